From an optimization exercise on the open Yosys and OpenROAD flow, aimed at small area, a short achievable clock period and few clock cycles; shortcuts taken in it are not production practice. Only simulation tests tie the RTL to the original design; equivalence was not proved. The runs stand in the order in which they began. Some may have run side by side, so a run need not build on the results above it, and the first need not be the original design. Not every run is shown, and edits may drop behaviour that the tests do not exercise. Power and IR drop assume default switching activity.

<file path="flow/constraint.sdc">
create_clock -name core_clock -period 6.0 [get_ports {clk}]
set_input_delay 1.2000 -clock core_clock [delete_from_list [all_inputs] [get_ports {clk}]]
set_output_delay 1.2000 -clock core_clock [all_outputs]
set_load 0.01 [all_outputs]
</file>
<file path="flow/run.sh">
#!/bin/bash
# synth_recipe.tcl (not shown) runs the flow's synth.tcl, then flattens the netlist and writes it again
# the make line also repeats each setting of config.mk as NAME=value (left out here)
make -C /OpenROAD-flow-scripts/flow DESIGN_CONFIG=/design/flow/config.mk WORK_HOME=/design/flow/orfs CLKGATE_MAP_FILE= SYNTH_SCRIPT=/design/flow/synth_recipe.tcl finish
</file>
<file path="flow/design.v">
`default_nettype none
package sknobs_hw_pkg;
   localparam int unsigned KT_NUM_ENTRIES = 16;
   localparam int unsigned KT_KEY_W       = 32;
   localparam int unsigned KT_VAL_W       = 64;
   typedef enum logic [1:0] {
      IDLE   = 2'd0,
      SEARCH = 2'd1,
      RESP   = 2'd2,
      WRITE  = 2'd3
   } kt_state_e;
   typedef enum logic {
      OP_GET = 1'b0,
      OP_SET = 1'b1
   } kt_op_e;
   typedef struct packed {
      logic [KT_KEY_W-1:0] key;
      logic [KT_VAL_W-1:0] value;
   } kt_entry_t;
endpackage
`default_nettype wire
`default_nettype none
module sknobs_kt_storage
#(
   parameter int unsigned NUM_ENTRIES = sknobs_hw_pkg::KT_NUM_ENTRIES,
   parameter int unsigned KEY_W       = sknobs_hw_pkg::KT_KEY_W,
   parameter int unsigned VAL_W       = sknobs_hw_pkg::KT_VAL_W
) (
   input  logic                   clk,
   input  logic [NUM_ENTRIES-1:0] wr_en,
   input  logic [KEY_W-1:0]       wr_key,
   input  logic [VAL_W-1:0]       wr_value,
   input  logic [KEY_W-1:0]       cmp_key,
   input  logic [NUM_ENTRIES-1:0] cmp_mask,
   output logic [NUM_ENTRIES-1:0] cmp_match,
   input  logic [NUM_ENTRIES-1:0] rd_sel,
   output logic [VAL_W-1:0]       rd_value
);
   logic [KEY_W-1:0] key_q   [NUM_ENTRIES];
   logic [VAL_W-1:0] value_q [NUM_ENTRIES];
   always_ff @(posedge clk) begin
      for (int i = 0; i < int'(NUM_ENTRIES); i++) begin
         if (wr_en[i]) begin
            key_q[i]   <= wr_key;
            value_q[i] <= wr_value;
         end
      end
   end
   always_comb begin
      for (int i = 0; i < int'(NUM_ENTRIES); i++) begin
         cmp_match[i] = cmp_mask[i] && (key_q[i] == cmp_key);
      end
   end
   always_comb begin
      rd_value = '0;
      for (int i = 0; i < int'(NUM_ENTRIES); i++) begin
         rd_value = rd_value | (value_q[i] & {VAL_W{rd_sel[i]}});
      end
   end
endmodule
`default_nettype wire
`default_nettype none
module sknobs_knob_table
#(
   parameter int unsigned NUM_ENTRIES = sknobs_hw_pkg::KT_NUM_ENTRIES,
   parameter int unsigned KEY_W       = sknobs_hw_pkg::KT_KEY_W,
   parameter int unsigned VAL_W       = sknobs_hw_pkg::KT_VAL_W,
   parameter int unsigned IDX_W       = $clog2(NUM_ENTRIES)
) (
   input  logic             clk,
   input  logic             rst,
   input  logic             clear,
   input  logic             set_valid,
   output logic             set_ready,
   input  logic [KEY_W-1:0] set_key,
   input  logic [VAL_W-1:0] set_value,
   output logic             set_err,
   input  logic             get_valid,
   output logic             get_ready,
   input  logic [KEY_W-1:0] get_key,
   input  logic [VAL_W-1:0] get_default,
   output logic             rsp_valid,
   input  logic             rsp_ready,
   output logic [VAL_W-1:0] rsp_value,
   output logic             rsp_exists,
   output logic [IDX_W:0]   count,
   output logic             full
);
   localparam int unsigned CNT_W = IDX_W + 1;
   logic                   r_valid_q;       
   logic                   r_set_q;         
   logic [KEY_W-1:0]       r_key_q;
   logic [VAL_W-1:0]       r_val_q;         
   logic [NUM_ENTRIES-1:0] r_hit_q;         
   logic                   r_fwd_q;         
   logic                   p_app_q;         
   logic [CNT_W-1:0]       count_q;         
   logic                   rsp_valid_q;
   logic [VAL_W-1:0]       rsp_value_q;
   logic                   rsp_exists_q;
   logic                   stall;
   logic [KEY_W-1:0]       a_key;
   logic [VAL_W-1:0]       a_val;
   logic [NUM_ENTRIES-1:0] a_mask, a_match;
   logic                   a_fwd;
   assign stall = r_valid_q && !r_set_q && rsp_valid_q && !rsp_ready;
   assign a_key = set_valid ? set_key : get_key;
   assign a_val = set_valid ? set_value : get_default;
   assign a_fwd = r_valid_q && r_set_q && (r_key_q == a_key);
   always_comb begin
      for (int i = 0; i < int'(NUM_ENTRIES); i++) begin
         a_mask[i] = (count_q > CNT_W'(i));
      end
   end
   logic [NUM_ENTRIES-1:0] cnt_oh, cntm1_oh, eff, wr_en;
   logic                   fwd_app, anyhit, is_set, app, rej, do_get;
   logic [VAL_W-1:0]       rd_value;
   always_comb begin
      for (int i = 0; i < int'(NUM_ENTRIES); i++) begin
         cnt_oh[i]   = (count_q == CNT_W'(i));
         cntm1_oh[i] = (count_q == CNT_W'(i + 1));
      end
   end
   assign fwd_app = r_fwd_q && p_app_q;
   assign eff     = r_hit_q | (fwd_app ? cntm1_oh : '0);
   assign anyhit  = (|r_hit_q) || fwd_app;
   assign is_set  = r_valid_q && r_set_q;
   assign app     = is_set && !anyhit && !count_q[IDX_W];
   assign rej     = is_set && !anyhit && count_q[IDX_W];
   assign wr_en   = is_set ? (anyhit ? eff : cnt_oh) : '0;
   assign do_get  = r_valid_q && !r_set_q && !stall;
   sknobs_kt_storage #(
      .NUM_ENTRIES (NUM_ENTRIES),
      .KEY_W       (KEY_W),
      .VAL_W       (VAL_W)
   ) u_storage (
      .clk       (clk),
      .wr_en     (wr_en),
      .wr_key    (r_key_q),
      .wr_value  (r_val_q),
      .cmp_key   (a_key),
      .cmp_mask  (a_mask),
      .cmp_match (a_match),
      .rd_sel    (eff),
      .rd_value  (rd_value)
   );
   always_ff @(posedge clk) begin
      if (!stall) begin
         r_set_q <= set_valid;
         r_key_q <= a_key;
         r_val_q <= a_val;
         r_hit_q <= a_match;
         r_fwd_q <= a_fwd;
      end
      if (do_get) begin
         rsp_value_q  <= anyhit ? rd_value : r_val_q;
         rsp_exists_q <= anyhit;
      end
      if (rst) begin
         r_valid_q   <= 1'b0;
         p_app_q     <= 1'b0;
         count_q     <= '0;
         rsp_valid_q <= 1'b0;
      end else begin
         if (!stall) begin
            r_valid_q <= set_valid || get_valid;
            p_app_q   <= app;
         end
         if (clear) count_q <= '0;
         else if (app) count_q <= count_q + CNT_W'(1);
         if (do_get) rsp_valid_q <= 1'b1;
         else if (rsp_ready) rsp_valid_q <= 1'b0;
      end
   end
   assign set_ready  = !stall;
   assign get_ready  = !stall;
   assign rsp_valid  = rsp_valid_q;
   assign rsp_value  = rsp_value_q;
   assign rsp_exists = rsp_exists_q;
   assign set_err    = rej;
   assign count      = app ? (count_q + CNT_W'(1)) : count_q;
   assign full       = count_q[IDX_W] || (app && (count_q == CNT_W'(NUM_ENTRIES - 1)));
endmodule
`default_nettype wire
</file>
<file path="flow/config.mk">
export PLATFORM = sky130hd
export DESIGN_NAME = sknobs_knob_table
export DESIGN_NICKNAME = sknobs_knob_table
export VERILOG_FILES = /design/flow/design.v
export SDC_FILE = /design/flow/constraint.sdc
export NUM_CORES = 4
export LEC_CHECK = 0
export CAP_MARGIN = 20
export CORE_MARGIN = 2
export CORE_UTILIZATION = 40
export SLEW_MARGIN = 20
</file>
==> impl_metrics.toml, run 1 <==
[floorplanning]
die_x_um = 422
rows = 153
dieArea_um2 = 178000
io-pin-count = 273
dieHeight_um = 422
initial_utilization_pct = 40.3
design.core.area_um2 = 174000

[placement]
io_buffers = 272
hpwl_um = 134000
dp.cells = 6723
gp_congestion = 0.851

[status]
status = "complete, no violations"

[routing]
routed.top_layer = "met5"
via_count = 44100
wl_met3_um = 24700
wl_per_cell_um = 33.9
wl_met2_um = 113000
drc = 0
ant_nets = 0
postRouteWirelength_um = 239000
wl_met1_um = 89800
drt_iter0_drc = 7108
drt-pass1-iter-count = 9
viasPerCell = 6.26

[global_route]
antenna_found_initial = 6
grt.total_usage_pct = 26.2
grt_pass1_wl_um = 332000
grt_start_max_net_pins = 97
grt_pass1_vias = 43500
grt-ovfl-total = 0

[clocking]
ctsRootBufferMaster = "clkbuf_16"
cts_tree = "built"
post_cts_buffers = 0
cts-htree-levels = 4
cts.clk_slew.worst_paths_ns = 0.06
ctsHoldBuffers = 0
cts_buffers = 176
clock_path_buffers = 3
cts_resized = 0
insertion_delay_ns = 0.85
clock_sinks = 1723

[pwr]
p_switching_w = 0.00596
swShare_pct = 22.5
p_leak_nw = 25.3
p_clk_share_pct = 42.2
p_int_w = 0.0205
p_comb_share_pct = 5.8
ir_drop_v = 0.000266
power_density_nw_per_um2 = 321
p_seq_share_pct = 52.1

[worst_setup_path]
arrival_ns = 4.45
r2r_slack_ns = 1.45
slowest_delay_ns = 0.94
crit_end = "count[1]"
slowest_stage = "nor3_1"
r2r-end = "rsp_value_q[19]"
cp_max_fo = 9
startpoint = "r_hit_q[7]"
cp_data_required_time_ns = 4.80
crit_path_start_kind = "register"
worst-path-stages = 5
critPathKind = "register to output pin"
crit_family = "simple AND/OR/NAND/NOR gates"
r2r_start = "count_q[1]"
cp_num_buf_inv = 1
worstPathCellList = "nor4_1 > nand3_1 > nor3_1 > mux2_2 > clkdlybuf4s50_1"
end_kind = "output pin"
rr_worst_depth = 10

[logic_synthesis]
synthArstFlopShare_pct = 0
synth.avg_cell_area_um2 = 16.6
syn_inst = 4229
yosysWarnings = 4
ys.flop_type = "edfxtp_1"
synth_edf_count = 1715
synth_cell_types = 69
syn_area_um2 = 70000
synth-seq-cells = 1723
synthesis.nets = 4432
yosysSeqAreaShare_pct = 73.8

[timing]
fin_tns_setup_ns = 0
finalMaxSlewViolations = 0
min_period_ns = 5.65
rsz0062_at_grt = "false"
fin_crit_sh_pct = 94.1
finalClockSkew_ns = 0.0706
hold_violations = 0
finalSetupViolCount = 0
fmax_mhz = 177
worst_pin_slew_ns = 1.22
slew_headroom_pct = 18.1

[flow_run]
max_cap_viol_count = 0

[cells_and_area]
fin_nets = 4780
area_growth_syn_to_layout_pct = 17.5
layout-drive-gt1-share_pct = 12.6
fin_cells = 7045

[hold_path]
hp-class = "register to register"
-- cells by family (layout without fill, tap and decap cells) --
group	count (synthesis)	after routing	synth area share [%]
fa+ha+maj	5	5	0.0893
flops	1723	1723	73.8
xor+xnor	547	547	6.84
other cells	0	1	0
simple gates	682	682	5.49
mux	107	107	1.80
buf+inv	326	816	2.30
compound gates	839	839	9.73
-- worst register-to-register path, stage by stage (launching register included) --
cell and delay (ns):
dfxtp_1 0.30, buf_4 0.21, inv_1 0.18, ha_1 0.71, nor2b_2 0.84, buf_4 0.41
and2_1 0.45, buf_4 0.53, a22o_1 0.23, a2111oi_0 0.06, a31oi_1 0.39
-- through the flow --
step | hold slack (ns) | setup WS (ns) | util [%] | total power, W | instance area [um2]
global placement | 0.432 | 1.22 | 43.9 | 0.0155 | 76400
global route | 0.463 | 0.377 | 47.3 | 0.0271 | 82300
floorplan | 0.507 | 0.614 | - | 0.0147 | 70100
detailed placement | 0.435 | 1.26 | 43.9 | 0.0155 | 76400
CTS | 0.448 | 0.371 | 47.3 | 0.0265 | 82300
finish | 0.449 | 0.355 | 47.3 | 0.0265 | 82300
-- area by class of cell --
class,instances,area (um2)
diodes,1,2.50
clock buffers,210,4550
clock inverters,110,1300
fillers,14600,91700
inverters,39,154
multi-input cells,2180,17300
flip-flops and latches,1723,51700
well taps,2325,2910
repair buffers,457,4410
-- cell usage after synthesis, types with 20 or more instances --
cell       instances  area share (%)
edfxtp_1        1715              74
xnor2_1          473             5.9
a22oi_1          380             4.1
nand2_1          135            0.72
clkbuf_1         131            0.70
nand4_1          118             1.1
nor4_1           116             1.0
nand3_1           94            0.67
a222oi_1          85             1.2
a221oi_1          77            0.96
xor2_1            74            0.93
mux2_2            71             1.1
a22o_1            67            0.84
buf_2             61            0.44
and3_1            51            0.46
nor2_1            46            0.25
buf_4             42            0.45
inv_1             39            0.21
buf_1             36            0.19
nor3_1            36            0.26
a31oi_1           30            0.27
mux2i_1           28            0.40
a2111oi_0         27            0.34
o32a_1            26            0.37
a211oi_1          25            0.27
a21oi_1           23            0.16
and4_1            20            0.25
-- power groups by stage --
stage | Combinational (W) | Sequential [W] | Clock (W)
floorplan | 0.000732 | 0.0140 | 0
global route | 0.00158 | 0.0138 | 0.0117
detailed placement | 0.00151 | 0.0140 | 0
finish | 0.00152 | 0.0138 | 0.0112
CTS | 0.00152 | 0.0138 | 0.0112
global placement | 0.00151 | 0.0140 | 0
-- worst min-delay path by stage --
| stage | from | to | slack (ns) | cells past startpoint |
|---|---|---|---|---|
| floorplan | r_valid_q | rsp_valid_q | 0.51 | 2 |
| global placement | r_key_q[7] | u_storage.key_q[6][7] | 0.43 | 0 |
| detailed placement | r_key_q[7] | u_storage.key_q[6][7] | 0.44 | 0 |
| CTS | r_key_q[7] | u_storage.key_q[6][7] | 0.45 | 0 |
| global route | r_key_q[7] | u_storage.key_q[6][7] | 0.46 | 0 |
| finish | r_key_q[7] | u_storage.key_q[6][7] | 0.45 | 0 |
-- state kept, by name, indices dropped and copies added (netlist names) --
name	count
p_app_q	1
u_storage.key_q	512
rsp_value_q	64
count_q	5
r_hit_q	16
u_storage.value_q	1024
r_valid_q	1
r_set_q	1
r_val_q	64
rsp_exists_q	1
r_key_q	32
r_fwd_q	1
rsp_valid_q	1
-- cells in the final DEF (no fill, tap or decap), drive strengths merged, types with 41 or more instances in the layout --
master         netlist  final
xnor2              473    473
a22oi              380    380
inv                 39     45
clkbuf             131    211
a22o                67     67
a222oi              85     85
nand2              135    135
nor3                41     41
nor2                47     47
nor4               123    123
and3                51     51
a221oi              77     77
clkinv               0     79
nand4              118    118
clkdlybuf4s50        0    271
mux2                71     71
xor2                74     74
nand3               94     94
edfxtp            1715   1715
buf                156    185
-- metal layers --
metal,vias up,global-route usage (%)
li1,17900,-
met1,22500,34.4
met2,3126,42.4
met3,636,4.79
met4,2,11.7
met5,-,0
Testbench counts, summed over its fixed seeds: cycles 8,013.
==> run 2, diff against run 1 <==
--- a/flow/design.v
+++ b/flow/design.v
@@ -87,48 +87,43 @@
    output logic             full
 );
    localparam int unsigned CNT_W = IDX_W + 1;
+   logic [CNT_W-1:0]       count_q;         
+   logic                   err_q;           
    logic                   r_valid_q;       
    logic                   r_set_q;         
    logic [KEY_W-1:0]       r_key_q;
    logic [VAL_W-1:0]       r_val_q;         
-   logic [NUM_ENTRIES-1:0] r_hit_q;         
-   logic                   r_fwd_q;         
-   logic                   p_app_q;         
-   logic [CNT_W-1:0]       count_q;         
+   logic [NUM_ENTRIES-1:0] r_idx_q;         
+   logic                   r_any_q;         
+   logic                   r_app_q;         
    logic                   rsp_valid_q;
    logic [VAL_W-1:0]       rsp_value_q;
    logic                   rsp_exists_q;
+   logic                   pend_q;          
    logic                   stall;
    logic [KEY_W-1:0]       a_key;
    logic [VAL_W-1:0]       a_val;
-   logic [NUM_ENTRIES-1:0] a_mask, a_match;
-   logic                   a_fwd;
-   assign stall = r_valid_q && !r_set_q && rsp_valid_q && !rsp_ready;
-   assign a_key = set_valid ? set_key : get_key;
-   assign a_val = set_valid ? set_value : get_default;
-   assign a_fwd = r_valid_q && r_set_q && (r_key_q == a_key);
+   logic [NUM_ENTRIES-1:0] a_mask, a_match, cnt_oh, a_idx;
+   logic                   a_fwd, a_any, a_new, full_w;
+   assign stall  = pend_q && !rsp_ready;
+   assign full_w = count_q[IDX_W];
+   assign a_key  = set_valid ? set_key : get_key;
+   assign a_val  = get_valid ? get_default : set_value;
+   assign a_fwd  = r_valid_q && r_set_q && (|r_idx_q) && (r_key_q == a_key);
    always_comb begin
       for (int i = 0; i < int'(NUM_ENTRIES); i++) begin
-         a_mask[i] = (count_q > CNT_W'(i));
+         a_mask[i] = (count_q > CNT_W'(i)) && !(r_app_q && r_idx_q[i]);
+         cnt_oh[i] = (count_q == CNT_W'(i));
       end
    end
-   logic [NUM_ENTRIES-1:0] cnt_oh, cntm1_oh, eff, wr_en;
-   logic                   fwd_app, anyhit, is_set, app, rej, do_get;
+   assign a_any = (|a_match) || a_fwd;
+   assign a_new = set_valid && !a_any;
+   assign a_idx = a_match | (a_fwd ? r_idx_q : '0) | ((a_new && !full_w) ? cnt_oh : '0);
+   logic [NUM_ENTRIES-1:0] wr_en;
+   logic                   do_get;
    logic [VAL_W-1:0]       rd_value;
-   always_comb begin
-      for (int i = 0; i < int'(NUM_ENTRIES); i++) begin
-         cnt_oh[i]   = (count_q == CNT_W'(i));
-         cntm1_oh[i] = (count_q == CNT_W'(i + 1));
-      end
-   end
-   assign fwd_app = r_fwd_q && p_app_q;
-   assign eff     = r_hit_q | (fwd_app ? cntm1_oh : '0);
-   assign anyhit  = (|r_hit_q) || fwd_app;
-   assign is_set  = r_valid_q && r_set_q;
-   assign app     = is_set && !anyhit && !count_q[IDX_W];
-   assign rej     = is_set && !anyhit && count_q[IDX_W];
-   assign wr_en   = is_set ? (anyhit ? eff : cnt_oh) : '0;
-   assign do_get  = r_valid_q && !r_set_q && !stall;
+   assign wr_en  = (r_valid_q && r_set_q) ? r_idx_q : '0;
+   assign do_get = r_valid_q && !r_set_q && !stall;
    sknobs_kt_storage #(
       .NUM_ENTRIES (NUM_ENTRIES),
       .KEY_W       (KEY_W),
@@ -141,35 +136,37 @@
       .cmp_key   (a_key),
       .cmp_mask  (a_mask),
       .cmp_match (a_match),
-      .rd_sel    (eff),
+      .rd_sel    (r_idx_q),
       .rd_value  (rd_value)
    );
    always_ff @(posedge clk) begin
+      r_key_q <= a_key;
       if (!stall) begin
          r_set_q <= set_valid;
-         r_key_q <= a_key;
          r_val_q <= a_val;
-         r_hit_q <= a_match;
-         r_fwd_q <= a_fwd;
+         r_idx_q <= a_idx;
+         r_any_q <= a_any;
       end
       if (do_get) begin
-         rsp_value_q  <= anyhit ? rd_value : r_val_q;
-         rsp_exists_q <= anyhit;
+         rsp_value_q  <= r_any_q ? rd_value : r_val_q;
+         rsp_exists_q <= r_any_q;
       end
       if (rst) begin
+         count_q     <= '0;
+         err_q       <= 1'b0;
          r_valid_q   <= 1'b0;
-         p_app_q     <= 1'b0;
-         count_q     <= '0;
+         r_app_q     <= 1'b0;
          rsp_valid_q <= 1'b0;
+         pend_q      <= 1'b0;
       end else begin
-         if (!stall) begin
-            r_valid_q <= set_valid || get_valid;
-            p_app_q   <= app;
-         end
+         err_q   <= !stall && a_new && full_w;
+         r_app_q <= !stall && a_new && !full_w;
          if (clear) count_q <= '0;
-         else if (app) count_q <= count_q + CNT_W'(1);
+         else if (!stall && a_new && !full_w) count_q <= count_q + CNT_W'(1);
+         if (!stall) r_valid_q <= set_valid || get_valid;
          if (do_get) rsp_valid_q <= 1'b1;
          else if (rsp_ready) rsp_valid_q <= 1'b0;
+         pend_q <= (stall || get_valid) && (do_get || (rsp_valid_q && !rsp_ready));
       end
    end
    assign set_ready  = !stall;
@@ -177,8 +174,8 @@
    assign rsp_valid  = rsp_valid_q;
    assign rsp_value  = rsp_value_q;
    assign rsp_exists = rsp_exists_q;
-   assign set_err    = rej;
-   assign count      = app ? (count_q + CNT_W'(1)) : count_q;
-   assign full       = count_q[IDX_W] || (app && (count_q == CNT_W'(NUM_ENTRIES - 1)));
+   assign set_err    = err_q;
+   assign count      = count_q;
+   assign full       = full_w;
 endmodule
 `default_nettype wire
--- a/flow/config.mk
+++ b/flow/config.mk
@@ -8,4 +8,5 @@
 export CAP_MARGIN = 20
 export CORE_MARGIN = 2
 export CORE_UTILIZATION = 40
+export SETUP_SLACK_MARGIN = 2.8
 export SLEW_MARGIN = 20
==> run 2 against run 1 <==
Fmax increased by 63%. Cell count is 4.8% lower. Global-route usage fell by 2.2 points. Clock power fell by 5%. Core utilization up 2.3 points. Still clean. Clock-buffer cell count increased by 22. Hold slack improved by 0.081 ns. Die area is 5.1% lower. Power decreased by 0.79%. Design area shrank 0.50%. Synthesized cell count down 11%.
==> impl_metrics.toml, run 2 <==
[cells_and_area]
fin_cells = 6704
final_common_cell = "edfxtp_1"
fin_nets = 4577
reg_top3 = "u_storage.value_q (1024), u_storage.key_q (512)"
area_growth_syn_to_layout_pct = 23.2
largest_register_ffs = 1024
top_register = "u_storage.value_q"
layout-drive-gt1-share_pct = 19.5
final_cell_mix = "edfxtp_1 (1683), xnor2_1 (447), a22oi_1 (322)"

[routing]
drt-pass1-iter-count = 25
postRouteWirelength_um = 208000
drt_iter0_drc = 5587
ant_nets = 0
viasPerCell = 5.84
wl_per_cell_um = 31.1
via_count = 39100
drc = 0

[logic_synthesis]
synth_edf_count = 1683
yosysTopAreaCellShare_pct = 76.1
yosysWarnings = 4
synthTopCellsByCount = "edfxtp_1 (1683), xnor2_1 (493), a22oi_1 (322), nor2_1 (135), nor4_1 (124)"
syn_area_um2 = 66400
syn_inst = 3783
synth.avg_cell_area_um2 = 17.6
synth.area.top_cells = "edfxtp_1 (76%), xnor2_1 (6.5%), a22oi_1 (3.6%)"
ys.flop_type = "edfxtp_1"
synthArstFlopShare_pct = 0
yosysSeqAreaShare_pct = 77.3
synth_cell_types = 60
synth-seq-cells = 1725
synthesis.nets = 3986
yosysMostFrequentCell = "edfxtp_1"
yosysTopAreaCell = "edfxtp_1"

[timing]
fin_crit_sh_pct = 57.7
fin_ws_ns = 2.54
fmax_mhz = 289
finalClockSkew_ns = 0.0561
hold_violations = 0
rsz0062_at_grt = "true"
finalSetupViolCount = 0
slew_headroom_pct = 11.9
fin_tns_setup_ns = 0
worst_pin_slew_ns = 1.32
min_period_ns = 3.46
finalMaxSlewViolations = 0

[worst_setup_path]
arrival_ns = 4.00
crit_path_start_kind = "input pin"
cp_max_fo = 6
cp_data_required_time_ns = 6.54
slowest_stage = "clkdlybuf4s50_1"
slowest_delay_ns = 0.44
critPathKind = "input pin to register"
worstPathCellList = "clkdlybuf4s50_1 > mux2i_4 > buf_12 > buf_12 > xnor2_1 > nor4_2 > nand4_1 > nor4_2 > buf_4 > nor4_4 > buf_6 > nand3_4 > or2_4 > o31ai_4"
end_kind = "register"

[floorplanning]
initial_utilization_pct = 40.3
dieHeight_um = 412
rows = 149
die_x_um = 412
io-pin-count = 273
dieArea_um2 = 169000
design.core.area_um2 = 165000

[clocking]
cts_buffers = 175
cts.clk_slew.worst_paths_ns = 0.07
ctsHoldBuffers = 0
clock_path_buffers = 3
insertion_delay_ns = 0.84
clock_sinks = 1725
cts_tree = "built"
cts-htree-levels = 4
ctsRootBufferMaster = "clkbuf_16"

[pwr]
ir_drop_v = 0.000295
total_power_w = 0.0262
power_density_nw_per_um2 = 320
p_leak_nw = 26.2

[global_route]
grt_pass1_vias = 37700
grt-ovfl-total = 0
grt.total_usage_pct = 24.0
antenna_found_initial = 7
grt_start_max_net_pins = 97
grt_pass1_wl_um = 289000

[flow_run]
max_cap_viol_count = 0

[placement]
dp.cells = 6201
io_buffers = 272
hpwl_um = 109000
place_ws_ns = 0.682
gp_congestion = 0.902

[status]
status = "complete, no violations"

[hold_path]
hp-class = "register to register"
==> run 2: cell types whose count changed after synthesis, moves of 36 or more <==
cell      previous run  this run
nand2_1            135        21
nor2_1              46       135
a222oi_1            85         0
a22oi_1            380       322
buf_2               61         5
a21oi_1             23        67
nand4_1            118        76
xor2_1              74        38
==> run 2: layout make-up <==
class	instances	area, um2
Inverter	36	139
Timing Repair Buffer	623	6730
Clock inverter	85	861
Sequential cell	1725	51400
Antenna cell	1	2.50
Tap cell	2189	2740
Multi-Input combinational cell	1813	15300
Clock buffer	232	4690
Fill cell	13400	83100
==> run 2: worst max-delay path, delay by kind of cell <==
kind | cells | cell delay, ns
multiplexers | 1 | 0.22
buffers and inverters | 5 | 1.07
AO/OA/AOI/OAI | 1 | 0.08
XOR/XNOR | 1 | 0.08
AND/OR/NAND/NOR | 6 | 1.33
==> run 2: cell families (layout without fill, tap and decap cells) <==
group	count (synthesis)	after routing	synth area share, %
xor+xnor	533	533	7.05
compound gates	656	656	7.67
flops	1725	1725	77.3
simple gates	516	522	4.15
mux	97	97	1.61
fa+ha+maj	5	5	0.0942
other cells	0	1	0
buf+inv	251	976	2.10
==> run 2: path summary, 6_finish.rpt <==
| path | from | end | slack, ns | depth (start not counted) |
|---|---|---|---|---|
| setup / recovery | set_key[17] | r_idx_q[5] | 2.54 | 14 |
| hold / removal | r_key_q[1] | u_storage.key_q[14][1] | 0.53 | 0 |
| setup reg to reg | count_q[1] | r_idx_q[5] | 2.67 | 11 |
| hold reg to reg | r_key_q[1] | u_storage.key_q[14][1] | 0.53 | 0 |
==> run 2: layer usage <==
metal	global-route usage, %	vias up	wire, um
met3	4.64	313	20600
met5	0	-	8
li1	-	16300	-
met4	6.52	2	5400
met2	37.9	2165	98000
met1	34.0	20400	84200
==> run 2: per-stage QoR <==
step	utilization (%)	hold slack, ns	area [um2]
floorplan	-	0.446	66600
global placement	44.0	0.528	72700
detailed placement	44.0	0.526	72700
CTS	48.9	0.533	80700
global route	49.6	0.548	81900
finish	49.6	0.530	81900
==> run 2: power by group <==
part           switching, W  internal, W  total [W]
Combinational       0.00109     0.000846    0.00193
Clock               0.00469      0.00588     0.0106
Sequential         0.000246       0.0135     0.0137
==> run 2: what timing repair did <==
item	CTS	global route
gates cloned	9	2
resized for setup	217	119
setup buffers	127	47
endpoints found under the setup margin	274	148
pin swaps	64	36
endpoints found under the hold margin	0	0
Testbench counts for the RTL of run 2, summed over its fixed seeds: cycles 8,013.
==> run 3, diff against run 2 <==
--- a/flow/config.mk
+++ b/flow/config.mk
@@ -7,6 +7,6 @@
 export LEC_CHECK = 0
 export CAP_MARGIN = 20
 export CORE_MARGIN = 2
-export CORE_UTILIZATION = 40
+export CORE_UTILIZATION = 65
 export SETUP_SLACK_MARGIN = 2.8
 export SLEW_MARGIN = 20
==> run 3 against run 2 <==
Die area shrank 38%. Clock power is essentially flat. Critical endpoint is now r_idx_q[11]. Fmax grew 1.3%. Hold slack lost 0.013 ns.
==> impl_metrics.toml, run 3 <==
[timing]
min_period_ns = 3.42
hold_violations = 0
fin_crit_sh_pct = 57.0
fin_tns_setup_ns = 0
finalSetupViolCount = 0
slew_headroom_pct = 14.0
worst_pin_slew_ns = 1.29
rsz0062_at_grt = "true"
finalClockSkew_ns = 0.0392
fmax_mhz = 293
finalMaxSlewViolations = 0

[logic_synthesis]
synth_cell_types = 60
synth.area.top_cells = "edfxtp_1 (76%), xnor2_1 (6.5%), a22oi_1 (3.6%)"
yosysTopAreaCell = "edfxtp_1"
ys.flop_type = "edfxtp_1"
synthArstFlopShare_pct = 0
synthesis.nets = 3986
yosysWarnings = 4
synthTopCellsByCount = "edfxtp_1 (1683), xnor2_1 (493), a22oi_1 (322), nor2_1 (135), nor4_1 (124)"
yosysMostFrequentCell = "edfxtp_1"
syn_inst = 3783
synth-seq-cells = 1725
synth.avg_cell_area_um2 = 17.6
yosysSeqAreaShare_pct = 77.3
synth_edf_count = 1683
syn_area_um2 = 66400
yosysTopAreaCellShare_pct = 76.1

[routing]
postRouteWirelength_um = 210000
ant_nets = 0
viasPerCell = 6.98
wl_met2_um = 96900
drc = 0
wl_met3_um = 29300
routed.top_layer = "met4"
via_count = 41200
wl_per_cell_um = 35.5
wl_met1_um = 75000
drt-pass1-iter-count = 5
drt_iter0_drc = 7030

[worst_setup_path]
crit_family = "simple AND/OR/NAND/NOR gates"
slowest_stage = "mux2i_4"
critPathKind = "input pin to register"
cp_max_fo = 7
cp_data_required_time_ns = 6.52
worstPathCellList = "buf_16 > buf_16 > mux2i_4 > buf_6 > buf_8 > buf_4 > xnor2_1 > nor4_1 > nand4_1 > nor3_4 > nor4_4 > nand3_2 > buf_6 > nor3_2 > a21bo_2"
arrival_ns = 3.94
crit_path_start_kind = "input pin"
cp_num_buf_inv = 6
slowest_delay_ns = 0.39
end_kind = "register"

[hold_path]
hp-class = "register to register"

[pwr]
p_leak_nw = 26.4
ir_drop_v = 0.000355
power_density_nw_per_um2 = 327
total_power_w = 0.0266

[clocking]
cts-htree-levels = 4
ctsHoldBuffers = 0
clock_path_buffers = 3
ctsRootBufferMaster = "clkbuf_16"
cts_buffers = 168
clock_sinks = 1725
insertion_delay_ns = 0.79
cts_tree = "built"
cts.clk_slew.worst_paths_ns = 0.07

[global_route]
grt_pass1_vias = 39800
grt_start_max_net_pins = 82
grt_pass1_wl_um = 290000
antenna_found_initial = 5
grt.total_usage_pct = 39.9
grt-ovfl-total = 0

[floorplanning]
rows = 117
initial_utilization_pct = 65.4
dieHeight_um = 324
io-pin-count = 273
die_x_um = 324
dieArea_um2 = 105000
design.core.area_um2 = 102000

[status]
status = "complete, no violations"

[placement]
hpwl_um = 111000
io_buffers = 272
gp_congestion = 0.938

[cells_and_area]
final_common_cell = "edfxtp_1"
layout-drive-gt1-share_pct = 20.5
final_cell_mix = "edfxtp_1 (1683), xnor2_1 (451), a22oi_1 (322)"
fin_nets = 4597
fillers = 5282
largest_register_ffs = 1024
top_register = "u_storage.value_q"
area_growth_syn_to_layout_pct = 22.2
reg_top3 = "u_storage.value_q (1024), u_storage.key_q (512)"

[flow_run]
max_cap_viol_count = 0
## run 3: cell counts after synthesis
No cell type changed its count.
## run 3: timing repair
action / CTS / global route
setup endpoints to repair: 32 / 32
gates cloned: 8 / 3
setup buffers: 159 / 41
pin swaps: 84 / 46
resized for setup: 271 / 91
## run 3: path summary, 6_finish.rpt
path               start                endpoint  slack (ns)  depth (start not counted)
max            set_valid             r_idx_q[11]        2.58                         15
min reg2reg   r_key_q[1]  u_storage.key_q[12][1]        0.52                          0
max reg2reg  r_key_q[24]             r_idx_q[11]        2.67                          9
min           r_key_q[1]  u_storage.key_q[12][1]        0.52                          0
## run 3: layer usage
| metal | vias up | GRT usage, % |
|---|---|---|
| met4 | 0 | 15.7 |
| met2 | 3640 | 60.8 |
| met1 | 20700 | 56.6 |
| met3 | 564 | 9.32 |
| met5 | - | 0 |
| li1 | 16300 | - |
## run 3: through the flow
step / instance area (um2) / hold WS (ns) / cells / setup WS [ns] / util, %
floorplan: 66600 / 0.446 / 3783 / 1.89 / -
global placement: 71600 / 0.424 / 5380 / 0.228 / 70.4
detailed placement: 71600 / 0.449 / 5381 / 0.552 / 70.5
CTS: 80200 / 0.467 / 5857 / 2.62 / 79.0
global route: 81200 / 0.487 / 5901 / 2.59 / 79.9
finish: 81200 / 0.517 / 5905 / 2.58 / 79.9
## run 3: kinds of logic (layout without fill, tap and decap cells)
group	count (synthesis)	count (layout)	synth area share (%)
AO/OA/AOI/OAI	656	656	7.67
XOR/XNOR	533	533	7.05
adder cells (fa/ha/maj)	5	5	0.0942
buffers and inverters	251	999	2.10
flip-flops	1725	1725	77.3
multiplexers	97	97	1.61
other	0	4	0
AND/OR/NAND/NOR	516	518	4.15
## run 3: final cells by class
class	instances	area (um2)	share of cell area (%)
multi-input cells	1809	15400	19.0
clock inverters	94	1080	1.32
repair buffers	654	6870	8.46
clock buffers	215	4580	5.64
well taps	1368	1710	2.11
inverters	36	139	0.171
flip-flops and latches	1725	51400	63.3
diodes	4	10.0	0.0123
## run 3: power breakdown
group	internal, W	switching (W)
Sequential	0.0135	0.000258
Clock	0.00635	0.00449
Combinational	0.000873	0.00112
==> run 4, diff against run 3 <==
==> flow/flow/run.sh (new file) <==
#!/bin/bash
# Standard ORFS layout (standard.sh) with two placement/CTS choices changed:
#  - port buffers use buf_2 instead of the default delay-buffer cell;
#  - CTS clusters up to 24 sinks per clkbuf_16 leaf and inserts no dummy loads.
# Every tool's full output goes to a log file in this folder (and ORFS's own logs).
set -euo pipefail
export BUFFER_PORTS_ARGS="-buffer_cell sky130_fd_sc_hd__buf_2"
export CTS_ARGS="-sink_clustering_enable -repair_clock_nets -dont_use_dummy_load -buf_list sky130_fd_sc_hd__clkbuf_16 -sink_clustering_size 24 -sink_clustering_max_diameter 60"
bash standard.sh finish > orfs_make.log 2>&1
cp orfs/logs/*/sknobs_knob_table/base/*.log . 2>/dev/null || true
test -f out/final.def
==> flow/standard.sh (new file) <==
#!/bin/bash
# synth_recipe.tcl (not shown) runs the flow's synth.tcl, then flattens the netlist and writes it again
# the make line also repeats each setting of config.mk as NAME=value (left out here)
make -C /OpenROAD-flow-scripts/flow DESIGN_CONFIG=/design/flow/config.mk WORK_HOME=/design/flow/orfs CLKGATE_MAP_FILE= SYNTH_SCRIPT=/design/flow/synth_recipe.tcl "${@:-finish}"
--- a/flow/config.mk
+++ b/flow/config.mk
@@ -8,5 +8,5 @@
 export CAP_MARGIN = 20
 export CORE_MARGIN = 2
 export CORE_UTILIZATION = 65
-export SETUP_SLACK_MARGIN = 2.8
+export SETUP_SLACK_MARGIN = 2.6
 export SLEW_MARGIN = 20
removed: flow/run.sh
==> run 4 against run 3 <==
Sequential share of layout area up 4.6 points. Fmax down 5.4%. Combinational power down 13%. Largest cell class unchanged. Register-to-register slack worse by 0.28 ns. Highest routed layer is now met5. Setup slack worse by 0.19 ns. Hold slack worse by 0.041 ns. Synthesized cell count unchanged. Non-clock buffer count down 72. Die area unchanged. First-iteration DRC count down 6.1%. Via count down 3.0%.
==> impl_metrics.toml, run 4 <==
[logic_synthesis]
syn_inst = 3783
yosysSeqAreaShare_pct = 77.3
syn_area_um2 = 66400
ys.flop_type = "edfxtp_1"
synth.area.top_cells = "edfxtp_1 (76%), xnor2_1 (6.5%), a22oi_1 (3.6%)"
synth_cell_types = 60
synthArstFlopShare_pct = 0
synth.avg_cell_area_um2 = 17.6
synth-seq-cells = 1725
yosysMostFrequentCell = "edfxtp_1"
yosysWarnings = 4
synthesis.nets = 3986
synth_edf_count = 1683
yosysTopAreaCell = "edfxtp_1"
synthTopCellsByCount = "edfxtp_1 (1683), xnor2_1 (493), a22oi_1 (322), nor2_1 (135), nor4_1 (124)"
yosysTopAreaCellShare_pct = 76.1

[routing]
wl_per_cell_um = 36.2
viasPerCell = 7.09
postRouteWirelength_um = 204000
drt-pass1-iter-count = 6
drc = 0
ant_nets = 0
drt_iter0_drc = 6604
via_count = 40000

[worst_setup_path]
arrival_ns = 4.04
end_kind = "register"
slowest_stage = "dfxtp_1"
cp_max_fo = 16
worstPathCellList = "nand3_1 > o21ai_0 > and4_1 > nand4_1 > nor3_4 > nor4_4 > nand3_2 > or2_4 > o21ai_2"
crit_path_start_kind = "register"
critPathKind = "register to register"
cp_data_required_time_ns = 6.43
slowest_delay_ns = 0.83

[global_route]
grt-ovfl-total = 0
grt.total_usage_pct = 38.9
grt_use_met2_pct = 59.3
grt_start_max_net_pins = 70
grt_pass1_vias = 38200
use_met3_pct = 8.55
met1_usage_pct = 57.0
gr-max-usage-layer = "met2"
antenna_found_initial = 5
grt_pass1_wl_um = 282000

[flow_run]
max_cap_viol_count = 0

[cells_and_area]
final_cell_mix = "edfxtp_1 (1683), xnor2_1 (474), a22oi_1 (322)"
area_growth_syn_to_layout_pct = 13.9
fin_nets = 4477
final_common_cell = "edfxtp_1"
layout-drive-gt1-share_pct = 22.2
largest_register_ffs = 1024
fin_cells = 5640
fillers = 6091
top_register = "u_storage.value_q"
n_antenna_cell = 0
reg_top3 = "u_storage.value_q (1024), u_storage.key_q (512)"

[clocking]
clock_sinks = 1725
clock_path_buffers = 3
cts.clk_slew.worst_paths_ns = 0.08
cts_buffers = 119
cts_tree = "built"
cts-htree-levels = 3
insertion_delay_ns = 0.73
ctsRootBufferMaster = "clkbuf_16"
ctsHoldBuffers = 0

[timing]
worst_pin_slew_ns = 1.19
finalClockSkew_ns = 0.0581
slew_headroom_pct = 20.7
hold_violations = 0
finalMaxSlewViolations = 0
finalSetupViolCount = 0
hold-worst-slack_ns = 0.476
min_period_ns = 3.61
fin_crit_sh_pct = 60.2
fmax_mhz = 277
rsz0062_at_grt = "true"

[pwr]
ir_drop_v = 0.000291
p_leak_nw = 24.3
power_density_nw_per_um2 = 299
total_power_w = 0.0226

[floorplanning]
io-pin-count = 273
design.core.area_um2 = 102000
die_x_um = 324
rows = 117
dieArea_um2 = 105000
initial_utilization_pct = 65.4
dieHeight_um = 324

[status]
status = "complete, no violations"

[placement]
dp.cells = 5372
hpwl_um = 113000
io_buffers = 272
gp_congestion = 0.943

[hold_path]
hp-class = "register to register"
## run 4: cell counts after synthesis
No cell type changed its count.
## run 4: what timing repair did
item | 4_1_cts | 5_1_grt
gates resized for setup | 166 | 45
endpoints found under the setup margin | 26 | 24
setup buffers | 96 | 47
pin swaps | 42 | 46
cloned | 4 | 0
## run 4: metal layers
layer | vias to the layer above | wire length (um)
met4 | 2 | 6820
met2 | 3325 | 93500
met1 | 20300 | 76100
li1 | 15900 | -
met5 | - | 11
met3 | 444 | 27900
## run 4: worst paths after layout
check,start,to,slack [ns],cells after the start
max,count_q[2],r_idx_q[3],2.39,9
min,r_key_q[7],u_storage.key_q[6][7],0.48,0
max reg2reg,count_q[2],r_idx_q[3],2.39,9
min reg2reg,r_key_q[7],u_storage.key_q[6][7],0.48,0
## run 4: per-stage QoR
stage	utilization [%]	TNS, ns	worst slack (ns)	instance area (um2)
CTS	73.8	0	2.54	75000
global placement	69.0	-4.01	-0.269	70100
global route	74.5	0	2.44	75700
detailed placement	69.0	0	0.0929	70100
finish	74.5	0	2.39	75700
floorplan	-	0	1.89	66600
## run 4: layout make-up
cell class | count | area (um2) | share of cell area (%)
sequential | 1725 | 51400 | 67.9
multi-input combinational | 1810 | 15000 | 19.9
timing repair buffer | 582 | 4400 | 5.81
clock buffer | 119 | 2980 | 3.94
tap | 1368 | 1710 | 2.26
inverter | 36 | 139 | 0.184
## run 4: cell families (layout without fill, tap and decap cells)
| family | after synthesis | in the layout | share of synthesized area, % |
|---|---|---|---|
| flip-flops | 1725 | 1725 | 77.3 |
| AO/OA/AOI/OAI | 656 | 656 | 7.67 |
| XOR/XNOR | 533 | 533 | 7.05 |
| AND/OR/NAND/NOR | 516 | 519 | 4.15 |
| buffers and inverters | 251 | 737 | 2.10 |
| multiplexers | 97 | 97 | 1.61 |
| adder cells (fa/ha/maj) | 5 | 5 | 0.0942 |
## run 4: critical path, delay by kind of cell (launching register included)
family | cells | cell delay (ns)
compound gates | 2 | 0.75
flops | 1 | 0.83
simple gates | 7 | 1.74
## run 4: power by group
group / internal, W / switching, W
logic: 0.000671 / 0.00107
clock network: 0.00347 / 0.00370
registers: 0.0135 / 0.000244
==> run 5, diff against run 4 <==
--- a/flow/design.v
+++ b/flow/design.v
@@ -94,8 +94,9 @@
    logic [KEY_W-1:0]       r_key_q;
    logic [VAL_W-1:0]       r_val_q;         
    logic [NUM_ENTRIES-1:0] r_idx_q;         
-   logic                   r_any_q;         
    logic                   r_app_q;         
+   logic [NUM_ENTRIES-1:0] wvalid_q;        
+   logic [NUM_ENTRIES-1:0] next_q;          
    logic                   rsp_valid_q;
    logic [VAL_W-1:0]       rsp_value_q;
    logic                   rsp_exists_q;
@@ -103,27 +104,25 @@
    logic                   stall;
    logic [KEY_W-1:0]       a_key;
    logic [VAL_W-1:0]       a_val;
-   logic [NUM_ENTRIES-1:0] a_mask, a_match, cnt_oh, a_idx;
+   logic [NUM_ENTRIES-1:0] a_match, a_idx;
    logic                   a_fwd, a_any, a_new, full_w;
    assign stall  = pend_q && !rsp_ready;
    assign full_w = count_q[IDX_W];
-   assign a_key  = set_valid ? set_key : get_key;
-   assign a_val  = get_valid ? get_default : set_value;
+   assign a_key  = {get_valid ? get_key[KEY_W-1:KEY_W/2] : set_key[KEY_W-1:KEY_W/2],
+                    set_valid ? set_key[KEY_W/2-1:0]     : get_key[KEY_W/2-1:0]};
+   assign a_val  = {set_valid ? set_value[VAL_W-1:VAL_W/2] : get_default[VAL_W-1:VAL_W/2],
+                    get_valid ? get_default[VAL_W/2-1:0]   : set_value[VAL_W/2-1:0]};
    assign a_fwd  = r_valid_q && r_set_q && (|r_idx_q) && (r_key_q == a_key);
-   always_comb begin
-      for (int i = 0; i < int'(NUM_ENTRIES); i++) begin
-         a_mask[i] = (count_q > CNT_W'(i)) && !(r_app_q && r_idx_q[i]);
-         cnt_oh[i] = (count_q == CNT_W'(i));
-      end
-   end
    assign a_any = (|a_match) || a_fwd;
    assign a_new = set_valid && !a_any;
-   assign a_idx = a_match | (a_fwd ? r_idx_q : '0) | ((a_new && !full_w) ? cnt_oh : '0);
+   assign a_idx = a_match | (a_fwd ? r_idx_q : '0) | (a_new ? next_q : '0);
    logic [NUM_ENTRIES-1:0] wr_en;
    logic                   do_get;
    logic [VAL_W-1:0]       rd_value;
+   logic                   r_any;
    assign wr_en  = (r_valid_q && r_set_q) ? r_idx_q : '0;
    assign do_get = r_valid_q && !r_set_q && !stall;
+   assign r_any  = |r_idx_q;
    sknobs_kt_storage #(
       .NUM_ENTRIES (NUM_ENTRIES),
       .KEY_W       (KEY_W),
@@ -134,7 +133,7 @@
       .wr_key    (r_key_q),
       .wr_value  (r_val_q),
       .cmp_key   (a_key),
-      .cmp_mask  (a_mask),
+      .cmp_mask  (wvalid_q),
       .cmp_match (a_match),
       .rd_sel    (r_idx_q),
       .rd_value  (rd_value)
@@ -145,14 +144,15 @@
          r_set_q <= set_valid;
          r_val_q <= a_val;
          r_idx_q <= a_idx;
-         r_any_q <= a_any;
       end
       if (do_get) begin
-         rsp_value_q  <= r_any_q ? rd_value : r_val_q;
-         rsp_exists_q <= r_any_q;
+         rsp_value_q  <= r_any ? rd_value : r_val_q;
+         rsp_exists_q <= r_any;
       end
       if (rst) begin
          count_q     <= '0;
+         wvalid_q    <= '0;
+         next_q      <= NUM_ENTRIES'(1);
          err_q       <= 1'b0;
          r_valid_q   <= 1'b0;
          r_app_q     <= 1'b0;
@@ -161,8 +161,17 @@
       end else begin
          err_q   <= !stall && a_new && full_w;
          r_app_q <= !stall && a_new && !full_w;
-         if (clear) count_q <= '0;
-         else if (!stall && a_new && !full_w) count_q <= count_q + CNT_W'(1);
+         if (clear) begin
+            count_q  <= '0;
+            wvalid_q <= '0;
+            next_q   <= NUM_ENTRIES'(1);
+         end else begin
+            if (!stall && a_new && !full_w) begin
+               count_q <= count_q + CNT_W'(1);
+               next_q  <= next_q << 1;
+            end
+            if (r_app_q) wvalid_q <= wvalid_q | r_idx_q;
+         end
          if (!stall) r_valid_q <= set_valid || get_valid;
          if (do_get) rsp_valid_q <= 1'b1;
          else if (rsp_ready) rsp_valid_q <= 1'b0;
==> flow/flow/run.sh (replaced) <==
#!/bin/bash
# Standard ORFS layout (standard.sh) with two placement/CTS choices changed:
#  - port buffers use buf_1 instead of the default delay-buffer cell;
#  - CTS clusters up to 14 sinks per clkbuf_8 leaf and inserts no dummy loads.
# Every tool's full output goes to a log file in this folder (and ORFS's own logs).
set -euo pipefail
export BUFFER_PORTS_ARGS="-buffer_cell sky130_fd_sc_hd__buf_1"
export CTS_ARGS="-sink_clustering_enable -repair_clock_nets -dont_use_dummy_load -buf_list sky130_fd_sc_hd__clkbuf_8 -sink_clustering_size 14 -sink_clustering_max_diameter 50"
bash standard.sh finish > orfs_make.log 2>&1
cp orfs/logs/*/sknobs_knob_table/base/*.log . 2>/dev/null || true
test -f out/final.def
--- a/flow/config.mk
+++ b/flow/config.mk
@@ -7,6 +7,6 @@
 export LEC_CHECK = 0
 export CAP_MARGIN = 20
 export CORE_MARGIN = 2
-export CORE_UTILIZATION = 65
-export SETUP_SLACK_MARGIN = 2.6
+export CORE_UTILIZATION = 75
+export SETUP_SLACK_MARGIN = 2.8
 export SLEW_MARGIN = 20
==> run 5 against run 4 <==
Die area decreased by 12%. Core utilization increased by 9.6 points. Sequential share of layout area increased by 1.9 points. Area after synthesis increased by 1.0%. Critical path type is now input pin to register. Wire length decreased by 2.7%. Clock power decreased by 19%. Still clean. Synthesized cell count decreased by 1.6%. Largest cell class unchanged. Sequential cell count increased by 31. Cell count decreased by 4.2%. Design area decreased by 1.6%.
==> impl_metrics.toml, run 5 <==
[floorplanning]
rows = 109
io-pin-count = 273
die_x_um = 303
dieHeight_um = 303
dieArea_um2 = 91900
design.core.area_um2 = 88500
initial_utilization_pct = 75.9

[worst_setup_path]
crit_end = "r_idx_q[15]"
startpoint = "set_valid"
critPathKind = "input pin to register"
cp_data_required_time_ns = 6.54
arrival_ns = 4.00
crit_path_start_kind = "input pin"
r2r_start = "r_key_q[16]"
cp_max_fo = 9
rr_worst_depth = 11
end_kind = "register"
r2r_slack_ns = 2.71
r2r-end = "next_q[15]"

[logic_synthesis]
synthesis.nets = 3922
synth_edf_count = 1682
ys.flop_type = "edfxtp_1"
yosysTopAreaCell = "edfxtp_1"
synth.avg_cell_area_um2 = 18.0
synth-seq-cells = 1756
yosysMostFrequentCell = "edfxtp_1"
syn_inst = 3723
yosysTopAreaCellShare_pct = 75.2
synthArstFlopShare_pct = 0
yosysSeqAreaShare_pct = 77.4
synth.area.top_cells = "edfxtp_1 (75%), xnor2_1 (6.8%), a22oi_1 (3.8%)"
yosysWarnings = 4
synthTopCellsByCount = "edfxtp_1 (1682), xnor2_1 (519), a22oi_1 (338), nand4_1 (129), nor4_1 (125)"
synth_cell_types = 53
syn_area_um2 = 67100

[routing]
postRouteWirelength_um = 199000
drt_iter0_drc = 7591
drt-pass1-iter-count = 8
drc = 0
viasPerCell = 7.48
ant_nets = 0
via_count = 40400
wl_per_cell_um = 36.8

[cells_and_area]
final_cell_mix = "edfxtp_1 (1682), xnor2_1 (506), a22oi_1 (338)"
top_register = "u_storage.value_q"
reg_top3 = "u_storage.value_q (1024), u_storage.key_q (512)"
fin_nets = 4433
fin_util_pct = 84.1
largest_register_ffs = 1024
final_common_cell = "edfxtp_1"
fin_cells = 5402
area_growth_syn_to_layout_pct = 10.9
layout-drive-gt1-share_pct = 16.1

[clocking]
cts_tree = "built"
cts.clk_slew.worst_paths_ns = 0.06
cts-htree-levels = 4
cts_buffers = 149
clock_path_buffers = 3
clock_sinks = 1756
insertion_delay_ns = 0.87
ctsRootBufferMaster = "clkbuf_8"

[status]
status = "complete, no violations"

[flow_run]
max_cap_viol_count = 0

[timing]
fin_crit_sh_pct = 57.6
fin_tns_setup_ns = 0
finalMaxSlewViolations = 0
min_period_ns = 3.45
slew_headroom_pct = 16.5
rsz0062_at_grt = "true"
fmax_mhz = 290
finalClockSkew_ns = 0.0861
hold_violations = 0
worst_pin_slew_ns = 1.25
finalSetupViolCount = 0

[global_route]
grt.total_usage_pct = 43.2
grt-ovfl-total = 0
grt_pass1_wl_um = 274000
grt_pass1_vias = 39400
antenna_found_initial = 10
grt_start_max_net_pins = 91

[pwr]
ir_drop_v = 0.000294
p_leak_nw = 23.0
power_density_nw_per_um2 = 290

[placement]
io_buffers = 272
gp_congestion = 0.962
hpwl_um = 107000
dp.cells = 5103

[hold_path]
hp-class = "register to register"
hold_depth = 2
run 5: layer usage:
| layer | vias up | track usage [%] | part of all wire, % |
|---|---|---|---|
| met4 | 12 | 21.0 | 5.4 |
| met1 | 19800 | 59.5 | 33 |
| met2 | 4071 | 66.3 | 46 |
| li1 | 15800 | - | - |
| met3 | 710 | 10.5 | 15 |
| met5 | - | 0 | 0.052 |
run 5: stage by stage:
stage	power [W]	hold slack [ns]	instance area, um2	setup WS (ns)
5_1_grt	0.0220	0.497	74400	2.59
3_3_place_gp	0.0157	0.449	69900	0.594
2_1_floorplan	0.0151	0.435	67200	1.90
4_1_cts	0.0214	0.472	73800	2.81
6_report	0.0216	0.474	74400	2.55
3_5_place_dp	0.0158	0.462	70000	0.496
run 5: worst max-delay path: stages:
cell,delay (ns)
clkbuf_16,0.17
buf_8,0.14
mux2i_4,0.31
buf_8,0.20
xnor2_1,0.10
nor4_1,0.41
nand4_1,0.43
nor3_2,0.35
nor2_2,0.12
nand3_4,0.16
nor2_4,0.09
a211o_1,0.30
run 5: layout make-up:
cell class	count	area [um2]
Timing Repair inverter	1	5.00
Timing Repair Buffer	571	3980
Antenna cell	5	12.5
Multi-Input combinational cell	1720	14800
Clock buffer	149	2050
Tap cell	1165	1460
Inverter	35	149
Fill cell	4017	14100
Sequential cell	1756	52000
run 5: worst min-delay path by stage:
stage                 start           end  slack [ns]
2_1_floorplan    next_q[15]    next_q[15]        0.44
3_3_place_gp   wvalid_q[10]  wvalid_q[10]        0.45
3_5_place_dp    wvalid_q[7]   wvalid_q[7]        0.46
4_1_cts           next_q[0]     next_q[1]        0.47
5_1_grt           next_q[0]     next_q[1]        0.50
6_report        wvalid_q[7]   wvalid_q[7]        0.47
run 5: timing repair:
| item | 4_1_cts | 5_1_grt |
|---|---|---|
| endpoints found under the setup margin | 122 | 74 |
| cloned | 4 | 4 |
| hold buffers | 0 | 0 |
| setup buffers | 103 | 34 |
| pin swaps | 37 | 27 |
| resized for setup | 121 | 60 |
run 5: cells by family after synthesis:
group	count (synthesis)	share of synthesized area, %
mux	111	1.85
compound gates	624	7.40
fa+ha+maj	1	0.0186
flops	1756	77.4
simple gates	441	3.93
xor+xnor	540	7.09
buf+inv	250	2.27
run 5: power by group:
part | switching [W] | internal [W] | leakage, nW
combinational | 0.00110 | 0.000696 | 6.01
clock | 0.00357 | 0.00222 | 1.07
sequential | 0.000267 | 0.0137 | 15.9
Testbench counts for the RTL of run 5, summed over its fixed seeds: cycles 8,013.
==> run 6, diff against run 5 <==
--- a/flow/design.v
+++ b/flow/design.v
@@ -106,7 +106,7 @@
    logic [VAL_W-1:0]       a_val;
    logic [NUM_ENTRIES-1:0] a_match, a_idx;
    logic                   a_fwd, a_any, a_new, full_w;
-   assign stall  = pend_q && !rsp_ready;
+   assign stall  = r_valid_q && !r_set_q && rsp_valid_q && !rsp_ready;
    assign full_w = count_q[IDX_W];
    assign a_key  = {get_valid ? get_key[KEY_W-1:KEY_W/2] : set_key[KEY_W-1:KEY_W/2],
                     set_valid ? set_key[KEY_W/2-1:0]     : get_key[KEY_W/2-1:0]};
@@ -178,8 +178,8 @@
          pend_q <= (stall || get_valid) && (do_get || (rsp_valid_q && !rsp_ready));
       end
    end
-   assign set_ready  = !stall;
-   assign get_ready  = !stall;
+   assign set_ready  = !pend_q || rsp_ready;
+   assign get_ready  = !pend_q || rsp_ready;
    assign rsp_valid  = rsp_valid_q;
    assign rsp_value  = rsp_value_q;
    assign rsp_exists = rsp_exists_q;
--- a/flow/config.mk
+++ b/flow/config.mk
@@ -8,5 +8,5 @@
 export CAP_MARGIN = 20
 export CORE_MARGIN = 2
 export CORE_UTILIZATION = 75
-export SETUP_SLACK_MARGIN = 2.8
+export SETUP_SLACK_MARGIN = 3.0
 export SLEW_MARGIN = 20
==> run 6 against run 5 <==
Design area is 1.1% higher. Core utilization grew 0.88 points. Largest power group unchanged. Sequential share of layout area down 0.73 points. Cell count rose by 0.59%. Combinational power decreased by 2%. Critical endpoint is now r_idx_q[8]. Highest routed layer unchanged. Die area barely moved. Register-to-register slack lost 0.13 ns. Sequential power barely moved. Largest cell class unchanged. Hold slack gained 0.014 ns.
==> impl_metrics.toml, run 6 <==
[routing]
wl_per_cell_um = 38.3
viasPerCell = 7.61
ant_nets = 0
drc = 0
via_count = 41300
drt_iter0_drc = 7714
drt-pass1-iter-count = 9
postRouteWirelength_um = 208000

[pwr]
ir_drop_v = 0.000280
power_density_nw_per_um2 = 287
p_leak_nw = 23.3
total_power_w = 0.0216

[worst_setup_path]
slowest_delay_ns = 0.49
r2r-end = "r_idx_q[8]"
cp_data_required_time_ns = 6.58
worstPathCellList = "clkbuf_16 > mux2i_4 > buf_12 > buf_12 > buf_4 > xnor2_4 > nor4_2 > nand4_1 > nor3_2 > buf_4 > nor4_4 > buf_4 > nand3_4 > nor2_4 > a221o_1"
path_common_cell = "buf_4"
rr_worst_depth = 8
cp_num_buf_inv = 6
arrival_ns = 4.28
r2r_slack_ns = 2.58
crit_family = "simple AND/OR/NAND/NOR gates"
critPathKind = "input pin to register"
end_kind = "register"
slowest_stage = "nand4_1"
crit_path_start_kind = "input pin"
cp_max_fo = 8
r2r_start = "r_key_q[24]"

[floorplanning]
rows = 109
dieArea_um2 = 91900
initial_utilization_pct = 75.8
design.core.area_um2 = 88500
io-pin-count = 273
dieHeight_um = 303
die_x_um = 303

[global_route]
grt_pass1_vias = 40500
antenna_found_initial = 7
grt_start_max_net_pins = 97
grt_pass1_wl_um = 282000
grt-ovfl-total = 0
grt.total_usage_pct = 44.5

[cells_and_area]
multi_input_area_um2 = 15200
seq_area_um2 = 52000
layout-drive-gt1-share_pct = 17.5
fillers = 3776
top_register = "u_storage.value_q"
fin_area_um2 = 75200
fin_cells = 5434
fin_util_pct = 85.0
fin_nets = 4465
area_growth_syn_to_layout_pct = 12.1
final_common_cell = "edfxtp_1"
final_cell_mix = "edfxtp_1 (1682), xnor2_1 (480), a22oi_1 (342)"
reg_top3 = "u_storage.value_q (1024), u_storage.key_q (512)"
largest_register_ffs = 1024

[timing]
hold_violations = 0
min_period_ns = 3.69
finalMaxSlewViolations = 0
fin_tns_setup_ns = 0
fin_crit_sh_pct = 61.6
fmax_mhz = 271
finalSetupViolCount = 0
worst_pin_slew_ns = 1.34
finalClockSkew_ns = 0.0641
rsz0062_at_grt = "true"
slew_headroom_pct = 10.8

[logic_synthesis]
syn_inst = 3724
synth.avg_cell_area_um2 = 18.0
synthTopCellsByCount = "edfxtp_1 (1682), xnor2_1 (524), a22oi_1 (342), nand4_1 (134), nor4_1 (130)"
yosysMostFrequentCell = "edfxtp_1"
synth_edf_count = 1682
synth.area.top_cells = "edfxtp_1 (75%), xnor2_1 (6.8%), a22oi_1 (3.8%)"
yosysWarnings = 4
yosysTopAreaCellShare_pct = 75.3
ys.flop_type = "edfxtp_1"
yosysSeqAreaShare_pct = 77.5
synth-seq-cells = 1756
synth_cell_types = 51
syn_area_um2 = 67100
synthesis.nets = 3923
yosysTopAreaCell = "edfxtp_1"
synthArstFlopShare_pct = 0

[placement]
io_buffers = 272
placedInstanceArea_um2 = 70100
gp_congestion = 0.996
dp.cells = 5116
hpwl_um = 108000

[flow_run]
max_cap_viol_count = 0

[hold_path]
hp-class = "register to register"
hold_path_end = "next_q[15]"
hold_depth = 2
hold_start = "next_q[15]"

[status]
status = "complete, no violations"

[clocking]
insertion_delay_ns = 0.90
cts_tree = "built"
ctsRootBufferMaster = "clkbuf_8"
ctsHoldBuffers = 0
cts_buffers = 153
cts.clk_slew.worst_paths_ns = 0.09
cts-htree-levels = 4
clock_path_buffers = 3
clock_sinks = 1756
run 6: cell count changes after synthesis, moves of 5 or more:
cell and delta:
a21bo_1 +8, a41oi_1 +8, buf_12 -5, buf_4 +11, buf_8 -9, nand4_1 +5
nor3_1 -10, nor4_1 +5, nor4_2 -6, xnor2_1 +5, xor2_1 -9
run 6: worst max-delay path by stage:
stage | startpoint | to | slack, ns | cells past startpoint
after global placement | get_valid | r_idx_q[11] | 0.83 | 12
final | get_valid | r_idx_q[8] | 2.31 | 15
after CTS | set_valid | r_idx_q[8] | 2.82 | 13
after floorplan | set_valid | r_idx_q[12] | 2.44 | 14
after detailed placement | get_valid | r_idx_q[8] | 0.71 | 12
after global routing | get_valid | r_idx_q[8] | 2.32 | 15
run 6: kinds of logic after synthesis:
kind of cell,synth area share [%]
flip-flops,77.5
AND/OR/NAND/NOR,3.92
buffers and inverters,2.06
adder cells (fa/ha/maj),0.0186
AO/OA/AOI/OAI,7.55
XOR/XNOR,7.07
multiplexers,1.89
run 6: final cells by class:
class                   instances  area share [%]
inverters                      35           0.203
clock buffers                 153            2.80
diodes                          5          0.0166
repair buffers                593            5.69
flip-flops and latches       1756            69.1
well taps                    1165            1.94
multi-input cells            1727            20.2
run 6: worst reg2reg max path: stages, from the launching register on:
cell and delay [ns]:
dfxtp_1 1.21, xnor2_1 0.35, nor4_1 0.39, nand3_1 0.22
nor4_4 0.34, nor2_4 0.10, nand3_4 0.15, nor2_4 0.08
a221o_1 0.33
run 6: per-layer routing:
layer  track usage (%)  vias up  routed length [um]
met1              58.2    20300               65700
met3              9.95      865               30300
met5                 0        -                  12
met2              70.0     4303               97500
met4              25.8        2               14400
li1                  -    15900                   -
run 6: power by group:
group | total (W) | switching, W | leakage, nW | internal (W)
registers | 0.0139 | 0.000257 | 15.9 | 0.0137
logic | 0.00175 | 0.00105 | 6.29 | 0.000693
clock network | 0.00591 | 0.00363 | 1.10 | 0.00228
total | 0.0216 | 0.00494 | 23.3 | 0.0166
run 6: metrics by stage:
step	hold slack (ns)	setup WS, ns
final	0.487	2.31
after global routing	0.508	2.32
after CTS	0.482	2.82
after detailed placement	0.459	0.707
after global placement	0.450	0.825
after floorplan	0.436	2.44
run 6: timing repair:
action,CTS,global route
setup buffers,110,39
cloned,6,5
resized for setup,180,68
endpoints found under the setup margin,239,132
pin swaps,51,36
Testbench counts for the RTL of run 6, summed over its fixed seeds: cycles 8,013.
==> run 7, diff against run 6 <==
--- a/flow/config.mk
+++ b/flow/config.mk
@@ -7,6 +7,6 @@
 export LEC_CHECK = 0
 export CAP_MARGIN = 20
 export CORE_MARGIN = 2
-export CORE_UTILIZATION = 75
+export CORE_UTILIZATION = 70
 export SETUP_SLACK_MARGIN = 3.0
 export SLEW_MARGIN = 20
==> run 7 against run 6 <==
Still clean. Non-clock buffer count up 7. Clock power about the same. Core utilization down 6.1 points. Register-to-register slack better by 0.30 ns. Area after synthesis unchanged. Sequential cell count unchanged. Sequential power about the same. Clock-buffer cell count up 1. Global-route usage down 3.7 points. Fmax up 13%. Largest cell class unchanged. Largest power group unchanged.
==> impl_metrics.toml, run 7 <==
[worst_setup_path]
r2r-end = "r_idx_q[4]"
cp_data_required_time_ns = 6.56
startpoint = "set_valid"
rr_worst_depth = 6
crit_end = "r_idx_q[6]"
r2r_start = "r_key_q[2]"
arrival_ns = 3.84
cp_max_fo = 7
crit_path_start_kind = "input pin"
r2r_slack_ns = 2.88
end_kind = "register"
critPathKind = "input pin to register"

[pwr]
swShare_pct = 22.6
p_switching_w = 0.00486
p_comb_share_pct = 8.0
p_seq_share_pct = 64.6
p_leak_nw = 23.1
p_clk_share_pct = 27.4
ir_drop_v = 0.000264
p_int_w = 0.0166
power_density_nw_per_um2 = 287

[placement]
dp.cells = 5210
placedInstanceArea_um2 = 70300
gp_congestion = 0.944
io_buffers = 272
hpwl_um = 108000

[timing]
finalMaxSlewViolations = 0
fin_crit_sh_pct = 54.6
worst_pin_slew_ns = 1.24
fmax_mhz = 305
hold_violations = 0
fin_tns_setup_ns = 0
rsz0062_at_grt = "true"
finalClockSkew_ns = 0.0732
hold-worst-slack_ns = 0.445
slew_headroom_pct = 17.4
finalSetupViolCount = 0
min_period_ns = 3.28

[global_route]
grt_pass1_vias = 39000
grt-ovfl-total = 0
antenna_found_initial = 10
grt_start_max_net_pins = 80
grt_pass1_wl_um = 278000
grt.total_usage_pct = 40.8

[floorplanning]
io-pin-count = 273
dieHeight_um = 314
rows = 113
dieArea_um2 = 98300
initial_utilization_pct = 70.6
design.core.area_um2 = 95000
die_x_um = 314

[logic_synthesis]
synthArstFlopShare_pct = 0
ys.flop_type = "edfxtp_1"
yosysTopAreaCell = "edfxtp_1"
synth_edf_count = 1682
synthTopCellsByCount = "edfxtp_1 (1682), xnor2_1 (524), a22oi_1 (342), nand4_1 (134), nor4_1 (130)"
syn_inst = 3724
synth-seq-cells = 1756
synthesis.nets = 3923
yosysWarnings = 4
syn_area_um2 = 67100
yosysTopAreaCellShare_pct = 75.3
synth.area.top_cells = "edfxtp_1 (75%), xnor2_1 (6.8%), a22oi_1 (3.8%)"
synth.avg_cell_area_um2 = 18.0
yosysSeqAreaShare_pct = 77.5
synth_cell_types = 51
yosysMostFrequentCell = "edfxtp_1"

[cells_and_area]
area_growth_syn_to_layout_pct = 11.8
fin_area_um2 = 75000
largest_register_ffs = 1024
final_cell_mix = "edfxtp_1 (1682), xnor2_1 (510), a22oi_1 (342)"
top_register = "u_storage.value_q"
fin_cells = 5545
layout-drive-gt1-share_pct = 16.7
final_common_cell = "edfxtp_1"
reg_top3 = "u_storage.value_q (1024), u_storage.key_q (512)"
fin_nets = 4474

[clocking]
clock_path_buffers = 3
clock_sinks = 1756
cts_buffers = 154
ctsRootBufferMaster = "clkbuf_8"
insertion_delay_ns = 0.89
cts.clk_slew.worst_paths_ns = 0.08
cts-htree-levels = 4
cts_tree = "built"

[flow_run]
max_cap_viol_count = 0

[routing]
drc = 0
postRouteWirelength_um = 203000
ant_nets = 0
via_count = 40100
drt_iter0_drc = 6868
viasPerCell = 7.24
drt-pass1-iter-count = 6
wl_per_cell_um = 36.6

[hold_path]
hp-class = "register to register"

[status]
status = "complete, no violations"
==> run 7: cell counts after synthesis <==
No cell type changed its count.
==> run 7: power groups by stage <==
stage	combinational, W	clock (W)	sequential (W)
after floorplan	0.000794	0	0.0141
after global placement	0.00142	0	0.0141
after detailed placement	0.00143	0	0.0141
after CTS	0.00160	0.00589	0.0139
after global routing	0.00177	0.00631	0.0139
final	0.00173	0.00588	0.0139
==> run 7: layer usage <==
| metal | GRT usage, % | vias up | part of all wire (%) |
|---|---|---|---|
| li1 | - | 15900 | - |
| met1 | 55.3 | 20200 | 34 |
| met2 | 65.4 | 3390 | 48 |
| met3 | 7.36 | 592 | 13 |
| met4 | 19.3 | 8 | 5.3 |
| met5 | 0 | - | 0.027 |
==> run 7: worst min path at each step <==
stage	startpoint	to	slack, ns	cells past startpoint
CTS	r_key_q[19]	u_storage.key_q[6][19]	0.45	0
global placement	r_key_q[19]	u_storage.key_q[6][19]	0.42	0
detailed placement	r_key_q[19]	u_storage.key_q[6][19]	0.42	0
floorplan	wvalid_q[0]	wvalid_q[0]	0.44	2
finish	r_key_q[19]	u_storage.key_q[6][19]	0.44	0
global route	r_key_q[19]	u_storage.key_q[6][19]	0.47	0
==> run 7: cell families after synthesis <==
| family | share of synthesized area, % |
|---|---|
| mux | 1.89 |
| simple gates | 3.92 |
| flops | 77.5 |
| buf+inv | 2.06 |
| compound gates | 7.55 |
| xor+xnor | 7.07 |
| fa+ha+maj | 0.0186 |
==> run 7: repair_timing <==
item / CTS / global route
cloned: 6 / 7
endpoints found under the setup margin: 137 / 199
hold endpoints to repair: 0 / 0
setup buffers: 98 / 62
resized for setup: 119 / 68
pin swaps: 29 / 30
hold buffers: 0 / 0
==> run 7: per-stage QoR <==
stage          power (W)  util [%]  setup WS (ns)
2_1_floorplan     0.0149         -           2.44
3_3_place_gp      0.0155      74.0          0.669
3_5_place_dp      0.0156      74.0          0.654
4_1_cts           0.0214      77.9           2.83
5_1_grt           0.0220      78.9           2.71
6_report          0.0215      78.9           2.72
==> run 7: critical path: stages <==
cell,delay [ns]
clkbuf_8,0.21
mux2i_4,0.36
buf_6,0.17
buf_4,0.11
xnor2_1,0.06
nor4_1,0.49
nand4_1,0.19
nor3_1,0.25
buf_4,0.21
nor4_4,0.07
nand3_2,0.15
nor2_4,0.07
a221o_1,0.29
==> run 7: area by class of cell <==
cell class	count	area (um2)
inverters	35	149
flip-flops and latches	1756	52000
diodes	7	17.5
fillers	5128	20000
multi-input cells	1728	14800
clock buffers	154	2120
repair buffers	600	4330
well taps	1265	1580
==> run 8, diff against run 7 <==
--- a/flow/config.mk
+++ b/flow/config.mk
@@ -7,6 +7,6 @@
 export LEC_CHECK = 0
 export CAP_MARGIN = 20
 export CORE_MARGIN = 2
-export CORE_UTILIZATION = 70
+export CORE_UTILIZATION = 65
 export SETUP_SLACK_MARGIN = 3.0
 export SLEW_MARGIN = 20
==> run 8 against run 7 <==
Highest routed layer unchanged. Register-to-register slack lost 0.07 ns. Via count shrank 1.5%. Power is essentially flat. Still clean on timing, DRC and antenna. Non-clock buffer count shrank 30.
==> impl_metrics.toml, run 8 <==
[status]
status = "complete, no violations"

[cells_and_area]
layout-drive-gt1-share_pct = 16.0
top_register = "u_storage.value_q"
seq_area_um2 = 52000
largest_register_ffs = 1024
fillers = 6151
area_growth_syn_to_layout_pct = 11.7
multi_input_area_um2 = 14700
reg_top3 = "u_storage.value_q (1024), u_storage.key_q (512)"
final_common_cell = "edfxtp_1"
fin_nets = 4439
final_cell_mix = "edfxtp_1 (1682), xnor2_1 (509), a22oi_1 (342)"

[logic_synthesis]
yosysTopAreaCellShare_pct = 75.3
syn_area_um2 = 67100
synth-seq-cells = 1756
synthArstFlopShare_pct = 0
ys.flop_type = "edfxtp_1"
syn_inst = 3724
yosysTopAreaCell = "edfxtp_1"
synthesis.nets = 3923
synth.avg_cell_area_um2 = 18.0
synth_cell_types = 51
synth_edf_count = 1682
synthTopCellsByCount = "edfxtp_1 (1682), xnor2_1 (524), a22oi_1 (342), nand4_1 (134), nor4_1 (130)"
yosysWarnings = 4
yosysMostFrequentCell = "edfxtp_1"
synth.area.top_cells = "edfxtp_1 (75%), xnor2_1 (6.8%), a22oi_1 (3.8%)"
yosysSeqAreaShare_pct = 77.5

[clocking]
cts_buffers = 153
ctsRootBufferMaster = "clkbuf_8"
cts_tree = "built"
insertion_delay_ns = 0.88
cts.clk_slew.worst_paths_ns = 0.09
cts-htree-levels = 4
clock_path_buffers = 3
clock_sinks = 1756

[worst_setup_path]
rr_worst_depth = 13
worstPathCellList = "clkbuf_16 > mux2i_4 > buf_6 > xnor2_1 > nor4_1 > nand4_1 > nor3_4 > nor4_4 > buf_4 > nand4_4 > buf_6 > nor2_4 > clkbuf_16 > mux2i_1"
crit_family = "simple AND/OR/NAND/NOR gates"
cp_data_required_time_ns = 6.77
cp_max_fo = 8
slowest_stage = "nand4_1"
r2r-end = "next_q[10]"
arrival_ns = 4.11
critPathKind = "input pin to register"
end_kind = "register"
cp_num_buf_inv = 5
r2r_start = "r_idx_q[13]"
worst-path-stages = 14
r2r_slack_ns = 2.81
slowest_delay_ns = 0.46
crit_path_start_kind = "input pin"

[pwr]
power_density_nw_per_um2 = 287
p_switching_w = 0.00488
p_leak_nw = 23.0
p_int_w = 0.0166
ir_drop_v = 0.000256
p_comb_share_pct = 7.7
p_seq_share_pct = 64.7
p_clk_share_pct = 27.5
swShare_pct = 22.7

[timing]
rsz0062_at_grt = "true"
min_period_ns = 3.34
hold_violations = 0
fin_crit_sh_pct = 55.6
fin_tns_setup_ns = 0
fin_ws_ns = 2.66
worst_pin_slew_ns = 1.19
finalMaxSlewViolations = 0
fmax_mhz = 300
finalClockSkew_ns = 0.0598
slew_headroom_pct = 20.9
finalSetupViolCount = 0

[placement]
io_buffers = 272
gp_congestion = 0.955
hpwl_um = 109000
place_ws_ns = 0.665

[floorplanning]
rows = 117
dieHeight_um = 325
die_x_um = 325
design.core.area_um2 = 102000
dieArea_um2 = 106000
io-pin-count = 273
initial_utilization_pct = 65.7

[hold_path]
hold_depth = 0
hold_start = "r_key_q[1]"
hold_path_end = "u_storage.key_q[15][1]"
hp-class = "register to register"

[global_route]
grt_pass1_wl_um = 284000
grt_start_max_net_pins = 84
grt_pass1_vias = 39200
grt-ovfl-total = 0
antenna_found_initial = 4
grt.total_usage_pct = 38.3

[routing]
wl_per_cell_um = 36.3
postRouteWirelength_um = 203000
viasPerCell = 7.05
drt-pass1-iter-count = 5
via_count = 39500
drc = 0
ant_nets = 0
drt_iter0_drc = 5868

[flow_run]
max_cap_viol_count = 0
-- run 8: cell counts after synthesis --
Identical to the previous run, type by type.
-- run 8: logic make-up after synthesis --
| family | Yosys count | share of synthesized area (%) |
|---|---|---|
| fa+ha+maj | 1 | 0.0186 |
| simple gates | 436 | 3.92 |
| xor+xnor | 537 | 7.07 |
| buf+inv | 248 | 2.06 |
| compound gates | 635 | 7.55 |
| mux | 111 | 1.89 |
| flops | 1756 | 77.5 |
-- run 8: area by class of cell --
type / count / share of cell area [%]
multi-input cells: 1723 / 19.7
flip-flops and latches: 1756 / 69.4
repair buffers: 570 / 5.67
diodes: 1 / 0.00334
well taps: 1368 / 2.28
clock buffers: 153 / 2.81
inverters: 35 / 0.197
repair inverters: 1 / 0.0100
-- run 8: worst max path at each step --
stage	start	endpoint	slack (ns)
CTS	get_valid	next_q[9]	2.88
finish	set_valid	next_q[10]	2.66
global placement	set_valid	r_idx_q[15]	0.77
floorplan	set_valid	r_idx_q[12]	2.44
global route	set_valid	r_idx_q[15]	2.59
detailed placement	set_valid	r_idx_q[10]	0.67
-- run 8: worst reg2reg max path: stages (launching register included) --
cell       delay [ns]
edfxtp_1         0.39
buf_4            0.30
nor4_1           0.36
and4_2           0.44
nor3_1           0.10
nand4_1          0.13
nor4_1           0.07
nor2_1           0.26
buf_4            0.20
nand4_4          0.14
buf_6            0.16
nor2_4           0.17
clkbuf_16        0.19
mux2i_1          0.19
-- run 8: repair_timing --
action / 4_1_cts / 5_1_grt
gates cloned: 10 / 1
hold buffers: 0 / 0
setup buffers: 115 / 15
setup endpoints to repair: 350 / 109
pin swaps: 48 / 19
gates resized for setup: 160 / 30
-- run 8: power groups by stage --
stage,combinational [W],sequential [W],clock (W)
floorplan,0.000794,0.0141,0
global placement,0.00139,0.0142,0
detailed placement,0.00140,0.0142,0
CTS,0.00162,0.0139,0.00591
global route,0.00171,0.0139,0.00634
finish,0.00166,0.0139,0.00592
-- run 8: layer usage --
layer | share of wire, % | track usage [%]
met5 | 0.0064 | 0
met3 | 11 | 7.26
met4 | 4.9 | 16.9
met1 | 36 | 51.7
met2 | 48 | 61.5
-- run 8: per-stage QoR --
step / power, W / hold WS [ns] / cells / util [%] / instance area, um2
global route: 0.0220 / 0.504 / 5607 / 73.5 / 75000
finish: 0.0215 / 0.477 / 5607 / 73.5 / 75000
CTS: 0.0214 / 0.483 / 5589 / 73.2 / 74700
global placement: 0.0155 / 0.441 / 5311 / 69.1 / 70500
floorplan: 0.0149 / 0.436 / 3724 / - / 67200
detailed placement: 0.0156 / 0.456 / 5311 / 69.1 / 70500
==> run 9, diff against run 8 <==
--- a/flow/config.mk
+++ b/flow/config.mk
@@ -7,6 +7,6 @@
 export LEC_CHECK = 0
 export CAP_MARGIN = 20
 export CORE_MARGIN = 2
-export CORE_UTILIZATION = 65
-export SETUP_SLACK_MARGIN = 3.0
+export CORE_UTILIZATION = 70
+export SETUP_SLACK_MARGIN = 3.3
 export SLEW_MARGIN = 20
==> run 9 against run 8 <==
Synthesized cell count unchanged. Highest routed layer unchanged. Still clean. Die area decreased by 7.1%. Register-to-register slack improved by 0.05 ns.
==> impl_metrics.toml, run 9 <==
[logic_synthesis]
ys.flop_type = "edfxtp_1"
synthesis.nets = 3923
synth.avg_cell_area_um2 = 18.0
yosysMostFrequentCell = "edfxtp_1"
syn_area_um2 = 67100
yosys.area_share.simple_pct = 3.92
syn_inst = 3724
synth_xor_area_share_pct = 7.07
yosysTopAreaCell = "edfxtp_1"
synth_compound_area_share_pct = 7.55
yosysTopAreaCellShare_pct = 75.3
yosysSeqAreaShare_pct = 77.5
synthTopCellsByCount = "edfxtp_1 (1682), xnor2_1 (524), a22oi_1 (342), nand4_1 (134), nor4_1 (130)"
synth_cell_types = 51
yosys.area_share.adder_pct = 0.0187
synth_edf_count = 1682
synth-seq-cells = 1756
synth_comb_area_leader = "compound AO/OA/AOI/OAI gates"
synth.area.top_cells = "edfxtp_1 (75%), xnor2_1 (6.8%), a22oi_1 (3.8%)"
yosysWarnings = 4
synth_mux_area_share_pct = 1.89
synthArstFlopShare_pct = 0

[placement]
hpwl_um = 105000
io_buffers = 272
dp.cells = 5191
gp_congestion = 0.989

[timing]
min_period_ns = 3.47
finalClockSkew_ns = 0.0518
worst_pin_slew_ns = 1.17
rsz0062_at_grt = "true"
fmax_mhz = 288
finalSetupViolCount = 0
finalMaxSlewViolations = 0
hold-worst-slack_ns = 0.446
hold_violations = 0
fin_tns_setup_ns = 0
fin_crit_sh_pct = 57.8
slew_headroom_pct = 22.2

[clocking]
ctsHoldBuffers = 0
clock_sinks = 1756
ctsRootBufferMaster = "clkbuf_8"
insertion_delay_ns = 0.87
cts-htree-levels = 4
cts.clk_slew.worst_paths_ns = 0.08
cts_tree = "built"
clock_path_buffers = 3
cts_buffers = 156

[floorplanning]
io-pin-count = 273
rows = 113
design.core.area_um2 = 95000
dieHeight_um = 314
initial_utilization_pct = 70.6
die_x_um = 314
dieArea_um2 = 98300

[cells_and_area]
multi_input_area_um2 = 15100
final_cell_mix = "edfxtp_1 (1682), xnor2_1 (501), a22oi_1 (342)"
largest_register_ffs = 1024
layout-drive-gt1-share_pct = 17.3
fin_nets = 4443
final_common_cell = "edfxtp_1"
fin_cells = 5513
top_register = "u_storage.value_q"
fin_util_pct = 79.2
reg_top3 = "u_storage.value_q (1024), u_storage.key_q (512)"
fillers = 5060
area_growth_syn_to_layout_pct = 12.1
seq_area_um2 = 52000

[worst_setup_path]
cp_data_required_time_ns = 6.76
critPathKind = "input pin to register"
cp_max_fo = 9
end_kind = "register"
arrival_ns = 4.23
crit_path_start_kind = "input pin"

[global_route]
gr-max-usage-layer = "met2"
grt_pass1_vias = 39700
grt_pass1_wl_um = 282000
use_met3_pct = 8.34
antenna_found_initial = 5
grt-ovfl-total = 0
grt.total_usage_pct = 41.2
met1_usage_pct = 55.4
grt_use_met2_pct = 65.5
grt_start_max_net_pins = 97

[routing]
wl_per_cell_um = 36.8
drt-pass1-iter-count = 8
viasPerCell = 7.26
ant_nets = 0
postRouteWirelength_um = 203000
via_count = 40000
drc = 0
drt_iter0_drc = 6537

[pwr]
p_leak_nw = 23.3
ir_drop_v = 0.000275
power_density_nw_per_um2 = 286
total_power_w = 0.0215

[status]
status = "complete, no violations"

[flow_run]
max_cap_viol_count = 0

[hold_path]
hp-class = "register to register"
==> run 9: cell types whose count changed in the layout (fill, tap and decap cells not counted), moves of 5 or more <==
cell / previous run / this run
diode_2: 1 / 6
clkbuf_2: 0 / 9
nor4_1: 97 / 82
xnor2_2: 18 / 23
dfxtp_2: 2 / 7
buf_4: 198 / 205
xnor2_1: 509 / 501
dfxtp_1: 72 / 66
buf_1: 270 / 249
nor4_2: 31 / 39
nor4_4: 5 / 12
and3_2: 2 / 8
buf_2: 0 / 7
==> run 9: cell families after synthesis <==
logic type | Yosys count
DFF | 1756
xor gates and xnor gates | 537
muxes | 111
and+or+nand+nor | 436
AOI/OAI and AO/OA | 635
buffers and inverters | 248
adders and majority gates | 1
==> run 9: final timing paths <==
| kind | start | endpoint | slack, ns | depth (start not counted) |
|---|---|---|---|---|
| setup / recovery | get_valid | count_q[2] | 2.53 | 14 |
| hold / removal | r_key_q[17] | u_storage.key_q[3][17] | 0.45 | 0 |
| setup reg to reg | r_key_q[12] | r_idx_q[13] | 2.86 | 9 |
| hold reg to reg | r_key_q[17] | u_storage.key_q[3][17] | 0.45 | 0 |
==> run 9: critical path, cell delays in order <==
cell,delay [ns]
clkbuf_16,0.18
mux2i_4,0.24
buf_6,0.18
buf_12,0.14
xnor2_1,0.62
nor4_1,0.12
nand3_1,0.20
nor3_4,0.09
nor4_4,0.18
buf_4,0.17
nand4_4,0.12
buf_4,0.18
or4_4,0.42
a21oi_2,0.16
==> run 9: layout make-up <==
cell class	count	share of cell area, %
diodes	6	0.0200
clock buffers	156	2.85
well taps	1265	2.10
repair buffers	567	5.65
inverters	35	0.198
multi-input cells	1728	20.0
flip-flops and latches	1756	69.1
==> run 9: metal layers <==
layer,up-vias,part of all wire [%]
met5,-,0.0059
met4,2,5.7
met3,634,13
met2,3444,48
met1,20100,34
li1,15900,-
==> run 9: timing repair <==
action | 4_1_cts | 5_1_grt
setup buffers | 125 | 22
setup endpoints to repair | 778 | 155
cloned | 10 | 2
pin swaps | 59 | 21
gates resized for setup | 180 | 87
endpoints found under the hold margin | 0 | 0
==> run 9: report_power, final <==
| group | internal (W) | switching (W) | total (W) |
|---|---|---|---|
| clock network | 0.00232 | 0.00362 | 0.00594 |
| registers | 0.0137 | 0.000233 | 0.0139 |
| logic | 0.000678 | 0.00103 | 0.00171 |
| total | 0.0167 | 0.00488 | 0.0215 |
==> run 9: per-stage QoR <==
stage | area (um2) | worst slack, ns
after floorplan | 67300 | 2.48
after global placement | 70200 | 0.737
after detailed placement | 70200 | 0.710
after CTS | 74500 | 2.81
after global routing | 75200 | 2.64
final | 75200 | 2.53
==> run 10, diff against run 9 <==
==> flow/flow/run.sh (replaced) <==
#!/bin/bash
# Standard ORFS layout (standard.sh) with three choices changed:
#  - port buffers use buf_1 instead of the default delay-buffer cell;
#  - CTS clusters up to 14 sinks per clkbuf_8 leaf and inserts no dummy loads;
#  - timing repair may resize a cell to one of a different footprint
#    (MATCH_CELL_FOOTPRINT=0; the platform sets 1).
# Every tool's full output goes to a log file in this folder (and ORFS's own logs).
set -euo pipefail
export BUFFER_PORTS_ARGS="-buffer_cell sky130_fd_sc_hd__buf_1"
export CTS_ARGS="-sink_clustering_enable -repair_clock_nets -dont_use_dummy_load -buf_list sky130_fd_sc_hd__clkbuf_8 -sink_clustering_size 14 -sink_clustering_max_diameter 50"
sed 's/CLKGATE_MAP_FILE= /CLKGATE_MAP_FILE= MATCH_CELL_FOOTPRINT=0 /' standard.sh > standard_fp.sh
grep -q 'MATCH_CELL_FOOTPRINT=0' standard_fp.sh
bash standard_fp.sh finish > orfs_make.log 2>&1
cp orfs/logs/*/sknobs_knob_table/base/*.log . 2>/dev/null || true
test -f out/final.def
--- a/flow/config.mk
+++ b/flow/config.mk
@@ -8,5 +8,5 @@
 export CAP_MARGIN = 20
 export CORE_MARGIN = 2
 export CORE_UTILIZATION = 70
-export SETUP_SLACK_MARGIN = 3.3
+export SETUP_SLACK_MARGIN = 3.0
 export SLEW_MARGIN = 20
==> run 10 against run 9 <==
Die area unchanged. Still clean. Sequential cell count did not move. Via count increased by 0.30%. Clock power down 0.8%. Global-route usage decreased by 0.26 points.
==> impl_metrics.toml, run 10 <==
[hold_path]
hp-class = "register to register"
hold_start = "r_key_q[19]"
hold_path_end = "u_storage.key_q[6][19]"
hold_depth = 0

[pwr]
ir_drop_v = 0.000264
power_density_nw_per_um2 = 286
p_leak_nw = 23.2
total_power_w = 0.0215

[cells_and_area]
top_register = "u_storage.value_q"
largest_register_ffs = 1024
final_cell_mix = "edfxtp_1 (1682), xnor2_1 (506), a22oi_1 (342)"
area_growth_syn_to_layout_pct = 12.0
fin_nets = 4460
reg_top3 = "u_storage.value_q (1024), u_storage.key_q (512)"
fin_cells = 5529
final_common_cell = "edfxtp_1"
fillers = 5074
fin_area_um2 = 75100
layout-drive-gt1-share_pct = 16.6

[logic_synthesis]
synthesis.nets = 3923
syn_inst = 3724
yosysTopAreaCellShare_pct = 75.3
yosysTopAreaCell = "edfxtp_1"
synth.avg_cell_area_um2 = 18.0
synth-seq-cells = 1756
ys.flop_type = "edfxtp_1"
yosysWarnings = 4
synthArstFlopShare_pct = 0
synth.area.top_cells = "edfxtp_1 (75%), xnor2_1 (6.8%), a22oi_1 (3.8%)"
yosysSeqAreaShare_pct = 77.5
synth_edf_count = 1682
yosysMostFrequentCell = "edfxtp_1"
syn_area_um2 = 67100
synth_cell_types = 51
synthTopCellsByCount = "edfxtp_1 (1682), xnor2_1 (524), a22oi_1 (342), nand4_1 (134), nor4_1 (130)"

[placement]
hpwl_um = 108000
place_ws_ns = 0.654
gp_congestion = 0.944
placedInstanceArea_um2 = 70300
dp.cells = 5210
io_buffers = 272

[floorplanning]
initial_utilization_pct = 70.6
die_x_um = 314
dieArea_um2 = 98300
dieHeight_um = 314
io-pin-count = 273
design.core.area_um2 = 95000
rows = 113

[worst_setup_path]
cp_data_required_time_ns = 6.56
end_kind = "register"
crit_path_start_kind = "input pin"
r2r-end = "r_idx_q[8]"
cp_max_fo = 7
r2r_slack_ns = 2.88
rr_worst_depth = 9
arrival_ns = 3.94
r2r_start = "r_key_q[2]"
critPathKind = "input pin to register"

[global_route]
antenna_found_initial = 10
grt-ovfl-total = 0
grt.total_usage_pct = 41.0
grt_pass1_wl_um = 280000
grt_pass1_vias = 39200
grt_start_max_net_pins = 80

[clocking]
cts_buffers = 154
ctsHoldBuffers = 0
cts-htree-levels = 4
clock_path_buffers = 3
ctsRootBufferMaster = "clkbuf_8"
insertion_delay_ns = 0.89
clock_sinks = 1756
cts.clk_slew.worst_paths_ns = 0.08
cts_tree = "built"

[timing]
slew_headroom_pct = 19.9
finalMaxSlewViolations = 0
min_period_ns = 3.38
fin_tns_setup_ns = 0
finalClockSkew_ns = 0.0770
fin_crit_sh_pct = 56.4
fmax_mhz = 296
finalSetupViolCount = 0
fin_ws_ns = 2.62
rsz0062_at_grt = "true"
worst_pin_slew_ns = 1.20
hold_violations = 0

[flow_run]
max_cap_viol_count = 0

[routing]
postRouteWirelength_um = 203000
via_count = 40100
drt_iter0_drc = 6535
wl_per_cell_um = 36.7
viasPerCell = 7.26
drc = 0
drt-pass1-iter-count = 9
ant_nets = 0

[status]
status = "complete, no violations"
[run 10: cell counts after synthesis]
No cell type changed its count.
[run 10: worst max-delay path by stage]
stage / cells after the start / end / from
3_3_place_gp: 11 / r_idx_q[10] / set_valid
6_report: 14 / r_idx_q[8] / get_valid
3_5_place_dp: 11 / r_idx_q[11] / set_valid
2_1_floorplan: 14 / r_idx_q[12] / set_valid
4_1_cts: 14 / r_idx_q[6] / get_valid
5_1_grt: 14 / r_idx_q[8] / get_valid
[run 10: cell type report]
cell class	count	area [um2]	area share [%]
Antenna cell	5	12.5	0.0167
Timing Repair Buffer	589	4430	5.89
Multi-Input combinational cell	1725	14900	19.8
Sequential cell	1756	52000	69.2
Tap cell	1265	1580	2.11
Inverter	35	149	0.198
Clock buffer	154	2120	2.82
[run 10: per-layer routing]
layer,up-vias,track usage (%),wire length [um]
li1,15900,-,-
met1,20100,55.3,68600
met2,3512,65.5,97200
met3,610,7.60,26000
met4,8,19.9,11400
met5,-,0,54
[run 10: report_power, final]
group	total, W	internal, W	switching, W	leakage [nW]
sequential	0.0139	0.0137	0.000224	15.9
combinational	0.00174	0.000689	0.00105	6.16
clock	0.00589	0.00229	0.00360	1.11
[run 10: repair_timing]
item                       CTS  global route
setup endpoints to repair  137           199
setup buffers              107            42
cloned                       6             4
pin swaps                   44            32
resized for setup          151            61
[run 10: cell families after synthesis]
family                   Yosys count  synth area share [%]
multiplexers                     111                  1.89
flip-flops                      1756                  77.5
AO/OA/AOI/OAI                    635                  7.55
AND/OR/NAND/NOR                  436                  3.92
XOR/XNOR                         537                  7.07
buffers and inverters            248                  2.06
adder cells (fa/ha/maj)            1                0.0186
[run 10: per-stage QoR]
stage                     utilization (%)  hold WS [ns]
after floorplan                         -         0.436
after global placement               74.0         0.419
after detailed placement             74.0         0.418
after CTS                            78.3         0.447
after global routing                 79.1         0.469
final                                79.1         0.449
[run 10: critical path, cell delays in order]
cell	delay [ns]
buf_16	0.11
buf_4	0.12
mux2i_4	0.31
buf_6	0.21
xnor2_1	0.13
nor4_1	0.54
nand4_1	0.21
nor3_1	0.25
buf_4	0.21
nor4_4	0.06
nand3_2	0.09
nor2_4	0.06
buf_12	0.13
a221o_1	0.30
==> run 11, diff against run 10 <==
--- a/flow/design.v
+++ b/flow/design.v
@@ -93,10 +93,10 @@
    logic                   r_set_q;         
    logic [KEY_W-1:0]       r_key_q;
    logic [VAL_W-1:0]       r_val_q;         
-   logic [NUM_ENTRIES-1:0] r_idx_q;         
+   logic [NUM_ENTRIES-1:0] r_hit_q;         
    logic                   r_app_q;         
    logic [NUM_ENTRIES-1:0] wvalid_q;        
-   logic [NUM_ENTRIES-1:0] next_q;          
+   logic [NUM_ENTRIES:0]   next_q;          
    logic                   rsp_valid_q;
    logic [VAL_W-1:0]       rsp_value_q;
    logic                   rsp_exists_q;
@@ -104,7 +104,7 @@
    logic                   stall;
    logic [KEY_W-1:0]       a_key;
    logic [VAL_W-1:0]       a_val;
-   logic [NUM_ENTRIES-1:0] a_match, a_idx;
+   logic [NUM_ENTRIES-1:0] a_match, a_hit, r_w;
    logic                   a_fwd, a_any, a_new, full_w;
    assign stall  = r_valid_q && !r_set_q && rsp_valid_q && !rsp_ready;
    assign full_w = count_q[IDX_W];
@@ -112,17 +112,18 @@
                     set_valid ? set_key[KEY_W/2-1:0]     : get_key[KEY_W/2-1:0]};
    assign a_val  = {set_valid ? set_value[VAL_W-1:VAL_W/2] : get_default[VAL_W-1:VAL_W/2],
                     get_valid ? get_default[VAL_W/2-1:0]   : set_value[VAL_W/2-1:0]};
-   assign a_fwd  = r_valid_q && r_set_q && (|r_idx_q) && (r_key_q == a_key);
+   assign r_w    = r_hit_q | (r_app_q ? next_q[NUM_ENTRIES:1] : '0);
+   assign a_fwd  = r_valid_q && r_set_q && (|r_w) && (r_key_q == a_key);
    assign a_any = (|a_match) || a_fwd;
    assign a_new = set_valid && !a_any;
-   assign a_idx = a_match | (a_fwd ? r_idx_q : '0) | (a_new ? next_q : '0);
+   assign a_hit = a_match | (a_fwd ? r_w : '0);
    logic [NUM_ENTRIES-1:0] wr_en;
    logic                   do_get;
    logic [VAL_W-1:0]       rd_value;
    logic                   r_any;
-   assign wr_en  = (r_valid_q && r_set_q) ? r_idx_q : '0;
+   assign wr_en  = (r_valid_q && r_set_q) ? r_w : '0;
    assign do_get = r_valid_q && !r_set_q && !stall;
-   assign r_any  = |r_idx_q;
+   assign r_any  = |r_hit_q;
    sknobs_kt_storage #(
       .NUM_ENTRIES (NUM_ENTRIES),
       .KEY_W       (KEY_W),
@@ -135,7 +136,7 @@
       .cmp_key   (a_key),
       .cmp_mask  (wvalid_q),
       .cmp_match (a_match),
-      .rd_sel    (r_idx_q),
+      .rd_sel    (r_hit_q),
       .rd_value  (rd_value)
    );
    always_ff @(posedge clk) begin
@@ -143,7 +144,7 @@
       if (!stall) begin
          r_set_q <= set_valid;
          r_val_q <= a_val;
-         r_idx_q <= a_idx;
+         r_hit_q <= a_hit;
       end
       if (do_get) begin
          rsp_value_q  <= r_any ? rd_value : r_val_q;
@@ -152,7 +153,7 @@
       if (rst) begin
          count_q     <= '0;
          wvalid_q    <= '0;
-         next_q      <= NUM_ENTRIES'(1);
+         next_q      <= (NUM_ENTRIES+1)'(1);
          err_q       <= 1'b0;
          r_valid_q   <= 1'b0;
          r_app_q     <= 1'b0;
@@ -164,13 +165,13 @@
          if (clear) begin
             count_q  <= '0;
             wvalid_q <= '0;
-            next_q   <= NUM_ENTRIES'(1);
+            next_q   <= (NUM_ENTRIES+1)'(1);
          end else begin
             if (!stall && a_new && !full_w) begin
                count_q <= count_q + CNT_W'(1);
                next_q  <= next_q << 1;
             end
-            if (r_app_q) wvalid_q <= wvalid_q | r_idx_q;
+            if (r_app_q) wvalid_q <= wvalid_q | next_q[NUM_ENTRIES:1];
          end
          if (!stall) r_valid_q <= set_valid || get_valid;
          if (do_get) rsp_valid_q <= 1'b1;
==> flow/flow/run.sh (replaced) <==
#!/bin/bash
# Standard ORFS layout (standard.sh) with two placement/CTS choices changed:
#  - port buffers use buf_1 instead of the default delay-buffer cell;
#  - CTS clusters up to 14 sinks per clkbuf_8 leaf and inserts no dummy loads.
# Every tool's full output goes to a log file in this folder (and ORFS's own logs).
set -euo pipefail
export BUFFER_PORTS_ARGS="-buffer_cell sky130_fd_sc_hd__buf_1"
export CTS_ARGS="-sink_clustering_enable -repair_clock_nets -dont_use_dummy_load -buf_list sky130_fd_sc_hd__clkbuf_8 -sink_clustering_size 14 -sink_clustering_max_diameter 50"
bash standard.sh finish > orfs_make.log 2>&1
cp orfs/logs/*/sknobs_knob_table/base/*.log . 2>/dev/null || true
test -f out/final.def
==> run 11 against run 10 <==
Hold slack better by 0.016 ns. Critical endpoint is now count_q[2]. Power up 0.16%. Non-clock buffer count down 21. Combinational power about the same.
==> impl_metrics.toml, run 11 <==
[placement]
placedInstanceArea_um2 = 71500
hpwl_um = 117000
io_buffers = 272
gp_congestion = 0.986

[global_route]
grt_pass1_vias = 40600
grt_pass1_wl_um = 287000
grt-ovfl-total = 0
grt.total_usage_pct = 41.3
antenna_found_initial = 3
grt_start_max_net_pins = 97

[cells_and_area]
fillers = 5180
final_common_cell = "edfxtp_1"
fin_area_um2 = 76300
layout-drive-gt1-share_pct = 15.3
fin_nets = 4671
seq_area_um2 = 52000
area_growth_syn_to_layout_pct = 11.7
final_cell_mix = "edfxtp_1 (1682), xnor2_1 (488), a22oi_1 (328)"
largest_register_ffs = 1024
top_register = "u_storage.value_q"
reg_top3 = "u_storage.value_q (1024), u_storage.key_q (512)"
multi_input_area_um2 = 16200

[clocking]
cts_tree = "built"
ctsHoldBuffers = 0
cts_buffers = 155
ctsRootBufferMaster = "clkbuf_8"
cts.clk_slew.worst_paths_ns = 0.09
clock_sinks = 1757
clock_path_buffers = 3
insertion_delay_ns = 0.88
cts-htree-levels = 4

[pwr]
ir_drop_v = 0.000223
p_leak_nw = 23.3
power_density_nw_per_um2 = 282
total_power_w = 0.0215

[floorplanning]
initial_utilization_pct = 70.6
rows = 114
die_x_um = 316
design.core.area_um2 = 96700
dieHeight_um = 316
dieArea_um2 = 100000
io-pin-count = 273

[worst_setup_path]
crit_end = "count_q[2]"
cp_max_fo = 16
r2r-end = "u_storage.value_q[6][24]"
worstPathCellList = "clkbuf_16 > buf_12 > mux2i_4 > clkinvlp_4 > xnor2_2 > nor4b_1 > nand4_1 > o22ai_2 > o21ba_4 > nand3_4 > nor2_4 > buf_12 > a31o_2"
rr_worst_depth = 5
critPathKind = "input pin to register"
slowest_stage = "nor4b_1"
slowest_delay_ns = 0.35
crit_path_start_kind = "input pin"
path_common_cell = "buf_12"
cp_data_required_time_ns = 6.75
arrival_ns = 3.96
end_kind = "register"
r2r_start = "r_hit_q[6]"
r2r_slack_ns = 2.94
startpoint = "get_valid"

[timing]
hold-worst-slack_ns = 0.465
fin_crit_sh_pct = 53.7
finalMaxSlewViolations = 0
min_period_ns = 3.22
finalSetupViolCount = 0
slew_headroom_pct = 26.6
hold_violations = 0
worst_pin_slew_ns = 1.10
fmax_mhz = 311
finalClockSkew_ns = 0.0815
rsz0062_at_grt = "true"
fin_tns_setup_ns = 0

[logic_synthesis]
yosysTopAreaCell = "edfxtp_1"
synth_edf_count = 1682
synthesis.nets = 4152
syn_area_um2 = 68300
synth.avg_cell_area_um2 = 17.3
synthTopCellsByCount = "edfxtp_1 (1682), xnor2_1 (513), a22oi_1 (328), nor4_1 (220), nand4_1 (154)"
syn_inst = 3953
synthArstFlopShare_pct = 0
yosysTopAreaCellShare_pct = 74.0
yosysMostFrequentCell = "edfxtp_1"
yosysWarnings = 4
ys.flop_type = "edfxtp_1"
yosysSeqAreaShare_pct = 76.2
synth-seq-cells = 1757
synth_cell_types = 63
synth.area.top_cells = "edfxtp_1 (74%), xnor2_1 (6.6%), a22oi_1 (3.6%)"

[hold_path]
hp-class = "register to register"

[routing]
wl_per_cell_um = 36.3
via_count = 42100
drc = 0
drt-pass1-iter-count = 6
ant_nets = 0
postRouteWirelength_um = 209000
viasPerCell = 7.32
drt_iter0_drc = 7149

[status]
status = "complete, no violations"

[flow_run]
max_cap_viol_count = 0
-- run 11: cell count changes after synthesis, sizes merged, moves of 11 or more --
cell   previous run  this run
a22oi           342       328
nor4            133       222
and3             17         0
nor2             34        60
nand4           135       155
nand2            20        36
nor2b             2        13
a21o              1        16
nand3            53        66
-- run 11: metal layers --
metal,vias up,GRT usage [%],wire (um)
met5,-,0,0
met4,0,23.2,13900
met3,718,8.10,26000
met2,3714,65.6,98500
met1,20800,54.6,70200
li1,16800,-,-
-- run 11: worst min path at each step --
stage / start / end / slack (ns) / cells after the start
final: next_q[0] / next_q[1] / 0.46 / 2
after global routing: next_q[0] / next_q[1] / 0.49 / 2
after global placement: next_q[0] / next_q[0] / 0.44 / 1
after floorplan: next_q[0] / next_q[0] / 0.43 / 1
after detailed placement: next_q[0] / next_q[0] / 0.44 / 1
after CTS: next_q[0] / next_q[0] / 0.46 / 1
-- run 11: logic make-up (layout without fill, tap and decap cells) --
family	Yosys count	in the layout	share of synthesized area (%)
xor gates and xnor gates	536	536	6.95
AOI/OAI and AO/OA	665	665	7.67
adders and majority gates	1	1	0.0183
DFF	1757	1757	76.2
muxes	111	111	1.79
and+or+nand+nor	633	641	5.43
other	0	1	0
buffers and inverters	250	759	1.98
-- run 11: stage by stage --
step	utilization, %	setup WS, ns	instances
floorplan	-	2.00	3953
global placement	73.9	1.02	5452
detailed placement	73.9	0.970	5452
CTS	78.2	2.82	5720
global route	78.9	2.79	5747
finish	78.9	2.78	5747
-- run 11: critical path, delay by kind of cell --
family,cells,cell delay (ns)
muxes,1,0.29
AOI/OAI and AO/OA,3,0.58
xor gates and xnor gates,1,0.32
and+or+nand+nor,4,0.76
buffers and inverters,4,0.79
-- run 11: power breakdown --
group          switching [W]  internal, W  total, W
Clock                0.00362      0.00230   0.00592
Combinational        0.00110     0.000656   0.00176
Sequential          0.000222       0.0136    0.0139
-- run 11: cell type report --
cell class / count / share of cell area, %
Antenna cell: 1 / 0.00328
Clock buffer: 155 / 2.80
Inverter: 36 / 0.187
Multi-Input combinational cell: 1954 / 21.3
Sequential cell: 1757 / 68.2
Tap cell: 1276 / 2.09
Timing Repair Buffer: 568 / 5.44
-- run 11: repair_timing --
action,4_1_cts,5_1_grt
cloned,3,8
setup endpoints to repair,748,500
pin swaps,23,26
hold endpoints to repair,0,0
setup buffers,110,18
gates resized for setup,144,75
Testbench counts for the RTL of run 11, summed over its fixed seeds: cycles 8,013.
==> run 12, diff against run 11 <==
--- a/flow/design.v
+++ b/flow/design.v
@@ -96,7 +96,7 @@
    logic [NUM_ENTRIES-1:0] r_hit_q;         
    logic                   r_app_q;         
    logic [NUM_ENTRIES-1:0] wvalid_q;        
-   logic [NUM_ENTRIES:0]   next_q;          
+   logic [NUM_ENTRIES-1:0] next_q;          
    logic                   rsp_valid_q;
    logic [VAL_W-1:0]       rsp_value_q;
    logic                   rsp_exists_q;
@@ -107,12 +107,12 @@
    logic [NUM_ENTRIES-1:0] a_match, a_hit, r_w;
    logic                   a_fwd, a_any, a_new, full_w;
    assign stall  = r_valid_q && !r_set_q && rsp_valid_q && !rsp_ready;
-   assign full_w = count_q[IDX_W];
+   assign full_w = r_app_q ? (count_q == CNT_W'(NUM_ENTRIES - 1)) : count_q[IDX_W];
    assign a_key  = {get_valid ? get_key[KEY_W-1:KEY_W/2] : set_key[KEY_W-1:KEY_W/2],
                     set_valid ? set_key[KEY_W/2-1:0]     : get_key[KEY_W/2-1:0]};
    assign a_val  = {set_valid ? set_value[VAL_W-1:VAL_W/2] : get_default[VAL_W-1:VAL_W/2],
                     get_valid ? get_default[VAL_W/2-1:0]   : set_value[VAL_W/2-1:0]};
-   assign r_w    = r_hit_q | (r_app_q ? next_q[NUM_ENTRIES:1] : '0);
+   assign r_w    = r_hit_q | (r_app_q ? next_q : '0);
    assign a_fwd  = r_valid_q && r_set_q && (|r_w) && (r_key_q == a_key);
    assign a_any = (|a_match) || a_fwd;
    assign a_new = set_valid && !a_any;
@@ -153,7 +153,7 @@
       if (rst) begin
          count_q     <= '0;
          wvalid_q    <= '0;
-         next_q      <= (NUM_ENTRIES+1)'(1);
+         next_q      <= NUM_ENTRIES'(1);
          err_q       <= 1'b0;
          r_valid_q   <= 1'b0;
          r_app_q     <= 1'b0;
@@ -165,13 +165,11 @@
          if (clear) begin
             count_q  <= '0;
             wvalid_q <= '0;
-            next_q   <= (NUM_ENTRIES+1)'(1);
-         end else begin
-            if (!stall && a_new && !full_w) begin
-               count_q <= count_q + CNT_W'(1);
-               next_q  <= next_q << 1;
-            end
-            if (r_app_q) wvalid_q <= wvalid_q | next_q[NUM_ENTRIES:1];
+            next_q   <= NUM_ENTRIES'(1);
+         end else if (r_app_q) begin
+            count_q  <= count_q + CNT_W'(1);
+            next_q   <= next_q << 1;
+            wvalid_q <= wvalid_q | next_q;
          end
          if (!stall) r_valid_q <= set_valid || get_valid;
          if (do_get) rsp_valid_q <= 1'b1;
@@ -185,7 +183,7 @@
    assign rsp_value  = rsp_value_q;
    assign rsp_exists = rsp_exists_q;
    assign set_err    = err_q;
-   assign count      = count_q;
+   assign count      = r_app_q ? count_q + CNT_W'(1) : count_q;
    assign full       = full_w;
 endmodule
 `default_nettype wire
==> run 12 against run 11 <==
Still clean. Register-to-register slack barely moved. Sequential cell count shrank 1. First-iteration DRC count decreased by 7.1%. Clock skew shrank 0.020 ns. Combinational power shrank 15%. Synthesized cell count down 6.1%. Wire length is 3.6% lower. Clock-buffer cell count up 1. Fmax fell by 2.5%. Design area decreased by 3.2%. Cell count is 4.7% lower. Critical path depth fell by 8. Critical path type is now register to output pin. Critical endpoint is now count[4]. Largest cell class unchanged. Largest power group unchanged. Highest routed layer is now met5.
==> impl_metrics.toml, run 12 <==
[cells_and_area]
layout-drive-gt1-share_pct = 14.6
fillers = 5088
reg_top3 = "u_storage.value_q (1024), u_storage.key_q (512)"
fin_nets = 4414
final_cell_mix = "edfxtp_1 (1682), xnor2_1 (520), a22oi_1 (312)"
fin_area_um2 = 73800
top_register = "u_storage.value_q"
fin_util_pct = 78.1
area_growth_syn_to_layout_pct = 10.9
largest_register_ffs = 1024
final_common_cell = "edfxtp_1"

[worst_setup_path]
cp_num_buf_inv = 1
startpoint = "count_q[1]"
slowest_stage = "dfxtp_2"
crit_path_start_kind = "register"
r2r_slack_ns = 2.93
arrival_ns = 2.10
rr_worst_depth = 5
worstPathCellList = "ha_4 > and3_4 > ha_4 > a21oi_4 > buf_6"
slowest_delay_ns = 0.34
cp_data_required_time_ns = 4.80
r2r-end = "u_storage.value_q[12][47]"
path_common_cell = "ha_4"
end_kind = "output pin"
crit_family = "adder cells"
cp_max_fo = 2
critPathKind = "register to output pin"
r2r_start = "r_app_q"

[routing]
drt_iter0_drc = 6641
viasPerCell = 7.19
ant_nets = 0
wl_per_cell_um = 36.7
postRouteWirelength_um = 201000
drt-pass1-iter-count = 8
drc = 0
via_count = 39400

[timing]
worst_pin_slew_ns = 1.26
hold_violations = 0
fin_crit_sh_pct = 55.0
finalSetupViolCount = 0
min_period_ns = 3.30
slew_headroom_pct = 15.8
rsz0062_at_grt = "true"
fmax_mhz = 303
fin_tns_setup_ns = 0
finalClockSkew_ns = 0.0610
finalMaxSlewViolations = 0

[logic_synthesis]
yosys.area_share.adder_pct = 0.0376
yosysTopAreaCellShare_pct = 75.9
synthTopCellsByCount = "edfxtp_1 (1682), xnor2_1 (523), a22oi_1 (312), nor4_1 (130), nand4_1 (112)"
yosys.area_share.simple_pct = 3.59
ys.flop_type = "edfxtp_1"
yosysMostFrequentCell = "edfxtp_1"
synth_compound_area_share_pct = 7.54
syn_inst = 3713
yosysWarnings = 4
synth-seq-cells = 1756
synth.avg_cell_area_um2 = 17.9
synthesis.nets = 3913
syn_area_um2 = 66600
synth_xor_area_share_pct = 7.20
yosysSeqAreaShare_pct = 78.1
synth_cell_types = 37
synthArstFlopShare_pct = 0
synth.area.top_cells = "edfxtp_1 (76%), xnor2_1 (6.9%), a22oi_1 (3.5%)"
synth_mux_area_share_pct = 1.81
synth_comb_area_leader = "compound AO/OA/AOI/OAI gates"
synth_edf_count = 1682
yosysTopAreaCell = "edfxtp_1"

[placement]
io_buffers = 272
placedInstanceArea_um2 = 70000
hpwl_um = 110000
gp_congestion = 1.01

[hold_path]
hold_depth = 0
hold_start = "r_key_q[5]"
hold_path_end = "u_storage.key_q[8][5]"
hp-class = "register to register"

[global_route]
grt_pass1_vias = 38600
grt_pass1_wl_um = 279000
grt_start_max_net_pins = 130
grt.total_usage_pct = 41.2
grt-ovfl-total = 0
antenna_found_initial = 2

[flow_run]
max_cap_viol_count = 0

[floorplanning]
rows = 113
initial_utilization_pct = 70.4
io-pin-count = 273
dieArea_um2 = 97600
design.core.area_um2 = 94600
dieHeight_um = 312
die_x_um = 312

[pwr]
p_leak_nw = 22.7
ir_drop_v = 0.000312
power_density_nw_per_um2 = 288

[clocking]
ctsRootBufferMaster = "clkbuf_8"
cts_buffers = 156
insertion_delay_ns = 0.88
clock_sinks = 1756
cts-htree-levels = 4
ctsHoldBuffers = 0
cts.clk_slew.worst_paths_ns = 0.08
clock_path_buffers = 3
cts_tree = "built"

[status]
status = "complete, no violations"
==> run 12: changes by cell type in the layout (fill, tap and decap cells not counted), sizes merged, moves of 8 or more <==
cell	previous run	this run
nor4	222	131
nand4	155	112
nand2	36	4
nor2	61	34
a21o	16	33
a22oi	328	312
nand3b	14	0
a21oi	29	18
buf	564	554
a2111oi	8	0
a221oi	92	100
xor2	16	24
==> run 12: worst max-delay path by stage <==
stage / cells past startpoint / endpoint
global placement: 11 / r_app_q
finish: 5 / count[4]
CTS: 5 / count[4]
global route: 5 / count[4]
floorplan: 4 / u_storage.key_q[7][0]
detailed placement: 11 / r_app_q
==> run 12: logic make-up after synthesis <==
family / count (synthesis)
XOR/XNOR: 547
adder cells (fa/ha/maj): 2
AO/OA/AOI/OAI: 631
buffers and inverters: 250
flip-flops: 1756
multiplexers: 112
AND/OR/NAND/NOR: 415
==> run 12: final cells by class <==
cell class	count	area (um2)	area share (%)
Antenna cell	1	2.50	0.00339
Clock buffer	156	2150	2.91
Inverter	35	134	0.181
Sequential cell	1756	52000	70.4
Multi-Input combinational cell	1709	14300	19.4
Timing Repair Buffer	556	3670	4.97
Tap cell	1265	1580	2.14
==> run 12: through the flow <==
stage / hold slack [ns] / instances / worst slack (ns) / power (W)
global placement: 0.446 / 5191 / 1.04 / 0.0154
detailed placement: 0.461 / 5191 / 1.08 / 0.0154
finish: 0.489 / 5478 / 2.70 / 0.0213
floorplan: 0.436 / 3713 / 1.98 / 0.0148
global route: 0.510 / 5478 / 2.67 / 0.0218
CTS: 0.482 / 5455 / 2.71 / 0.0212
==> run 12: power by group <==
group,leakage (nW),switching (W),internal (W),total (W)
clock,1.12,0.00360,0.00232,0.00592
combinational,5.67,0.000919,0.000578,0.00150
sequential,15.9,0.000213,0.0136,0.0139
total,22.7,0.00474,0.0165,0.0213
==> run 12: repair_timing <==
item	in CTS	in global routing
pin swaps	3	10
gates resized for setup	38	43
setup buffers	108	19
gates cloned	0	2
endpoints found under the setup margin	295	102
==> run 12: routing by layer <==
layer	wire length (um)	vias to the layer above	GRT usage [%]
li1	-	15700	-
met1	70200	19700	56.8
met2	93600	3438	64.0
met3	26300	562	8.84
met4	10900	2	19.9
met5	13	-	0
Testbench counts for the RTL of run 12, summed over its fixed seeds: cycles 8,013.
==> run 13, diff against run 12 <==
--- a/flow/design.v
+++ b/flow/design.v
@@ -88,6 +88,7 @@
 );
    localparam int unsigned CNT_W = IDX_W + 1;
    logic [CNT_W-1:0]       count_q;         
+   logic [CNT_W-1:0]       count_inc_q;     
    logic                   err_q;           
    logic                   r_valid_q;       
    logic                   r_set_q;         
@@ -107,7 +108,7 @@
    logic [NUM_ENTRIES-1:0] a_match, a_hit, r_w;
    logic                   a_fwd, a_any, a_new, full_w;
    assign stall  = r_valid_q && !r_set_q && rsp_valid_q && !rsp_ready;
-   assign full_w = r_app_q ? (count_q == CNT_W'(NUM_ENTRIES - 1)) : count_q[IDX_W];
+   assign full_w = r_app_q ? count_inc_q[IDX_W] : count_q[IDX_W];
    assign a_key  = {get_valid ? get_key[KEY_W-1:KEY_W/2] : set_key[KEY_W-1:KEY_W/2],
                     set_valid ? set_key[KEY_W/2-1:0]     : get_key[KEY_W/2-1:0]};
    assign a_val  = {set_valid ? set_value[VAL_W-1:VAL_W/2] : get_default[VAL_W-1:VAL_W/2],
@@ -152,6 +153,7 @@
       end
       if (rst) begin
          count_q     <= '0;
+         count_inc_q <= CNT_W'(1);
          wvalid_q    <= '0;
          next_q      <= NUM_ENTRIES'(1);
          err_q       <= 1'b0;
@@ -164,10 +166,12 @@
          r_app_q <= !stall && a_new && !full_w;
          if (clear) begin
             count_q  <= '0;
+            count_inc_q <= CNT_W'(1);
             wvalid_q <= '0;
             next_q   <= NUM_ENTRIES'(1);
          end else if (r_app_q) begin
-            count_q  <= count_q + CNT_W'(1);
+            count_q  <= count_inc_q;
+            count_inc_q <= count_inc_q + CNT_W'(1);
             next_q   <= next_q << 1;
             wvalid_q <= wvalid_q | next_q;
          end
@@ -183,7 +187,7 @@
    assign rsp_value  = rsp_value_q;
    assign rsp_exists = rsp_exists_q;
    assign set_err    = err_q;
-   assign count      = r_app_q ? count_q + CNT_W'(1) : count_q;
+   assign count      = r_app_q ? count_inc_q : count_q;
    assign full       = full_w;
 endmodule
 `default_nettype wire
==> run 13 against run 12 <==
Design area is 0.55% lower. Non-clock buffer count is 41 lower. Register-to-register slack got worse by 0.08 ns. Critical endpoint is now u_storage.value_q[4][57]. Critical path depth fell by 2.
==> impl_metrics.toml, run 13 <==
[global_route]
grt_pass1_vias = 38200
grt.total_usage_pct = 39.5
grt_start_max_net_pins = 130
antenna_found_initial = 6
grt_pass1_wl_um = 271000
grt-ovfl-total = 0

[pwr]
p_seq_share_pct = 65.6
p_int_w = 0.0165
power_density_nw_per_um2 = 288
p_switching_w = 0.00467
p_leak_nw = 22.2
swShare_pct = 22.1
ir_drop_v = 0.000286
p_comb_share_pct = 6.9
p_clk_share_pct = 27.6

[worst_setup_path]
rr_worst_depth = 3
startpoint = "r_set_q"
end_kind = "register"
crit_path_start_kind = "register"
slowest_delay_ns = 1.09
critPathKind = "register to register"
r2r_start = "r_set_q"
r2r-end = "u_storage.value_q[4][57]"
arrival_ns = 3.63
slowest_stage = "nor2_4"
cp_data_required_time_ns = 6.48
worstPathCellList = "nand2_2 > nor2_4 > buf_12"
r2r_slack_ns = 2.85
cp_max_fo = 74

[logic_synthesis]
synth_cell_types = 41
synth_mux_area_share_pct = 1.88
synth-seq-cells = 1761
yosysSeqAreaShare_pct = 77.8
synthArstFlopShare_pct = 0
synth_edf_count = 1682
synth_compound_area_share_pct = 7.45
ys.flop_type = "edfxtp_1"
syn_inst = 3730
yosysWarnings = 4
synth.area.top_cells = "edfxtp_1 (75%), xnor2_1 (6.5%), a22oi_1 (3.7%)"
yosys.area_share.simple_pct = 3.62
syn_area_um2 = 67000
yosysTopAreaCell = "edfxtp_1"
synth_xor_area_share_pct = 7.13
yosys.area_share.adder_pct = 0.0187
synth.avg_cell_area_um2 = 18.0
yosysMostFrequentCell = "edfxtp_1"
synthTopCellsByCount = "edfxtp_1 (1682), xnor2_1 (494), a22oi_1 (329), nand4_1 (128), nor4_1 (124)"
synthesis.nets = 3929
yosysTopAreaCellShare_pct = 75.4
synth_comb_area_leader = "compound AO/OA/AOI/OAI gates"

[floorplanning]
rows = 113
dieArea_um2 = 98200
design.core.area_um2 = 94900
initial_utilization_pct = 70.6
dieHeight_um = 313
io-pin-count = 273
die_x_um = 313

[hold_path]
hp-class = "register to register"
hold_depth = 0
hold_start = "r_key_q[19]"
hold_path_end = "u_storage.key_q[9][19]"

[timing]
worst_pin_slew_ns = 1.17
rsz0062_at_grt = "true"
fin_ws_ns = 2.85
fin_tns_setup_ns = 0
finalMaxSlewViolations = 0
min_period_ns = 3.15
slew_headroom_pct = 21.6
finalClockSkew_ns = 0.0421
hold_violations = 0
finalSetupViolCount = 0
fmax_mhz = 317
fin_crit_sh_pct = 52.5

[clocking]
cts.clk_slew.worst_paths_ns = 0.08
clock_sinks = 1761
cts-htree-levels = 4
cts_tree = "built"
insertion_delay_ns = 0.87
ctsHoldBuffers = 0
ctsRootBufferMaster = "clkbuf_8"
clock_path_buffers = 3
cts_buffers = 152

[cells_and_area]
reg_top3 = "u_storage.value_q (1024), u_storage.key_q (512)"
final_cell_mix = "edfxtp_1 (1682), xnor2_1 (494), a22oi_1 (329)"
fin_nets = 4382
final_common_cell = "edfxtp_1"
top_register = "u_storage.value_q"
largest_register_ffs = 1024
layout-drive-gt1-share_pct = 13.7
area_growth_syn_to_layout_pct = 9.65

[routing]
via_count = 38900
postRouteWirelength_um = 194000
drt_iter0_drc = 6613
drc = 0
ant_nets = 0
wl_per_cell_um = 35.6
drt-pass1-iter-count = 6
viasPerCell = 7.15

[placement]
hpwl_um = 106000
io_buffers = 272
gp_congestion = 0.972
place_ws_ns = 1.24

[flow_run]
max_cap_viol_count = 0

[status]
status = "complete, no violations"
-- run 13: changes by cell type after synthesis, sizes merged, moves of 15 or more --
| cell | previous run | this run |
|---|---|---|
| xor2 | 24 | 51 |
| a21oi | 18 | 33 |
| a21o | 33 | 2 |
| xnor2 | 523 | 494 |
| nor2b | 22 | 2 |
| nand4 | 112 | 128 |
| nor2 | 34 | 56 |
| a22oi | 312 | 329 |
| o21bai | 0 | 15 |
-- run 13: power by group through the flow --
stage | clock [W] | combinational, W | sequential [W]
global placement | 0 | 0.00128 | 0.0141
CTS | 0.00584 | 0.00141 | 0.0139
global route | 0.00624 | 0.00149 | 0.0139
floorplan | 0 | 0.000716 | 0.0141
finish | 0.00583 | 0.00145 | 0.0139
detailed placement | 0 | 0.00129 | 0.0142
-- run 13: worst max path at each step --
stage / end / slack, ns
3_5_place_dp: err_q / 1.24
4_1_cts: count[1] / 2.84
2_1_floorplan: u_storage.key_q[15][0] / 2.01
6_report: u_storage.value_q[4][57] / 2.85
5_1_grt: u_storage.key_q[0][1] / 2.82
3_3_place_gp: r_app_q / 1.25
-- run 13: critical path: cells and delay by family (launching register included) --
kind	cells	cell delay (ns)
buffers and inverters	1	0.56
and+or+nand+nor	2	1.64
DFF	1	0.39
-- run 13: per-stage QoR --
step	cells	hold slack (ns)	util [%]	cell area (um2)	total power [W]
floorplan	3730	0.436	-	67100	0.0148
global placement	5204	0.411	73.9	70100	0.0154
detailed placement	5205	0.417	73.9	70100	0.0154
CTS	5438	0.435	77.2	73200	0.0211
global route	5448	0.451	77.4	73400	0.0216
finish	5448	0.435	77.4	73400	0.0212
-- run 13: cell families after synthesis --
group,after synthesis
xor gates and xnor gates,545
adders and majority gates,1
AOI/OAI and AO/OA,630
muxes,117
buffers and inverters,251
DFF,1761
and+or+nand+nor,425
-- run 13: area by class of cell --
type                            instances  area, um2
Antenna cell                            2       5.00
Clock buffer                          152       2090
Fill cell                            5341      21400
Inverter                               35        135
Multi-Input combinational cell       1718      14200
Sequential cell                      1761      52100
Tap cell                             1265       1580
Timing Repair Buffer                  515       3320
-- run 13: routing by layer --
| layer | GRT usage, % | vias up | routed length (um) |
|---|---|---|---|
| li1 | - | 15600 | - |
| met1 | 54.2 | 19600 | 67700 |
| met2 | 63.5 | 3137 | 93100 |
| met3 | 6.58 | 542 | 23000 |
| met4 | 18.0 | 6 | 10100 |
| met5 | 0 | - | 34 |
-- run 13: repair_timing --
action | CTS | global route
setup buffers | 81 | 6
gates cloned | 0 | 2
resized for setup | 46 | 32
setup endpoints to repair | 410 | 132
pin swaps | 2 | 5
Testbench counts for the RTL of run 13, summed over its fixed seeds: cycles 8,013.
==> run 14, diff against run 13 <==
--- a/flow/config.mk
+++ b/flow/config.mk
@@ -8,5 +8,5 @@
 export CAP_MARGIN = 20
 export CORE_MARGIN = 2
 export CORE_UTILIZATION = 70
-export SETUP_SLACK_MARGIN = 3.0
+export SETUP_SLACK_MARGIN = 3.3
 export SLEW_MARGIN = 20
==> run 14 against run 13 <==
Still clean. Global-route usage rose by 1.1 points. Core utilization rose by 1.1 points. Setup slack improved by 0.095 ns. Combinational power rose by 6%. Via count rose by 0.81%. Sequential share of layout area fell by 0.98 points. Clock skew rose by 0.026 ns. Hold slack improved by 0.017 ns. First-iteration DRC count fell by 3.4%. Power rose by 1.0%. Clock-buffer cell count rose by 5. Critical path type is now register to output pin. Critical endpoint is now count[1].
==> impl_metrics.toml, run 14 <==
[global_route]
grt-ovfl-total = 0
antenna_found_initial = 2
grt_pass1_vias = 38600
grt.total_usage_pct = 40.6
grt_pass1_wl_um = 277000
met1_usage_pct = 54.2
gr-max-usage-layer = "met2"
grt_start_max_net_pins = 80
grt_use_met2_pct = 64.8
use_met3_pct = 8.31

[logic_synthesis]
synth_cell_types = 41
synth.avg_cell_area_um2 = 18.0
syn_inst = 3730
ys.flop_type = "edfxtp_1"
syn_area_um2 = 67000
synthTopCellsByCount = "edfxtp_1 (1682), xnor2_1 (494), a22oi_1 (329), nand4_1 (128), nor4_1 (124)"
synth-seq-cells = 1761
synthesis.nets = 3929
yosysTopAreaCellShare_pct = 75.4
synthArstFlopShare_pct = 0
yosysWarnings = 4
yosysMostFrequentCell = "edfxtp_1"
yosysTopAreaCell = "edfxtp_1"
yosysSeqAreaShare_pct = 77.8
synth_edf_count = 1682
synth.area.top_cells = "edfxtp_1 (75%), xnor2_1 (6.5%), a22oi_1 (3.7%)"

[cells_and_area]
final_cell_mix = "edfxtp_1 (1682), xnor2_1 (483), a22oi_1 (329)"
final_common_cell = "edfxtp_1"
reg_top3 = "u_storage.value_q (1024), u_storage.key_q (512)"
fillers = 5100
largest_register_ffs = 1024
fin_nets = 4426
layout-drive-gt1-share_pct = 16.1
area_growth_syn_to_layout_pct = 11.2
top_register = "u_storage.value_q"

[worst_setup_path]
r2r_slack_ns = 3.25
critPathKind = "register to output pin"
arrival_ns = 1.86
startpoint = "r_app_q"
slowest_delay_ns = 0.41
cp_max_fo = 6
rr_worst_depth = 7
r2r_start = "r_hit_q[3]"
cp_data_required_time_ns = 4.80
crit_family = "flip-flops"
worstPathCellList = "buf_12 > mux2_4 > buf_6"
worst-path-stages = 3
r2r-end = "rsp_value_q[3]"
cp_num_buf_inv = 2
crit_end = "count[1]"
slowest_stage = "dfxtp_4"
end_kind = "output pin"
crit_path_start_kind = "register"

[flow_run]
max_cap_viol_count = 0

[clocking]
clock_path_buffers = 3
clock_sinks = 1761
insertion_delay_ns = 0.89
cts-htree-levels = 4
ctsHoldBuffers = 0
ctsRootBufferMaster = "clkbuf_8"
cts.clk_slew.worst_paths_ns = 0.09
cts_buffers = 157
cts_tree = "built"

[timing]
rsz0062_at_grt = "true"
fin_tns_setup_ns = 0
slew_headroom_pct = 27.3
finalClockSkew_ns = 0.0678
worst_pin_slew_ns = 1.09
fin_ws_ns = 2.94
min_period_ns = 3.06
finalSetupViolCount = 0
fmax_mhz = 327
finalMaxSlewViolations = 0
hold_violations = 0
fin_crit_sh_pct = 50.9

[placement]
gp_congestion = 0.958
hpwl_um = 108000
place_ws_ns = 1.13
io_buffers = 272

[routing]
drt_iter0_drc = 6386
viasPerCell = 7.15
ant_nets = 0
wl_per_cell_um = 36.2
drc = 0
drt-pass1-iter-count = 6
postRouteWirelength_um = 199000
via_count = 39300

[status]
status = "complete, no violations"

[floorplanning]
rows = 113
design.core.area_um2 = 94900
dieHeight_um = 313
io-pin-count = 273
die_x_um = 313
initial_utilization_pct = 70.6
dieArea_um2 = 98200

[hold_path]
hp-class = "register to register"

[pwr]
p_clk_share_pct = 27.9
p_switching_w = 0.00478
ir_drop_v = 0.000317
p_seq_share_pct = 65.0
p_int_w = 0.0166
swShare_pct = 22.4
p_comb_share_pct = 7.1
power_density_nw_per_um2 = 287
p_leak_nw = 22.8
[run 14: cell counts after synthesis]
Identical to the previous run, type by type.
[run 14: cells by family after synthesis]
| family | count (synthesis) | share of synthesized area, % |
|---|---|---|
| flip-flops | 1761 | 77.8 |
| AO/OA/AOI/OAI | 630 | 7.45 |
| XOR/XNOR | 545 | 7.13 |
| AND/OR/NAND/NOR | 425 | 3.62 |
| buffers and inverters | 251 | 2.12 |
| multiplexers | 117 | 1.88 |
| adder cells (fa/ha/maj) | 1 | 0.0187 |
[run 14: routing by layer]
| layer | vias up | share of wire (%) |
|---|---|---|
| met4 | 2 | 5.3 |
| li1 | 15700 | - |
| met5 | - | 0.0060 |
| met3 | 525 | 12 |
| met2 | 3242 | 48 |
| met1 | 19800 | 34 |
[run 14: through the flow]
step | hold WS (ns) | power (W) | cells | area, um2 | utilization (%)
CTS | 0.446 | 0.0213 | 5452 | 73800 | 77.8
finish | 0.451 | 0.0214 | 5491 | 74500 | 78.5
global route | 0.467 | 0.0219 | 5491 | 74500 | 78.5
detailed placement | 0.425 | 0.0155 | 5209 | 70200 | 74.0
global placement | 0.418 | 0.0154 | 5209 | 70200 | 74.0
floorplan | 0.436 | 0.0149 | 3730 | 67400 | -
[run 14: cell type report]
cell class | instances | area (um2) | share of cell area [%]
diodes | 1 | 2.50 | 0.00336
repair buffers | 551 | 3830 | 5.15
multi-input cells | 1721 | 14600 | 19.7
flip-flops and latches | 1761 | 52100 | 70.0
clock buffers | 157 | 2160 | 2.90
inverters | 35 | 138 | 0.185
well taps | 1265 | 1580 | 2.13
[run 14: how the worst min path moves through the flow]
stage	cells after the start	endpoint	startpoint	slack (ns)
2_1_floorplan	2	wvalid_q[0]	wvalid_q[0]	0.44
3_3_place_gp	0	u_storage.key_q[11][10]	r_key_q[10]	0.42
3_5_place_dp	0	u_storage.key_q[11][10]	r_key_q[10]	0.42
6_report	0	u_storage.key_q[11][10]	r_key_q[10]	0.45
4_1_cts	0	u_storage.key_q[11][10]	r_key_q[10]	0.45
5_1_grt	0	u_storage.key_q[11][10]	r_key_q[10]	0.47
[run 14: timing repair]
item / in CTS / in global routing
gates resized for setup: 132 / 61
setup buffers: 81 / 36
setup endpoints to repair: 983 / 212
pin swaps: 14 / 28
cloned: 5 / 2
[run 14: power by group through the flow]
stage | clock network, W | registers (W) | logic (W)
6_report | 0.00596 | 0.0139 | 0.00153
5_1_grt | 0.00638 | 0.0139 | 0.00156
4_1_cts | 0.00596 | 0.0139 | 0.00145
2_1_floorplan | 0 | 0.0141 | 0.000725
3_5_place_dp | 0 | 0.0142 | 0.00129
3_3_place_gp | 0 | 0.0141 | 0.00128
==> run 15, diff against run 14 <==
--- a/flow/config.mk
+++ b/flow/config.mk
@@ -7,6 +7,6 @@
 export LEC_CHECK = 0
 export CAP_MARGIN = 20
 export CORE_MARGIN = 2
-export CORE_UTILIZATION = 70
-export SETUP_SLACK_MARGIN = 3.3
+export CORE_UTILIZATION = 75
+export SETUP_SLACK_MARGIN = 3.0
 export SLEW_MARGIN = 20
==> run 15 against run 14 <==
Largest cell class unchanged. Non-clock buffer count fell by 53. Hold slack better by 0.0012 ns. Wire length decreased by 0.26%. Clock skew increased by 0.017 ns. Clock power is 3% lower. Die area down 6.6%. Fmax is 5.9% lower.
==> impl_metrics.toml, run 15 <==
[cells_and_area]
seq_area_um2 = 52100
final_cell_mix = "edfxtp_1 (1682), xnor2_1 (493), a22oi_1 (329)"
area_growth_syn_to_layout_pct = 9.44
top_register = "u_storage.value_q"
reg_top3 = "u_storage.value_q (1024), u_storage.key_q (512)"
largest_register_ffs = 1024
layout-drive-gt1-share_pct = 13.6
fillers = 4269
final_common_cell = "edfxtp_1"
multi_input_area_um2 = 14300
fin_nets = 4364

[timing]
min_period_ns = 3.25
fin_crit_sh_pct = 54.1
finalClockSkew_ns = 0.0850
fmax_mhz = 308
rsz0062_at_grt = "true"
fin_tns_setup_ns = 0
worst_pin_slew_ns = 1.18
finalMaxSlewViolations = 0
finalSetupViolCount = 0
hold-worst-slack_ns = 0.452
hold_violations = 0
fin_ws_ns = 2.75
slew_headroom_pct = 21.0

[logic_synthesis]
yosysMostFrequentCell = "edfxtp_1"
syn_inst = 3730
yosysWarnings = 4
synthesis.nets = 3929
synth.avg_cell_area_um2 = 18.0
ys.flop_type = "edfxtp_1"
synth-seq-cells = 1761
synth_edf_count = 1682
synthTopCellsByCount = "edfxtp_1 (1682), xnor2_1 (494), a22oi_1 (329), nand4_1 (128), nor4_1 (124)"
yosysTopAreaCellShare_pct = 75.4
yosysTopAreaCell = "edfxtp_1"
yosysSeqAreaShare_pct = 77.8
syn_area_um2 = 67000
synth_cell_types = 41
synthArstFlopShare_pct = 0
synth.area.top_cells = "edfxtp_1 (75%), xnor2_1 (6.5%), a22oi_1 (3.7%)"

[clocking]
ctsRootBufferMaster = "clkbuf_8"
insertion_delay_ns = 0.88
cts.clk_slew.worst_paths_ns = 0.08
cts_tree = "built"
cts_buffers = 151
clock_path_buffers = 3
cts-htree-levels = 4
clock_sinks = 1761

[pwr]
power_density_nw_per_um2 = 289
ir_drop_v = 0.000246
p_leak_nw = 22.2

[routing]
drc = 0
postRouteWirelength_um = 198000
drt_iter0_drc = 7314
ant_nets = 0
drt-pass1-iter-count = 8
via_count = 40100
wl_per_cell_um = 37.2
viasPerCell = 7.52

[floorplanning]
io-pin-count = 273
die_x_um = 303
dieHeight_um = 303
initial_utilization_pct = 75.8
rows = 109
design.core.area_um2 = 88400
dieArea_um2 = 91700

[placement]
io_buffers = 272
hpwl_um = 108000
place_ws_ns = 1.05
gp_congestion = 1.02

[worst_setup_path]
worstPathCellList = "nand2_2 > nor2_4 > buf_4"
r2r-end = "u_storage.value_q[10][53]"
slowest_stage = "nor2_4"
cp_data_required_time_ns = 6.47
r2r_slack_ns = 2.75
cp_num_buf_inv = 1
cp_max_fo = 35
startpoint = "r_set_q"
end_kind = "register"
crit_family = "simple AND/OR/NAND/NOR gates"
rr_worst_depth = 3
slowest_delay_ns = 1.11
r2r_start = "r_set_q"
crit_path_start_kind = "register"
critPathKind = "register to register"
arrival_ns = 3.72

[global_route]
grt_pass1_wl_um = 276000
grt-ovfl-total = 0
antenna_found_initial = 3
grt_start_max_net_pins = 130
grt_pass1_vias = 39700
grt.total_usage_pct = 43.7

[flow_run]
max_cap_viol_count = 0

[hold_path]
hold_start = "r_key_q[0]"
hold_depth = 0
hold_path_end = "u_storage.key_q[9][0]"
hp-class = "register to register"

[status]
status = "complete, no violations"
[run 15: cell counts after synthesis]
Identical to the previous run, type by type.
[run 15: worst max path at each step]
stage / slack, ns / endpoint / cells past startpoint
floorplan: 2.01 / u_storage.key_q[15][0] / 4
global placement: 0.99 / err_q / 10
detailed placement: 1.05 / err_q / 10
CTS: 2.85 / u_storage.key_q[10][26] / 3
global route: 2.77 / u_storage.key_q[10][26] / 3
finish: 2.75 / u_storage.value_q[10][53] / 3
[run 15: worst reg2reg max path: stages, from the launching register on]
cell	delay, ns
edfxtp_1	0.38
nand2_2	0.54
nor2_4	1.15
buf_4	0.79
[run 15: repair_timing]
action | 4_1_cts | 5_1_grt
gates cloned | 1 | 0
hold buffers | 0 | 0
pin swaps | 4 | 11
setup buffers | 72 | 4
resized for setup | 60 | 26
setup endpoints to repair | 353 | 243
[run 15: kinds of logic (layout without fill, tap and decap cells)]
kind of cell / after synthesis / after routing / synth area share [%]
AOI/OAI and AO/OA: 630 / 630 / 7.45
xor gates and xnor gates: 545 / 545 / 7.13
adders and majority gates: 1 / 1 / 0.0187
buffers and inverters: 251 / 684 / 2.12
DFF: 1761 / 1761 / 77.8
muxes: 117 / 117 / 1.88
other: 0 / 2 / 0
and+or+nand+nor: 425 / 425 / 3.62
[run 15: metrics by stage]
stage	cells	instance area [um2]	total power, W	utilization [%]
finish	5330	73300	0.0212	82.9
global route	5329	73300	0.0216	82.9
CTS	5324	73100	0.0211	82.7
detailed placement	5100	70000	0.0154	79.2
global placement	5099	69900	0.0154	79.1
floorplan	3730	67100	0.0148	-
[run 15: power by group]
part / switching (W) / total, W / internal, W / leakage, nW
clock network: 0.00356 / 0.00581 / 0.00225 / 1.09
logic: 0.000928 / 0.00147 / 0.000543 / 5.15
registers: 0.000208 / 0.0139 / 0.0137 / 15.9
[run 15: metal layers]
metal	vias to the layer above	global-route usage, %	routed length (um)
met5	-	0	0
met4	0	25.1	13200
met3	776	9.92	28000
met2	4001	68.6	93300
met1	19700	57.5	63900
li1	15600	-	-
[run 15: layout make-up]
| cell class | instances | area share, % |
|---|---|---|
| sequential | 1761 | 71.1 |
| multi-input combinational | 1718 | 19.6 |
| timing repair buffer | 498 | 4.35 |
| clock buffer | 151 | 2.84 |
| tap | 1165 | 1.99 |
| inverter | 35 | 0.184 |
| antenna | 2 | 0.00683 |
==> run 16, diff against run 15 <==
--- a/flow/config.mk
+++ b/flow/config.mk
@@ -7,6 +7,6 @@
 export LEC_CHECK = 0
 export CAP_MARGIN = 20
 export CORE_MARGIN = 2
-export CORE_UTILIZATION = 75
-export SETUP_SLACK_MARGIN = 3.0
+export CORE_UTILIZATION = 70
+export SETUP_SLACK_MARGIN = 3.6
 export SLEW_MARGIN = 20
==> run 16 against run 15 <==
Still clean. Sequential cell count did not move. Clock-buffer cell count up 3. Area after synthesis is the same. Critical path type is now register to output pin. Largest power group unchanged.
==> impl_metrics.toml, run 16 <==
[timing]
slew_headroom_pct = 17.7
finalMaxSlewViolations = 0
worst_pin_slew_ns = 1.23
min_period_ns = 3.01
hold-worst-slack_ns = 0.500
finalClockSkew_ns = 0.0642
hold_violations = 0
fmax_mhz = 332
finalSetupViolCount = 0
fin_tns_setup_ns = 0
rsz0062_at_grt = "true"
fin_crit_sh_pct = 50.2

[cells_and_area]
layout-drive-gt1-share_pct = 20.6
fin_nets = 4511
final_cell_mix = "edfxtp_1 (1682), xnor2_1 (471), a22oi_1 (329)"
largest_register_ffs = 1024
final_common_cell = "edfxtp_1"
area_growth_syn_to_layout_pct = 14.6
top_register = "u_storage.value_q"
reg_top3 = "u_storage.value_q (1024), u_storage.key_q (512)"

[routing]
drc = 0
viasPerCell = 7.21
drt_iter0_drc = 6797
postRouteWirelength_um = 205000
wl_per_cell_um = 36.8
ant_nets = 0
via_count = 40200
drt-pass1-iter-count = 8

[clocking]
clock_path_buffers = 3
clock_sinks = 1761
cts-htree-levels = 4
ctsRootBufferMaster = "clkbuf_8"
ctsHoldBuffers = 0
insertion_delay_ns = 0.87
cts.clk_slew.worst_paths_ns = 0.08
cts_buffers = 154
cts_tree = "built"

[status]
status = "complete, no violations"

[floorplanning]
dieArea_um2 = 98200
dieHeight_um = 313
io-pin-count = 273
design.core.area_um2 = 94900
rows = 113
initial_utilization_pct = 70.6
die_x_um = 313

[logic_synthesis]
yosysTopAreaCell = "edfxtp_1"
synth.avg_cell_area_um2 = 18.0
syn_area_um2 = 67000
yosysWarnings = 4
synth_edf_count = 1682
synthArstFlopShare_pct = 0
synth.area.top_cells = "edfxtp_1 (75%), xnor2_1 (6.5%), a22oi_1 (3.7%)"
ys.flop_type = "edfxtp_1"
syn_inst = 3730
synthesis.nets = 3929
synth_cell_types = 41
synth-seq-cells = 1761
yosysMostFrequentCell = "edfxtp_1"
synthTopCellsByCount = "edfxtp_1 (1682), xnor2_1 (494), a22oi_1 (329), nand4_1 (128), nor4_1 (124)"
yosysSeqAreaShare_pct = 77.8
yosysTopAreaCellShare_pct = 75.4

[worst_setup_path]
critPathKind = "register to output pin"
crit_path_start_kind = "register"
arrival_ns = 1.81
cp_max_fo = 6
cp_data_required_time_ns = 4.80
end_kind = "output pin"

[placement]
gp_congestion = 0.984
io_buffers = 272
hpwl_um = 109000

[pwr]
p_switching_w = 0.00482
p_leak_nw = 23.8
p_clk_share_pct = 27.4
swShare_pct = 22.4
p_int_w = 0.0167
power_density_nw_per_um2 = 280
p_comb_share_pct = 8.0
ir_drop_v = 0.000260
p_seq_share_pct = 64.6

[global_route]
grt_pass1_wl_um = 284000
grt.total_usage_pct = 41.9
grt-ovfl-total = 0
antenna_found_initial = 3
grt_pass1_vias = 39500
grt_start_max_net_pins = 97

[flow_run]
max_cap_viol_count = 0

[hold_path]
hp-class = "register to register"
==> run 16: cell types whose count changed in the layout (fill, tap and decap cells not counted), moves of 15 or more <==
cell,previous run,this run
buf_12,23,66
buf_1,266,204
xnor2_1,493,471
nor4_2,24,55
nor4_4,5,23
clkbuf_2,0,45
xnor2_2,1,19
a21oi_1,32,17
nor4_1,97,48
buf_6,13,55
buf_4,189,227
==> run 16: path summary, 6_finish.rpt <==
check / start / end / slack (ns) / cells after the start
max reg2reg: r_key_q[12] / r_hit_q[3] / 3.47 / 7
min: r_key_q[1] / u_storage.key_q[6][1] / 0.50 / 0
max: r_app_q / count[2] / 2.99 / 3
min reg2reg: r_key_q[1] / u_storage.key_q[6][1] / 0.50 / 0
==> run 16: timing repair <==
action	in CTS	in global routing
pin swaps	84	27
setup buffers	161	28
setup endpoints to repair	1182	258
gates resized for setup	271	119
gates cloned	15	1
==> run 16: final cells by class <==
cell class | count | area [um2]
antenna | 1 | 2.50
fill | 4770 | 18100
tap | 1265 | 1580
clock buffer | 154 | 2120
inverter | 35 | 138
multi-input combinational | 1725 | 15500
sequential | 1761 | 52100
timing repair buffer | 635 | 5330
==> run 16: critical path, cell delays in order, from the launching register on <==
cell and delay [ns]:
dfxtp_4 0.41, buf_12 0.14, mux2_4 0.31, buf_6 0.12
==> run 16: kinds of logic after synthesis <==
group,share of synthesized area (%)
xor gates and xnor gates,7.13
and+or+nand+nor,3.62
buffers and inverters,2.12
AOI/OAI and AO/OA,7.45
DFF,77.8
adders and majority gates,0.0187
muxes,1.88
==> run 16: through the flow <==
step / setup slack [ns] / cells / area (um2) / power (W) / util [%]
6_report: 2.99 / 5576 / 76700 / 0.0215 / 80.9
5_1_grt: 2.95 / 5576 / 76700 / 0.0220 / 80.9
4_1_cts: 2.95 / 5546 / 76000 / 0.0214 / 80.1
3_5_place_dp: 0.977 / 5216 / 70500 / 0.0155 / 74.3
3_3_place_gp: 1.12 / 5212 / 70400 / 0.0154 / 74.2
2_1_floorplan: 2.95 / 3730 / 67600 / 0.0149 / -
==> run 16: power groups by stage <==
stage	Clock [W]	Combinational, W	Sequential [W]
after global placement	0	0.00127	0.0141
after floorplan	0	0.000734	0.0141
after detailed placement	0	0.00129	0.0142
after global routing	0.00628	0.00175	0.0139
final	0.00589	0.00172	0.0139
after CTS	0.00587	0.00161	0.0139
==> run 16: metal layers <==
layer | track usage [%] | vias up | part of all wire (%)
li1 | - | 15900 | -
met3 | 9.55 | 647 | 13
met4 | 22.4 | 2 | 6.3
met1 | 55.0 | 20100 | 34
met2 | 66.3 | 3546 | 47
met5 | 0 | - | 0.0049

==> port drivers added, routing unchanged <==
The results above use ideal ports. As a check the final layouts listed here were re-extracted and re-timed, cells and wires unchanged.
Step 1: set_driving_cell puts a clkbuf_16 on clk and a buf_2 on each other input, an assumption about the parent block.
Step 2 moves the port delays by t, midway between the first and last clock arrival at a register: inputs arrive t later, outputs are due t later. That takes back most of the time a late clock gives input paths.
Three values: ideal, step 1, step 2; two values: the first two.
run	t (ns)	setup slack, ns	latest minus earliest clock arrival (ns)	worst register clock-pin slew, ns
run 1	0.899	0.355 / 0.272 / 1.155	0.072 / 0.072	0.07 / 0.07
run 2	0.891	2.537 / 2.538 / 1.647	0.056 / 0.056	0.07 / 0.07
run 3	0.843	2.583 / 2.470 / 1.627	0.042 / 0.041	0.07 / 0.07
run 4	0.778	2.388 / 2.191 / 1.413	0.072 / 0.072	0.09 / 0.09
run 5	0.899	2.546 / 2.330 / 1.431	0.086 / 0.086	0.10 / 0.10
run 6	0.932	2.305 / 2.202 / 1.269	0.071 / 0.071	0.10 / 0.10
run 7	0.921	2.724 / 2.650 / 1.729	0.073 / 0.073	0.10 / 0.10
run 8	0.930	2.663 / 2.487 / 1.557	0.064 / 0.063	0.10 / 0.10
run 9	0.918	2.533 / 2.539 / 1.621	0.055 / 0.055	0.10 / 0.10
run 10	0.918	2.617 / 2.534 / 1.616	0.077 / 0.077	0.10 / 0.10
run 11	0.913	2.780 / 2.722 / 1.809	0.084 / 0.084	0.09 / 0.09
run 12	0.924	2.697 / 2.620 / 2.039	0.062 / 0.062	0.10 / 0.10
run 13	0.922	2.850 / 2.850 / 1.997	0.045 / 0.045	0.09 / 0.09
run 14	0.920	2.944 / 2.882 / 2.158	0.068 / 0.068	0.09 / 0.09
run 15	0.906	2.751 / 2.751 / 2.030	0.085 / 0.085	0.12 / 0.12
run 16	0.903	2.991 / 2.924 / 2.109	0.076 / 0.076	0.10 / 0.10
After both steps every run listed still meets setup and hold. For run 5, which loses most, drivers alone change the setup slack by -0.216 ns; drivers and shift together by -1.115 ns.
